Source: an optimization exercise on an open RTL-to-GDS flow (aim: small area). Production flows keep margins and buffers that such runs may drop. Where RTL was checked, it was by simulation tests only, not by an equivalence proof against the original. Runs are listed by start time; runs that overlapped did not see each other's results, and the first one shown may already differ from the original design. Some runs may be left out. An edit can pass the tests and still lose a function that they never use. No functional check of the RTL was part of runs 6 to 8 and 18. Power figures rest on the tool's default switching activity, not on a simulated workload.

File: design/flow/config.mk
export PLATFORM = sky130hd
export DESIGN_NAME = pcs_10g_loopback
export DESIGN_NICKNAME = pcs_10g_loopback
export VERILOG_FILES = /design/flow/design.v
export SDC_FILE = /design/flow/constraint.sdc
export NUM_CORES = 4
export LEC_CHECK = 0
export CAP_MARGIN = 20
export CORE_MARGIN = 2
export CORE_UTILIZATION = 40
export SLEW_MARGIN = 20
File: design/flow/constraint.sdc
create_clock -name core_clock -period 6.4 [get_ports {tx_par_clk}]
set_input_delay 1.2800 -clock core_clock [delete_from_list [all_inputs] [get_ports {tx_par_clk}]]
set_output_delay 1.2800 -clock core_clock [all_outputs]
set_load 0.01 [all_outputs]
File: design/flow/design.v
package pcs_line_pkg;
	localparam int PAYLOAD_W = 64;
	localparam logic [1:0] SYNC_DATA = 2'b01;
	localparam logic [1:0] SYNC_CTRL = 2'b10;
	localparam logic [6:0] CODE_IDLE  = 7'h00;
	localparam logic [6:0] CODE_ERROR = 7'h1E;
	typedef enum logic [7:0] {
		BT_IDLE   = 8'h1E,
		BT_START0 = 8'h78,
		BT_START4 = 8'h33,
		BT_TERM0  = 8'h87,
		BT_TERM1  = 8'h99,
		BT_TERM2  = 8'hAA,
		BT_TERM3  = 8'hB4,
		BT_TERM4  = 8'hCC,
		BT_TERM5  = 8'hD2,
		BT_TERM6  = 8'hE1,
		BT_TERM7  = 8'hFF
	} block_type_e;
	typedef struct packed {
		logic [1:0]           sync;
		logic [PAYLOAD_W-1:0] payload;
	} pcs_block_t;
	localparam pcs_block_t BLOCK_IDLE = {SYNC_CTRL, 56'h0, BT_IDLE};
	localparam int LOCK_GOOD_CNT = 64;
	localparam int LOCK_BAD_CNT  = 16;
	localparam int LOCK_WIN      = 64;
	localparam int LOCK_GOOD_W   = $clog2(LOCK_GOOD_CNT);
	localparam int LOCK_BAD_W    = $clog2(LOCK_BAD_CNT);
	localparam int LOCK_WIN_W    = $clog2(LOCK_WIN);
	localparam int SCR_W   = 58;
	localparam int SCR_TAP = 39;
endpackage
package pcs_word_pkg;
	localparam int DATA_W  = 64;
	localparam int KEEP_W  = DATA_W/8;
	localparam int START_W = 2;
	typedef struct packed {
		logic               ctrl;
		logic               idle;
		logic [START_W-1:0] start;
		logic               term;
		logic               err;
		logic [KEEP_W-1:0]  keep;
		logic [DATA_W-1:0]  data;
	} pcs_word_t;
	localparam pcs_word_t WORD_IDLE = {1'b1, 1'b1, {START_W{1'b0}}, 1'b0,
		1'b0, {KEEP_W{1'b0}}, {DATA_W{1'b0}}};
	localparam pcs_word_t WORD_ERR  = {1'b1, 1'b0, {START_W{1'b0}}, 1'b0,
		1'b1, {KEEP_W{1'b0}}, {DATA_W{1'b0}}};
endpackage
`timescale 1ns/1ps
import pcs_line_pkg::*;
module pcs_block_lock (
	input  logic       tx_par_clk,
	input  logic       nreset,
	input  logic       serdes_lock_i,
	input  logic [1:0] sync_i,
	output logic       hdr_ok_o,
	output logic       lock_d_o,
	output logic       lock_o
);
logic                  state_q;
logic                  state_d;
logic [LOCK_WIN_W-1:0] cnt_q;
logic [LOCK_BAD_W-1:0] bad_q;
logic                  hdr_valid;
logic                  cnt_end;
logic                  lose;
assign hdr_valid = sync_i[1] ^ sync_i[0];
assign cnt_end   = (cnt_q == LOCK_WIN_W'(LOCK_WIN - 1));
assign lose      = !hdr_valid && (bad_q == LOCK_BAD_W'(LOCK_BAD_CNT - 1));
always_comb begin
	if (!nreset || !serdes_lock_i)
		state_d = 1'b0;
	else if (state_q)
		state_d = !lose;
	else
		state_d = hdr_valid && cnt_end;
end
always_ff @(posedge tx_par_clk) begin
	state_q <= state_d;
	if (!nreset || !serdes_lock_i)
		cnt_q <= '0;
	else if (state_q ? lose : !hdr_valid)
		cnt_q <= '0;
	else
		cnt_q <= cnt_q + 1'b1;
	if (!state_q || cnt_end)
		bad_q <= '0;
	else if (!hdr_valid)
		bad_q <= bad_q + 1'b1;
end
assign hdr_ok_o = hdr_valid;
assign lock_d_o = state_d;
assign lock_o   = state_q;
endmodule
`timescale 1ns/1ps
import pcs_line_pkg::*;
module pcs_descrambler (
	input  logic                 tx_par_clk,
	input  logic [PAYLOAD_W-1:0] payload_i,
	output logic [PAYLOAD_W-1:0] plain_o
);
logic [SCR_W-1:0]           state_q;
logic [SCR_W+PAYLOAD_W-1:0] ext;
always_comb begin
	ext = {payload_i, state_q};
	for (int i = 0; i < PAYLOAD_W; i++)
		plain_o[i] = ext[SCR_W+i] ^ ext[SCR_W-SCR_TAP+i] ^ ext[i];
end
always_ff @(posedge tx_par_clk)
	state_q <= payload_i[PAYLOAD_W-1 -: SCR_W];
endmodule
`timescale 1ns/1ps
import pcs_line_pkg::*;
module pcs_decoder (
	input  logic                 tx_par_clk,
	input  logic                 lock_i,
	input  logic                 hdr_ok_i,
	input  logic [1:0]           sync_i,
	input  logic [PAYLOAD_W-1:0] plain_i,
	output logic                 ctrl_o,
	output logic [PAYLOAD_W-1:0] payload_o
);
localparam logic [PAYLOAD_W-1:0] P_IDLE = {56'h0, BT_IDLE};
localparam logic [PAYLOAD_W-1:0] P_ERR  = {{8{CODE_ERROR}}, BT_IDLE};
logic [7:0]           btype;
logic                 ok;
logic [6:0]           keep;
logic                 ctrl_d;
logic [PAYLOAD_W-1:0] payload_d;
logic                 ctrl_q;
logic [PAYLOAD_W-1:0] payload_q;
assign btype = plain_i[7:0];
always_comb begin
	ok   = 1'b1;
	keep = 7'h7F;
	if (sync_i != SYNC_DATA) begin
		case (btype)
			BT_IDLE:   ok = (plain_i[63:8] == 56'h0);
			BT_START0: keep = 7'h7F;
			BT_START4: keep = 7'h70;
			BT_TERM0:  keep = 7'h00;
			BT_TERM1:  keep = 7'h01;
			BT_TERM2:  keep = 7'h03;
			BT_TERM3:  keep = 7'h07;
			BT_TERM4:  keep = 7'h0F;
			BT_TERM5:  keep = 7'h1F;
			BT_TERM6:  keep = 7'h3F;
			BT_TERM7:  keep = 7'h7F;
			default:   ok = 1'b0;
		endcase
	end
end
always_comb begin
	ctrl_d = 1'b1;
	if (!lock_i) begin
		payload_d = P_IDLE;
	end else if (!hdr_ok_i || !ok) begin
		payload_d = P_ERR;
	end else begin
		ctrl_d    = (sync_i != SYNC_DATA);
		payload_d = plain_i;
		for (int k = 1; k < 8; k++)
			if (!keep[k-1])
				payload_d[8*k +: 8] = 8'h00;
	end
end
always_ff @(posedge tx_par_clk) begin
	ctrl_q    <= ctrl_d;
	payload_q <= payload_d;
end
assign ctrl_o    = ctrl_q;
assign payload_o = payload_q;
endmodule
`timescale 1ns/1ps
import pcs_line_pkg::*;
module pcs_rx (
	input  logic                 tx_par_clk,
	input  logic                 nreset,
	input  logic                 serdes_lock_i,
	input  logic [65:0]          serdes_block_i,
	output logic                 lock_o,
	output logic                 ctrl_o,
	output logic [PAYLOAD_W-1:0] payload_o
);
logic                 hdr_ok;
logic                 lock_d;
logic [PAYLOAD_W-1:0] plain;
pcs_block_lock u_block_lock (
	.tx_par_clk    (tx_par_clk),
	.nreset        (nreset),
	.serdes_lock_i (serdes_lock_i),
	.sync_i        (serdes_block_i[65:64]),
	.hdr_ok_o      (hdr_ok),
	.lock_d_o      (lock_d),
	.lock_o        (lock_o)
);
pcs_descrambler u_descrambler (
	.tx_par_clk (tx_par_clk),
	.payload_i  (serdes_block_i[63:0]),
	.plain_o    (plain)
);
pcs_decoder u_decoder (
	.tx_par_clk (tx_par_clk),
	.lock_i     (lock_d),
	.hdr_ok_i   (hdr_ok),
	.sync_i     (serdes_block_i[65:64]),
	.plain_i    (plain),
	.ctrl_o     (ctrl_o),
	.payload_o  (payload_o)
);
endmodule
`timescale 1ns/1ps
import pcs_line_pkg::*;
module pcs_tx (
	input  logic                 tx_par_clk,
	input  logic                 nreset,
	input  logic                 ctrl_i,
	input  logic [PAYLOAD_W-1:0] payload_i,
	output logic [65:0]          serdes_block_o
);
logic                       out_data_q;
logic [PAYLOAD_W-1:0]       out_q;
logic [SCR_W+PAYLOAD_W-1:0] ext;
always_comb begin
	ext = {{PAYLOAD_W{1'b0}}, out_q[PAYLOAD_W-1 -: SCR_W]};
	for (int i = 0; i < PAYLOAD_W; i++)
		ext[SCR_W+i] = payload_i[i] ^ ext[SCR_W-SCR_TAP+i] ^ ext[i];
end
always_ff @(posedge tx_par_clk) begin
	if (!nreset) begin
		out_data_q <= 1'b0;
		out_q      <= BLOCK_IDLE[63:0];
	end else begin
		out_data_q <= !ctrl_i;
		out_q      <= ext[SCR_W +: PAYLOAD_W];
	end
end
assign serdes_block_o = {!out_data_q, out_data_q, out_q};
endmodule
`timescale 1ns/1ps
import pcs_line_pkg::*;
module pcs_10g_loopback (
	input  logic        tx_par_clk,
	input  logic        nreset,
	input  logic        rx_locked_i,
	input  logic [65:0] rx_par_data_i,
	output logic        rx_block_lock_o,
	output logic [65:0] tx_par_data_o
);
logic                 rx_ctrl;
logic [PAYLOAD_W-1:0] rx_payload;
logic [2:0]           dl_ctrl_q;
logic [PAYLOAD_W-1:0] dl1_q;
logic [PAYLOAD_W-1:0] dl2_q;
logic [PAYLOAD_W-1:0] dl3_q;
logic                 tx_nreset_q1;
logic                 tx_nreset_q2;
logic                 tx_nreset;
pcs_rx u_pcs_rx (
	.tx_par_clk     (tx_par_clk),
	.nreset         (nreset),
	.serdes_lock_i  (rx_locked_i),
	.serdes_block_i (rx_par_data_i),
	.lock_o         (rx_block_lock_o),
	.ctrl_o         (rx_ctrl),
	.payload_o      (rx_payload)
);
always_ff @(posedge tx_par_clk) begin
	if (!nreset) begin
		tx_nreset_q1 <= 1'b0;
		tx_nreset_q2 <= 1'b0;
		tx_nreset    <= 1'b0;
	end else begin
		tx_nreset_q1 <= 1'b1;
		tx_nreset_q2 <= tx_nreset_q1;
		tx_nreset    <= tx_nreset_q2;
	end
end
always_ff @(posedge tx_par_clk) begin
	dl_ctrl_q <= {dl_ctrl_q[1:0], rx_ctrl};
	dl1_q     <= rx_payload;
	dl2_q     <= dl1_q;
	dl3_q     <= dl2_q;
end
pcs_tx u_pcs_tx (
	.tx_par_clk     (tx_par_clk),
	.nreset         (tx_nreset),
	.ctrl_i         (dl_ctrl_q[2]),
	.payload_i      (dl3_q),
	.serdes_block_o (tx_par_data_o)
);
endmodule
File: design/flow/run.sh
#!/bin/bash
# synth_recipe.tcl (not shown) runs the flow's synth.tcl, then flattens the netlist and writes it again
# the make line also repeats each setting of config.mk as NAME=value (left out here)
make -C /OpenROAD-flow-scripts/flow DESIGN_CONFIG=/design/flow/config.mk WORK_HOME=/design/flow/orfs CLKGATE_MAP_FILE= SYNTH_SCRIPT=/design/flow/synth_recipe.tcl finish
==> results.yml, run 1 <==
timing:
  finClkSkew_ns: 0.0128
  setup-tns-final_ns: 0
  rsz0062_at_grt: "no"
  final-hold-violation-count: 0
  fin_crit_sh_pct: 70.1
  final_max_slew_viol_count: 0
  max_freq_mhz: 223
  timing.hold.ws_ns: 0.317
  slew_headroom_pct: 29.8
  finalSetupViolCount: 0
  tightest_slew_ns: 1.05
  min_period_ns: 4.48
setup_path:
  crit_buf_inv: 1
  path_depth: 9
  critPathKind: "in -> reg"
  slowest_delay_ns: 0.83
  crit_start: "rx_par_data_i[3]"
  crit_path_cell_trace: "clkdlybuf4s50_1 -> xnor3_1 -> or2_2 -> nor4_1 -> a41oi_1 -> o311ai_2 -> nor3_1 -> o21ai_2 -> o21ai_0"
  crit_fanout: 32
  cp-start-kind: "input pin"
  worstSetupEndpointType: "flip-flop"
  worstPathRequired_ns: 6.73
  rr_worst_depth: 8
  regToRegStartpoint: "u_pcs_rx.u_descrambler.state_q[26]"
  timing.critical_path.max_delay_family: "compound AO/OA/AOI/OAI gates"
  crit_arrival_ns: 4.81
  critPathSlowestCell: "o21ai_2"
floorplan:
  initial_core_util_pct: 40.4
  num_rows: 65
  dieArea_sq_um: 33100
  io_pins: 136
  die_h_microns: 182
  dieWidth_microns: 182
  coreArea_sq_um: 31400
clocking:
  path_clk_slew_ns: 0.06
  hold_buffers: 0
  post_cts_buffers: 0
  clockRootBuffer: "clkbuf_16"
  h-tree-depth: 2
  clock_latency_ns: 0.52
  clkSinkCount: 397
  cts_buffers: 40
  cts_buffer_depth: 3
  ctsResizeCount: 0
  cts_tree: "done"
detailed_routing:
  drt_wl_total_mm: 26.9
  drt_iter0_drc: 300
  wire_per_inst_microns: 17.9
  vias: 6590
  drcViolationCount: 0
  ant_nets: 0
  vias_per_cell: 4.41
  drt-pass1-iter-count: 7
cells_and_area:
  regArea_sq_um: 7950
  fillers: 2776
  drive_gt1_share_pct: 7.77
  fin_area_sq_um: 15500
  area_growth_pct: 22.0
  multi_input_area_sq_um: 4180
  fin_nets: 1135
  final_core_util_pct: 49.3
  insertedDiodeCount: 0
synth:
  yosysWarnings: 5
  yosysSeqAreaShare_pct: 62.7
  synth_compound_area_share_pct: 2.57
  async_flop_share_pct: 0
  synth_nets: 1036
  synthesis.instances: 964
  synth_edf_count: 0
  synth_area_leaders: "dfxtp_1, xnor2_1, xnor3_1"
  yosysTopAreaCellShare_pct: 62.7
  synth_comb_area_leader: "XOR/XNOR gates"
  yosys.area_share.simple_pct: 9.00
  synthMuxAreaShare_pct: 0.237
  synthDistinctLibCells: 48
  synth_seq_cells: 397
  synth_adder_area_share_pct: 0.296
  syn_area_sq_um: 12700
  synth_top_area_cell: "dfxtp_1"
  synthXorXnorAreaFrac_pct: 20.8
  syn_avg_cell_area_sq_um: 13.2
  synth_ff_type: "dfxtp_1"
place:
  dp_hpwl_mm: 20.6
  portBuffers: 135
  post_dp_cell_area_sq_um: 14000
  routabilityCongestion: 0.907
min_path:
  whs_path_depth: 0
  hold_start: "dl2_q[8]"
  hp-class: "reg -> reg"
power_and_ir_drop:
  power.density_nw_per_um2: 347
  leakage_nw: 6.34
  total_power_mw: 5.37
  ir_worst_vdd_v: 0.000164
global_routing:
  gr-usage-all-layers_pct: 16.4
  grt_pass1_vias: 6757
  antenna_found_initial: 0
  grt_max_degree: 66
  overflow: 0
  grt_pass1_wl_mm: 40.6
outcome:
  outcome: "no timing/DRC/antenna violations"
flow_run:
  max-cap-violations: 0
-- final timing paths --
kind | to | slack [ns]
setup / recovery | u_pcs_rx.u_decoder.payload_q[17] | 1.92
hold / removal | dl3_q[8] | 0.32
setup reg to reg | u_pcs_rx.u_decoder.payload_q[17] | 2.87
hold reg to reg | dl3_q[8] | 0.32
-- synth_stat cells, types with 2 or more instances --
cell        n
a211oi_1    2
and2_1     52
and3_1      3
buf_2       6
buf_4      60
buf_6       2
clkbuf_1   11
dfxtp_1   397
ha_1        3
inv_1       4
mux2i_1     3
nand2_1    26
nand2b_1    2
nand3_1     8
nand4_1    12
nor2_1     28
nor2b_1    16
nor3_1     22
nor3b_1     2
nor3b_2     6
nor4_1      7
o21ai_0    22
o31ai_1    12
or2_1       2
or2_2       4
or3_1       2
xnor2_1   117
xnor3_1    36
xor2_1     73
xor3_1      6
-- layout make-up --
cell class | instances | share of cell area, %
Clock buffer | 52 | 7.23
Clock inverter | 21 | 2.25
Inverter | 4 | 0.0971
Multi-Input combinational cell | 484 | 27.0
Sequential cell | 397 | 51.4
Tap cell | 402 | 3.25
Timing Repair Buffer | 136 | 8.78
-- routing by layer --
metal	GRT usage [%]	vias to the layer above	share of wire [%]
met1	22.2	3032	48
li1	-	3281	-
met3	3.49	55	5.5
met2	25.5	222	43
met4	6.65	0	3.4
met5	0	-	0
-- registers in the layout (all words and copies together) (netlist names), 3 cells and up --
name	flops
u_pcs_rx.u_block_lock.cnt_q	6
u_pcs_tx.out_q	64
u_pcs_rx.u_descrambler.state_q	58
dl_ctrl_q	3
dl3_q	64
dl2_q	64
u_pcs_rx.u_block_lock.bad_q	4
dl1_q	64
u_pcs_rx.u_decoder.payload_q	64
-- metrics by stage --
stage          std cells  worst slack [ns]
3_5_place_dp        1423              1.42
2_1_floorplan        964              2.84
4_1_cts             1496              1.97
6_report            1496              1.92
3_3_place_gp        1423              1.47
5_1_grt             1496              1.60
-- placed cells by master (no fill, tap or decap), types with 7 or more instances in the layout --
| master | synthesis | routed |
|---|---|---|
| and2_1 | 52 | 52 |
| bufinv_16 | 0 | 8 |
| clkbuf_1 | 11 | 7 |
| clkbuf_16 | 0 | 42 |
| clkdlybuf4s50_1 | 0 | 135 |
| dfxtp_1 | 397 | 396 |
| nand2_1 | 26 | 26 |
| nand3_1 | 8 | 8 |
| nand4_1 | 12 | 12 |
| nor2_1 | 28 | 28 |
| nor2b_1 | 16 | 16 |
| nor3_1 | 22 | 22 |
| nor4_1 | 7 | 7 |
| o21ai_0 | 22 | 22 |
| o31ai_1 | 12 | 12 |
| xnor2_1 | 117 | 117 |
| xnor3_1 | 36 | 36 |
| xor2_1 | 73 | 73 |
-- worst reg2reg max path: stages (launching register included) --
cell      delay [ns]
dfxtp_1         0.35
xnor3_1         0.55
or2_2           0.37
nor4_1          0.46
a41oi_1         0.14
o311ai_2        0.19
nor3_1          0.15
o21ai_2         0.83
o21ai_0         0.29
-- power by group --
group	total (mW)	leakage (nW)	internal [mW]	switching, mW
clock network	2.52	0.709	1.57	0.947
logic	0.332	2.40	0.163	0.169
registers	2.52	3.22	2.50	0.0220
total	5.37	6.34	4.23	1.14
-- kinds of logic after synthesis --
group,count (synthesis)
DFF,397
xor gates and xnor gates,233
and+or+nand+nor,199
buffers and inverters,83
AOI/OAI and AO/OA,46
muxes,3
adders and majority gates,3
==> run 2, diff against run 1 <==
==> design/flow/flow/run.sh (new file) <==
#!/bin/bash
# layout flow: the standard flow, with smaller port buffers and no CTS dummy loads.
cp standard.sh standard.sh.txt
cp config.mk config.mk.txt
export BUFFER_PORTS_ARGS="-buffer_cell sky130_fd_sc_hd__buf_1"
export CTS_ARGS="-sink_clustering_enable -repair_clock_nets -dont_use_dummy_load -buf_list sky130_fd_sc_hd__clkbuf_8"
bash standard.sh > standard.log 2>&1
==> design/flow/standard.sh (new file) <==
#!/bin/bash
# synth_recipe.tcl (not shown) runs the flow's synth.tcl, then flattens the netlist and writes it again
# the make line also repeats each setting of config.mk as NAME=value (left out here)
make -C /OpenROAD-flow-scripts/flow DESIGN_CONFIG=/design/flow/config.mk WORK_HOME=/design/flow/orfs CLKGATE_MAP_FILE= SYNTH_SCRIPT=/design/flow/synth_recipe.tcl "${@:-finish}"
--- a/design/flow/config.mk
+++ b/design/flow/config.mk
@@ -7,2 +7,3 @@
 export LEC_CHECK = 0
+export ABC_AREA = 1
 export CAP_MARGIN = 20
@@ -10,2 +11,3 @@
 export CORE_UTILIZATION = 40
+export CTS_BUF_LIST = sky130_fd_sc_hd__clkbuf_8
 export SLEW_MARGIN = 20
removed: design/flow/run.sh
==> run 2 against run 1 <==
Net effect:
- global-route usage up 2.0 points
- final area down 1.3%
- still clean on timing, DRC and antenna
- fmax up 27%
- clock skew up 0.035 ns
- critical path depth up 2
- first-iteration DRC count up 88%
- non-clock buffer count unchanged
- clock power down 35%
- sequential power about the same
- sequential share of layout area up 0.66 points
- combinational power down 4%
- largest cell class unchanged
==> results.yml, run 2 <==
detailed_routing:
  drt_iter0_drc: 564
  drcViolationCount: 0
  drt_wl_total_mm: 32.9
  top_layer: "met4"
  met1Wirelength_mm: 15.2
  vias_per_cell: 4.38
  ant_nets: 0
  dr_wl_met3_mm: 1.73
  drt-pass1-iter-count: 6
  vias: 9747
  dr_wl_met2_mm: 15.1
  wire_per_inst_microns: 14.8
synth:
  synthesis.instances: 1648
  yosysWarnings: 5
  yosysSeqAreaShare_pct: 57.2
  synth_edf_count: 0
  synth_seq_cells: 397
  synth.most_common_cell: "nand2_1"
  synth_top_area_cell: "dfxtp_1"
  synth_common_cells: "nand2_1, dfxtp_1, inv_1"
  synthDistinctLibCells: 29
  async_flop_share_pct: 0
  synth_nets: 1720
  synth_ff_type: "dfxtp_1"
  synth_area_leaders: "dfxtp_1, nand2_1, inv_1"
  yosysTopAreaCellShare_pct: 57.2
  syn_avg_cell_area_sq_um: 8.43
  syn_area_sq_um: 13900
place:
  routabilityCongestion: 0.900
  place_ws_ns: 2.34
  dp_hpwl_mm: 26.5
  place_inst: 2163
  portBuffers: 135
power_and_ir_drop:
  leakage_nw: 7.35
  power.density_nw_per_um2: 293
  ir_worst_vdd_v: 0.000137
  total_power_mw: 4.48
floorplan:
  die_h_microns: 190
  num_rows: 68
  dieWidth_microns: 190
  io_pins: 136
  coreArea_sq_um: 34400
  dieArea_sq_um: 36200
  initial_core_util_pct: 40.4
clocking:
  h-tree-depth: 2
  cts_buffer_depth: 3
  cts_tree: "done"
  clkSinkCount: 397
  path_clk_slew_ns: 0.06
  hold_buffers: 0
  clock_latency_ns: 0.60
  cts_buffers: 61
  clockRootBuffer: "clkbuf_8"
  post_cts_buffers: 0
  ctsResizeCount: 0
setup_path:
  critPathKind: "in -> reg"
  crit_arrival_ns: 4.00
  reg2reg_setup_slack_ns: 3.58
  cp-start-kind: "input pin"
  crit_fanout: 29
  worstPathRequired_ns: 6.88
  worstSetupEndpointType: "flip-flop"
cells_and_area:
  fillers: 3450
  area_growth_pct: 9.96
  final_cell_mix: "nand2_1, dfxtp_1, inv_1"
  insertedDiodeCount: 0
  fin_nets: 1843
  drive_gt1_share_pct: 7.01
  final_core_util_pct: 44.4
  layout_commonest_cell: "nand2_1"
  layout.cells.non_filler: 2224
timing:
  slew_headroom_pct: 40.6
  max_freq_mhz: 284
  tightest_slew_ns: 0.890
  final_max_slew_viol_count: 0
  final-hold-violation-count: 0
  rsz0062_at_grt: "no"
  finClkSkew_ns: 0.0478
  min_period_ns: 3.52
  fin_crit_sh_pct: 55.0
  setup-tns-final_ns: 0
  layout_setup_ws_ns: 2.88
  finalSetupViolCount: 0
min_path:
  hp-class: "reg -> reg"
global_routing:
  gr-usage-all-layers_pct: 18.4
  antenna_found_initial: 0
  grt_pass1_vias: 9538
  overflow: 0
  grt_pass1_wl_mm: 50.7
  grt_max_degree: 45
flow_run:
  max-cap-violations: 0
outcome:
  outcome: "no timing/DRC/antenna violations"
-- run 2: area by class of cell --
cell class / instances / area (sq um) / share of cell area [%]
well taps: 455 / 569 / 3.73
clock buffers: 61 / 840 / 5.50
inverters: 220 / 826 / 5.41
repair buffers: 136 / 514 / 3.37
multi-input cells: 955 / 4570 / 30.0
flip-flops and latches: 397 / 7950 / 52.0
-- run 2: cell families after synthesis --
logic type / Yosys count / share of synthesized area (%)
AND/OR/NAND/NOR: 759 / 22.8
adder cells (fa/ha/maj): 3 / 0.270
AO/OA/AOI/OAI: 95 / 3.67
buffers and inverters: 296 / 9.83
XOR/XNOR: 98 / 6.18
flip-flops: 397 / 57.2
-- run 2: where the power goes --
group          leakage [nW]  switching, mW  internal (mW)
clock                 0.439          0.807          0.833
sequential             3.22         0.0232           2.50
combinational          3.69          0.231         0.0886
-- run 2: worst paths after layout --
kind / to / cells past startpoint / from
worst max-delay path: u_pcs_rx.u_decoder.payload_q[36] / 11 / rx_par_data_i[65]
worst min register to register: dl2_q[15] / 0 / dl1_q[15]
worst max register to register: u_pcs_rx.u_decoder.payload_q[36] / 11 / u_pcs_rx.u_block_lock.cnt_q[0]
worst min-delay path: dl2_q[15] / 0 / dl1_q[15]
-- run 2: routing by layer --
layer,global-route usage [%],vias up
met1,23.8,4298
met5,0,-
met3,3.31,55
met2,30.7,255
li1,-,5139
met4,6.35,0
-- run 2: worst max-delay path: stages --
cell	delay, ns
buf_1	0.06
inv_1	0.04
ha_1	0.41
nand3_1	0.14
nor2_1	0.05
a21oi_1	0.09
and3_1	0.20
nand2_1	0.44
inv_1	0.82
nand2_1	0.26
nor3_2	0.20
-- run 2: per-stage QoR --
stage | area, sq um | hold slack (ns)
2_1_floorplan | 13900 | 0.310
3_3_place_gp | 14400 | 0.310
3_5_place_dp | 14400 | 0.312
4_1_cts | 15300 | 0.280
5_1_grt | 15300 | 0.294
6_report | 15300 | 0.279
==> run 3, diff against run 2 <==
==> design/flow/flow/run.sh (replaced) <==
#!/bin/bash
# layout flow: the standard flow with an area-oriented ABC mapping script,
# single-drive port buffers and a clock tree without dummy loads.
set -euo pipefail
export MY_ABC_SCRIPT=$PWD/flow/area.abc
{ echo 'proc abc {args} { set i [lsearch $args -script]; lset args [expr {$i+1}] $::env(MY_ABC_SCRIPT); yosys abc {*}$args }'; cat synth_recipe.tcl; } > my_synth.tcl
sed "s#SYNTH_SCRIPT=[^ ]*#SYNTH_SCRIPT=$PWD/my_synth.tcl#" standard.sh > my_standard.sh
export BUFFER_PORTS_ARGS="-buffer_cell sky130_fd_sc_hd__buf_1"
export CTS_ARGS="-sink_clustering_enable -repair_clock_nets -dont_use_dummy_load -buf_list sky130_fd_sc_hd__clkbuf_16 -sink_clustering_size 30 -sink_clustering_max_diameter 100"
bash my_standard.sh > standard.log 2>&1
==> design/flow/flow/area.abc (new file) <==
strash
dch -f
map -a -B 0.5
--- a/design/flow/config.mk
+++ b/design/flow/config.mk
@@ -7,3 +7,2 @@
 export LEC_CHECK = 0
-export ABC_AREA = 1
 export CAP_MARGIN = 20
@@ -11,3 +10,2 @@
 export CORE_UTILIZATION = 40
-export CTS_BUF_LIST = sky130_fd_sc_hd__clkbuf_8
 export SLEW_MARGIN = 20
==> run 3 against run 2 <==
Net effect:
- register-to-register slack lost 0.46 ns
- largest power group unchanged
- synthesized area shrank 13%
- final area shrank 15%
- cell count shrank 30%
- non-clock buffer count grew 2
- routed wire length shrank 26%
- synthesized cell count shrank 36%
- sequential share of layout area grew 8.9 points
- global-route usage shrank 2.9 points
- worst hold slack gained 0.031 ns
- die area shrank 13%
- fmax shrank 11%
- still clean on timing, DRC and antenna
==> results.yml, run 3 <==
clocking:
  cts_buffer_depth: 3
  cts_tree: "done"
  post_cts_buffers: 0
  cts_buffers: 17
  ctsResizeCount: 0
  path_clk_slew_ns: 0.10
  clkSinkCount: 397
  h-tree-depth: 1
  clockRootBuffer: "clkbuf_16"
  hold_buffers: 0
  clock_latency_ns: 0.51
place:
  portBuffers: 135
  dp_hpwl_mm: 19.4
  routabilityCongestion: 0.929
synth:
  async_flop_share_pct: 0
  yosysWarnings: 5
  syn_area_sq_um: 12000
  yosysTopAreaCellShare_pct: 66.0
  syn_avg_cell_area_sq_um: 11.3
  synth_seq_cells: 397
  synth_top_area_cell: "dfxtp_1"
  synth_ff_type: "dfxtp_1"
  synthesis.instances: 1062
  synth_common_cells: "dfxtp_1, xnor2_1, xor2_1"
  synthDistinctLibCells: 21
  synth_area_leaders: "dfxtp_1, xnor2_1, xor2_1"
  synth_nets: 1134
  synth_edf_count: 0
  synth.most_common_cell: "dfxtp_1"
  yosysSeqAreaShare_pct: 66.0
setup_path:
  reg2reg_setup_slack_ns: 3.12
  rr_endpoint: "u_pcs_rx.u_decoder.payload_q[53]"
  cp-start-kind: "input pin"
  crit_buf_inv: 6
  critPathSlowestCell: "clkinv_1"
  crit_fanout: 33
  worstSetupEndpointType: "flip-flop"
  crit_path_cell_trace: "buf_1 -> clkinv_1 -> ha_1 -> nand3_1 -> clkinv_1 -> nand3_1 -> o2111ai_1 -> a21oi_1 -> clkinv_1 -> nor2_1 -> buf_4 -> clkinv_1 -> nor2_1"
  cp_common_cell: "clkinv_1"
  critPathKind: "in -> reg"
  slowest_delay_ns: 0.74
  timing.critical_path.max_delay_family: "buffers and inverters"
  regToRegStartpoint: "u_pcs_rx.u_descrambler.state_q[23]"
  rr_worst_depth: 10
  worstPathRequired_ns: 6.81
  crit_arrival_ns: 4.39
global_routing:
  gr-usage-all-layers_pct: 15.4
  grt_pass1_wl_mm: 36.7
  overflow: 0
  grt_pass1_vias: 6451
  antenna_found_initial: 0
  grt_max_degree: 42
power_and_ir_drop:
  clkPwrFrac_pct: 29.4
  seqPwrFrac_pct: 63.4
  total_power_mw: 3.96
  ir_worst_vdd_v: 0.000156
  p_sw_mw: 0.894
  power.density_nw_per_um2: 304
  switching_share_pct: 22.5
  combPwrFrac_pct: 7.1
  internal-power_mw: 3.07
  leakage_nw: 5.05
timing:
  setup-tns-final_ns: 0
  final-hold-violation-count: 0
  rsz0062_at_grt: "no"
  max_freq_mhz: 252
  finalSetupViolCount: 0
  slew_headroom_pct: 40.1
  min_period_ns: 3.98
  tightest_slew_ns: 0.893
  fin_crit_sh_pct: 62.1
  final_max_slew_viol_count: 0
  finClkSkew_ns: 0.0359
floorplan:
  coreArea_sq_um: 29600
  num_rows: 63
  die_h_microns: 177
  io_pins: 136
  dieWidth_microns: 177
  dieArea_sq_um: 31500
  initial_core_util_pct: 40.6
detailed_routing:
  vias_per_cell: 4.25
  drcViolationCount: 0
  ant_nets: 0
  drt_wl_total_mm: 24.3
  vias: 6573
  drt-pass1-iter-count: 4
  wire_per_inst_microns: 15.7
  drt_iter0_drc: 307
cells_and_area:
  final_cell_mix: "dfxtp_1, buf_1, xnor2_1"
  layout_commonest_cell: "dfxtp_1"
  fin_nets: 1232
  area_growth_pct: 8.30
  drive_gt1_share_pct: 1.81
  insertedDiodeCount: 0
flow_run:
  max-cap-violations: 0
min_path:
  hp-class: "reg -> reg"
  hold_path_end: "dl3_q[9]"
  hold_start: "dl2_q[9]"
  whs_path_depth: 0
outcome:
  outcome: "no timing/DRC/antenna violations"
==> run 3: layout make-up <==
cell class	instances	area, sq um
clock buffers	17	425
fillers	2882	16600
inverters	66	248
multi-input cells	540	3400
flip-flops and latches	397	7950
well taps	390	488
repair buffers	138	529
==> run 3: cells by family (layout without fill, tap and decap cells) <==
logic type | count (synthesis) | count (layout) | synth area share [%]
AND/OR/NAND/NOR | 200 | 200 | 6.91
adder cells (fa/ha/maj) | 3 | 3 | 0.312
XOR/XNOR | 221 | 221 | 16.1
flip-flops | 397 | 397 | 66.0
AO/OA/AOI/OAI | 116 | 116 | 4.96
buffers and inverters | 125 | 221 | 5.74
==> run 3: metrics by stage <==
| stage | cell area [sq um] | worst slack, ns | hold slack (ns) | utilization, % | std cells |
|---|---|---|---|---|---|
| final | 13000 | 2.42 | 0.310 | 44.0 | 1548 |
| after global placement | 12600 | 1.96 | 0.310 | 42.6 | 1531 |
| after floorplan | 12000 | 2.60 | 0.310 | - | 1062 |
| after detailed placement | 12600 | 1.94 | 0.312 | 42.6 | 1531 |
| after CTS | 13000 | 2.44 | 0.307 | 44.0 | 1548 |
| after global routing | 13000 | 2.06 | 0.310 | 44.0 | 1548 |
==> run 3: worst max path at each step <==
| stage | from | end | slack [ns] | depth (start not counted) |
|---|---|---|---|---|
| final | rx_par_data_i[65] | u_pcs_rx.u_decoder.payload_q[6] | 2.42 | 13 |
| after global routing | rx_par_data_i[65] | u_pcs_rx.u_decoder.payload_q[6] | 2.06 | 13 |
| after CTS | rx_par_data_i[65] | u_pcs_rx.u_decoder.payload_q[6] | 2.44 | 13 |
| after detailed placement | rx_par_data_i[65] | u_pcs_rx.u_decoder.payload_q[5] | 1.94 | 13 |
| after global placement | rx_par_data_i[65] | u_pcs_rx.u_decoder.payload_q[5] | 1.96 | 13 |
| after floorplan | rx_par_data_i[65] | u_pcs_rx.u_decoder.payload_q[0] | 2.60 | 11 |
==> run 3: power by group through the flow <==
stage          clock network, mW  registers (mW)  logic [mW]
6_report                    1.17            2.51       0.283
5_1_grt                     1.30            2.52       0.308
4_1_cts                     1.21            2.52       0.283
3_5_place_dp                   0            2.57       0.281
3_3_place_gp                   0            2.57       0.286
2_1_floorplan                  0            2.57       0.177
==> run 3: metal layers <==
layer	up-vias	GRT usage [%]	routed length, microns	part of all wire, %
li1	3467	-	-	-
met1	2929	21.8	12000	49
met2	150	25.0	10900	45
met3	27	2.12	1010	4.1
met4	0	3.55	416	1.7
met5	-	0	0	0
==> run 4, diff against run 3 <==
--- a/design/flow/flow/run.sh
+++ b/design/flow/flow/run.sh
@@ -8,3 +8,3 @@
 export BUFFER_PORTS_ARGS="-buffer_cell sky130_fd_sc_hd__buf_1"
-export CTS_ARGS="-sink_clustering_enable -repair_clock_nets -dont_use_dummy_load -buf_list sky130_fd_sc_hd__clkbuf_16 -sink_clustering_size 30 -sink_clustering_max_diameter 100"
+export CTS_ARGS="-sink_clustering_enable -repair_clock_nets -dont_use_dummy_load -buf_list sky130_fd_sc_hd__clkbuf_8 -sink_clustering_size 16 -sink_clustering_max_diameter 80"
 bash my_standard.sh > standard.log 2>&1
==> run 4 against run 3 <==
Net effect:
- global-route usage rose by 0.18 points
- sequential share of layout area rose by 0.19 points
- final area fell by 0.31%
- clock-buffer cell count rose by 11
- synthesized area did not move
- routed wire length rose by 1.0%
- fmax rose by 1.9%
- clock skew fell by 0.0074 ns
- via count rose by 1.2%
- critical path type unchanged
- largest cell class unchanged
- largest power group unchanged
- highest routed layer unchanged
==> results.yml, run 4 <==
outcome:
  outcome: "no timing/DRC/antenna violations"
timing:
  min_period_ns: 3.90
  fin_crit_sh_pct: 60.9
  finClkSkew_ns: 0.0285
  finalSetupViolCount: 0
  timing.hold.ws_ns: 0.310
  rsz0062_at_grt: "no"
  setup-tns-final_ns: 0
  tightest_slew_ns: 0.904
  max_freq_mhz: 256
  layout_setup_ws_ns: 2.50
  slew_headroom_pct: 39.4
  final_max_slew_viol_count: 0
  final-hold-violation-count: 0
clocking:
  path_clk_slew_ns: 0.11
  cts_buffers: 28
  ctsResizeCount: 0
  clkSinkCount: 397
  hold_buffers: 0
  cts_tree: "done"
  h-tree-depth: 1
  cts_buffer_depth: 3
  clockRootBuffer: "clkbuf_8"
  clock_latency_ns: 0.58
  post_cts_buffers: 0
setup_path:
  regToRegStartpoint: "u_pcs_rx.u_block_lock.bad_q[0]"
  cp_common_cell: "clkinv_1"
  crit_start: "rx_par_data_i[65]"
  reg2reg_setup_slack_ns: 3.12
  critPathSlowestCell: "clkinv_1"
  critPathKind: "in -> reg"
  worstSetupEndpointType: "flip-flop"
  crit_buf_inv: 6
  slowest_delay_ns: 0.75
  cp-start-kind: "input pin"
  crit_fanout: 33
  worstPathRequired_ns: 6.91
  timing.critical_path.max_delay_family: "buffers and inverters"
  crit_path_cell_trace: "buf_1 -> clkinv_1 -> ha_1 -> nand3_1 -> clkinv_1 -> nand3_1 -> o2111ai_1 -> a21oi_1 -> clkinv_1 -> nor2_1 -> buf_4 -> clkinv_1 -> nor2_1"
  crit_arrival_ns: 4.41
power_and_ir_drop:
  ir_worst_vdd_v: 0.000150
  internal-power_mw: 2.98
  power.density_nw_per_um2: 299
  switching_share_pct: 23.3
  p_sw_mw: 0.906
  leakage_nw: 5.04
  clkPwrFrac_pct: 28.1
  seqPwrFrac_pct: 64.7
  combPwrFrac_pct: 7.3
  total_power_mw: 3.89
synth:
  syn_avg_cell_area_sq_um: 11.3
  synth_common_cells: "dfxtp_1, xnor2_1, xor2_1"
  synth.most_common_cell: "dfxtp_1"
  yosysTopAreaCellShare_pct: 66.0
  synth_ff_type: "dfxtp_1"
  synthesis.instances: 1062
  synthDistinctLibCells: 21
  synth_top_area_cell: "dfxtp_1"
  yosysWarnings: 5
  yosysSeqAreaShare_pct: 66.0
  async_flop_share_pct: 0
  synth_seq_cells: 397
  synth_nets: 1134
  syn_area_sq_um: 12000
  synth_area_leaders: "dfxtp_1, xnor2_1, xor2_1"
  synth_edf_count: 0
cells_and_area:
  layout.cells.non_filler: 1559
  area_growth_pct: 7.97
  layout_commonest_cell: "dfxtp_1"
  fin_area_sq_um: 13000
  fin_nets: 1243
  final_cell_mix: "dfxtp_1, buf_1, xnor2_1"
  final_core_util_pct: 43.9
  drive_gt1_share_pct: 2.74
  insertedDiodeCount: 0
detailed_routing:
  vias: 6649
  drt-pass1-iter-count: 5
  ant_nets: 0
  drt_iter0_drc: 271
  wire_per_inst_microns: 15.8
  vias_per_cell: 4.26
  drt_wl_total_mm: 24.6
  drcViolationCount: 0
min_path:
  hold_start: "dl1_q[45]"
  hp-class: "reg -> reg"
place:
  routabilityCongestion: 0.929
  place_ws_ns: 1.94
  post_dp_cell_area_sq_um: 12600
  dp_hpwl_mm: 19.4
  portBuffers: 135
  place_inst: 1531
flow_run:
  max-cap-violations: 0
global_routing:
  overflow: 0
  grt_pass1_wl_mm: 37.1
  antenna_found_initial: 0
  grt_max_degree: 42
  grt_pass1_vias: 6534
  gr-usage-all-layers_pct: 15.6
floorplan:
  num_rows: 63
  die_h_microns: 177
  dieWidth_microns: 177
  dieArea_sq_um: 31500
  io_pins: 136
  initial_core_util_pct: 40.6
  coreArea_sq_um: 29600
## run 4: cell types whose count changed in the layout (fill, tap and decap cells not counted)
| cell | delta |
|---|---|
| clkbuf_8 | +28 |
| clkbuf_16 | -17 |
## run 4: logic make-up after synthesis
| kind of cell | after synthesis | share of synthesized area, % |
|---|---|---|
| flops | 397 | 66.0 |
| xor+xnor | 221 | 16.1 |
| simple gates | 200 | 6.91 |
| buf+inv | 125 | 5.74 |
| compound gates | 116 | 4.96 |
| fa+ha+maj | 3 | 0.312 |
## run 4: cell type report
type / count / area, sq um
fill: 2899 / 16600
timing repair buffer: 138 / 529
inverter: 66 / 248
multi-input combinational: 540 / 3400
clock buffer: 28 / 385
sequential: 397 / 7950
tap: 390 / 488
## run 4: layer usage
| layer | share of wire [%] | GRT usage (%) | wire, microns |
|---|---|---|---|
| met1 | 49 | 21.9 | 11900 |
| met2 | 45 | 25.0 | 10900 |
| met3 | 4.8 | 2.53 | 1170 |
| met4 | 2.2 | 4.23 | 529 |
| met5 | 0 | 0 | 0 |
## run 4: worst paths after layout
check / to / depth (start not counted)
worst max-delay path: u_pcs_rx.u_decoder.payload_q[5] / 13
worst min-delay path: dl2_q[45] / 0
worst max register to register: u_pcs_rx.u_decoder.payload_q[5] / 11
worst min register to register: dl2_q[45] / 0
## run 4: worst reg2reg max path: stages, from the launching register on
cell       delay (ns)
dfxtp_1          0.34
ha_1             0.21
nand3_1          0.08
clkinv_1         0.07
nand3_1          0.07
o2111ai_1        0.27
a21oi_1          0.29
clkinv_1         0.75
nor2_1           0.60
buf_4            0.25
clkinv_1         0.14
nor2_1           0.13
## run 4: power by group through the flow
stage               clock, mW  sequential [mW]  combinational (mW)
finish                   1.09             2.51               0.283
global route             1.23             2.52               0.308
CTS                      1.14             2.51               0.283
detailed placement          0             2.57               0.281
global placement            0             2.57               0.286
floorplan                   0             2.57               0.177
==> run 5, diff against run 4 <==
--- a/design/flow/design.v
+++ b/design/flow/design.v
@@ -24,2 +24,3 @@
 	localparam pcs_block_t BLOCK_IDLE = {SYNC_CTRL, 56'h0, BT_IDLE};
+	localparam logic [PAYLOAD_W-1:0] BLOCK_ERR_P = {{8{CODE_ERROR}}, BT_IDLE};
 	localparam int LOCK_GOOD_CNT = 64;
@@ -126,29 +127,33 @@
 localparam logic [PAYLOAD_W-1:0] P_IDLE = {56'h0, BT_IDLE};
-localparam logic [PAYLOAD_W-1:0] P_ERR  = {{8{CODE_ERROR}}, BT_IDLE};
 logic [7:0]           btype;
-logic                 ok;
-logic [6:0]           keep;
-logic                 ctrl_d;
-logic [PAYLOAD_W-1:0] payload_d;
+logic                 is_data;
+logic                 type_ok;
+logic                 pass;
+logic                 err;
+logic [7:1]           keep;
+logic [PAYLOAD_W-1:0] norm;
 logic                 ctrl_q;
 logic [PAYLOAD_W-1:0] payload_q;
-assign btype = plain_i[7:0];
-always_comb begin
-	ok   = 1'b1;
-	keep = 7'h7F;
-	if (sync_i != SYNC_DATA) begin
-		case (btype)
-			BT_IDLE:   ok = (plain_i[63:8] == 56'h0);
-			BT_START0: keep = 7'h7F;
-			BT_START4: keep = 7'h70;
-			BT_TERM0:  keep = 7'h00;
-			BT_TERM1:  keep = 7'h01;
-			BT_TERM2:  keep = 7'h03;
-			BT_TERM3:  keep = 7'h07;
-			BT_TERM4:  keep = 7'h0F;
-			BT_TERM5:  keep = 7'h1F;
-			BT_TERM6:  keep = 7'h3F;
-			BT_TERM7:  keep = 7'h7F;
-			default:   ok = 1'b0;
-		endcase
+assign btype   = plain_i[7:0];
+assign is_data = (sync_i == SYNC_DATA);
+always_comb begin
+	case (btype)
+		BT_IDLE:   type_ok = (plain_i[63:8] == 56'h0);
+		BT_START0, BT_START4,
+		BT_TERM0, BT_TERM1, BT_TERM2, BT_TERM3,
+		BT_TERM4, BT_TERM5, BT_TERM6, BT_TERM7:
+		           type_ok = 1'b1;
+		default:   type_ok = 1'b0;
+	endcase
+end
+assign pass = lock_i && hdr_ok_i && (is_data || type_ok);
+assign err  = lock_i && !(hdr_ok_i && (is_data || type_ok));
+always_comb begin
+	for (int k = 1; k < 8; k++) begin
+		if (is_data)
+			keep[k] = 1'b1;
+		else if (btype[7])
+			keep[k] = (btype[6:4] >= 3'(k));
+		else
+			keep[k] = !btype[0] || (k >= 5);
 	end
@@ -156,18 +161,10 @@
 always_comb begin
-	ctrl_d = 1'b1;
-	if (!lock_i) begin
-		payload_d = P_IDLE;
-	end else if (!hdr_ok_i || !ok) begin
-		payload_d = P_ERR;
-	end else begin
-		ctrl_d    = (sync_i != SYNC_DATA);
-		payload_d = plain_i;
-		for (int k = 1; k < 8; k++)
-			if (!keep[k-1])
-				payload_d[8*k +: 8] = 8'h00;
-	end
-end
-always_ff @(posedge tx_par_clk) begin
-	ctrl_q    <= ctrl_d;
-	payload_q <= payload_d;
+	norm[7:0] = pass ? btype : BT_IDLE;
+	for (int k = 1; k < 8; k++)
+		norm[8*k +: 8] = (pass && keep[k]) ? plain_i[8*k +: 8] :
+			(err ? BLOCK_ERR_P[8*k +: 8] : 8'h00);
+end
+always_ff @(posedge tx_par_clk) begin
+	ctrl_q    <= !(lock_i && is_data);
+	payload_q <= norm ^ BLOCK_ERR_P;
 end
@@ -229,3 +226,3 @@
 	for (int i = 0; i < PAYLOAD_W; i++)
-		ext[SCR_W+i] = payload_i[i] ^ ext[SCR_W-SCR_TAP+i] ^ ext[i];
+		ext[SCR_W+i] = payload_i[i] ^ BLOCK_ERR_P[i] ^ ext[SCR_W-SCR_TAP+i] ^ ext[i];
 end
==> run 5 against run 4 <==
Net effect:
- cell count shrank 2.1%
- utilization shrank 0.12 points
- clock power is essentially flat
- fmax shrank 7.5%
- worst hold slack gained 0.011 ns
- global-route usage grew 0.15 points
- die area shrank 0.52%
- total power shrank 0.45%
- worst setup slack lost 0.32 ns
- sequential cell count is the same
- critical path type unchanged
- critical endpoint is now u_pcs_rx.u_decoder.payload_q[33]
==> results.yml, run 5 <==
cells_and_area:
  area_growth_pct: 7.95
  drive_gt1_share_pct: 2.73
  layout.cells.non_filler: 1526
  fin_area_sq_um: 12900
  layout_commonest_cell: "dfxtp_1"
  insertedDiodeCount: 0
  fin_nets: 1210
  final_cell_mix: "dfxtp_1, buf_1, xor2_1"
  fillers: 2864
setup_path:
  cp-start-kind: "input pin"
  worstSetupEndpointType: "flip-flop"
  critPathKind: "in -> reg"
  critPathSlowestCell: "nor4_1"
  slowest_delay_ns: 0.53
  crit_fanout: 9
  crit_path_cell_trace: "buf_1 -> xnor2_1 -> xor2_1 -> nor4b_1 -> nand4_1 -> nor4_1 -> o41ai_1 -> nor2_1 -> clkinv_1 -> or2_2 -> nand2_1 -> o21ai_0"
  crit_arrival_ns: 4.66
  worstPathRequired_ns: 6.85
power_and_ir_drop:
  power.density_nw_per_um2: 299
  leakage_nw: 4.86
  ir_worst_vdd_v: 0.000177
global_routing:
  antenna_found_initial: 0
  grt_max_degree: 29
  gr-usage-all-layers_pct: 15.8
  grt_pass1_vias: 6480
  overflow: 0
  grt_pass1_wl_mm: 37.0
clocking:
  ctsResizeCount: 0
  cts_tree: "done"
  clkSinkCount: 397
  h-tree-depth: 1
  post_cts_buffers: 0
  clockRootBuffer: "clkbuf_8"
  cts_buffers: 28
  path_clk_slew_ns: 0.10
  cts_buffer_depth: 3
  hold_buffers: 0
  clock_latency_ns: 0.59
detailed_routing:
  dr_wl_met2_mm: 10.9
  met1Wirelength_mm: 11.7
  vias_per_cell: 4.31
  drcViolationCount: 0
  drt-pass1-iter-count: 5
  vias: 6574
  drt_iter0_drc: 290
  dr_wl_met3_mm: 1.24
  drt_wl_total_mm: 24.5
  top_layer: "met4"
  ant_nets: 0
  wire_per_inst_microns: 16.0
place:
  portBuffers: 135
  dp_hpwl_mm: 19.5
  routabilityCongestion: 0.902
  place_ws_ns: 1.69
  place_inst: 1498
  post_dp_cell_area_sq_um: 12500
min_path:
  hp-class: "reg -> reg"
synth:
  synth.most_common_cell: "dfxtp_1"
  synth_nets: 1102
  syn_area_sq_um: 12000
  synthDistinctLibCells: 25
  synth_edf_count: 0
  yosysSeqAreaShare_pct: 66.4
  syn_avg_cell_area_sq_um: 11.6
  synth_common_cells: "dfxtp_1, xor2_1, xnor2_1"
  synthesis.instances: 1030
  yosysWarnings: 5
  synth_ff_type: "dfxtp_1"
  synth_area_leaders: "dfxtp_1, xor2_1, xnor2_1"
  synth_seq_cells: 397
  async_flop_share_pct: 0
  yosysTopAreaCellShare_pct: 66.4
  synth_top_area_cell: "dfxtp_1"
timing:
  max_freq_mhz: 237
  finClkSkew_ns: 0.0250
  finalSetupViolCount: 0
  final_max_slew_viol_count: 0
  final-hold-violation-count: 0
  fin_crit_sh_pct: 65.9
  rsz0062_at_grt: "no"
  tightest_slew_ns: 1.01
  layout_setup_ws_ns: 2.18
  setup-tns-final_ns: 0
  min_period_ns: 4.22
  slew_headroom_pct: 32.3
outcome:
  outcome: "no timing/DRC/antenna violations"
floorplan:
  io_pins: 136
  die_h_microns: 177
  dieArea_sq_um: 31300
  dieWidth_microns: 177
  coreArea_sq_um: 29600
  initial_core_util_pct: 40.5
  num_rows: 63
flow_run:
  max-cap-violations: 0
==> run 5: changes by cell type after synthesis, moves of 2 or more <==
cell and delta:
a21oi_1 -43, nand2_1 -37, xor2_1 +28, o21ai_0 +17
xnor2_1 -14, clkinv_1 +6, nor4_1 +6, nand3_1 -4
nor2_1 +4, a31oi_1 +2, nor3_1 +2, o2111ai_1 -2
==> run 5: cells by family (layout without fill, tap and decap cells) <==
logic type | count (synthesis) | after routing | share of synthesized area [%]
DFF | 397 | 397 | 66.4
xor gates and xnor gates | 235 | 235 | 17.2
and+or+nand+nor | 169 | 169 | 6.01
buffers and inverters | 131 | 237 | 5.95
AOI/OAI and AO/OA | 95 | 95 | 4.18
adders and majority gates | 3 | 3 | 0.313
==> run 5: per-layer routing <==
layer / global-route usage, % / up-vias
met5: 0 / -
met4: 4.44 / 0
met3: 2.66 / 43
met2: 26.0 / 184
met1: 21.3 / 2984
li1: - / 3363
==> run 5: metrics by stage <==
step	hold WS, ns	utilization, %	power [mW]
after floorplan	0.310	-	2.73
after global routing	0.329	43.7	4.04
after CTS	0.319	43.7	3.92
final	0.321	43.7	3.87
after global placement	0.310	42.4	2.84
after detailed placement	0.312	42.4	2.83
==> run 5: cell type report <==
class                   count  area, sq um  area share [%]
clock buffers              28          385            2.98
inverters                  72          270            2.09
multi-input cells         502         3320            25.6
flip-flops and latches    397         7950            61.5
well taps                 390          488            3.77
repair buffers            137          522            4.04
==> run 5: worst paths after layout <==
check,start,end,slack [ns],cells after the start
max,rx_par_data_i[16],u_pcs_rx.u_decoder.payload_q[33],2.18,12
min,dl1_q[28],dl2_q[28],0.32,0
max reg2reg,u_pcs_rx.u_descrambler.state_q[20],u_pcs_rx.u_decoder.payload_q[33],2.61,12
min reg2reg,dl1_q[28],dl2_q[28],0.32,0
==> run 5: critical path, delay by kind of cell <==
| family | cells | cell delay [ns] |
|---|---|---|
| xor+xnor | 2 | 0.49 |
| compound gates | 2 | 0.30 |
| simple gates | 6 | 2.11 |
| buf+inv | 2 | 0.48 |
==> run 5: power by group <==
| group | internal, mW | switching (mW) |
|---|---|---|
| logic | 0.0881 | 0.175 |
| clock network | 0.391 | 0.702 |
| registers | 2.49 | 0.0195 |
| total | 2.97 | 0.897 |
==> run 6, diff against run 5 <==
--- a/design/flow/design.v
+++ b/design/flow/design.v
@@ -168,3 +168,3 @@
 	ctrl_q    <= !(lock_i && is_data);
-	payload_q <= norm ^ BLOCK_ERR_P;
+	payload_q <= ~norm;
 end
@@ -226,3 +226,3 @@
 	for (int i = 0; i < PAYLOAD_W; i++)
-		ext[SCR_W+i] = payload_i[i] ^ BLOCK_ERR_P[i] ^ ext[SCR_W-SCR_TAP+i] ^ ext[i];
+		ext[SCR_W+i] = !payload_i[i] ^ ext[SCR_W-SCR_TAP+i] ^ ext[i];
 end
--- a/design/flow/flow/run.sh
+++ b/design/flow/flow/run.sh
@@ -8,3 +8,3 @@
 export BUFFER_PORTS_ARGS="-buffer_cell sky130_fd_sc_hd__buf_1"
-export CTS_ARGS="-sink_clustering_enable -repair_clock_nets -dont_use_dummy_load -buf_list sky130_fd_sc_hd__clkbuf_8 -sink_clustering_size 16 -sink_clustering_max_diameter 80"
+export CTS_ARGS="-sink_clustering_enable -repair_clock_nets -dont_use_dummy_load -buf_list sky130_fd_sc_hd__clkbuf_4 -sink_clustering_size 10 -sink_clustering_max_diameter 60"
 bash my_standard.sh > standard.log 2>&1
==> design/flow/flow/area.abc (replaced) <==
strash
dch -f
map -a -B 0.5
strash
dch -f
map -a -B 0.5
==> run 6 against run 5 <==
Net effect:
- still clean
- non-clock buffer count increased by 3
- fmax fell by 3.0%
- utilization decreased by 0.25 points
- largest power group unchanged
- sequential share of layout area increased by 0.68 points
- clock power shrank 6%
- clock-buffer cell count grew 17
- cell count increased by 0.39%
- total power shrank 1.5%
- worst hold slack got worse by 0.015 ns
- largest cell class unchanged
- highest routed layer unchanged
- combinational power is essentially flat
==> results.yml, run 6 <==
outcome:
  outcome: "no timing/DRC/antenna violations"
timing:
  max_freq_mhz: 230
  finalSetupViolCount: 0
  layout_setup_ws_ns: 2.05
  final_max_slew_viol_count: 0
  finClkSkew_ns: 0.0320
  slew_headroom_pct: 38.2
  fin_crit_sh_pct: 67.9
  tightest_slew_ns: 0.922
  setup-tns-final_ns: 0
  rsz0062_at_grt: "no"
  timing.hold.ws_ns: 0.306
  min_period_ns: 4.35
  final-hold-violation-count: 0
global_routing:
  grt_pass1_wl_mm: 37.1
  gr-usage-all-layers_pct: 16.1
  use_met1_pct: 21.3
  antenna_found_initial: 2
  met3_usage_pct: 3.77
  overflow: 0
  busiest_layer: "met2"
  grt_pass1_vias: 6558
  met2_usage_pct: 25.7
  grt_max_degree: 41
synth:
  syn_avg_cell_area_sq_um: 11.7
  syn_area_sq_um: 11900
  synth_nets: 1087
  synthDistinctLibCells: 21
  yosysTopAreaCellShare_pct: 67.0
  synth_seq_cells: 397
  async_flop_share_pct: 0
  synth_edf_count: 0
  yosysWarnings: 5
  synth_area_leaders: "dfxtp_1, xnor2_1, xor2_1"
  synthesis.instances: 1015
  synth_ff_type: "dfxtp_1"
  synth.most_common_cell: "dfxtp_1"
  synth_common_cells: "dfxtp_1, xnor2_1, xor2_1"
  yosysSeqAreaShare_pct: 67.0
  synth_top_area_cell: "dfxtp_1"
cells_and_area:
  drive_gt1_share_pct: 4.73
  fillers: 2828
  fin_nets: 1215
  area_growth_pct: 7.84
  multi_input_area_sq_um: 3270
  layout_commonest_cell: "dfxtp_1"
  regArea_sq_um: 7950
  final_cell_mix: "dfxtp_1, xnor2_1, buf_1"
power_and_ir_drop:
  p_sw_mw: 0.900
  combPwrFrac_pct: 7.0
  total_power_mw: 3.81
  leakage_nw: 4.69
  ir_worst_vdd_v: 0.000126
  internal-power_mw: 2.91
  power.density_nw_per_um2: 298
  clkPwrFrac_pct: 27.1
  seqPwrFrac_pct: 65.9
  switching_share_pct: 23.6
min_path:
  hp-class: "reg -> reg"
detailed_routing:
  drt_wl_total_mm: 24.7
  drcViolationCount: 0
  ant_nets: 0
  vias_per_cell: 4.32
  wire_per_inst_microns: 16.1
  drt-pass1-iter-count: 4
  vias: 6623
  drt_iter0_drc: 322
setup_path:
  reg2reg_setup_slack_ns: 2.43
  rr_worst_depth: 14
  regToRegStartpoint: "u_pcs_rx.u_descrambler.state_q[23]"
  worstSetupEndpointType: "flip-flop"
  crit_fanout: 12
  worstPathRequired_ns: 6.88
  cp_common_cell: "clkinv_1"
  critPathKind: "in -> reg"
  worstSetupEndpoint: "u_pcs_rx.u_decoder.payload_q[12]"
  cp-start-kind: "input pin"
  rr_endpoint: "u_pcs_rx.u_decoder.payload_q[12]"
  crit_arrival_ns: 4.83
  critPathSlowestCell: "or4_2"
  crit_path_cell_trace: "buf_1 -> clkinv_1 -> xor2_1 -> clkinv_1 -> nor2_1 -> nand2_1 -> clkinv_1 -> nand4_1 -> or4_2 -> a31oi_1 -> nand2_1 -> nor2_1 -> clkinv_1 -> nand2_1 -> o21ai_0"
  slowest_delay_ns: 0.67
  crit_start: "rx_par_data_i[4]"
clocking:
  path_clk_slew_ns: 0.11
  cts_tree: "done"
  clock_latency_ns: 0.65
  ctsResizeCount: 0
  clkSinkCount: 397
  hold_buffers: 0
  h-tree-depth: 2
  cts_buffer_depth: 3
  clockRootBuffer: "clkbuf_4"
  post_cts_buffers: 0
  cts_buffers: 45
place:
  routabilityCongestion: 0.941
  place_ws_ns: 1.52
  portBuffers: 135
  dp_hpwl_mm: 19.4
floorplan:
  io_pins: 136
  initial_core_util_pct: 40.3
  num_rows: 63
  dieWidth_microns: 176
  coreArea_sq_um: 29400
  die_h_microns: 176
  dieArea_sq_um: 31000
flow_run:
  max-cap-violations: 0
[run 6: cell count changes after synthesis, sizes merged, moves of 5 or more]
cell	before	now
nand2	35	60
clkinv	72	53
a21oi	31	51
nor3	8	3
xor2	119	74
nor2	94	61
o21ai	54	73
xnor2	116	143
[run 6: layer usage]
layer  vias up  routed length [microns]
met2       207                    11100
met3        51                     1360
met5         -                        0
li1       3423                        -
met1      2942                    11600
met4         0                      681
[run 6: layout make-up]
| cell class | instances | share of cell area [%] |
|---|---|---|
| multi-input combinational | 506 | 25.6 |
| sequential | 397 | 62.2 |
| antenna | 1 | 0.0196 |
| inverter | 53 | 1.56 |
| clock buffer | 45 | 2.64 |
| tap | 390 | 3.82 |
| timing repair buffer | 140 | 4.26 |
[run 6: worst max-delay path, delay by kind of cell]
kind                   cells  cell delay (ns)
AND/OR/NAND/NOR            7             1.91
buffers and inverters      5             0.85
XOR/XNOR                   1             0.47
AO/OA/AOI/OAI              2             0.32
[run 6: worst min-delay path by stage]
stage                                      from         to  slack [ns]  depth (start not counted)
6_report                              dl2_q[51]  dl3_q[51]        0.31                          0
4_1_cts                               dl2_q[51]  dl3_q[51]        0.30                          0
2_1_floorplan   u_pcs_rx.u_decoder.payload_q[0]   dl1_q[0]        0.31                          0
3_3_place_gp                           dl1_q[7]   dl2_q[7]        0.31                          0
3_5_place_dp   u_pcs_rx.u_decoder.payload_q[46]  dl1_q[46]        0.31                          0
5_1_grt        u_pcs_rx.u_decoder.payload_q[28]  dl1_q[28]        0.32                          0
[run 6: cell families after synthesis]
family	count (synthesis)	share of synthesized area (%)
xor+xnor	217	16.0
simple gates	156	5.61
fa+ha+maj	3	0.317
flops	397	67.0
compound gates	130	5.60
buf+inv	112	5.41
[run 6: metrics by stage]
stage,area [sq um],utilization (%),std cells
final,12800,43.5,1532
after floorplan,11900,-,1015
after global routing,12800,43.5,1532
after global placement,12400,42.3,1486
after CTS,12800,43.5,1531
after detailed placement,12400,42.3,1486
[run 6: power groups by stage]
stage | Sequential [mW] | Combinational (mW) | Clock, mW
4_1_cts | 2.51 | 0.266 | 1.08
6_report | 2.51 | 0.266 | 1.03
5_1_grt | 2.52 | 0.289 | 1.19
3_5_place_dp | 2.57 | 0.265 | 0
2_1_floorplan | 2.57 | 0.160 | 0
3_3_place_gp | 2.57 | 0.272 | 0
==> run 7, diff against run 6 <==
--- a/design/flow/flow/run.sh
+++ b/design/flow/flow/run.sh
@@ -8,3 +8,3 @@
 export BUFFER_PORTS_ARGS="-buffer_cell sky130_fd_sc_hd__buf_1"
-export CTS_ARGS="-sink_clustering_enable -repair_clock_nets -dont_use_dummy_load -buf_list sky130_fd_sc_hd__clkbuf_4 -sink_clustering_size 10 -sink_clustering_max_diameter 60"
+export CTS_ARGS="-sink_clustering_enable -repair_clock_nets -dont_use_dummy_load -buf_list sky130_fd_sc_hd__clkbuf_8 -sink_clustering_size 16 -sink_clustering_max_diameter 80"
 bash my_standard.sh > standard.log 2>&1
==> run 7 against run 6 <==
Net effect:
- critical path depth did not move
- total power increased by 1.4%
- clock skew down 0.010 ns
- via count decreased by 1.3%
- sequential share of layout area fell by 0.22 points
- utilization up 0.15 points
- worst setup slack improved by 0.022 ns
- sequential power about the same
- routed wire length fell by 0.79%
- synthesized area did not move
- synthesized cell count unchanged
==> results.yml, run 7 <==
outcome:
  outcome: "no timing/DRC/antenna violations"
timing:
  fin_crit_sh_pct: 67.6
  min_period_ns: 4.33
  slew_headroom_pct: 39.7
  finClkSkew_ns: 0.0219
  setup-tns-final_ns: 0
  max_freq_mhz: 231
  rsz0062_at_grt: "no"
  finalSetupViolCount: 0
  tightest_slew_ns: 0.899
  final_max_slew_viol_count: 0
  final-hold-violation-count: 0
min_path:
  hp-class: "reg -> reg"
synth:
  synth.most_common_cell: "dfxtp_1"
  yosysSeqAreaShare_pct: 67.0
  syn_area_sq_um: 11900
  synth_area_leaders: "dfxtp_1, xnor2_1, xor2_1"
  synth_edf_count: 0
  yosysWarnings: 5
  yosysTopAreaCellShare_pct: 67.0
  synth_seq_cells: 397
  synth_ff_type: "dfxtp_1"
  async_flop_share_pct: 0
  synth_top_area_cell: "dfxtp_1"
  synthesis.instances: 1015
  synth_nets: 1087
  syn_avg_cell_area_sq_um: 11.7
  synth_common_cells: "dfxtp_1, xnor2_1, xor2_1"
  synthDistinctLibCells: 21
cells_and_area:
  drive_gt1_share_pct: 3.29
  layout_commonest_cell: "dfxtp_1"
  fillers: 2803
  fin_nets: 1198
  area_growth_pct: 8.22
  multi_input_area_sq_um: 3270
  regArea_sq_um: 7950
  fin_area_sq_um: 12800
  insertedDiodeCount: 0
  layout.cells.non_filler: 1514
  final_cell_mix: "dfxtp_1, xnor2_1, buf_1"
  final_core_util_pct: 43.6
clocking:
  hold_buffers: 0
  post_cts_buffers: 0
  cts_buffer_depth: 3
  path_clk_slew_ns: 0.10
  clkSinkCount: 397
  ctsResizeCount: 0
  clock_latency_ns: 0.56
  h-tree-depth: 1
  cts_buffers: 28
  clockRootBuffer: "clkbuf_8"
  cts_tree: "done"
place:
  routabilityCongestion: 0.941
  place_inst: 1486
  dp_hpwl_mm: 19.4
  portBuffers: 135
  post_dp_cell_area_sq_um: 12400
global_routing:
  grt_max_degree: 41
  grt_pass1_vias: 6385
  gr-usage-all-layers_pct: 15.8
  antenna_found_initial: 1
  grt_pass1_wl_mm: 36.7
  overflow: 0
setup_path:
  crit_arrival_ns: 4.75
  crit_fanout: 12
  cp-start-kind: "input pin"
  worstPathRequired_ns: 6.82
  reg2reg_setup_slack_ns: 2.51
  critPathKind: "in -> reg"
  worstSetupEndpointType: "flip-flop"
floorplan:
  die_h_microns: 176
  initial_core_util_pct: 40.3
  dieWidth_microns: 176
  num_rows: 63
  coreArea_sq_um: 29400
  dieArea_sq_um: 31000
  io_pins: 136
power_and_ir_drop:
  ir_worst_vdd_v: 0.000173
  total_power_mw: 3.86
  power.density_nw_per_um2: 301
  leakage_nw: 4.68
detailed_routing:
  ant_nets: 0
  drt_wl_total_mm: 24.5
  drt-pass1-iter-count: 5
  wire_per_inst_microns: 16.2
  vias_per_cell: 4.32
  vias: 6538
  drcViolationCount: 0
  drt_iter0_drc: 342
flow_run:
  max-cap-violations: 0
==> run 7: final cells by class <==
cell class	instances	area share [%]
Sequential cell	397	61.9
Multi-Input combinational cell	506	25.5
Timing Repair Buffer	140	4.24
Tap cell	390	3.80
Clock buffer	28	3.00
Inverter	53	1.55
==> run 7: cells by family after synthesis <==
kind of cell / after synthesis / share of synthesized area, %
flops: 397 / 67.0
xor+xnor: 217 / 16.0
simple gates: 156 / 5.61
compound gates: 130 / 5.60
buf+inv: 112 / 5.41
fa+ha+maj: 3 / 0.317
==> run 7: path summary, 6_finish.rpt <==
| kind | to | start | cells after the start |
|---|---|---|---|
| max | u_pcs_rx.u_decoder.payload_q[12] | rx_par_data_i[4] | 15 |
| min | dl3_q[48] | dl2_q[48] | 0 |
| max reg2reg | u_pcs_rx.u_decoder.payload_q[12] | u_pcs_rx.u_descrambler.state_q[20] | 14 |
| min reg2reg | dl3_q[48] | dl2_q[48] | 0 |
==> run 7: worst max-delay path, cell delays in order <==
cell,delay (ns)
buf_1,0.12
clkinv_1,0.15
xor2_1,0.46
clkinv_1,0.28
nor2_1,0.14
nand2_1,0.08
clkinv_1,0.06
nand4_1,0.08
or4_2,0.66
a31oi_1,0.19
nand2_1,0.28
nor2_1,0.49
clkinv_1,0.23
nand2_1,0.14
o21ai_0,0.11
==> run 7: power by group <==
| part | leakage, nW | total, mW | switching, mW | internal, mW |
|---|---|---|---|---|
| clock | 0.201 | 1.08 | 0.692 | 0.392 |
| sequential | 3.23 | 2.51 | 0.0194 | 2.49 |
| combinational | 1.25 | 0.267 | 0.174 | 0.0930 |
| total | 4.68 | 3.86 | 0.886 | 2.98 |
==> run 7: through the flow <==
step | hold WS, ns | setup WS [ns]
final | 0.324 | 2.07
after CTS | 0.327 | 2.12
after global placement | 0.310 | 1.58
after floorplan | 0.310 | 2.50
after global routing | 0.327 | 1.80
after detailed placement | 0.312 | 1.52
==> run 7: layer usage <==
metal | vias up | global-route usage [%] | wire (microns)
met5 | - | 0 | 0
met4 | 0 | 4.92 | 653
met3 | 45 | 2.97 | 1410
met2 | 208 | 25.5 | 10900
met1 | 2910 | 21.5 | 11600
li1 | 3375 | - | -
==> run 8, diff against run 7 <==
--- a/design/flow/flow/run.sh
+++ b/design/flow/flow/run.sh
@@ -8,3 +8,3 @@
 export BUFFER_PORTS_ARGS="-buffer_cell sky130_fd_sc_hd__buf_1"
-export CTS_ARGS="-sink_clustering_enable -repair_clock_nets -dont_use_dummy_load -buf_list sky130_fd_sc_hd__clkbuf_8 -sink_clustering_size 16 -sink_clustering_max_diameter 80"
+export CTS_ARGS="-sink_clustering_enable -repair_clock_nets -dont_use_dummy_load -buf_list sky130_fd_sc_hd__clkbuf_4 -sink_clustering_size 12 -sink_clustering_max_diameter 50"
 bash my_standard.sh > standard.log 2>&1
==> run 8 against run 7 <==
Net effect:
- synthesized cell count is the same
- routed wire length up 0.36%
- critical endpoint unchanged
- combinational power barely moved
- non-clock buffer count unchanged
- fmax up 0.88%
- worst setup slack improved by 0.038 ns
- die area unchanged
- still clean on timing, DRC and antenna
==> results.yml, run 8 <==
timing:
  slew_headroom_pct: 38.8
  max_freq_mhz: 233
  setup-tns-final_ns: 0
  layout_setup_ws_ns: 2.11
  finClkSkew_ns: 0.0533
  finalSetupViolCount: 0
  fin_crit_sh_pct: 67.0
  rsz0062_at_grt: "no"
  final_max_slew_viol_count: 0
  final-hold-violation-count: 0
  tightest_slew_ns: 0.913
  min_period_ns: 4.29
clocking:
  post_cts_buffers: 0
  path_clk_slew_ns: 0.11
  h-tree-depth: 2
  clkSinkCount: 397
  cts_tree: "done"
  ctsResizeCount: 0
  cts_buffers: 41
  clock_latency_ns: 0.66
  clockRootBuffer: "clkbuf_4"
  cts_buffer_depth: 3
  hold_buffers: 0
place:
  place_ws_ns: 1.52
  portBuffers: 135
  post_dp_cell_area_sq_um: 12400
  dp_hpwl_mm: 19.4
  routabilityCongestion: 0.941
floorplan:
  coreArea_sq_um: 29400
  dieWidth_microns: 176
  io_pins: 136
  dieArea_sq_um: 31000
  die_h_microns: 176
  num_rows: 63
  initial_core_util_pct: 40.3
cells_and_area:
  layout_commonest_cell: "dfxtp_1"
  area_growth_pct: 7.59
  drive_gt1_share_pct: 4.40
  final_cell_mix: "dfxtp_1, xnor2_1, buf_1"
  fin_area_sq_um: 12800
  fin_nets: 1211
power_and_ir_drop:
  p_sw_mw: 0.889
  clkPwrFrac_pct: 26.3
  leakage_nw: 4.67
  ir_worst_vdd_v: 0.000158
  combPwrFrac_pct: 7.1
  power.density_nw_per_um2: 296
  seqPwrFrac_pct: 66.6
  internal-power_mw: 2.88
  switching_share_pct: 23.5
global_routing:
  grt_pass1_wl_mm: 37.0
  grt_pass1_vias: 6528
  grt_max_degree: 41
  gr-usage-all-layers_pct: 16.0
  overflow: 0
  antenna_found_initial: 2
synth:
  synth_common_cells: "dfxtp_1, xnor2_1, xor2_1"
  synth_area_leaders: "dfxtp_1, xnor2_1, xor2_1"
  synthesis.instances: 1015
  synth_nets: 1087
  synth.most_common_cell: "dfxtp_1"
  synth_seq_cells: 397
  syn_area_sq_um: 11900
  yosysSeqAreaShare_pct: 67.0
  yosysWarnings: 5
  synth_ff_type: "dfxtp_1"
  synth_edf_count: 0
  syn_avg_cell_area_sq_um: 11.7
  synthDistinctLibCells: 21
  yosysTopAreaCellShare_pct: 67.0
  async_flop_share_pct: 0
  synth_top_area_cell: "dfxtp_1"
setup_path:
  crit_arrival_ns: 4.78
  reg2reg_setup_slack_ns: 2.50
  timing.critical_path.max_delay_family: "simple AND/OR/NAND/NOR gates"
  critPathKind: "in -> reg"
  slowest_delay_ns: 0.67
  regToRegStartpoint: "u_pcs_rx.u_descrambler.state_q[23]"
  worstSetupEndpointType: "flip-flop"
  crit_buf_inv: 5
  worstPathRequired_ns: 6.89
  crit_path_cell_trace: "buf_1 -> clkinv_1 -> xor2_1 -> clkinv_1 -> nor2_1 -> nand2_1 -> clkinv_1 -> nand4_1 -> or4_2 -> a31oi_1 -> nand2_1 -> nor2_1 -> clkinv_1 -> nand2_1 -> o21ai_0"
  rr_worst_depth: 14
  critPathSlowestCell: "or4_2"
  path_depth: 15
  cp_common_cell: "clkinv_1"
  worstSetupEndpoint: "u_pcs_rx.u_decoder.payload_q[12]"
  crit_fanout: 12
  crit_start: "rx_par_data_i[4]"
  cp-start-kind: "input pin"
  rr_endpoint: "u_pcs_rx.u_decoder.payload_q[12]"
detailed_routing:
  wire_per_inst_microns: 16.1
  drt-pass1-iter-count: 5
  drt_wl_total_mm: 24.6
  vias: 6574
  drcViolationCount: 0
  ant_nets: 0
  vias_per_cell: 4.30
  drt_iter0_drc: 258
flow_run:
  max-cap-violations: 0
min_path:
  hp-class: "reg -> reg"
outcome:
  outcome: "no timing/DRC/antenna violations"
[run 8: cell counts after synthesis]
Identical to the previous run, type by type.
[run 8: metal layers]
layer | vias up | GRT usage (%) | share of wire [%]
met5 | - | 0 | 0
met4 | 0 | 5.75 | 2.7
met3 | 50 | 3.81 | 5.8
met2 | 194 | 25.7 | 45
met1 | 2908 | 21.2 | 47
li1 | 3422 | - | -
[run 8: kinds of logic (layout without fill, tap and decap cells)]
kind of cell	Yosys count	in the layout	share of synthesized area, %
buf+inv	112	234	5.41
flops	397	397	67.0
fa+ha+maj	3	3	0.317
other cells	0	1	0
compound gates	130	130	5.60
xor+xnor	217	217	16.0
simple gates	156	156	5.61
[run 8: power by group through the flow]
| stage | sequential (mW) | combinational, mW | clock [mW] |
|---|---|---|---|
| floorplan | 2.57 | 0.160 | 0 |
| global placement | 2.57 | 0.272 | 0 |
| detailed placement | 2.57 | 0.265 | 0 |
| CTS | 2.52 | 0.266 | 1.04 |
| global route | 2.52 | 0.289 | 1.15 |
| finish | 2.51 | 0.267 | 0.992 |
[run 8: layout make-up]
type,count,area [sq um]
Timing Repair Buffer,140,544
Antenna cell,1,2.50
Sequential cell,397,7950
Clock buffer,41,308
Multi-Input combinational cell,506,3270
Inverter,53,199
Tap cell,390,488
Fill cell,2827,16600
[run 8: through the flow]
stage / instances / util [%] / power (mW) / hold slack [ns]
finish: 1528 / 43.4 / 3.77 / 0.288
floorplan: 1015 / - / 2.73 / 0.310
detailed placement: 1486 / 42.3 / 2.84 / 0.312
global placement: 1486 / 42.3 / 2.84 / 0.310
CTS: 1527 / 43.4 / 3.82 / 0.286
global route: 1528 / 43.4 / 3.95 / 0.289
[run 8: worst min-delay path by stage]
stage / start / endpoint / slack (ns) / depth (start not counted)
after detailed placement: u_pcs_rx.u_decoder.payload_q[46] / dl1_q[46] / 0.31 / 0
after CTS: dl1_q[30] / dl2_q[30] / 0.29 / 0
after floorplan: u_pcs_rx.u_decoder.payload_q[0] / dl1_q[0] / 0.31 / 0
after global routing: dl1_q[30] / dl2_q[30] / 0.29 / 0
final: dl1_q[30] / dl2_q[30] / 0.29 / 0
after global placement: dl1_q[7] / dl2_q[7] / 0.31 / 0
==> run 9, diff against run 8 <==
--- a/design/flow/design.v
+++ b/design/flow/design.v
@@ -71,3 +71,6 @@
 assign hdr_valid = sync_i[1] ^ sync_i[0];
-assign cnt_end   = (cnt_q == LOCK_WIN_W'(LOCK_WIN - 1));
+localparam logic [5:0] CNT_LAST = 6'b100000;
+logic [5:0] cnt_step;
+assign cnt_step  = {cnt_q[4:0], cnt_q[5] ^ (cnt_q[4] || (cnt_q[3:0] == 4'h0))};
+assign cnt_end   = (cnt_q == CNT_LAST);
 assign lose      = !hdr_valid && (bad_q == LOCK_BAD_W'(LOCK_BAD_CNT - 1));
@@ -88,3 +91,3 @@
 	else
-		cnt_q <= cnt_q + 1'b1;
+		cnt_q <= cnt_step;
 	if (!state_q || cnt_end)
@@ -130,2 +133,4 @@
 logic                 type_ok;
+logic                 term_ok;
+logic                 idle_ok;
 logic                 pass;
@@ -138,12 +143,6 @@
 assign is_data = (sync_i == SYNC_DATA);
-always_comb begin
-	case (btype)
-		BT_IDLE:   type_ok = (plain_i[63:8] == 56'h0);
-		BT_START0, BT_START4,
-		BT_TERM0, BT_TERM1, BT_TERM2, BT_TERM3,
-		BT_TERM4, BT_TERM5, BT_TERM6, BT_TERM7:
-		           type_ok = 1'b1;
-		default:   type_ok = 1'b0;
-	endcase
-end
+assign term_ok = btype[7] && (btype[3] == ^btype[6:4]) && (btype[2] != (btype[5] ^ btype[4]))
+	&& (btype[1] != (btype[6] ^ btype[4])) && (btype[0] != (btype[6] ^ btype[5]));
+assign idle_ok = (btype == BT_IDLE) && (plain_i[63:8] == 56'h0);
+assign type_ok = term_ok || (btype == BT_START0) || (btype == BT_START4) || idle_ok;
 assign pass = lock_i && hdr_ok_i && (is_data || type_ok);
@@ -255,4 +254,3 @@
 logic [PAYLOAD_W-1:0] dl3_q;
-logic                 tx_nreset_q1;
-logic                 tx_nreset_q2;
+logic [1:0]           tx_rst_cnt_q;
 logic                 tx_nreset;
@@ -268,12 +266,8 @@
 always_ff @(posedge tx_par_clk) begin
-	if (!nreset) begin
-		tx_nreset_q1 <= 1'b0;
-		tx_nreset_q2 <= 1'b0;
-		tx_nreset    <= 1'b0;
-	end else begin
-		tx_nreset_q1 <= 1'b1;
-		tx_nreset_q2 <= tx_nreset_q1;
-		tx_nreset    <= tx_nreset_q2;
-	end
-end
+	if (!nreset)
+		tx_rst_cnt_q <= 2'b00;
+	else
+		tx_rst_cnt_q <= {tx_rst_cnt_q[1] | tx_rst_cnt_q[0], !tx_rst_cnt_q[1]};
+end
+assign tx_nreset = tx_rst_cnt_q[1] & !tx_rst_cnt_q[0];
 always_ff @(posedge tx_par_clk) begin
--- a/design/flow/flow/run.sh
+++ b/design/flow/flow/run.sh
@@ -8,3 +8,3 @@
 export BUFFER_PORTS_ARGS="-buffer_cell sky130_fd_sc_hd__buf_1"
-export CTS_ARGS="-sink_clustering_enable -repair_clock_nets -dont_use_dummy_load -buf_list sky130_fd_sc_hd__clkbuf_4 -sink_clustering_size 12 -sink_clustering_max_diameter 50"
+export CTS_ARGS="-sink_clustering_enable -repair_clock_nets -dont_use_dummy_load -buf_list sky130_fd_sc_hd__clkbuf_4 -sink_clustering_size 10 -sink_clustering_max_diameter 60"
 bash my_standard.sh > standard.log 2>&1
--- a/design/flow/config.mk
+++ b/design/flow/config.mk
@@ -9,3 +9,3 @@
 export CORE_MARGIN = 2
-export CORE_UTILIZATION = 40
+export CORE_UTILIZATION = 55
 export SLEW_MARGIN = 20
==> run 9 against run 8 <==
Net effect:
- still clean
- worst setup slack better by 0.62 ns
- synthesized area is 0.26% higher
- clock skew is 0.0044 ns lower
- via count is 0.15% lower
- clock power hardly changed
- total power is 2.2% higher
- sequential cell count is 1 lower
- cell count is 7.7% lower
- clock-buffer cell count is 4 higher
- global-route usage is 4.6 points higher
- largest power group unchanged
==> results.yml, run 9 <==
outcome:
  outcome: "no timing/DRC/antenna violations"
global_routing:
  grt_max_degree: 41
  use_met1_pct: 26.7
  met3_usage_pct: 4.91
  antenna_found_initial: 2
  grt_pass1_wl_mm: 34.6
  met2_usage_pct: 34.1
  overflow: 0
  gr-usage-all-layers_pct: 20.6
  busiest_layer: "met2"
  grt_pass1_vias: 6341
detailed_routing:
  wire_per_inst_microns: 16.4
  vias: 6564
  drt_wl_total_mm: 23.1
  ant_nets: 0
  drcViolationCount: 0
  drt-pass1-iter-count: 4
  vias_per_cell: 4.66
  drt_iter0_drc: 249
synth:
  yosysSeqAreaShare_pct: 66.7
  yosysWarnings: 5
  synth_seq_cells: 396
  synth_area_leaders: "dfxtp_1, xnor2_1, xor2_1"
  synth_nets: 1089
  synth_common_cells: "dfxtp_1, xnor2_1, xor2_1"
  synth.most_common_cell: "dfxtp_1"
  synthDistinctLibCells: 23
  synth_ff_type: "dfxtp_1"
  synth_edf_count: 0
  synth_top_area_cell: "dfxtp_1"
  synthesis.instances: 1011
  async_flop_share_pct: 0
  syn_area_sq_um: 11900
  syn_avg_cell_area_sq_um: 11.8
  yosysTopAreaCellShare_pct: 66.7
floorplan:
  die_h_microns: 151
  io_pins: 136
  num_rows: 53
  dieArea_sq_um: 22800
  initial_core_util_pct: 56.4
  coreArea_sq_um: 21100
  dieWidth_microns: 151
clocking:
  clkSinkCount: 396
  cts_tree: "done"
  cts_buffer_depth: 3
  hold_buffers: 0
  cts_buffers: 45
  path_clk_slew_ns: 0.10
  post_cts_buffers: 0
  h-tree-depth: 2
  ctsResizeCount: 0
  clock_latency_ns: 0.65
  clockRootBuffer: "clkbuf_4"
setup_path:
  worstSetupEndpointType: "flip-flop"
  crit_arrival_ns: 4.21
  cp-start-kind: "input pin"
  worstPathRequired_ns: 6.93
  critPathKind: "in -> reg"
  crit_fanout: 10
cells_and_area:
  layout.cells.non_filler: 1410
  regArea_sq_um: 7930
  multi_input_area_sq_um: 3330
  final_cell_mix: "dfxtp_1, xnor2_1, buf_1"
  area_growth_pct: 6.44
  fin_area_sq_um: 12700
  fin_nets: 1214
  drive_gt1_share_pct: 4.32
  layout_commonest_cell: "dfxtp_1"
  fillers: 1861
place:
  portBuffers: 135
  post_dp_cell_area_sq_um: 12300
  place_inst: 1364
  dp_hpwl_mm: 18.3
  routabilityCongestion: 0.940
timing:
  timing.hold.ws_ns: 0.312
  tightest_slew_ns: 0.760
  final-hold-violation-count: 0
  fin_crit_sh_pct: 57.4
  finalSetupViolCount: 0
  rsz0062_at_grt: "no"
  slew_headroom_pct: 49.1
  min_period_ns: 3.67
  setup-tns-final_ns: 0
  max_freq_mhz: 272
  final_max_slew_viol_count: 0
  finClkSkew_ns: 0.0489
power_and_ir_drop:
  power.density_nw_per_um2: 305
  internal-power_mw: 2.93
  clkPwrFrac_pct: 26.4
  leakage_nw: 4.69
  combPwrFrac_pct: 8.2
  seqPwrFrac_pct: 65.4
  ir_worst_vdd_v: 0.000164
  total_power_mw: 3.86
  p_sw_mw: 0.920
  switching_share_pct: 23.9
flow_run:
  max-cap-violations: 0
min_path:
  hp-class: "reg -> reg"
==> run 9: power groups by stage <==
stage               clock network (mW)  logic [mW]  registers [mW]
floorplan                            0       0.214            2.57
global placement                     0       0.322            2.58
detailed placement                   0       0.318            2.58
CTS                               1.06       0.318            2.52
global route                      1.17       0.346            2.53
finish                            1.02       0.317            2.52
==> run 9: cell families after synthesis <==
logic type	count (synthesis)	share of synthesized area [%]
and+or+nand+nor	154	5.48
AOI/OAI and AO/OA	122	5.30
buffers and inverters	109	5.30
DFF	396	66.7
adders and majority gates	9	0.947
xor gates and xnor gates	221	16.3
==> run 9: layout make-up <==
| cell class | count | area share, % |
|---|---|---|
| antenna | 1 | 0.0198 |
| clock buffer | 45 | 2.67 |
| inverter | 50 | 1.48 |
| multi-input combinational | 506 | 26.3 |
| sequential | 396 | 62.6 |
| tap | 275 | 2.72 |
| timing repair buffer | 137 | 4.12 |
==> run 9: through the flow <==
stage / utilization (%) / worst slack (ns)
6_report: 60.0 / 2.73
5_1_grt: 60.0 / 2.40
4_1_cts: 60.0 / 2.79
3_5_place_dp: 58.4 / 2.08
3_3_place_gp: 58.4 / 2.10
2_1_floorplan: - / 2.89
==> run 9: worst max-delay path, stage by stage <==
cell	delay, ns
buf_1	0.15
xor2_1	0.63
ha_1	0.25
clkinv_1	0.09
xor2_1	0.17
xor2_1	0.15
a311oi_1	0.30
o41ai_1	0.15
nand2_1	0.21
clkinv_1	0.29
nand2_1	0.26
nand2_1	0.13
o21ai_0	0.11
==> run 9: final timing paths <==
kind                                                         start                               end  slack [ns]  cells past startpoint
worst max-delay path                              rx_par_data_i[4]  u_pcs_rx.u_decoder.payload_q[39]        2.73                     13
worst min-delay path                                     dl2_q[45]                         dl3_q[45]        0.31                      0
worst max register to register  u_pcs_rx.u_descrambler.state_q[23]  u_pcs_rx.u_decoder.payload_q[39]        2.91                     13
worst min register to register                           dl2_q[45]                         dl3_q[45]        0.31                      0
==> run 9: layer usage <==
metal	wire length, microns	up-vias
met4	527	2
met1	10600	2909
met5	13	-
met3	1280	41
met2	10700	199
li1	-	3413
==> run 10, diff against run 9 <==
--- a/design/flow/flow/run.sh
+++ b/design/flow/flow/run.sh
@@ -8,3 +8,3 @@
 export BUFFER_PORTS_ARGS="-buffer_cell sky130_fd_sc_hd__buf_1"
-export CTS_ARGS="-sink_clustering_enable -repair_clock_nets -dont_use_dummy_load -buf_list sky130_fd_sc_hd__clkbuf_4 -sink_clustering_size 10 -sink_clustering_max_diameter 60"
+export CTS_ARGS="-sink_clustering_enable -repair_clock_nets -dont_use_dummy_load -buf_list sky130_fd_sc_hd__clkbuf_4 -sink_clustering_size 10 -sink_clustering_max_diameter 50"
 bash my_standard.sh > standard.log 2>&1
--- a/design/flow/config.mk
+++ b/design/flow/config.mk
@@ -9,3 +9,3 @@
 export CORE_MARGIN = 2
-export CORE_UTILIZATION = 55
+export CORE_UTILIZATION = 65
 export SLEW_MARGIN = 20
==> run 10 against run 9 <==
Net effect:
- die area is 15% lower
- clock power about the same
- utilization up 10 points
- synthesized area unchanged
- critical path depth rose by 2
- first-iteration DRC count up 57%
- final area fell by 0.45%
- global-route usage rose by 2.5 points
- fmax fell by 0.83%
- still clean
- critical path type unchanged
- register-to-register slack is essentially flat
- total power decreased by 0.16%
==> results.yml, run 10 <==
outcome:
  outcome: "no timing/DRC/antenna violations"
clocking:
  post_cts_buffers: 0
  h-tree-depth: 2
  cts_buffers: 46
  cts_buffer_depth: 3
  cts_tree: "done"
  clockRootBuffer: "clkbuf_4"
  clock_latency_ns: 0.65
  ctsResizeCount: 0
  clkSinkCount: 396
  path_clk_slew_ns: 0.10
  hold_buffers: 0
timing:
  max_freq_mhz: 270
  setup-tns-final_ns: 0
  rsz0062_at_grt: "no"
  min_period_ns: 3.70
  fin_crit_sh_pct: 57.9
  finClkSkew_ns: 0.0889
  finalSetupViolCount: 0
  tightest_slew_ns: 0.939
  slew_headroom_pct: 37.0
  final_max_slew_viol_count: 0
  final-hold-violation-count: 0
synth:
  synth_area_leaders: "dfxtp_1, xnor2_1, xor2_1"
  synth_seq_cells: 396
  yosysSeqAreaShare_pct: 66.7
  yosysWarnings: 5
  syn_avg_cell_area_sq_um: 11.8
  synth_nets: 1089
  yosysTopAreaCellShare_pct: 66.7
  synth_comb_area_leader: "XOR/XNOR gates"
  async_flop_share_pct: 0
  synth_common_cells: "dfxtp_1, xnor2_1, xor2_1"
  synth_adder_area_share_pct: 0.947
  synth_compound_area_share_pct: 5.30
  synthMuxAreaShare_pct: 0
  synth_top_area_cell: "dfxtp_1"
  synth_edf_count: 0
  synth.most_common_cell: "dfxtp_1"
  synthesis.instances: 1011
  synthXorXnorAreaFrac_pct: 16.3
  yosys.area_share.simple_pct: 5.48
  syn_area_sq_um: 11900
  synth_ff_type: "dfxtp_1"
  synthDistinctLibCells: 23
place:
  portBuffers: 135
  dp_hpwl_mm: 17.4
  routabilityCongestion: 0.929
detailed_routing:
  top_layer: "met4"
  dr_wl_met2_mm: 10.2
  drt-pass1-iter-count: 5
  drt_wl_total_mm: 22.2
  drt_iter0_drc: 392
  vias_per_cell: 4.95
  dr_wl_met3_mm: 1.30
  met1Wirelength_mm: 9.79
  ant_nets: 0
  wire_per_inst_microns: 16.3
  vias: 6745
  drcViolationCount: 0
power_and_ir_drop:
  power.density_nw_per_um2: 306
  ir_worst_vdd_v: 0.000217
  total_power_mw: 3.85
  leakage_nw: 4.70
cells_and_area:
  multi_input_area_sq_um: 3330
  area_growth_pct: 5.96
  fillers: 1366
  final_cell_mix: "dfxtp_1, xnor2_1, buf_1"
  regArea_sq_um: 7930
  layout_commonest_cell: "dfxtp_1"
  drive_gt1_share_pct: 4.32
  fin_nets: 1214
  final_core_util_pct: 70.1
global_routing:
  antenna_found_initial: 1
  grt_pass1_wl_mm: 34.0
  grt_pass1_vias: 6627
  grt_max_degree: 41
  gr-usage-all-layers_pct: 23.0
  overflow: 0
setup_path:
  crit_path_cell_trace: "buf_1 -> clkinv_1 -> ha_1 -> clkinv_1 -> o21ai_0 -> nor3_1 -> clkinv_1 -> a21oi_1 -> clkinv_1 -> nor2_1 -> nand2_1 -> nor2_1 -> clkinv_1 -> nand2_1 -> o21ai_0"
  slowest_delay_ns: 0.49
  crit_arrival_ns: 4.21
  cp_common_cell: "clkinv_1"
  crit_fanout: 7
  rr_worst_depth: 13
  worstPathRequired_ns: 6.91
  critPathKind: "in -> reg"
  cp-start-kind: "input pin"
  worstSetupEndpointType: "flip-flop"
  critPathSlowestCell: "a21oi_1"
min_path:
  whs_path_depth: 0
  hp-class: "reg -> reg"
floorplan:
  dieWidth_microns: 139
  initial_core_util_pct: 66.2
  die_h_microns: 139
  io_pins: 136
  dieArea_sq_um: 19400
  num_rows: 49
  coreArea_sq_um: 18000
flow_run:
  max-cap-violations: 0
[run 10: final timing paths]
path                                           start                                to  slack, ns
hold reg to reg                             dl1_q[7]                          dl2_q[7]       0.30
setup / recovery                   rx_par_data_i[65]  u_pcs_rx.u_decoder.payload_q[51]       2.70
setup reg to reg  u_pcs_rx.u_descrambler.state_q[23]  u_pcs_rx.u_decoder.payload_q[36]       2.90
hold / removal                              dl1_q[7]                          dl2_q[7]       0.30
[run 10: worst max-delay path: cells and delay by family]
family                     cells  cell delay (ns)
and+or+nand+nor                5             1.03
buffers and inverters          6             0.84
AOI/OAI and AO/OA              3             0.68
adders and majority gates      1             0.36
[run 10: stage by stage]
stage / cell area (sq um) / instances / hold slack [ns] / worst slack [ns]
global route: 12600 / 1364 / 0.259 / 2.51
detailed placement: 12200 / 1317 / 0.312 / 2.11
CTS: 12600 / 1363 / 0.285 / 2.78
floorplan: 11900 / 1011 / 0.310 / 2.89
global placement: 12200 / 1317 / 0.310 / 2.17
finish: 12600 / 1364 / 0.300 / 2.70
[run 10: area by class of cell]
| type | instances | share of cell area (%) |
|---|---|---|
| repair buffers | 136 | 4.08 |
| multi-input cells | 506 | 26.5 |
| flip-flops and latches | 396 | 62.9 |
| diodes | 1 | 0.0199 |
| well taps | 229 | 2.27 |
| inverters | 50 | 1.49 |
| clock buffers | 46 | 2.74 |
[run 10: kinds of logic (layout without fill, tap and decap cells)]
logic type / Yosys count / after routing
XOR/XNOR: 221 / 221
AO/OA/AOI/OAI: 122 / 122
other: 0 / 1
adder cells (fa/ha/maj): 9 / 9
buffers and inverters: 109 / 232
flip-flops: 396 / 396
AND/OR/NAND/NOR: 154 / 154
[run 10: metal layers]
layer	vias to the layer above	global-route usage [%]
met4	0	10.5
li1	3415	-
met1	3024	29.0
met3	67	5.64
met5	-	0
met2	239	37.8
[run 10: power breakdown]
group	switching, mW	total, mW	internal [mW]
clock network	0.685	1.02	0.332
registers	0.0264	2.52	2.50
logic	0.196	0.310	0.114
==> run 11, diff against run 10 <==
==> design/flow/flow/run.sh (replaced) <==
#!/bin/bash
# layout flow: the standard flow with an area-oriented ABC mapping script and no
# half-adder extraction, a
# peephole pass that folds inverters into xor/xnor cells, single-drive port
# buffers and a clock tree without dummy loads.
set -euo pipefail
export MY_ABC_SCRIPT=$PWD/flow/area.abc
# the synthesis script: ABC with flow/area.abc, and no half-adder extraction.
{ echo 'proc abc {args} { set i [lsearch $args -script]; lset args [expr {$i+1}] $::env(MY_ABC_SCRIPT); yosys abc {*}$args }'
  echo 'proc extract_fa {args} {}'
  cat synth_recipe.tcl; } > my_synth.tcl
sed "s#SYNTH_SCRIPT=[^ ]*#SYNTH_SCRIPT=$PWD/my_synth.tcl#" standard.sh > my_standard.sh
export BUFFER_PORTS_ARGS="-buffer_cell sky130_fd_sc_hd__buf_1"
export CTS_ARGS="-sink_clustering_enable -repair_clock_nets -dont_use_dummy_load -buf_list sky130_fd_sc_hd__clkbuf_4 -sink_clustering_size 10 -sink_clustering_max_diameter 60"
RES=$PWD/orfs/results/sky130hd/pcs_10g_loopback/base
bash my_standard.sh $RES/1_2_yosys.v > synth.log 2>&1
cp $RES/1_2_yosys.v $RES/1_2_yosys.abc.v
python3 flow/peephole.py $RES/1_2_yosys.abc.v $RES/1_2_yosys.v > peephole.log 2>&1
bash my_standard.sh > standard.log 2>&1
==> design/flow/flow/peephole.py (new file) <==
#!/usr/bin/env python3
# peephole.py IN.v OUT.v
# removes inverters next to xor/xnor cells in a mapped sky130hd netlist by
# swapping the xor cell for its complement:
#   xor -> inverter as its only load  becomes  xnor driving the inverter's output
#   inverter -> only xor/xnor inputs  becomes  xnor/xor fed by the inverter's input
# flip-flops, ports and nets named in assigns are left alone.
import re
import sys
from collections import defaultdict

P = 'sky130_fd_sc_hd__'
FLIP = {'xor2': 'xnor2', 'xnor2': 'xor2', 'xor3': 'xnor3', 'xnor3': 'xor3'}
OUTPIN = {'xor2': 'X', 'xnor2': 'Y', 'xor3': 'X', 'xnor3': 'X'}
INVS = {'inv', 'clkinv'}
OUTS = {'X', 'Y', 'Q', 'Q_N', 'SUM', 'COUT'}

src = open(sys.argv[1]).read()
mods = list(re.finditer(r'\bmodule\b.*?\bendmodule\b', src, re.S))
if len(mods) != 1:
    sys.stderr.write('peephole: expected one module, found %d; netlist left as is\n' % len(mods))
    open(sys.argv[2], 'w').write(src)
    sys.exit(0)
mod = mods[0].group(0)

cell_re = re.compile(r'^([ \t]*)' + P + r'(\w+?)_(\d+)\s+(\S+)\s*\((.*?)\);[ \t]*\n', re.S | re.M)
pin_re = re.compile(r'\.(\w+)\(([^()]*)\)')

cells = {}
for cm in cell_re.finditer(mod):
    kind, drive, name, body = cm.group(2), cm.group(3), cm.group(4), cm.group(5)
    pins = [(p, n.strip()) for p, n in pin_re.findall(body)]
    cells[name] = {'kind': kind, 'drive': drive, 'pins': pins, 'indent': cm.group(1)}


def base(n):
    return re.sub(r'\s*\[\d+\]$', '', n)


# nets that must not be touched: ports and anything in an assign.
protected = set()
for d in re.findall(r'^\s*(?:input|output|inout)\b([^;]*);', mod, re.M):
    for n in d.replace('\n', ' ').split(','):
        n = n.strip()
        if n:
            protected.add(n.split()[-1])
for a in re.findall(r'^\s*assign\s+(.*?);', mod, re.M | re.S):
    for tok in re.findall(r'\\\S+|[A-Za-z_][\w$]*', a):
        protected.add(base(tok.strip()))


def prot(n):
    return (not n) or ("'" in n) or n in protected or base(n) in protected


def build():
    drv = {}
    loads = defaultdict(list)
    for name, c in cells.items():
        for p, n in c['pins']:
            if p in OUTS:
                drv[n] = name
            else:
                loads[n].append((name, p))
    return drv, loads


def flip(c):
    old = OUTPIN[c['kind']]
    c['kind'] = FLIP[c['kind']]
    new = OUTPIN[c['kind']]
    c['pins'] = [(new if p == old else p, n) for p, n in c['pins']]


removed = 0
changed = True
while changed:
    changed = False
    drv, loads = build()
    for name in sorted(cells):
        c = cells[name]
        if c['kind'] not in INVS:
            continue
        pins = dict(c['pins'])
        a, y = pins.get('A', ''), pins.get('Y', '')
        if not a or prot(y):
            continue
        d = drv.get(a)
        # an xor whose only load is this inverter.
        if not prot(a) and d is not None and cells[d]['kind'] in FLIP and len(loads[a]) == 1:
            x = cells[d]
            flip(x)
            out = OUTPIN[x['kind']]
            x['pins'] = [(p, y if p == out else n) for p, n in x['pins']]
            del cells[name]
            removed += 1
            changed = True
            break
        # every load of this inverter is an xor input.
        ls = loads[y]
        if ls and all(cells[l]['kind'] in FLIP and p not in OUTS for l, p in ls):
            for l, p in ls:
                x = cells[l]
                x['pins'] = [(q, a if q == p else n) for q, n in x['pins']]
                flip(x)
            del cells[name]
            removed += 1
            changed = True
            break


def fmt(name):
    c = cells[name]
    ind = c['indent']
    # an escaped name needs a space before the closing parenthesis.
    body = ',\n'.join('%s  .%s(%s%s)' % (ind, p, n, ' ' if n.startswith('\\') else '')
                      for p, n in c['pins'])
    return '%s%s%s_%s %s (\n%s\n%s);\n' % (ind, P, c['kind'], c['drive'], name, body, ind)


newmod = cell_re.sub(lambda cm: fmt(cm.group(4)) if cm.group(4) in cells else '', mod)
open(sys.argv[2], 'w').write(src.replace(mod, newmod))
sys.stderr.write('peephole: removed %d inverters\n' % removed)
--- a/design/flow/config.mk
+++ b/design/flow/config.mk
@@ -9,3 +9,3 @@
 export CORE_MARGIN = 2
-export CORE_UTILIZATION = 65
+export CORE_UTILIZATION = 55
 export SLEW_MARGIN = 20
==> run 11 against run 10 <==
Net effect:
- still clean
- utilization down 11 points
- critical path depth up 9
- cell count up 1.7%
- first-iteration DRC count down 3.8%
- combinational power about the same
- register-to-register slack worse by 0.03 ns
- critical endpoint is now u_pcs_rx.u_decoder.payload_q[40]
==> results.yml, run 11 <==
power_and_ir_drop:
  combPwrFrac_pct: 8.0
  power.density_nw_per_um2: 308
  seqPwrFrac_pct: 65.6
  switching_share_pct: 23.7
  p_sw_mw: 0.911
  clkPwrFrac_pct: 26.4
  ir_worst_vdd_v: 0.000188
  internal-power_mw: 2.94
  leakage_nw: 4.53
detailed_routing:
  vias_per_cell: 4.72
  vias: 6545
  wire_per_inst_microns: 16.4
  drt_wl_total_mm: 22.8
  drt-pass1-iter-count: 5
  drt_iter0_drc: 377
  drcViolationCount: 0
  ant_nets: 0
floorplan:
  dieArea_sq_um: 22500
  die_h_microns: 150
  io_pins: 136
  dieWidth_microns: 150
  num_rows: 53
  coreArea_sq_um: 21000
  initial_core_util_pct: 55.8
clocking:
  hold_buffers: 0
  post_cts_buffers: 0
  h-tree-depth: 2
  clkSinkCount: 396
  path_clk_slew_ns: 0.10
  clock_latency_ns: 0.66
  clockRootBuffer: "clkbuf_4"
  cts_buffers: 45
  cts_tree: "done"
  ctsResizeCount: 0
  cts_buffer_depth: 3
timing:
  final_max_slew_viol_count: 0
  max_freq_mhz: 230
  final-hold-violation-count: 0
  tightest_slew_ns: 0.737
  setup-tns-final_ns: 0
  rsz0062_at_grt: "no"
  finalSetupViolCount: 0
  finClkSkew_ns: 0.0703
  slew_headroom_pct: 50.5
  fin_crit_sh_pct: 68.0
  min_period_ns: 4.35
synth:
  synthesis.instances: 987
  syn_area_sq_um: 11700
  syn_avg_cell_area_sq_um: 11.9
  synth_nets: 1056
  yosysWarnings: 5
setup_path:
  critPathKind: "in -> reg"
  worstPathRequired_ns: 6.84
  worstSetupEndpointType: "flip-flop"
  cp-start-kind: "input pin"
  crit_fanout: 9
  crit_arrival_ns: 4.79
  rr_worst_depth: 15
place:
  place_inst: 1341
  routabilityCongestion: 0.965
  portBuffers: 135
  dp_hpwl_mm: 17.8
min_path:
  whs_path_depth: 0
  hp-class: "reg -> reg"
cells_and_area:
  drive_gt1_share_pct: 4.41
  layout.cells.non_filler: 1387
  final_cell_mix: "dfxtp_1, xnor2_1, buf_1"
  area_growth_pct: 6.61
  layout_commonest_cell: "dfxtp_1"
  fin_nets: 1182
  final_core_util_pct: 59.5
global_routing:
  grt_pass1_vias: 6417
  antenna_found_initial: 2
  grt_pass1_wl_mm: 34.6
  gr-usage-all-layers_pct: 20.7
  overflow: 0
  grt_max_degree: 41
flow_run:
  max-cap-violations: 0
outcome:
  outcome: "no timing/DRC/antenna violations"
## run 11: worst paths after layout
path | startpoint | end | slack, ns
worst min register to register | dl2_q[35] | dl3_q[35] | 0.29
worst max register to register | u_pcs_rx.u_descrambler.state_q[24] | u_pcs_rx.u_decoder.payload_q[40] | 2.87
worst max-delay path | rx_par_data_i[64] | u_pcs_rx.u_decoder.payload_q[40] | 2.05
worst min-delay path | dl2_q[35] | dl3_q[35] | 0.29
## run 11: through the flow
stage | hold slack (ns) | worst slack [ns] | total power [mW] | area [sq um]
after CTS | 0.294 | 2.06 | 3.90 | 12500
after detailed placement | 0.312 | 1.39 | 2.89 | 12100
after global routing | 0.305 | 1.62 | 4.03 | 12500
after floorplan | 0.310 | 2.47 | 2.78 | 11700
final | 0.292 | 2.05 | 3.85 | 12500
after global placement | 0.310 | 1.46 | 2.89 | 12100
## run 11: critical path, cell delays in order
cell      delay, ns
buf_1          0.07
clkinv_1       0.07
nor2_1         0.33
clkinv_1       0.12
nand2_1        0.10
clkinv_1       0.15
nand2_1        0.10
clkinv_1       0.09
nand2_1        0.07
clkinv_1       0.09
nand2_1        0.07
clkinv_1       0.09
nand2_1        0.08
nor2_1         0.04
a211oi_1       0.17
clkinv_1       0.22
a21oi_1        0.39
clkinv_1       0.12
nor2_1         0.12
nand2_1        0.19
clkinv_1       0.23
nand2_1        0.20
nand2_1        0.20
o21ai_0        0.20
## run 11: power by group through the flow
stage / Clock [mW] / Combinational [mW] / Sequential (mW)
after floorplan: 0 / 0.206 / 2.57
after global placement: 0 / 0.311 / 2.58
after detailed placement: 0 / 0.306 / 2.58
after CTS: 1.07 / 0.307 / 2.52
after global routing: 1.17 / 0.333 / 2.53
final: 1.02 / 0.308 / 2.52
## run 11: area by class of cell
type / count / area, sq um
Inverter: 36 / 135
Clock buffer: 45 / 338
Sequential cell: 396 / 7930
Fill cell: 1875 / 8480
Multi-Input combinational cell: 496 / 3200
Antenna cell: 1 / 2.50
Tap cell: 275 / 344
Timing Repair Buffer: 138 / 529
## run 11: per-layer routing
layer	global-route usage (%)	up-vias	share of wire (%)
met5	0	-	0
met4	6.89	0	2.5
met3	4.12	47	5.3
met2	34.1	205	46
met1	27.6	2961	46
li1	-	3332	-
==> run 12, diff against run 11 <==
--- a/design/flow/design.v
+++ b/design/flow/design.v
@@ -135,2 +135,3 @@
 logic                 idle_ok;
+logic                 is_s4;
 logic                 pass;
@@ -147,12 +148,13 @@
 assign type_ok = term_ok || (btype == BT_START0) || (btype == BT_START4) || idle_ok;
-assign pass = lock_i && hdr_ok_i && (is_data || type_ok);
-assign err  = lock_i && !(hdr_ok_i && (is_data || type_ok));
+assign pass = lock_i && (is_data || (sync_i == SYNC_CTRL && type_ok));
+assign err  = lock_i && !(is_data || (sync_i == SYNC_CTRL && type_ok));
+assign is_s4 = !btype[7] && btype[0];
 always_comb begin
 	for (int k = 1; k < 8; k++) begin
-		if (is_data)
-			keep[k] = 1'b1;
-		else if (btype[7])
-			keep[k] = (btype[6:4] >= 3'(k));
+		if (k == 4)
+			keep[k] = is_data || (btype[6:4] >= 3'(k));
+		else if (k < 4)
+			keep[k] = is_data || (!is_s4 && (btype[6:4] >= 3'(k)));
 		else
-			keep[k] = !btype[0] || (k >= 5);
+			keep[k] = is_data || is_s4 || (btype[6:4] >= 3'(k));
 	end
--- a/design/flow/flow/run.sh
+++ b/design/flow/flow/run.sh
@@ -13,3 +13,3 @@
 export BUFFER_PORTS_ARGS="-buffer_cell sky130_fd_sc_hd__buf_1"
-export CTS_ARGS="-sink_clustering_enable -repair_clock_nets -dont_use_dummy_load -buf_list sky130_fd_sc_hd__clkbuf_4 -sink_clustering_size 10 -sink_clustering_max_diameter 60"
+export CTS_ARGS="-sink_clustering_enable -repair_clock_nets -dont_use_dummy_load -buf_list sky130_fd_sc_hd__clkbuf_8 -sink_clustering_size 20 -sink_clustering_max_diameter 50"
 RES=$PWD/orfs/results/sky130hd/pcs_10g_loopback/base
==> run 12 against run 11 <==
Net effect:
- critical endpoint is now u_pcs_rx.u_decoder.payload_q[17]
- total power grew 2.0%
- synthesized area shrank 0.25%
- routed wire length shrank 1.7%
- clock-buffer cell count shrank 15
- final area grew 0.29%
- sequential cell count is the same
- global-route usage shrank 0.58 points
==> results.yml, run 12 <==
cells_and_area:
  layout_commonest_cell: "dfxtp_1"
  fin_nets: 1158
  area_growth_pct: 7.18
  drive_gt1_share_pct: 3.13
  final_cell_mix: "dfxtp_1, xnor2_1, buf_1"
  final_core_util_pct: 59.7
  insertedDiodeCount: 0
detailed_routing:
  vias_per_cell: 4.69
  vias: 6385
  ant_nets: 0
  drt_iter0_drc: 469
  drt_wl_total_mm: 22.4
  drcViolationCount: 0
  wire_per_inst_microns: 16.4
  drt-pass1-iter-count: 5
place:
  portBuffers: 135
  dp_hpwl_mm: 17.6
  routabilityCongestion: 0.984
timing:
  tightest_slew_ns: 0.615
  fin_crit_sh_pct: 68.2
  final_max_slew_viol_count: 0
  finalSetupViolCount: 0
  max_freq_mhz: 229
  slew_headroom_pct: 58.7
  final-hold-violation-count: 0
  setup-tns-final_ns: 0
  finClkSkew_ns: 0.0592
  rsz0062_at_grt: "no"
  min_period_ns: 4.37
setup_path:
  critPathKind: "in -> reg"
  path_depth: 22
  critPathSlowestCell: "nor2_1"
  crit_arrival_ns: 4.77
  worstSetupEndpointType: "flip-flop"
  crit_path_cell_trace: "buf_1 -> clkinv_1 -> nor2_1 -> clkinv_1 -> nand2_1 -> clkinv_1 -> nand2_1 -> clkinv_1 -> nand2_1 -> clkinv_1 -> nand2_1 -> clkinv_1 -> nand2_1 -> nor2_1 -> a211oi_1 -> clkinv_1 -> a21oi_1 -> nand2_1 -> nor2_1 -> clkinv_1 -> nand2_1 -> o21ai_0"
  timing.critical_path.max_delay_family: "simple AND/OR/NAND/NOR gates"
  worstPathRequired_ns: 6.80
  crit_fanout: 10
  cp_common_cell: "clkinv_1"
  rr_worst_depth: 13
  slowest_delay_ns: 0.40
  cp-start-kind: "input pin"
  crit_buf_inv: 9
floorplan:
  dieArea_sq_um: 22400
  num_rows: 53
  dieWidth_microns: 150
  die_h_microns: 150
  initial_core_util_pct: 55.7
  coreArea_sq_um: 21000
  io_pins: 136
clocking:
  cts_buffer_depth: 3
  h-tree-depth: 1
  ctsResizeCount: 0
  post_cts_buffers: 0
  clock_latency_ns: 0.57
  clkSinkCount: 396
  cts_tree: "done"
  clockRootBuffer: "clkbuf_8"
  hold_buffers: 0
  path_clk_slew_ns: 0.09
  cts_buffers: 30
global_routing:
  grt_max_degree: 41
  grt_pass1_vias: 6204
  antenna_found_initial: 0
  grt_pass1_wl_mm: 34.0
  overflow: 0
  gr-usage-all-layers_pct: 20.2
power_and_ir_drop:
  ir_worst_vdd_v: 0.000224
  power.density_nw_per_um2: 314
  leakage_nw: 4.52
min_path:
  hp-class: "reg -> reg"
  whs_path_depth: 0
synth:
  synth_nets: 1048
  yosysWarnings: 5
  syn_area_sq_um: 11700
  syn_avg_cell_area_sq_um: 11.9
  synthesis.instances: 979
flow_run:
  max-cap-violations: 0
outcome:
  outcome: "no timing/DRC/antenna violations"
[run 12: worst paths after layout]
check / from / end / slack (ns)
min reg2reg: dl1_q[9] / dl2_q[9] / 0.27
min: dl1_q[9] / dl2_q[9] / 0.27
max: rx_par_data_i[64] / u_pcs_rx.u_decoder.payload_q[17] / 2.03
max reg2reg: u_pcs_rx.u_descrambler.state_q[23] / u_pcs_rx.u_decoder.payload_q[17] / 2.76
[run 12: metrics by stage]
stage          total power, mW  std cells  hold WS (ns)  cell area [sq um]  setup slack [ns]
3_3_place_gp              2.88       1332         0.310              12100              1.68
5_1_grt                   4.09       1362         0.272              12500              1.59
3_5_place_dp              2.88       1332         0.312              12100              1.47
2_1_floorplan             2.77        979         0.310              11700              2.53
6_report                  3.93       1362         0.266              12500              2.03
4_1_cts                   3.97       1362         0.276              12500              2.10
[run 12: final cells by class]
cell class,count,area [sq um]
clock buffers,30,413
well taps,275,344
inverters,33,124
flip-flops and latches,396,7930
multi-input cells,491,3180
repair buffers,137,522
fillers,1801,8440
[run 12: per-layer routing]
metal,track usage [%],share of wire (%),vias to the layer above
li1,-,-,3269
met1,27.1,46,2875
met2,33.6,47,202
met3,3.20,4.1,39
met4,6.56,2.7,0
met5,0,0,-
[run 12: power breakdown]
part | total (mW) | switching, mW | internal, mW
Clock | 1.10 | 0.686 | 0.418
Sequential | 2.52 | 0.0289 | 2.50
Combinational | 0.299 | 0.186 | 0.113
==> run 13, diff against run 12 <==
--- a/design/flow/flow/run.sh
+++ b/design/flow/flow/run.sh
@@ -13,3 +13,3 @@
 export BUFFER_PORTS_ARGS="-buffer_cell sky130_fd_sc_hd__buf_1"
-export CTS_ARGS="-sink_clustering_enable -repair_clock_nets -dont_use_dummy_load -buf_list sky130_fd_sc_hd__clkbuf_8 -sink_clustering_size 20 -sink_clustering_max_diameter 50"
+export CTS_ARGS="-sink_clustering_enable -repair_clock_nets -dont_use_dummy_load -buf_list sky130_fd_sc_hd__clkbuf_4 -sink_clustering_size 10 -sink_clustering_max_diameter 60"
 RES=$PWD/orfs/results/sky130hd/pcs_10g_loopback/base
==> run 13 against run 12 <==
Net effect:
- highest routed layer unchanged
- die area did not move
- utilization fell by 0.35 points
- final area fell by 0.58%
- worst setup slack got worse by 0.0094 ns
- synthesized cell count did not move
- non-clock buffer count did not move
- largest power group unchanged
- still clean
- critical path type unchanged
- sequential cell count did not move
- sequential power barely moved
- critical path depth did not move
==> results.yml, run 13 <==
timing:
  finalSetupViolCount: 0
  finClkSkew_ns: 0.0635
  final_max_slew_viol_count: 0
  setup-tns-final_ns: 0
  slew_headroom_pct: 59.7
  fin_crit_sh_pct: 68.4
  final-hold-violation-count: 0
  min_period_ns: 4.38
  tightest_slew_ns: 0.600
  rsz0062_at_grt: "no"
  max_freq_mhz: 229
setup_path:
  crit_start: "rx_par_data_i[64]"
  cp-start-kind: "input pin"
  crit_arrival_ns: 4.89
  critPathKind: "in -> reg"
  crit_fanout: 10
  regToRegStartpoint: "u_pcs_rx.u_descrambler.state_q[23]"
  worstPathRequired_ns: 6.92
  worstSetupEndpointType: "flip-flop"
cells_and_area:
  final_cell_mix: "dfxtp_1, xnor2_1, buf_1"
  regArea_sq_um: 7930
  fillers: 1822
  area_growth_pct: 6.56
  fin_nets: 1173
  multi_input_area_sq_um: 3180
  layout_commonest_cell: "dfxtp_1"
  drive_gt1_share_pct: 4.45
  fin_area_sq_um: 12400
floorplan:
  num_rows: 53
  die_h_microns: 150
  coreArea_sq_um: 21000
  io_pins: 136
  dieArea_sq_um: 22400
  dieWidth_microns: 150
  initial_core_util_pct: 55.7
power_and_ir_drop:
  switching_share_pct: 23.8
  internal-power_mw: 2.93
  ir_worst_vdd_v: 0.000183
  combPwrFrac_pct: 7.8
  power.density_nw_per_um2: 309
  seqPwrFrac_pct: 65.6
  leakage_nw: 4.51
  clkPwrFrac_pct: 26.6
  p_sw_mw: 0.915
synth:
  synthesis.instances: 979
  syn_avg_cell_area_sq_um: 11.9
  syn_area_sq_um: 11700
  synth_nets: 1048
  yosysWarnings: 5
detailed_routing:
  drt_iter0_drc: 374
  vias_per_cell: 4.71
  ant_nets: 0
  wire_per_inst_microns: 16.5
  drt_wl_total_mm: 22.8
  drt-pass1-iter-count: 5
  vias: 6494
  drcViolationCount: 0
global_routing:
  grt_max_degree: 41
  overflow: 0
  grt_pass1_wl_mm: 34.5
  antenna_found_initial: 1
  gr-usage-all-layers_pct: 20.6
  grt_pass1_vias: 6366
clocking:
  path_clk_slew_ns: 0.10
  cts_buffers: 45
  post_cts_buffers: 0
  cts_tree: "done"
  ctsResizeCount: 0
  h-tree-depth: 2
  clock_latency_ns: 0.66
  cts_buffer_depth: 3
  clkSinkCount: 396
  clockRootBuffer: "clkbuf_4"
  hold_buffers: 0
place:
  portBuffers: 135
  post_dp_cell_area_sq_um: 12100
  routabilityCongestion: 0.984
  dp_hpwl_mm: 17.6
min_path:
  hp-class: "reg -> reg"
  hold_start: "dl1_q[60]"
flow_run:
  max-cap-violations: 0
outcome:
  outcome: "no timing/DRC/antenna violations"
==> run 13: area by class of cell <==
| type | count | share of cell area [%] |
|---|---|---|
| tap | 275 | 2.77 |
| multi-input combinational | 491 | 25.6 |
| antenna | 1 | 0.0201 |
| sequential | 396 | 63.7 |
| clock buffer | 45 | 2.72 |
| inverter | 33 | 0.996 |
| timing repair buffer | 137 | 4.19 |
==> run 13: final timing paths <==
kind,to,cells after the start,slack [ns]
worst min register to register,dl2_q[60],0,0.30
worst min-delay path,dl2_q[60],0,0.30
worst max register to register,u_pcs_rx.u_decoder.payload_q[25],13,2.71
worst max-delay path,u_pcs_rx.u_decoder.payload_q[25],22,2.02
==> run 13: layer usage <==
metal | global-route usage [%] | wire length [microns]
met5 | 0 | 0
met4 | 7.17 | 580
met3 | 4.45 | 1110
met2 | 33.9 | 10600
met1 | 27.0 | 10500
==> run 13: worst max-delay path, stage by stage <==
cell	delay (ns)
buf_1	0.07
clkinv_1	0.07
nor2_1	0.29
clkinv_1	0.24
nand2_1	0.11
clkinv_1	0.12
nand2_1	0.09
clkinv_1	0.08
nand2_1	0.07
clkinv_1	0.09
nand2_1	0.07
clkinv_1	0.08
nand2_1	0.08
nor2_1	0.04
a211oi_1	0.20
clkinv_1	0.22
a21oi_1	0.34
nand2_1	0.33
a21oi_1	0.47
clkinv_1	0.25
nand2_1	0.18
o21ai_0	0.12
==> run 13: metrics by stage <==
stage	utilization (%)	hold WS (ns)	cells	power [mW]	setup WS, ns
after floorplan	-	0.310	979	2.77	2.53
after global placement	57.7	0.310	1332	2.88	1.68
after detailed placement	57.7	0.312	1332	2.88	1.47
after CTS	59.4	0.300	1377	3.90	2.19
after global routing	59.4	0.302	1378	4.02	1.68
final	59.4	0.301	1378	3.85	2.02
==> run 13: power groups by stage <==
stage               registers, mW  logic [mW]  clock network, mW
finish                       2.52       0.300               1.02
global route                 2.53       0.321               1.17
CTS                          2.53       0.297               1.07
detailed placement           2.58       0.296                  0
global placement             2.58       0.300                  0
floorplan                    2.57       0.201                  0
==> run 14, diff against run 13 <==
--- a/design/flow/flow/run.sh
+++ b/design/flow/flow/run.sh
@@ -1,3 +1,4 @@
 #!/bin/bash
-# layout flow: the standard flow with an area-oriented ABC mapping script and no
+# layout flow: the standard flow with an area-oriented ABC script (deepsyn, then
+# area mapping twice) and no
 # half-adder extraction, a
@@ -13,3 +14,3 @@
 export BUFFER_PORTS_ARGS="-buffer_cell sky130_fd_sc_hd__buf_1"
-export CTS_ARGS="-sink_clustering_enable -repair_clock_nets -dont_use_dummy_load -buf_list sky130_fd_sc_hd__clkbuf_4 -sink_clustering_size 10 -sink_clustering_max_diameter 60"
+export CTS_ARGS="-sink_clustering_enable -repair_clock_nets -dont_use_dummy_load -buf_list sky130_fd_sc_hd__buf_4 -sink_clustering_size 9 -sink_clustering_max_diameter 50"
 RES=$PWD/orfs/results/sky130hd/pcs_10g_loopback/base
==> design/flow/flow/area.abc (replaced) <==
strash
&get -n
&deepsyn -T 90
&put
dch -f
map -a -B 0.5
strash
dch -f
map -a -B 0.5
==> run 14 against run 13 <==
Net effect:
- still clean
- sequential power barely moved
- final area down 0.41%
- worst hold slack gained 0.016 ns
- combinational power is 5% lower
- clock skew down 0.021 ns
- worst setup slack lost 0.57 ns
- clock power increased by 9%
- synthesized cell count down 3.2%
- highest routed layer unchanged
==> results.yml, run 14 <==
outcome:
  outcome: "no timing/DRC/antenna violations"
synth:
  synth_nets: 1017
  yosysWarnings: 5
  syn_area_sq_um: 11600
  synthesis.instances: 948
  syn_avg_cell_area_sq_um: 12.2
global_routing:
  grt_max_degree: 51
  grt_pass1_vias: 6122
  grt_pass1_wl_mm: 33.5
  gr-usage-all-layers_pct: 20.0
  antenna_found_initial: 1
  overflow: 0
clocking:
  path_clk_slew_ns: 0.08
  cts_buffers: 50
  post_cts_buffers: 0
  cts_buffer_depth: 3
  h-tree-depth: 2
  ctsResizeCount: 0
  clock_latency_ns: 0.56
  clockRootBuffer: "buf_4"
  cts_tree: "done"
  clkSinkCount: 396
  hold_buffers: 0
power_and_ir_drop:
  ir_worst_vdd_v: 0.000165
  leakage_nw: 4.38
  power.density_nw_per_um2: 316
  total_power_mw: 3.91
timing:
  max_freq_mhz: 202
  final_max_slew_viol_count: 0
  fin_crit_sh_pct: 77.2
  min_period_ns: 4.94
  finClkSkew_ns: 0.0421
  slew_headroom_pct: 25.6
  finalSetupViolCount: 0
  tightest_slew_ns: 1.12
  setup-tns-final_ns: 0
  rsz0062_at_grt: "no"
  final-hold-violation-count: 0
cells_and_area:
  final_cell_mix: "dfxtp_1, xnor2_1, buf_1"
  drive_gt1_share_pct: 5.28
  fin_area_sq_um: 12400
  fin_nets: 1150
  area_growth_pct: 7.19
  layout_commonest_cell: "dfxtp_1"
detailed_routing:
  drt_iter0_drc: 408
  drcViolationCount: 0
  drt-pass1-iter-count: 5
  wire_per_inst_microns: 16.3
  ant_nets: 0
  drt_wl_total_mm: 22.1
  vias: 6325
  vias_per_cell: 4.66
place:
  routabilityCongestion: 0.966
  dp_hpwl_mm: 16.7
  post_dp_cell_area_sq_um: 12000
  portBuffers: 135
setup_path:
  worstPathRequired_ns: 6.77
  crit_start: "rx_par_data_i[64]"
  rr_endpoint: "u_pcs_rx.u_decoder.payload_q[29]"
  reg2reg_setup_slack_ns: 2.23
  regToRegStartpoint: "u_pcs_rx.u_descrambler.state_q[21]"
  crit_fanout: 9
  worstSetupEndpoint: "u_pcs_rx.u_decoder.payload_q[29]"
  worstSetupEndpointType: "flip-flop"
  crit_arrival_ns: 5.31
  rr_worst_depth: 14
  cp-start-kind: "input pin"
  critPathKind: "in -> reg"
floorplan:
  die_h_microns: 149
  dieWidth_microns: 149
  coreArea_sq_um: 20800
  io_pins: 136
  initial_core_util_pct: 55.5
  dieArea_sq_um: 22200
  num_rows: 53
flow_run:
  max-cap-violations: 0
min_path:
  hp-class: "reg -> reg"
## run 14: how the worst min path moves through the flow
| stage | start | end | slack, ns | cells past startpoint |
|---|---|---|---|---|
| final | dl1_q[46] | dl2_q[46] | 0.32 | 0 |
| after CTS | dl1_q[46] | dl2_q[46] | 0.31 | 0 |
| after detailed placement | u_pcs_rx.u_decoder.payload_q[50] | dl1_q[50] | 0.31 | 0 |
| after global routing | dl1_q[46] | dl2_q[46] | 0.31 | 0 |
| after floorplan | u_pcs_rx.u_decoder.payload_q[0] | dl1_q[0] | 0.31 | 0 |
| after global placement | dl1_q[8] | dl2_q[8] | 0.31 | 0 |
## run 14: per-stage QoR
step                      instances  hold WS [ns]  setup slack (ns)  utilization [%]
after floorplan                 948         0.310              2.27                -
after global placement         1304         0.310             0.945             57.7
after detailed placement       1304         0.312              1.03             57.7
after CTS                      1354         0.314              1.63             59.5
after global routing           1356         0.313              1.12             59.5
final                          1356         0.317              1.46             59.5
## run 14: cell type report
cell class / count / area (sq um)
tap: 275 / 344
inverter: 28 / 105
clock buffer: 50 / 375
fill: 1799 / 8430
antenna: 2 / 5.00
timing repair buffer: 140 / 544
sequential: 396 / 7930
multi-input combinational: 465 / 3090
## run 14: layer usage
| metal | wire, microns | vias to the layer above | part of all wire [%] | global-route usage, % |
|---|---|---|---|---|
| met2 | 9850 | 222 | 45 | 31.5 |
| met4 | 524 | 0 | 2.4 | 6.81 |
| met5 | 0 | - | 0 | 0 |
| met3 | 1160 | 48 | 5.2 | 3.98 |
| li1 | - | 3245 | - | - |
| met1 | 10600 | 2810 | 48 | 27.8 |
## run 14: where the power goes
part / switching (mW) / internal [mW]
Combinational: 0.173 / 0.113
Clock: 0.711 / 0.394
Sequential: 0.0272 / 2.50
## run 14: critical path, stage by stage
cell      delay, ns
buf_1          0.21
clkinv_1       0.19
nand2_1        0.10
nand2_1        0.16
nand2_1        0.11
clkinv_1       0.09
nand2_1        0.07
clkinv_1       0.08
nand2_1        0.07
clkinv_1       0.08
nand2_1        0.07
clkinv_1       0.07
a211oi_1       0.20
clkinv_1       0.23
a21oi_1        0.50
nand2_1        0.31
a31oi_1        0.22
buf_4          0.21
clkinv_1       0.10
a31oi_1        0.72
nand2_1        0.23
==> run 15, diff against run 14 <==
--- a/design/flow/flow/run.sh
+++ b/design/flow/flow/run.sh
@@ -14,3 +14,3 @@
 export BUFFER_PORTS_ARGS="-buffer_cell sky130_fd_sc_hd__buf_1"
-export CTS_ARGS="-sink_clustering_enable -repair_clock_nets -dont_use_dummy_load -buf_list sky130_fd_sc_hd__buf_4 -sink_clustering_size 9 -sink_clustering_max_diameter 50"
+export CTS_ARGS="-sink_clustering_enable -repair_clock_nets -dont_use_dummy_load -buf_list sky130_fd_sc_hd__buf_4 -sink_clustering_size 10 -sink_clustering_max_diameter 60"
 RES=$PWD/orfs/results/sky130hd/pcs_10g_loopback/base
==> run 15 against run 14 <==
Net effect:
- synthesized cell count stayed put
- critical path depth stayed put
- global-route usage is 0.15 points lower
- die area stayed put
- combinational power hardly changed
- utilization is 0.19 points lower
- register-to-register slack better by 0.06 ns
- highest routed layer unchanged
- sequential power hardly changed
- final area is 0.32% lower
==> results.yml, run 15 <==
setup_path:
  slowest_delay_ns: 0.71
  path_depth: 21
  cp-start-kind: "input pin"
  reg2reg_setup_slack_ns: 2.29
  cp_common_cell: "nand2_1"
  critPathKind: "in -> reg"
  crit_fanout: 9
  worstSetupEndpointType: "flip-flop"
  rr_endpoint: "u_pcs_rx.u_decoder.payload_q[29]"
  crit_start: "rx_par_data_i[64]"
  crit_path_cell_trace: "buf_1 -> clkinv_1 -> nand2_1 -> nand2_1 -> nand2_1 -> clkinv_1 -> nand2_1 -> clkinv_1 -> nand2_1 -> clkinv_1 -> nand2_1 -> clkinv_1 -> a211oi_1 -> clkinv_1 -> a21oi_1 -> nand2_1 -> a31oi_1 -> buf_4 -> clkinv_1 -> a31oi_1 -> nand2_1"
  regToRegStartpoint: "u_pcs_rx.u_descrambler.state_q[21]"
  critPathSlowestCell: "a31oi_1"
  crit_arrival_ns: 5.27
  worstPathRequired_ns: 6.76
  rr_worst_depth: 14
  crit_buf_inv: 9
  worstSetupEndpoint: "u_pcs_rx.u_decoder.payload_q[29]"
  timing.critical_path.max_delay_family: "compound AO/OA/AOI/OAI gates"
global_routing:
  grt_pass1_wl_mm: 33.2
  grt_max_degree: 51
  gr-usage-all-layers_pct: 19.9
  antenna_found_initial: 1
  overflow: 0
  grt_pass1_vias: 6058
synth:
  syn_avg_cell_area_sq_um: 12.2
  yosysWarnings: 5
  synthesis.instances: 948
  synth_nets: 1017
  syn_area_sq_um: 11600
timing:
  finClkSkew_ns: 0.0399
  timing.hold.ws_ns: 0.300
  final-hold-violation-count: 0
  setup-tns-final_ns: 0
  tightest_slew_ns: 1.10
  finalSetupViolCount: 0
  final_max_slew_viol_count: 0
  max_freq_mhz: 203
  fin_crit_sh_pct: 76.9
  min_period_ns: 4.92
  slew_headroom_pct: 26.9
  rsz0062_at_grt: "no"
cells_and_area:
  layout.cells.non_filler: 1350
  drive_gt1_share_pct: 4.84
  final_core_util_pct: 59.3
  final_cell_mix: "dfxtp_1, xnor2_1, buf_1"
  fin_nets: 1145
  layout_commonest_cell: "dfxtp_1"
  area_growth_pct: 6.84
power_and_ir_drop:
  power.density_nw_per_um2: 313
  ir_worst_vdd_v: 0.000182
  leakage_nw: 4.36
clocking:
  ctsResizeCount: 0
  cts_tree: "done"
  h-tree-depth: 2
  post_cts_buffers: 0
  clkSinkCount: 396
  clock_latency_ns: 0.56
  clockRootBuffer: "buf_4"
  cts_buffer_depth: 3
  path_clk_slew_ns: 0.09
  hold_buffers: 0
  cts_buffers: 45
flow_run:
  max-cap-violations: 0
floorplan:
  initial_core_util_pct: 55.5
  die_h_microns: 149
  io_pins: 136
  dieWidth_microns: 149
  coreArea_sq_um: 20800
  num_rows: 53
  dieArea_sq_um: 22200
detailed_routing:
  ant_nets: 0
  vias: 6303
  drt_wl_total_mm: 21.9
  drcViolationCount: 0
  drt-pass1-iter-count: 6
  wire_per_inst_microns: 16.2
  vias_per_cell: 4.67
  drt_iter0_drc: 417
place:
  place_inst: 1304
  portBuffers: 135
  dp_hpwl_mm: 16.7
  routabilityCongestion: 0.966
outcome:
  outcome: "no timing/DRC/antenna violations"
min_path:
  hp-class: "reg -> reg"
-- run 15: area by class of cell --
class	count	area, sq um
tap	275	344
antenna	1	2.50
clock buffer	45	338
timing repair buffer	140	544
inverter	28	105
multi-input combinational	465	3090
sequential	396	7930
fill	1808	8470
-- run 15: worst register-to-register path, stage by stage, from the launching register on --
cell      delay (ns)
dfxtp_1         0.34
xnor2_1         0.14
xnor2_1         0.46
clkinv_1        0.28
nor4_1          0.29
nand4_1         0.12
o41ai_1         0.27
nand3_1         0.12
a21oi_1         0.23
nand2_1         0.22
a31oi_1         0.22
buf_4           0.21
clkinv_1        0.10
a31oi_1         0.71
nand2_1         0.22
-- run 15: metrics by stage --
step	setup WS, ns	power (mW)	area (sq um)
global route	1.11	4.04	12300
CTS	1.63	3.91	12300
detailed placement	1.03	2.86	12000
global placement	0.945	2.86	12000
floorplan	2.27	2.77	11600
finish	1.48	3.86	12300
-- run 15: report_power, final --
| part | switching (mW) | internal, mW |
|---|---|---|
| Clock | 0.699 | 0.357 |
| Sequential | 0.0272 | 2.49 |
| Combinational | 0.171 | 0.113 |
-- run 15: how the worst min path moves through the flow --
stage / end / slack, ns / from / depth (start not counted)
2_1_floorplan: dl1_q[0] / 0.31 / u_pcs_rx.u_decoder.payload_q[0] / 0
3_3_place_gp: dl2_q[8] / 0.31 / dl1_q[8] / 0
3_5_place_dp: dl1_q[50] / 0.31 / u_pcs_rx.u_decoder.payload_q[50] / 0
4_1_cts: dl3_q[39] / 0.31 / dl2_q[39] / 0
5_1_grt: dl3_q[39] / 0.31 / dl2_q[39] / 0
6_report: dl3_q[39] / 0.30 / dl2_q[39] / 0
-- run 15: metal layers --
layer | up-vias | share of wire (%) | wire length, microns | track usage (%)
met1 | 2819 | 48 | 10500 | 27.4
li1 | 3230 | - | - | -
met4 | 0 | 2.4 | 535 | 6.62
met2 | 209 | 44 | 9680 | 31.3
met5 | - | 0 | 0 | 0
met3 | 45 | 5.5 | 1200 | 4.19
==> run 16, diff against run 15 <==
--- a/design/flow/config.mk
+++ b/design/flow/config.mk
@@ -9,3 +9,4 @@
 export CORE_MARGIN = 2
-export CORE_UTILIZATION = 55
+export CORE_UTILIZATION = 70
+export PLACE_DENSITY = 0.8
 export SLEW_MARGIN = 20
==> run 16 against run 15 <==
Net effect:
- worst setup slack better by 0.054 ns
- largest cell class unchanged
- synthesized area did not move
- clock power about the same
- combinational power barely moved
- still clean on timing, DRC and antenna
==> results.yml, run 16 <==
clocking:
  cts_buffers: 45
  clock_latency_ns: 0.55
  h-tree-depth: 2
  post_cts_buffers: 0
  ctsResizeCount: 0
  cts_tree: "done"
  clockRootBuffer: "buf_4"
  cts_buffer_depth: 3
  clkSinkCount: 396
  path_clk_slew_ns: 0.09
  hold_buffers: 0
detailed_routing:
  vias_per_cell: 5.09
  drt_iter0_drc: 458
  drt_wl_total_mm: 21.2
  wire_per_inst_microns: 16.5
  drt-pass1-iter-count: 8
  vias: 6556
  ant_nets: 0
  drcViolationCount: 0
place:
  portBuffers: 135
  place_inst: 1242
  dp_hpwl_mm: 16.3
  routabilityCongestion: 1.00
  place_ws_ns: 1.12
cells_and_area:
  layout_commonest_cell: "dfxtp_1"
  area_growth_pct: 5.96
  drive_gt1_share_pct: 4.48
  fin_nets: 1142
  layout.cells.non_filler: 1287
  final_cell_mix: "dfxtp_1, xnor2_1, buf_1"
  insertedDiodeCount: 0
setup_path:
  critPathKind: "in -> reg"
  rr_worst_depth: 13
  worstPathRequired_ns: 6.75
  crit_buf_inv: 8
  path_depth: 20
  crit_fanout: 9
  cp-start-kind: "input pin"
  critPathSlowestCell: "a31oi_1"
  slowest_delay_ns: 0.67
  timing.critical_path.max_delay_family: "compound AO/OA/AOI/OAI gates"
  crit_arrival_ns: 5.22
  worstSetupEndpointType: "flip-flop"
  crit_path_cell_trace: "buf_1 -> clkinv_1 -> nand2_1 -> nand2_1 -> nand2_1 -> clkinv_1 -> nand2_1 -> clkinv_1 -> nand2_1 -> clkinv_1 -> nand2_1 -> clkinv_1 -> a211oi_1 -> clkinv_1 -> a21oi_1 -> nand2_1 -> a31oi_1 -> clkinv_1 -> a31oi_1 -> a21oi_1"
power_and_ir_drop:
  switching_share_pct: 23.0
  p_sw_mw: 0.883
  clkPwrFrac_pct: 27.1
  ir_worst_vdd_v: 0.000183
  internal-power_mw: 2.96
  leakage_nw: 4.34
  combPwrFrac_pct: 7.3
  power.density_nw_per_um2: 314
  seqPwrFrac_pct: 65.5
global_routing:
  overflow: 0
  antenna_found_initial: 0
  grt_pass1_vias: 6451
  gr-usage-all-layers_pct: 24.0
  grt_max_degree: 51
  grt_pass1_wl_mm: 32.5
timing:
  finalSetupViolCount: 0
  finClkSkew_ns: 0.0574
  slew_headroom_pct: 24.6
  layout_setup_ws_ns: 1.54
  fin_crit_sh_pct: 76.0
  final-hold-violation-count: 0
  tightest_slew_ns: 1.12
  min_period_ns: 4.86
  final_max_slew_viol_count: 0
  rsz0062_at_grt: "no"
  max_freq_mhz: 206
  setup-tns-final_ns: 0
synth:
  syn_avg_cell_area_sq_um: 12.2
  synth_nets: 1017
  yosysWarnings: 5
  syn_area_sq_um: 11600
  synthesis.instances: 948
floorplan:
  die_h_microns: 132
  dieArea_sq_um: 17600
  initial_core_util_pct: 72.2
  dieWidth_microns: 132
  coreArea_sq_um: 16000
  num_rows: 46
  io_pins: 136
flow_run:
  max-cap-violations: 0
min_path:
  whs_path_depth: 0
  hp-class: "reg -> reg"
outcome:
  outcome: "no timing/DRC/antenna violations"
## run 16: layout make-up
| class | instances | area, sq um |
|---|---|---|
| well taps | 216 | 270 |
| repair buffers | 137 | 522 |
| flip-flops and latches | 396 | 7930 |
| clock buffers | 45 | 338 |
| inverters | 28 | 105 |
| fillers | 1096 | 3750 |
| multi-input cells | 465 | 3080 |
## run 16: worst register-to-register path: cells and delay by family, from the launching register on
kind / cells / cell delay (ns)
AO/OA/AOI/OAI: 5 / 1.91
XOR/XNOR: 2 / 0.70
AND/OR/NAND/NOR: 4 / 0.62
buffers and inverters: 2 / 0.40
flip-flops: 1 / 0.34
## run 16: path summary, 6_finish.rpt
check,start,endpoint,slack [ns]
worst max-delay path,rx_par_data_i[64],u_pcs_rx.u_decoder.payload_q[24],1.54
worst min-delay path,dl2_q[58],dl3_q[58],0.28
worst max register to register,u_pcs_rx.u_descrambler.state_q[20],u_pcs_rx.u_decoder.payload_q[24],2.23
worst min register to register,dl2_q[58],dl3_q[58],0.28
## run 16: power by group through the flow
stage	combinational [mW]	clock (mW)	sequential, mW
6_report	0.282	1.04	2.52
2_1_floorplan	0.195	0	2.57
3_5_place_dp	0.276	0	2.58
5_1_grt	0.301	1.17	2.52
3_3_place_gp	0.276	0	2.58
4_1_cts	0.278	1.08	2.52
## run 16: layer usage
layer | share of wire, % | track usage [%] | up-vias | wire (microns)
met2 | 48 | 40.4 | 261 | 10100
met3 | 5.5 | 4.71 | 48 | 1170
met4 | 3.2 | 10.1 | 0 | 674
met5 | 0 | 0 | - | 0
li1 | - | - | 3231 | -
met1 | 44 | 30.6 | 3016 | 9250
## run 16: through the flow
stage	util (%)	power, mW	hold slack, ns	cell area, sq um
floorplan	-	2.77	0.310	11600
global placement	74.4	2.85	0.310	11900
detailed placement	74.4	2.85	0.312	11900
CTS	76.5	3.87	0.288	12200
global route	76.5	3.99	0.289	12200
finish	76.5	3.85	0.276	12200
==> run 17, diff against run 16 <==
--- a/design/flow/flow/run.sh
+++ b/design/flow/flow/run.sh
@@ -14,3 +14,3 @@
 export BUFFER_PORTS_ARGS="-buffer_cell sky130_fd_sc_hd__buf_1"
-export CTS_ARGS="-sink_clustering_enable -repair_clock_nets -dont_use_dummy_load -buf_list sky130_fd_sc_hd__buf_4 -sink_clustering_size 10 -sink_clustering_max_diameter 60"
+export CTS_ARGS="-sink_clustering_enable -repair_clock_nets -dont_use_dummy_load -buf_list sky130_fd_sc_hd__buf_4 -sink_clustering_size 12 -sink_clustering_max_diameter 60"
 RES=$PWD/orfs/results/sky130hd/pcs_10g_loopback/base
--- a/design/flow/config.mk
+++ b/design/flow/config.mk
@@ -9,4 +9,4 @@
 export CORE_MARGIN = 2
-export CORE_UTILIZATION = 70
-export PLACE_DENSITY = 0.8
+export CORE_UTILIZATION = 80
+export PLACE_DENSITY = 0.9
 export SLEW_MARGIN = 20
==> run 17 against run 16 <==
Net effect:
- still clean on timing, DRC and antenna
- utilization grew 10 points
- synthesized cell count is the same
- via count grew 5.0%
- total power shrank 1.0%
- register-to-register slack gained 0.03 ns
- largest power group unchanged
==> results.yml, run 17 <==
floorplan:
  dieWidth_microns: 124
  dieArea_sq_um: 15400
  io_pins: 136
  initial_core_util_pct: 82.6
  num_rows: 43
  die_h_microns: 124
  coreArea_sq_um: 14000
timing:
  final_max_slew_viol_count: 0
  slew_headroom_pct: 22.0
  rsz0062_at_grt: "no"
  timing.hold.ws_ns: 0.291
  tightest_slew_ns: 1.16
  finalSetupViolCount: 0
  finClkSkew_ns: 0.0502
  setup-tns-final_ns: 0
  fin_crit_sh_pct: 79.0
  min_period_ns: 5.06
  max_freq_mhz: 198
  final-hold-violation-count: 0
clocking:
  cts_tree: "done"
  clockRootBuffer: "buf_4"
  post_cts_buffers: 0
  cts_buffer_depth: 3
  clock_latency_ns: 0.57
  ctsResizeCount: 0
  path_clk_slew_ns: 0.11
  hold_buffers: 0
  clkSinkCount: 396
  cts_buffers: 38
  h-tree-depth: 2
synth:
  syn_area_sq_um: 11600
  yosysWarnings: 5
  synthesis.instances: 948
  synth_nets: 1017
  syn_avg_cell_area_sq_um: 12.2
global_routing:
  grt_max_degree: 51
  grt_pass1_vias: 6987
  grt_pass1_wl_mm: 35.8
  antenna_found_initial: 0
  gr-usage-all-layers_pct: 31.6
  overflow: 0
setup_path:
  rr_worst_depth: 13
  crit_arrival_ns: 5.47
  regToRegStartpoint: "u_pcs_rx.u_descrambler.state_q[20]"
  crit_start: "rx_par_data_i[64]"
  worstSetupEndpoint: "u_pcs_rx.u_decoder.payload_q[30]"
  cp-start-kind: "input pin"
  critPathKind: "in -> reg"
  rr_endpoint: "u_pcs_rx.u_decoder.payload_q[30]"
  crit_fanout: 9
  worstPathRequired_ns: 6.81
  reg2reg_setup_slack_ns: 2.26
  worstSetupEndpointType: "flip-flop"
cells_and_area:
  final_cell_mix: "dfxtp_1, xnor2_1, buf_1"
  multi_input_area_sq_um: 3080
  drive_gt1_share_pct: 3.85
  area_growth_pct: 5.12
  insertedDiodeCount: 0
  fillers: 669
  layout_commonest_cell: "dfxtp_1"
  fin_area_sq_um: 12100
  fin_nets: 1135
  regArea_sq_um: 7930
detailed_routing:
  drt_wl_total_mm: 24.0
  drcViolationCount: 0
  vias: 6886
  vias_per_cell: 5.54
  ant_nets: 0
  wire_per_inst_microns: 19.3
  drt-pass1-iter-count: 5
  drt_iter0_drc: 526
outcome:
  outcome: "no timing/DRC/antenna violations"
place:
  post_dp_cell_area_sq_um: 11900
  routabilityCongestion: 1.00
  dp_hpwl_mm: 17.7
  portBuffers: 135
power_and_ir_drop:
  ir_worst_vdd_v: 0.000207
  total_power_mw: 3.81
  power.density_nw_per_um2: 313
  leakage_nw: 4.31
min_path:
  hp-class: "reg -> reg"
flow_run:
  max-cap-violations: 0
==> run 17: cell type report <==
| type | instances | area share (%) |
|---|---|---|
| clock buffer | 38 | 2.35 |
| multi-input combinational | 465 | 25.4 |
| timing repair buffer | 137 | 4.29 |
| tap | 180 | 1.85 |
| inverter | 28 | 0.865 |
| sequential | 396 | 65.3 |
==> run 17: worst min-delay path by stage <==
| stage | slack (ns) | endpoint | from | cells after the start |
|---|---|---|---|---|
| 5_1_grt | 0.29 | dl_ctrl_q[2] | dl_ctrl_q[1] | 0 |
| 2_1_floorplan | 0.31 | dl1_q[0] | u_pcs_rx.u_decoder.payload_q[0] | 0 |
| 3_3_place_gp | 0.31 | dl3_q[62] | dl2_q[62] | 0 |
| 6_report | 0.29 | dl_ctrl_q[2] | dl_ctrl_q[1] | 0 |
| 3_5_place_dp | 0.31 | dl1_q[42] | u_pcs_rx.u_decoder.payload_q[42] | 0 |
| 4_1_cts | 0.29 | dl_ctrl_q[2] | dl_ctrl_q[1] | 0 |
==> run 17: critical path: stages <==
cell,delay (ns)
buf_1,0.18
clkinv_1,0.18
nand2_1,0.10
nand2_1,0.15
nand2_1,0.11
clkinv_1,0.09
nand2_1,0.07
clkinv_1,0.09
nand2_1,0.08
clkinv_1,0.10
nand2_1,0.08
clkinv_1,0.08
a211oi_1,0.22
clkinv_1,0.26
a21oi_1,0.48
nand2_1,0.31
a31oi_1,0.66
clkinv_1,0.21
a31oi_1,0.58
a21oi_1,0.16
==> run 17: per-stage QoR <==
step / std cells / utilization, % / worst slack [ns]
6_report: 1244 / 86.9 / 1.34
5_1_grt: 1244 / 86.9 / 1.01
4_1_cts: 1244 / 86.9 / 1.51
3_5_place_dp: 1206 / 84.8 / 0.925
3_3_place_gp: 1206 / 84.8 / 1.22
2_1_floorplan: 948 / - / 2.27
==> run 17: routing by layer <==
layer  track usage [%]  vias to the layer above  share of wire [%]
li1                  -                     3213                  -
met1              37.1                     3266                 40
met2              56.0                      329                 50
met3              5.91                       78                6.4
met4              14.7                        0                4.0
met5                 0                        -                  0
==> run 17: power by group <==
part           leakage, nW  switching [mW]  internal, mW
clock network        0.183           0.691         0.304
registers             3.23          0.0281          2.49
logic                0.899           0.178         0.111
total                 4.31           0.897          2.91
==> run 18, diff against run 17 <==
--- a/design/flow/design.v
+++ b/design/flow/design.v
@@ -73,4 +73,7 @@
 logic [5:0] cnt_step;
-assign cnt_step  = {cnt_q[4:0], cnt_q[5] ^ (cnt_q[4] || (cnt_q[3:0] == 4'h0))};
-assign cnt_end   = (cnt_q == CNT_LAST);
+localparam logic [5:0] CNT_INV = 6'b010101;
+logic [5:0] cnt;
+assign cnt       = cnt_q ^ CNT_INV;
+assign cnt_step  = {cnt[4:0], cnt[5] ^ (cnt[4] || (cnt[3:0] == 4'h0))};
+assign cnt_end   = (cnt == CNT_LAST);
 assign lose      = !hdr_valid && (bad_q == LOCK_BAD_W'(LOCK_BAD_CNT - 1));
@@ -87,7 +90,7 @@
 	if (!nreset || !serdes_lock_i)
-		cnt_q <= '0;
+		cnt_q <= CNT_INV;
 	else if (state_q ? lose : !hdr_valid)
-		cnt_q <= '0;
+		cnt_q <= CNT_INV;
 	else
-		cnt_q <= cnt_step;
+		cnt_q <= cnt_step ^ CNT_INV;
 	if (!state_q || cnt_end)
--- a/design/flow/config.mk
+++ b/design/flow/config.mk
@@ -9,4 +9,4 @@
 export CORE_MARGIN = 2
-export CORE_UTILIZATION = 80
-export PLACE_DENSITY = 0.9
+export CORE_UTILIZATION = 70
+export PLACE_DENSITY = 0.8
 export SLEW_MARGIN = 20
==> run 18 against run 17 <==
Net effect:
- fmax is 4.5% higher
- routed wire length is 15% lower
- via count is 6.3% lower
- combinational power is 3% lower
- synthesized area hardly changed
- non-clock buffer count stayed put
- largest cell class unchanged
- highest routed layer unchanged
==> results.yml, run 18 <==
outcome:
  outcome: "no timing/DRC/antenna violations"
timing:
  fin_crit_sh_pct: 75.6
  min_period_ns: 4.84
  finClkSkew_ns: 0.0288
  setup-tns-final_ns: 0
  final_max_slew_viol_count: 0
  final-hold-violation-count: 0
  tightest_slew_ns: 0.960
  layout_setup_ws_ns: 1.56
  max_freq_mhz: 207
  rsz0062_at_grt: "no"
  slew_headroom_pct: 35.3
  finalSetupViolCount: 0
synth:
  syn_avg_cell_area_sq_um: 12.1
  yosysWarnings: 5
  synthesis.instances: 955
  syn_area_sq_um: 11600
  synth_nets: 1024
setup_path:
  crit_buf_inv: 8
  cp-start-kind: "input pin"
  timing.critical_path.max_delay_family: "compound AO/OA/AOI/OAI gates"
  critPathSlowestCell: "a31oi_1"
  crit_path_cell_trace: "buf_1 -> clkinv_1 -> nand2_1 -> nand2_1 -> nand2_1 -> clkinv_1 -> nand2_1 -> clkinv_1 -> nand2_1 -> clkinv_1 -> nand2_1 -> clkinv_1 -> nor4_1 -> o21ai_0 -> clkinv_1 -> nand2_1 -> a31oi_1 -> clkinv_1 -> a31oi_1 -> a21oi_1"
  worstSetupEndpointType: "flip-flop"
  reg2reg_setup_slack_ns: 2.33
  critPathKind: "in -> reg"
  crit_fanout: 9
  slowest_delay_ns: 0.67
  crit_arrival_ns: 5.20
  worstPathRequired_ns: 6.76
cells_and_area:
  layout_commonest_cell: "dfxtp_1"
  fin_area_sq_um: 12200
  area_growth_pct: 5.53
  fillers: 1093
  final_cell_mix: "dfxtp_1, xnor2_1, buf_1"
  drive_gt1_share_pct: 3.83
  fin_nets: 1142
global_routing:
  grt_pass1_vias: 6395
  overflow: 0
  antenna_found_initial: 1
  grt_max_degree: 51
  gr-usage-all-layers_pct: 23.4
  grt_pass1_wl_mm: 31.6
clocking:
  h-tree-depth: 2
  cts_tree: "done"
  clockRootBuffer: "buf_4"
  clkSinkCount: 396
  post_cts_buffers: 0
  cts_buffers: 38
  path_clk_slew_ns: 0.10
  cts_buffer_depth: 3
  hold_buffers: 0
  clock_latency_ns: 0.55
  ctsResizeCount: 0
detailed_routing:
  drcViolationCount: 0
  vias_per_cell: 5.01
  wire_per_inst_microns: 15.9
  drt-pass1-iter-count: 5
  ant_nets: 0
  drt_iter0_drc: 303
  vias: 6454
  drt_wl_total_mm: 20.4
place:
  routabilityCongestion: 0.980
  post_dp_cell_area_sq_um: 11900
  place_ws_ns: 1.17
  dp_hpwl_mm: 15.5
  portBuffers: 135
power_and_ir_drop:
  leakage_nw: 4.33
  power.density_nw_per_um2: 309
  total_power_mw: 3.77
  ir_worst_vdd_v: 0.000190
floorplan:
  dieArea_sq_um: 17600
  dieWidth_microns: 133
  die_h_microns: 133
  initial_core_util_pct: 72.3
  coreArea_sq_um: 16000
  num_rows: 46
  io_pins: 136
min_path:
  hp-class: "reg -> reg"
flow_run:
  max-cap-violations: 0
-- run 18: worst reg2reg max path: stages (launching register included) --
cell      delay, ns
dfxtp_1        0.39
xor2_1         0.21
xor2_1         0.52
xor2_1         0.32
nand2_1        0.09
o21ai_0        0.08
nand2_1        0.06
o21ai_0        0.09
nand4_1        0.10
a31oi_1        0.22
nand2_1        0.21
a31oi_1        0.67
clkinv_1       0.19
a31oi_1        0.53
a21oi_1        0.21
-- run 18: final cells by class --
cell class	count	area, sq um	share of cell area [%]
clock buffers	38	285	2.34
well taps	216	270	2.21
multi-input cells	475	3100	25.4
diodes	1	2.50	0.0205
repair buffers	137	522	4.28
flip-flops and latches	396	7930	65.0
inverters	25	93.8	0.769
-- run 18: path summary, 6_finish.rpt --
kind / start / end / cells after the start
worst max-delay path: rx_par_data_i[64] / u_pcs_rx.u_decoder.payload_q[25] / 20
worst min-delay path: dl2_q[39] / dl3_q[39] / 0
worst max register to register: u_pcs_rx.u_descrambler.state_q[23] / u_pcs_rx.u_decoder.payload_q[25] / 14
worst min register to register: dl2_q[39] / dl3_q[39] / 0
-- run 18: metal layers --
metal | share of wire [%] | up-vias | wire length, microns | global-route usage [%]
met5 | 0 | - | 0 | 0
met4 | 3.5 | 0 | 724 | 10.9
met2 | 45 | 279 | 9230 | 38.0
met3 | 6.6 | 54 | 1350 | 4.79
met1 | 45 | 2877 | 9140 | 30.3
li1 | - | 3244 | - | -
-- run 18: power by group --
| group | leakage (nW) | total, mW | internal (mW) | switching (mW) |
|---|---|---|---|---|
| registers | 3.23 | 2.52 | 2.49 | 0.0263 |
| logic | 0.920 | 0.279 | 0.109 | 0.169 |
| clock network | 0.183 | 0.973 | 0.304 | 0.669 |
| total | 4.33 | 3.77 | 2.91 | 0.865 |
-- run 18: stage by stage --
stage               cells  hold WS [ns]  utilization [%]
floorplan             955         0.310                -
global placement     1249         0.310             74.5
detailed placement   1249         0.312             74.5
CTS                  1287         0.314             76.2
global route         1288         0.304             76.3
finish               1288         0.312             76.3
==> run 19, diff against run 18 <==
--- a/design/flow/design.v
+++ b/design/flow/design.v
@@ -73,7 +73,4 @@
 logic [5:0] cnt_step;
-localparam logic [5:0] CNT_INV = 6'b010101;
-logic [5:0] cnt;
-assign cnt       = cnt_q ^ CNT_INV;
-assign cnt_step  = {cnt[4:0], cnt[5] ^ (cnt[4] || (cnt[3:0] == 4'h0))};
-assign cnt_end   = (cnt == CNT_LAST);
+assign cnt_step  = {cnt_q[4:0], cnt_q[5] ^ (cnt_q[4] || (cnt_q[3:0] == 4'h0))};
+assign cnt_end   = (cnt_q == CNT_LAST);
 assign lose      = !hdr_valid && (bad_q == LOCK_BAD_W'(LOCK_BAD_CNT - 1));
@@ -90,7 +87,7 @@
 	if (!nreset || !serdes_lock_i)
-		cnt_q <= CNT_INV;
+		cnt_q <= '0;
 	else if (state_q ? lose : !hdr_valid)
-		cnt_q <= CNT_INV;
+		cnt_q <= '0;
 	else
-		cnt_q <= cnt_step ^ CNT_INV;
+		cnt_q <= cnt_step;
 	if (!state_q || cnt_end)
==> run 19 against run 18 <==
Net effect:
- global-route usage grew 0.61 points
- worst setup slack lost 0.013 ns
- worst hold slack got worse by 0.013 ns
- routed wire length up 3.5%
- clock-buffer cell count did not move
- synthesized cell count is 0.73% lower
- clock skew is 0.013 ns higher
- sequential cell count is the same
- sequential power about the same
- synthesized area about the same
- critical endpoint is now u_pcs_rx.u_decoder.payload_q[24]
- largest cell class unchanged
- highest routed layer unchanged
==> results.yml, run 19 <==
setup_path:
  critPathSlowestCell: "a31oi_1"
  critPathKind: "in -> reg"
  slowest_delay_ns: 0.67
  reg2reg_setup_slack_ns: 2.30
  worstSetupEndpointType: "flip-flop"
  crit_start: "rx_par_data_i[64]"
  regToRegStartpoint: "u_pcs_rx.u_descrambler.state_q[20]"
  cp-start-kind: "input pin"
  crit_path_cell_trace: "buf_1 -> clkinv_1 -> nand2_1 -> nand2_1 -> nand2_1 -> clkinv_1 -> nand2_1 -> clkinv_1 -> nand2_1 -> clkinv_1 -> nand2_1 -> clkinv_1 -> a211oi_1 -> clkinv_1 -> a21oi_1 -> nand2_1 -> a31oi_1 -> clkinv_1 -> a31oi_1 -> a21oi_1"
  worstSetupEndpoint: "u_pcs_rx.u_decoder.payload_q[24]"
  worstPathRequired_ns: 6.79
  rr_worst_depth: 13
  crit_arrival_ns: 5.24
  rr_endpoint: "u_pcs_rx.u_decoder.payload_q[24]"
  crit_fanout: 9
floorplan:
  initial_core_util_pct: 72.2
  die_h_microns: 132
  num_rows: 46
  dieArea_sq_um: 17600
  io_pins: 136
  coreArea_sq_um: 16000
  dieWidth_microns: 132
place:
  portBuffers: 135
  post_dp_cell_area_sq_um: 11900
  dp_hpwl_mm: 16.3
  place_inst: 1242
  routabilityCongestion: 1.00
timing:
  min_period_ns: 4.85
  rsz0062_at_grt: "no"
  final-hold-violation-count: 0
  final_max_slew_viol_count: 0
  tightest_slew_ns: 1.18
  slew_headroom_pct: 20.6
  max_freq_mhz: 206
  finalSetupViolCount: 0
  setup-tns-final_ns: 0
  fin_crit_sh_pct: 75.8
  finClkSkew_ns: 0.0423
detailed_routing:
  ant_nets: 0
  drcViolationCount: 0
  drt_iter0_drc: 452
  wire_per_inst_microns: 16.5
  drt_wl_total_mm: 21.2
  vias: 6570
  drt-pass1-iter-count: 5
  vias_per_cell: 5.13
global_routing:
  antenna_found_initial: 0
  overflow: 0
  grt_pass1_vias: 6388
  grt_max_degree: 51
  busiest_layer: "met2"
  met2_usage_pct: 40.1
  grt_pass1_wl_mm: 32.3
  met3_usage_pct: 4.64
  use_met1_pct: 30.8
  gr-usage-all-layers_pct: 24.0
power_and_ir_drop:
  leakage_nw: 4.31
  ir_worst_vdd_v: 0.000192
  total_power_mw: 3.78
  power.density_nw_per_um2: 310
synth:
  synthesis.instances: 948
  yosysWarnings: 5
  syn_avg_cell_area_sq_um: 12.2
  syn_area_sq_um: 11600
  synth_nets: 1017
cells_and_area:
  final_cell_mix: "dfxtp_1, xnor2_1, buf_1"
  fin_nets: 1135
  area_growth_pct: 5.51
  drive_gt1_share_pct: 3.85
  layout_commonest_cell: "dfxtp_1"
  layout.cells.non_filler: 1280
  fin_area_sq_um: 12200
  insertedDiodeCount: 0
clocking:
  ctsResizeCount: 0
  hold_buffers: 0
  path_clk_slew_ns: 0.10
  post_cts_buffers: 0
  cts_tree: "done"
  cts_buffers: 38
  cts_buffer_depth: 3
  clockRootBuffer: "buf_4"
  clock_latency_ns: 0.54
  clkSinkCount: 396
  h-tree-depth: 2
flow_run:
  max-cap-violations: 0
min_path:
  hp-class: "reg -> reg"
outcome:
  outcome: "no timing/DRC/antenna violations"
## run 19: cell type report
class	count	area, sq um
multi-input combinational	465	3080
clock buffer	38	285
fill	1112	3810
sequential	396	7930
inverter	28	105
timing repair buffer	137	522
tap	216	270
## run 19: metal layers
metal,wire length [microns],vias to the layer above
li1,-,3228
met1,9140,3019
met2,10100,270
met3,1280,53
met4,667,0
met5,0,-
## run 19: through the flow
| stage | util (%) | worst slack (ns) | hold WS [ns] |
|---|---|---|---|
| finish | 76.2 | 1.55 | 0.299 |
| detailed placement | 74.4 | 1.12 | 0.312 |
| global placement | 74.4 | 1.35 | 0.310 |
| global route | 76.2 | 1.23 | 0.313 |
| floorplan | - | 2.27 | 0.310 |
| CTS | 76.2 | 1.71 | 0.287 |
## run 19: worst min path at each step
stage	startpoint	end	slack, ns	cells after the start
finish	dl2_q[58]	dl3_q[58]	0.30	0
global route	dl2_q[58]	dl3_q[58]	0.31	0
CTS	dl1_q[51]	dl2_q[51]	0.29	0
detailed placement	u_pcs_rx.u_decoder.payload_q[17]	dl1_q[17]	0.31	0
global placement	dl1_q[4]	dl2_q[4]	0.31	0
floorplan	u_pcs_rx.u_decoder.payload_q[0]	dl1_q[0]	0.31	0
## run 19: worst max-delay path: cells and delay by family
kind | cells | cell delay, ns
buffers and inverters | 8 | 1.13
AO/OA/AOI/OAI | 5 | 2.00
AND/OR/NAND/NOR | 7 | 0.83
## run 19: report_power, final
part	total, mW	leakage, nW	internal, mW	switching [mW]
sequential	2.52	3.23	2.49	0.0265
combinational	0.282	0.899	0.111	0.171
clock	0.975	0.183	0.304	0.672
total	3.78	4.31	2.91	0.869

[afterwards: timing with drivers on the ports]
Ports are ideal in the flow. The routed layouts listed here were re-timed in OpenROAD.
Step 1, drivers: a clkbuf_16 drives tx_par_clk and a buf_2 each remaining input, both assumed.
Step 2 moves the port delays by t, midway between the first and last clock arrival at a register: inputs arrive t later, outputs are due t later. That takes back most of the time a late clock gives input paths.
a / b / c = ideal / step 1 / step 2; a / b = the first two.
run	shift t [ns]	setup WS [ns]	worst setup path after step 2
run 1	0.562	1.916 / 1.940 / 1.378	input to register
run 2	0.629	2.881 / 2.907 / 2.278	input to register
run 3	0.536	2.425 / 2.451 / 1.915	input to register
run 4	0.611	2.499 / 2.522 / 1.911	input to register
run 5	0.623	2.182 / 2.204 / 1.582	input to register
run 6	0.676	2.052 / 2.068 / 1.392	input to register
run 7	0.597	2.074 / 2.092 / 1.495	input to register
run 8	0.671	2.112 / 2.128 / 1.457	input to register
run 9	0.666	2.728 / 2.746 / 2.080	input to register
run 10	0.649	2.697 / 2.713 / 2.063	input to register
run 11	0.664	2.047 / 2.067 / 1.403	input to register
run 12	0.589	2.034 / 2.050 / 1.461	input to register
run 13	0.670	2.025 / 2.042 / 1.372	input to register
run 14	0.579	1.459 / 1.470 / 0.891	input to register
run 15	0.583	1.481 / 1.488 / 0.905	input to register
run 16	0.561	1.535 / 1.538 / 0.977	input to register
run 17	0.585	1.342 / 1.344 / 0.759	input to register
run 18	0.572	1.561 / 1.567 / 0.995	input to register
run 19	0.559	1.547 / 1.551 / 0.991	input to register
After both steps setup and hold are still met in every run listed. For run 6, which loses most, drivers alone change the setup slack by +0.016 ns; drivers and shift together by -0.660 ns.
